What follows belongs to an exercise in optimizing a design on an open flow for small area, a short achievable clock period and few clock cycles per item; a production flow would make more cautious choices.
At most, simulation tests tie the RTL to the original design; equivalence was not proved.
Order is by start time. A run may have started before the one above it ended, and the first run may already hold edits.
Not every run is shown, and edits may drop behaviour that the tests do not exercise.
Only the layout flow was run in runs 1, 5, 7 to 9, 14 and 17 to 19; the RTL was not checked for function there.
Power is estimated from default activity; no workload was simulated.

==> design/flow/design.v <==
package isr_pkg;
    localparam int DATA_WID = 256;
    localparam int ROOT_WID = DATA_WID / 2;
    typedef enum logic [1:0] {
        IDLE = 2'd0,
        CALC = 2'd1,
        DONE = 2'd2
    } isr_state_t;
endpackage
module isr_step #(
    parameter int ROOT_WID = isr_pkg::ROOT_WID
) (
    input  logic [ROOT_WID:0]   w,
    input  logic [ROOT_WID-1:0] r,
    input  logic [1:0]          bits,
    output logic [ROOT_WID:0]   w_next,
    output logic [ROOT_WID-1:0] r_next
);
    logic [ROOT_WID+2:0] t;
    logic [ROOT_WID+2:0] q;
    logic                ge;
    always_comb begin
        t      = {w, bits};
        q      = {1'b0, r, 2'b01};
        ge     = (t >= q);
        w_next = (ROOT_WID + 1)'(ge ? (t - q) : t);
        r_next = {r[ROOT_WID-2:0], ge};
    end
endmodule
module isr_core #(
    parameter  int DATA_WID = isr_pkg::DATA_WID,
    localparam int ROOT_WID = DATA_WID / 2,
    localparam int CNT_WID  = $clog2(ROOT_WID)
) (
    input  logic                clk,
    input  logic                rst,
    input  logic [DATA_WID-1:0] a,
    input  logic                clken,
    input  logic                calcen,
    output logic                busy,
    output logic                done,
    output logic [ROOT_WID-1:0] root,
    output logic [ROOT_WID:0]   rem
);
    localparam logic [CNT_WID-1:0] LAST_CNT = CNT_WID'(ROOT_WID - 1);
    isr_pkg::isr_state_t state;
    logic [DATA_WID-1:0] sr;
    logic [ROOT_WID-1:0] r_work;
    logic [ROOT_WID:0]   w_work;
    logic [CNT_WID-1:0]  cnt;
    logic                calcen_d;
    logic                done_seen;
    logic                armed;
    logic [ROOT_WID-1:0] r_next;
    logic [ROOT_WID:0]   w_next;
    logic                start;
    isr_step #(
        .ROOT_WID (ROOT_WID)
    ) u_step (
        .w      (w_work),
        .r      (r_work),
        .bits   (sr[DATA_WID-1 -: 2]),
        .w_next (w_next),
        .r_next (r_next)
    );
    always_comb begin
        start = calcen && !calcen_d && armed && (state == isr_pkg::IDLE) && !done_seen;
    end
    always_ff @(posedge clk or posedge rst) begin
        if (rst) begin
            state     <= isr_pkg::IDLE;
            sr        <= '0;
            r_work    <= '0;
            w_work    <= '0;
            cnt       <= '0;
            calcen_d  <= 1'b0;
            done_seen <= 1'b0;
            armed     <= 1'b0;
            busy      <= 1'b0;
            done      <= 1'b0;
            root      <= '0;
            rem       <= '0;
        end else begin
            calcen_d <= calcen;
            armed    <= 1'b1;
            done     <= 1'b0;
            case (state)
                isr_pkg::IDLE: begin
                    if (clken) begin
                        done_seen <= 1'b0;
                    end
                    if (start) begin
                        sr     <= a;
                        r_work <= '0;
                        w_work <= '0;
                        cnt    <= '0;
                        busy   <= 1'b1;
                        state  <= isr_pkg::CALC;
                    end
                end
                isr_pkg::CALC: begin
                    sr     <= sr << 2;
                    r_work <= r_next;
                    w_work <= w_next;
                    cnt    <= cnt + 1'b1;
                    if (cnt == LAST_CNT) begin
                        root  <= r_next;
                        rem   <= w_next;
                        busy  <= 1'b0;
                        done  <= 1'b1;
                        state <= isr_pkg::DONE;
                    end
                end
                isr_pkg::DONE: begin
                    done_seen <= 1'b1;
                    state     <= isr_pkg::IDLE;
                end
                default: begin
                    state <= isr_pkg::IDLE;
                end
            endcase
        end
    end
endmodule
==> design/flow/run.sh <==
#!/bin/bash
# synth_recipe.tcl (not shown) runs the flow's synth.tcl, then flattens the netlist and writes it again
# the make line also repeats each setting of config.mk as NAME=value (left out here)
make -C /OpenROAD-flow-scripts/flow DESIGN_CONFIG=/design/flow/config.mk WORK_HOME=/design/flow/orfs CLKGATE_MAP_FILE= SYNTH_SCRIPT=/design/flow/synth_recipe.tcl finish
==> design/flow/config.mk <==
export PLATFORM = sky130hd
export DESIGN_NAME = isr_core
export DESIGN_NICKNAME = isr_core
export VERILOG_FILES = /design/flow/design.v
export SDC_FILE = /design/flow/constraint.sdc
export NUM_CORES = 4
export LEC_CHECK = 0
export CAP_MARGIN = 20
export CORE_MARGIN = 2
export CORE_UTILIZATION = 40
export SLEW_MARGIN = 20
==> design/flow/constraint.sdc <==
create_clock -name core_clock -period 5.0 [get_ports {clk}]
set_input_delay 1.0000 -clock core_clock [delete_from_list [all_inputs] [get_ports {clk}]]
set_output_delay 1.0000 -clock core_clock [all_outputs]
set_load 0.01 [all_outputs]
==> out/results.ini, run 1 <==
[run_status]
status=complete, no violations

[die]
rows=116
die_w_um=321.7
dieArea_um2=103500
initial_core_util_pct=40.37
core_um2=100000
die_h_um=321.7
pin_count=519

[layout]
multi_input_area_um2=18850
final_util_pct=49.78
n_antenna_cell=0
top_regs=sr: 256 flops, rem: 129 flops, w_work: 129 flops
largest_reg_flops=256
nets=5432
layout-drive-gt1-share_pct=5.085
area_growth_pct=23.32
top_register=sr
layout_common_cells=dfrtp_1, nor2_1, o21ai_0
seq_area_um2=19620
mostFrequentLayoutCell=dfrtp_1
fillCellCount=9600

[cts]
cts.sinks=784
htree_levels=3
root_buffer=clkbuf_16
cts_buffer_depth=3
clk_pin_slew_ps=60
cts_resized=0
clock_latency_ps=690
hold_buffers=0
cts_setup_buffers=0
cts_tree=done
cts_made_buffers=89

[routing]
drt-pass1-iter-count=5
drcViolationCount=0
drtIter0Drc=2603
viasPerCell=5.542
antenna_left=0
via_count=35528
routed_wl_mm=131.0
wire_per_inst_um=20.44

[synth]
syn-instance-count=4691
synth_edf_count=0
yosys.area.top_type=dfrtp_1
synthArstFlopShare_pct=100.0
yosysWarnings=2
synth-seq-cells=784
synth_comb_area_leader=compound AO/OA/AOI/OAI gates
avgSynthCellArea_um2=8.606
seq_area_frac_synth_pct=48.60
synth_cell_type_count=92
synth_compound_area_share_pct=20.94
synth_flop_cell=dfrtp_1
syn-cell-area_um2=40370
synth-simple-area-share_pct=17.77
synth.area.top_cells=dfrtp_1, o21ai_0, nor2_1, nand2_1, ha_1
synth_nets=5082
yosys.area_share.adder_pct=4.060
muxShareOfSynthArea_pct=1.215
synth_xor_area_share_pct=2.538
yosysTopAreaCellShare_pct=48.60

[timing]
skew_ps=27.98
fin_ws_ps=706.8
rsz0062_at_grt=false
max_slew_margin_pct=31.05
fin_crit_ps=4293
worstMarginPinSlew_ps=1034
setup_viol=0
finalMaxSlewViolations=0
finalCritPeriodShare_pct=85.86
hold_viol_final=0
fmax_mhz=232.9

[power_and_ir_drop]
finalPower_mw=35.10
irDropWorstVdd_mv=0.4621
p_leak_nw=21.03
p_per_area_nw_per_um2=705.0

[placement]
numPortBuffers=518
globalplace.congestion=0.9076
post-dp-hpwl_mm=94.04
pre_cts_ws_ps=765.7

[worst_setup_path]
path_class=flop to flop
crit_fanout=7
rrSetupSlack_ps=710
worstPathArrival_ps=4850
cp-end-kind=flop
worstSetupStartpointType=flop
crit_required_ps=5550

[global_routing]
grtUsageTotal_pct=24.97
grt_antenna_before_repair=6
gr-total-overflow=0
grt_pass1_wl_mm=204.7
grt_pass1_vias=34764
grt_max_degree=239

[run]
maxCapViolCount=0

[min_path]
hold_class=flop to flop

per-stage QoR:
step	instances	hold slack [ps]	cell area (um2)	setup TNS, ps
5_1_grt	6411	497.3	49790	0
4_1_cts	6411	479.2	49780	0
2_1_floorplan	4691	442.4	40380	-5297430
6_report	6411	476.2	49790	0
3_3_place_gp	6248	459.2	46580	0
3_5_place_dp	6248	464.3	46580	0
synthesized netlist by cell type, types with 9 or more instances:
cell type,number
nor4_1,11
o22ai_1,254
buf_1,23
o21ai_0,593
nand2_1,500
nand3_1,277
a211oi_1,9
a31oi_1,36
a21oi_1,263
clkbuf_1,254
inv_1,174
xor2_1,57
nor2_1,669
o21a_1,27
nand4_1,58
o211ai_1,23
o31ai_1,12
xnor2_1,60
mux2i_1,43
and3_1,31
o21bai_1,41
buf_2,31
dfrtp_1,784
nand2b_1,12
o21ai_1,36
ha_1,131
a21o_1,56
a22oi_1,18
nor3_1,44
nor2b_1,13
critical path: stages (launching register included):
cell and delay, ps:
dfrtp_1 340, inv_1 90, ha_1 430, nand4_1 190, nor3b_1 460, nand4_1 400
o21bai_1 390, a2111oi_2 700, nor2_1 220, o211ai_1 400, a21oi_1 180, mux2i_1 260
nand2_1 80
final cells by class:
cell class,count,share of cell area (%)
Timing Repair Buffer,578,11.72
Sequential cell,784,39.41
Clock buffer,120,5.190
Clock inverter,43,1.226
Multi-Input combinational cell,3413,37.87
Tap cell,1298,3.262
Inverter,175,1.327
where the power goes:
part / internal (mW) / leakage [nW] / switching, mW / total, mW
Clock: 4.23 / 1.57 / 2.86 / 7.09
Combinational: 6.66 / 10.9 / 11.8 / 18.5
Sequential: 8.31 / 8.51 / 1.24 / 9.55
metal layers:
metal	global-route usage, %	routed length, um	up-vias
met1	34.27	59080	17186
li1	-	-	17164
met2	39.15	59480	975
met4	7.113	3398	10
met3	6.124	9002	193
met5	0	64	-
path summary, 6_finish.rpt:
kind                            start         end  depth (start not counted)
max in group asynchronous         rst  w_work[66]                          3
setup reg to reg           r_work[34]    rem[104]                         12
setup / recovery           r_work[34]    rem[104]                         12
hold reg to reg              root[65]    root[65]                          2
hold / removal               root[65]    root[65]                          2
min in group asynchronous         rst    root[95]                          2
logic make-up (layout without fill, tap and decap cells):
logic type               after synthesis  after routing
AO/OA/AOI/OAI                       1447           1447
XOR/XNOR                             117            117
adder cells (fa/ha/maj)              131            131
buffers and inverters                494            916
flip-flops                           784            784
multiplexers                          48             48
other                                  1              1
AND/OR/NAND/NOR                     1669           1669
==> run 2, diff against run 1 <==
==> design/flow/design.v (replaced) <==
package isr_pkg;
    localparam int DATA_WID = 256;
    localparam int ROOT_WID = DATA_WID / 2;
    typedef enum logic [1:0] {
        IDLE = 2'd0,
        CALC = 2'd1,
        DONE = 2'd2
    } isr_state_t;
endpackage
module isr_step #(
    parameter int ROOT_WID = isr_pkg::ROOT_WID
) (
    input  logic [ROOT_WID:0]   w,
    input  logic [ROOT_WID-1:0] r,
    input  logic [1:0]          bits,
    output logic [ROOT_WID:0]   w_next,
    output logic [ROOT_WID-1:0] r_next
);
    logic [ROOT_WID+2:0] t;
    logic [ROOT_WID+2:0] q;
    logic [ROOT_WID+3:0] d;
    logic                ge;
    always_comb begin
        t      = {w, bits};
        q      = {1'b0, r, 2'b01};
        d      = {1'b0, t} - {1'b0, q};
        ge     = !d[ROOT_WID+3];
        w_next = (ROOT_WID + 1)'(ge ? d[ROOT_WID+2:0] : t);
        r_next = {r[ROOT_WID-2:0], ge};
    end
endmodule
module isr_core #(
    parameter  int DATA_WID = isr_pkg::DATA_WID,
    localparam int ROOT_WID = DATA_WID / 2,
    localparam int CNT_WID  = $clog2(ROOT_WID)
) (
    input  logic                clk,
    input  logic                rst,
    input  logic [DATA_WID-1:0] a,
    input  logic                clken,
    input  logic                calcen,
    output logic                busy,
    output logic                done,
    output logic [ROOT_WID-1:0] root,
    output logic [ROOT_WID:0]   rem
);
    localparam logic [CNT_WID-1:0] LAST_CNT = CNT_WID'(ROOT_WID - 1);
    logic [DATA_WID-1:0] sr;
    logic [CNT_WID-1:0]  cnt;
    logic                calcen_d;
    logic                done_seen;
    logic                armed;
    logic [ROOT_WID-1:0] r_next;
    logic [ROOT_WID:0]   w_next;
    logic                idle;
    logic                start;
    isr_step #(
        .ROOT_WID (ROOT_WID)
    ) u_step (
        .w      (rem),
        .r      (root),
        .bits   (sr[DATA_WID-1 -: 2]),
        .w_next (w_next),
        .r_next (r_next)
    );
    always_comb begin
        idle  = !busy && !done;
        start = calcen && !calcen_d && armed && idle && !done_seen;
    end
    always_ff @(posedge clk) begin
        if (!busy) sr <= a;
        else       sr <= sr << 2;
    end
    always_ff @(posedge clk or posedge rst) begin
        if (rst) begin
            cnt       <= '0;
            calcen_d  <= 1'b0;
            done_seen <= 1'b0;
            armed     <= 1'b0;
            busy      <= 1'b0;
            done      <= 1'b0;
            root      <= '0;
            rem       <= '0;
        end else begin
            calcen_d <= calcen;
            armed    <= 1'b1;
            done     <= 1'b0;
            if (done) done_seen <= 1'b1;
            if (idle) begin
                if (clken) done_seen <= 1'b0;
                if (start) begin
                    root <= '0;
                    rem  <= '0;
                    cnt  <= '0;
                    busy <= 1'b1;
                end
            end
            if (busy) begin
                root <= r_next;
                rem  <= w_next;
                cnt  <= cnt + 1'b1;
                if (cnt == LAST_CNT) begin
                    busy <= 1'b0;
                    done <= 1'b1;
                end
            end
        end
    end
endmodule
==> run 2 against run 1 <==
Effect of this change: highest routed layer unchanged; critical endpoint is now rem[126]; non-clock buffer count decreased by 33; final cell count is 31% lower; still clean; die area down 30%; critical path depth up 3.
==> out/results.ini, run 2 <==
[synth]
yosys-top-cells-count=nand2_1, dfrtp_1, dfxtp_1
synth_nets=3437  ; -32%
seq_area_frac_synth_pct=42.42  ; -6.2 points
yosys.area.top_type=dfrtp_1
yosysWarnings=2  ; unchanged
synth_cell_type_count=64  ; -30%
avgSynthCellArea_um2=9.173  ; +6.6%
synth-seq-cells=525  ; -33%
synth.area.top_cells=dfrtp_1, dfxtp_1, mux2_2, ha_1, nand2_1
yosysTopAreaCellShare_pct=24.08  ; -25 points
syn-instance-count=3047  ; -35%
synth_edf_count=0  ; unchanged
synth.most_common_cell=nand2_1
synth_flop_cell=dfrtp_1
syn-cell-area_um2=27950  ; -31%
synthArstFlopShare_pct=51.24  ; -49 points

[layout]
top_regs=sr: 256 flops, rem: 129 flops, root: 128 flops
mostFrequentLayoutCell=clkdlybuf4s50_1
final_cell_area_um2=35820  ; -28%
fillCellCount=6339  ; -34%
largest_reg_flops=256  ; unchanged
layout_common_cells=clkdlybuf4s50_1, nand2_1, dfrtp_1
layout-drive-gt1-share_pct=11.44  ; +6.4 points
nets=3839  ; -29%
area_growth_pct=28.15
top_register=sr

[timing]
rsz0062_at_grt=false
worstMarginPinSlew_ps=1215  ; +180.9 ps
fin_ws_ps=325.3  ; -381.4 ps
holdWs_ps=449.5  ; -26.70 ps
fmax_mhz=213.9  ; -8.2%
max_slew_margin_pct=18.62  ; -12 points
finalMaxSlewViolations=0  ; unchanged
hold_viol_final=0  ; unchanged
setup_viol=0  ; unchanged
fin_crit_ps=4675  ; +381.4 ps
skew_ps=29.04  ; +1.056 ps
setup_tns_ps=0  ; unchanged
finalCritPeriodShare_pct=93.49  ; +7.6 points

[cts]
clk_pin_slew_ps=60  ; about the same
cts_made_buffers=57  ; -36%
cts.sinks=525  ; -33%
htree_levels=2  ; -1
hold_buffers=0  ; unchanged
cts_buffer_depth=3  ; unchanged
root_buffer=clkbuf_16
clock_latency_ps=630  ; -60 ps
cts_tree=done

[worst_setup_path]
critPathLaunch=root[0]
worstPathArrival_ps=5170  ; +320 ps
reg2reg_to=rem[126]
rrSetupSlack_ps=330  ; -380 ps
worstSetupStartpointType=flop
crit_path_top_delay_cell=a31oi_1
cp_top_family=compound AO/OA/AOI/OAI gates
cp_cell_sequence=inv_1, ha_1, nor2b_1, o31a_1, o311a_1, nor2_1, o21ai_0, buf_4, a31oi_1, o311ai_0, nand2_1, o21bai_1, a311oi_1, xor2_1, o21ai_1
cp-end-kind=flop
path_class=flop to flop
worstReg2RegStart=root[0]
crit_required_ps=5500  ; -50 ps
critPathMaxStageDelay_ps=950  ; +250 ps
rr_worst_depth=15  ; +3
cp_num_buf_inv=2  ; +1
crit_fanout=7  ; unchanged

[die]
die_h_um=268.3  ; -17%
pin_count=519  ; unchanged
dieArea_um2=72000  ; -30%
rows=96  ; -17%
initial_core_util_pct=40.61  ; +0.24 points
die_w_um=268.3  ; -17%
core_um2=68830  ; -31%

[routing]
antenna_left=0  ; unchanged
drt-pass1-iter-count=5  ; unchanged
drtIter0Drc=1768  ; -32%
routed_wl_mm=95.64  ; -27%
wire_per_inst_um=21.60  ; +5.7%
via_count=24740  ; -30%
drcViolationCount=0  ; unchanged
viasPerCell=5.587  ; +0.82%

[global_routing]
grt_pass1_wl_mm=145.6  ; -29%
grt_max_degree=176  ; -26%
grt_pass1_vias=24593  ; -29%
grt_antenna_before_repair=6  ; unchanged
grtUsageTotal_pct=25.87  ; +0.90 points
gr-total-overflow=0  ; unchanged

[run_status]
status=complete, no violations

[run]
maxCapViolCount=0  ; unchanged

[min_path]
hp-start=sr[193]
min_to=sr[195]
holdPathStages=1  ; -1
hold_class=flop to flop

[placement]
post-dp-hpwl_mm=72.60  ; -23%
dpl-instance-area_um2=33810  ; -27%
globalplace.congestion=0.9795  ; +7.9%
pre_cts_ws_ps=376.3  ; -389.5 ps
numPortBuffers=518  ; unchanged

==> run 2: changes by cell type after synthesis, moves of 54 or more <==
cell / change
nor2_1: -552
dfrtp_1: -515
o21ai_0: -475
dfxtp_1: +256
mux2_2: +251
o22ai_1: -249
o31ai_1: +130
nand2_1: -108
clkbuf_1: -97
a21oi_1: -81
nand3_1: -80
o311ai_1: +54
==> run 2: per-layer routing <==
layer,track usage (%),routed length (um),vias to the layer above
li1,-,-,11765
met1,32.23,39750,11990
met4,8.138,2932,10
met3,6.314,6640,167
met2,44.04,46260,808
met5,0,62,-
==> run 2: cells by family after synthesis <==
kind of cell               synth area share [%]
xor gates and xnor gates                  3.823
other                                   0.01342
adders and majority gates                 5.820
buffers and inverters                     5.233
AOI/OAI and AO/OA                         18.30
and+or+nand+nor                           14.16
muxes                                     10.23
DFF                                       42.42
==> run 2: area by class of cell <==
type / count / area (um2) / area share, %
Multi-Input combinational cell: 2149 / 14650 / 40.91
Clock buffer: 85 / 1723 / 4.810
Timing Repair Buffer: 545 / 5488 / 15.32
Antenna cell: 1 / 2.502 / 0.006987
Inverter: 171 / 645.6 / 1.803
Sequential cell: 525 / 11860 / 33.11
Tap cell: 931 / 1165 / 3.252
Clock inverter: 21 / 279.0 / 0.7790
==> run 2: what timing repair did <==
item | in CTS | in global routing
setup buffers | 0 | 0
setup endpoints to repair | 0 | 38
gates resized for setup | 0 | 1
==> run 2: per-stage QoR <==
| stage | util (%) | cells |
|---|---|---|
| detailed placement | 49.12 | 4321 |
| global placement | 49.12 | 4321 |
| CTS | 52.03 | 4427 |
| global route | 52.04 | 4427 |
| floorplan | - | 3047 |
| finish | 52.04 | 4428 |
==> run 2: how the worst max path moves through the flow <==
stage / slack, ps / endpoint / cells past startpoint
6_report: 330 / rem[126] / 15
5_1_grt: 140 / rem[126] / 15
4_1_cts: 350 / rem[83] / 14
3_5_place_dp: 380 / rem[0] / 14
3_3_place_gp: 460 / rem[126] / 14
2_1_floorplan: 450 / armed / 1
Testbench counts for the RTL of run 2, summed over its fixed seeds: cycles 33,528, items 256.
Power of run 2 is not shown: the default activity estimate is doubtful for this run.
==> run 3, diff against run 2 <==
--- a/design/flow/config.mk
+++ b/design/flow/config.mk
@@ -9,3 +9,4 @@
 export CORE_MARGIN = 2
 export CORE_UTILIZATION = 40
+export SETUP_SLACK_MARGIN = 1.5
 export SLEW_MARGIN = 20
==> run 3 against run 2 <==
Effect of this change: area after synthesis is the same; critical path depth up 3; worst hold slack worse by 3.4 ps; die area is the same; final cell count rose by 3.0%; utilization increased by 6.0 points; worst setup slack better by 810 ps; still clean on timing, DRC and antenna; routed wire length up 8.9%; critical endpoint is now rem[73]; register-to-register slack improved by 810 ps.
==> out/results.ini, run 3 <==
[synth]
yosysWarnings=2  ; unchanged
synth_flop_cell=dfrtp_1
synth-seq-cells=525  ; unchanged
synthArstFlopShare_pct=51.24  ; unchanged
yosys.area.top_type=dfrtp_1
synth_edf_count=0  ; unchanged
syn-instance-count=3047  ; unchanged
avgSynthCellArea_um2=9.173  ; unchanged
yosys-top-cells-count=nand2_1, dfrtp_1, dfxtp_1
synth.most_common_cell=nand2_1
synth_cell_type_count=64  ; unchanged
synth.area.top_cells=dfrtp_1, dfxtp_1, mux2_2, ha_1, nand2_1
seq_area_frac_synth_pct=42.42  ; unchanged
syn-cell-area_um2=27950  ; unchanged
yosysTopAreaCellShare_pct=24.08  ; unchanged
synth_nets=3437  ; unchanged

[die]
pin_count=519  ; unchanged
dieArea_um2=72000  ; unchanged
core_um2=68830  ; unchanged
die_w_um=268.3  ; unchanged
rows=96  ; unchanged
die_h_um=268.3  ; unchanged
initial_core_util_pct=40.61  ; unchanged

[worst_setup_path]
cp_top_family=simple AND/OR/NAND/NOR gates
reg2reg_to=rem[73]
crit_path_top_delay_cell=or4_4
cp_num_buf_inv=5  ; +3
worstPathArrival_ps=4410  ; -760 ps
crit_fanout=8  ; +1
path_class=flop to flop
cp-end-kind=flop
worstReg2RegStart=root[22]
rr_worst_depth=18  ; +3
cp_cell_sequence=inv_2, ha_4, nand4_1, nor3_2, nand4_1, a21oi_4, nor2_4, o21ai_4, a211oi_4, o21bai_4, a211o_1, a211oi_4, buf_6, buf_16, buf_12, buf_16, or4_4, nand3_2
path_depth=18  ; +3
rrSetupSlack_ps=1140  ; +810 ps
crit_required_ps=5550  ; +50 ps
critPathMaxStageDelay_ps=540  ; -410 ps
worstSetupStartpointType=flop

[routing]
drt-pass1-iter-count=5  ; unchanged
routed_wl_mm=104.2  ; +8.9%
drtIter0Drc=1754  ; -0.79%
drcViolationCount=0  ; unchanged
antenna_left=0  ; unchanged
via_count=25697  ; +3.9%
wire_per_inst_um=22.84  ; +5.7%
viasPerCell=5.633  ; +0.82%

[min_path]
min_to=sr[99]
holdPathStages=1  ; unchanged
hold_class=flop to flop
hp-start=sr[97]

[layout]
nets=3973  ; +3.5%
mostFrequentLayoutCell=clkdlybuf4s50_1
top_regs=sr: 256 flops, rem: 129 flops, root: 128 flops
seq_area_um2=11900  ; +0.30%
largest_reg_flops=256  ; unchanged
multi_input_area_um2=17010  ; +16%
fillCellCount=5949  ; -6.2%
layout-drive-gt1-share_pct=25.48  ; +14 points
top_register=sr
layout_common_cells=clkdlybuf4s50_1, nand2_1, dfxtp_1
area_growth_pct=42.97
final_util_pct=58.06  ; +6.0 points

[global_routing]
grt_pass1_wl_mm=154.2  ; +5.9%
grt_max_degree=167  ; -5.1%
grt_antenna_before_repair=4  ; -2
grtUsageTotal_pct=27.56  ; +1.7 points
gr-total-overflow=0  ; unchanged
grt_pass1_vias=25691  ; +4.5%

[cts]
clk_pin_slew_ps=70  ; about the same
root_buffer=clkbuf_16
cts.sinks=525  ; unchanged
hold_buffers=0  ; unchanged
cts_buffer_depth=3  ; unchanged
cts_tree=done
htree_levels=2  ; unchanged
cts_made_buffers=58  ; +1.8%
clock_latency_ps=650  ; +20 ps

[timing]
max_slew_margin_pct=28.11  ; +9.5 points
worstMarginPinSlew_ps=1078  ; -136.7 ps
hold_viol_final=0  ; unchanged
rsz0062_at_grt=true
setup_tns_ps=0  ; unchanged
finalMaxSlewViolations=0  ; unchanged
fmax_mhz=259.1  ; +21%
finalCritPeriodShare_pct=77.20  ; -16 points
fin_crit_ps=3860  ; -814.8 ps
skew_ps=41.25  ; +12.21 ps
setup_viol=0  ; unchanged

[run_status]
status=complete, no violations

[placement]
globalplace.congestion=0.9996  ; +2.1%
numPortBuffers=518  ; unchanged
post-dp-hpwl_mm=73.59  ; +1.4%

[run]
maxCapViolCount=0  ; unchanged

[run 3: cell counts after synthesis]
Identical to the previous run, type by type.
[run 3: layer usage]
metal / up-vias / track usage [%] / wire length [um]
li1: 12039 / - / -
met1: 12549 / 34.48 / 42600
met2: 908 / 46.63 / 49940
met3: 195 / 6.314 / 7472
met4: 6 / 9.625 / 4138
met5: - / 0 / 38
[run 3: layout make-up]
cell class	instances	share of cell area, %
diodes	1	0.006262
clock buffers	81	4.255
clock inverters	26	0.9456
inverters	171	1.616
multi-input cells	2150	42.56
flip-flops and latches	525	29.77
well taps	931	2.915
repair buffers	677	17.94
[run 3: how the worst max path moves through the flow]
| stage | startpoint | slack (ps) | endpoint |
|---|---|---|---|
| floorplan | rst | 450 | armed |
| global placement | root[52] | 640 | rem[73] |
| detailed placement | rem[51] | 660 | rem[73] |
| CTS | rem[65] | 1230 | rem[73] |
| global route | root[38] | 1050 | rem[58] |
| finish | root[22] | 1140 | rem[73] |
[run 3: metrics by stage]
stage	hold slack (ps)	std cells	cell area, um2	setup WS [ps]
after floorplan	432.9	3047	28590	446.5
after global placement	436.1	4327	34380	637.2
after detailed placement	438.4	4327	34380	659.6
after CTS	449.1	4517	38490	1234
after global routing	451.2	4562	39960	1048
final	446.1	4562	39960	1140
[run 3: timing repair]
item / in CTS / in global routing
setup buffers: 66 / 36
pin swaps: 54 / 65
setup endpoints to repair: 130 / 131
gates cloned: 17 / 8
resized for setup: 254 / 181
[run 3: cells by family after synthesis]
kind of cell / synth area share (%)
and+or+nand+nor: 14.16
AOI/OAI and AO/OA: 18.30
DFF: 42.42
buffers and inverters: 5.233
muxes: 10.23
adders and majority gates: 5.820
xor gates and xnor gates: 3.823
other: 0.01342
Power of run 3 is not shown: the default activity estimate is doubtful for this run.
==> run 4, diff against run 3 <==
--- a/design/flow/config.mk
+++ b/design/flow/config.mk
@@ -6,4 +6,5 @@
 export NUM_CORES = 4
 export LEC_CHECK = 0
+export ABC_CLOCK_PERIOD_IN_PS = 3000
 export CAP_MARGIN = 20
 export CORE_MARGIN = 2
==> run 4 against run 3 <==
Effect of this change: utilization did not move; sequential share of layout area did not move; worst setup slack did not move.
==> out/results.ini, run 4 <==
[synth]
seq_area_frac_synth_pct=42.42  ; unchanged
yosysWarnings=2  ; unchanged
yosys.area.top_type=dfrtp_1
avgSynthCellArea_um2=9.173  ; unchanged
synth_nets=3437  ; unchanged
synth-seq-cells=525  ; unchanged
syn-cell-area_um2=27950  ; unchanged
yosys-top-cells-count=nand2_1, dfrtp_1, dfxtp_1
syn-instance-count=3047  ; unchanged
yosysTopAreaCellShare_pct=24.08  ; unchanged
synth_edf_count=0  ; unchanged
synth_flop_cell=dfrtp_1
synthArstFlopShare_pct=51.24  ; unchanged
synth.most_common_cell=nand2_1
synth_cell_type_count=64  ; unchanged
synth.area.top_cells=dfrtp_1, dfxtp_1, mux2_2, ha_1, nand2_1

[min_path]
hold_class=flop to flop
hp-start=sr[97]

[timing]
max_slew_margin_pct=28.11  ; unchanged
finalCritPeriodShare_pct=77.20  ; unchanged
rsz0062_at_grt=true
fin_crit_ps=3860  ; unchanged
setup_tns_ps=0  ; unchanged
setup_viol=0  ; unchanged
skew_ps=41.25  ; unchanged
finalMaxSlewViolations=0  ; unchanged
fmax_mhz=259.1  ; unchanged
worstMarginPinSlew_ps=1078  ; unchanged
hold_viol_final=0  ; unchanged

[worst_setup_path]
crit_fanout=8  ; unchanged
cp-end-kind=flop
crit_required_ps=5550  ; about the same
worstSetupStartpointType=flop
worstPathArrival_ps=4410  ; about the same
critPathLaunch=root[22]
worstReg2RegStart=root[22]
path_class=flop to flop

[global_routing]
grt_pass1_wl_mm=154.2  ; unchanged
grt_pass1_vias=25691  ; unchanged
grt_antenna_before_repair=4  ; unchanged
gr-total-overflow=0  ; unchanged
grt_max_degree=167  ; unchanged
grtUsageTotal_pct=27.56  ; unchanged

[die]
die_h_um=268.3  ; unchanged
initial_core_util_pct=40.61  ; unchanged
die_w_um=268.3  ; unchanged
rows=96  ; unchanged
dieArea_um2=72000  ; unchanged
pin_count=519  ; unchanged
core_um2=68830  ; unchanged

[run]
maxCapViolCount=0  ; unchanged

[placement]
globalplace.congestion=0.9996  ; unchanged
dpl-instance-area_um2=34380  ; unchanged
numPortBuffers=518  ; unchanged
post-dp-hpwl_mm=73.59  ; unchanged

[cts]
clk_pin_slew_ps=70  ; about the same
root_buffer=clkbuf_16
cts.sinks=525  ; unchanged
cts_tree=done
cts_buffer_depth=3  ; unchanged
hold_buffers=0  ; unchanged
htree_levels=2  ; unchanged
cts_made_buffers=58  ; unchanged
clock_latency_ps=650  ; about the same

[layout]
largest_reg_flops=256  ; unchanged
area_growth_pct=42.97  ; unchanged
seq_area_um2=11900  ; unchanged
top_regs=sr: 256 flops, rem: 129 flops, root: 128 flops
top_register=sr
fillCellCount=5949  ; unchanged
final_cell_area_um2=39960  ; unchanged
multi_input_area_um2=17010  ; unchanged
nets=3973  ; unchanged
layout-drive-gt1-share_pct=25.48  ; unchanged
layout_common_cells=clkdlybuf4s50_1, nand2_1, dfxtp_1
mostFrequentLayoutCell=clkdlybuf4s50_1

[routing]
routed_wl_mm=104.2  ; unchanged
viasPerCell=5.633  ; unchanged
antenna_left=0  ; unchanged
drtIter0Drc=1754  ; unchanged
via_count=25697  ; unchanged
drcViolationCount=0  ; unchanged
drt-pass1-iter-count=5  ; unchanged
met1_length_mm=42.60  ; unchanged
met3RoutedLength_mm=7.472  ; unchanged
met2WireLength_mm=49.94  ; unchanged
top_layer_used=met5
wire_per_inst_um=22.84  ; unchanged

[run_status]
status=complete, no violations

-- run 4: cell counts after synthesis --
No cell type changed its count.
-- run 4: cell type report --
| class | instances | share of cell area, % |
|---|---|---|
| Multi-Input combinational cell | 2150 | 42.56 |
| Sequential cell | 525 | 29.77 |
| Timing Repair Buffer | 677 | 17.94 |
| Clock buffer | 81 | 4.255 |
| Tap cell | 931 | 2.915 |
| Inverter | 171 | 1.616 |
| Clock inverter | 26 | 0.9456 |
| Antenna cell | 1 | 0.006262 |
-- run 4: kinds of logic (layout without fill, tap and decap cells) --
family / count (synthesis) / in the layout / synth area share (%)
and+or+nand+nor: 876 / 877 / 14.16
AOI/OAI and AO/OA: 766 / 766 / 18.30
muxes: 254 / 254 / 10.23
buffers and inverters: 373 / 955 / 5.233
adders and majority gates: 130 / 130 / 5.820
DFF: 525 / 525 / 42.42
xor gates and xnor gates: 122 / 122 / 3.823
other: 1 / 2 / 0.01342
-- run 4: path summary, 6_finish.rpt --
kind	to	cells past startpoint	slack, ps
min in group asynchronous	root[50]	2	900
max in group asynchronous	rem[94]	3	3140
min reg2reg	sr[99]	1	450
max reg2reg	rem[73]	18	1140
min	sr[99]	1	450
max	rem[73]	18	1140
-- run 4: worst max-delay path: stages, from the launching register on --
cell and delay (ps):
dfrtp_1 390, inv_2 80, ha_4 310, nand4_1 150, nor3_2 290, nand4_1 180, a21oi_4 250, nor2_4 80
o21ai_4 290, a211oi_4 130, o21bai_4 140, a211o_1 190, a211oi_4 80, buf_6 130, buf_16 150, buf_12 130
buf_16 140, or4_4 540, nand3_2 90
-- run 4: per-layer routing --
metal	global-route usage [%]	up-vias
met5	0	-
met2	46.63	908
li1	-	12039
met4	9.625	6
met3	6.314	195
met1	34.48	12549
-- run 4: repair_timing --
item / 4_1_cts / 5_1_grt
endpoints found under the setup margin: 130 / 131
pin swaps: 54 / 65
setup buffers: 66 / 36
resized for setup: 254 / 181
cloned: 17 / 8
-- run 4: metrics by stage --
stage                     instances  util, %  setup slack, ps  hold WS [ps]
after CTS                      4517    55.92             1234         449.1
after global routing           4562    58.06             1048         451.2
final                          4562    58.06             1140         446.1
after floorplan                3047        -            446.5         432.9
after detailed placement       4327    49.96            659.6         438.4
after global placement         4327    49.96            637.2         436.1
Power of run 4 is not shown: the default activity estimate is doubtful for this run.
==> run 5, diff against run 4 <==
==> design/flow/design.v (replaced) <==
package isr_pkg;
    localparam int DATA_WID = 256;
    localparam int ROOT_WID = DATA_WID / 2;
    localparam int RES_WID  = ROOT_WID + 3;
endpackage
module isr_step #(
    parameter int ROOT_WID = isr_pkg::ROOT_WID,
    parameter int RES_WID  = isr_pkg::RES_WID
) (
    input  logic [RES_WID-1:0]  ys,
    input  logic [RES_WID-1:0]  yc,
    input  logic [1:0]          pin,      
    input  logic [ROOT_WID-1:0] q,
    input  logic [ROOT_WID-1:0] qm,
    input  logic [RES_WID-1:0]  mark,
    input  logic                hold,     
    output logic [RES_WID-1:0]  ys_next,
    output logic [RES_WID-1:0]  yc_next,
    output logic [ROOT_WID-1:0] q_next,
    output logic [ROOT_WID-1:0] qm_next
);
    localparam int T = RES_WID - 1;      
    function automatic logic [1:0] sel(input logic [4:0] s5, input logic [4:0] c5);
        logic [4:0] p;
        logic [4:0] g;
        logic       c4;
        p  = s5 ^ c5;
        g  = s5 & c5;
        c4 = g[3] | (p[3] & (g[2] | (p[2] & (g[1] | (p[1] & g[0])))));
        sel[1] = !(p[4] ^ c4);
        sel[0] = (p[4] ^ c4) && (p != 5'h1f);
    endfunction
    function automatic logic [1:0] sel_after(input logic [5:0] a6, input logic [5:0] b6,
                                             input logic [5:0] o6);
        logic [4:0] s5;
        logic [4:0] c5;
        s5 = a6[5:1] ^ b6[5:1] ^ o6[5:1];
        c5 = (a6[4:0] & b6[4:0]) | (a6[4:0] & o6[4:0]) | (b6[4:0] & o6[4:0]);
        sel_after = sel(s5, c5);
    endfunction
    logic [RES_WID-1:0]  u_a, u_b;
    logic                pos_a, neg_a, zer_a, pos_b, neg_b, zer_b;
    logic [1:0]          sb_pos, sb_neg, sb_zero;
    logic [RES_WID-1:0]  q2, qm2;
    logic [RES_WID-1:0]  a2_a, b2_a, fp_a, fn_a, op_a, ys_a, yc_a;
    logic [RES_WID-1:0]  a2_b, b2_b, fp_b, fn_b, op_b;
    logic [ROOT_WID-1:0] q_a, qm_a;
    logic                sel_q, sel_qm, v_qa, v_qma;
    always_comb begin
        u_a = mark >> 1;
        u_b = mark >> 2;
        q2  = {2'b00, q,  1'b0};
        qm2 = {2'b00, qm, 1'b0};
        {pos_a, neg_a} = hold ? 2'b00 : sel(ys[T -: 5], yc[T -: 5]);
        zer_a = !hold && !pos_a && !neg_a;
        a2_a = {ys[T-1:0], pin[1]};
        b2_a = {yc[T-1:0], 1'b0};
        fp_a = q2 | u_a;
        fn_a = qm2 | mark | u_a;
        op_a = ({RES_WID{pos_a}} & ~fp_a) | ({RES_WID{neg_a}} & fn_a);
        ys_a = a2_a ^ b2_a ^ op_a;
        yc_a = {(a2_a[T-1:0] & b2_a[T-1:0]) | (a2_a[T-1:0] & op_a[T-1:0]) |
                (b2_a[T-1:0] & op_a[T-1:0]), pos_a};
        q_a  = (neg_a ? qm : q)  | ({ROOT_WID{pos_a || neg_a}} & u_a[ROOT_WID-1:0]);
        qm_a = (pos_a ? q  : qm) | ({ROOT_WID{zer_a}} & u_a[ROOT_WID-1:0]);
        sb_pos  = sel_after(a2_a[T -: 6], b2_a[T -: 6], ~fp_a[T -: 6]);
        sb_neg  = sel_after(a2_a[T -: 6], b2_a[T -: 6], fn_a[T -: 6]);
        sb_zero = sel_after(a2_a[T -: 6], b2_a[T -: 6], 6'd0);
        if (hold)       {pos_b, neg_b} = 2'b00;
        else if (pos_a) {pos_b, neg_b} = sb_pos;
        else if (neg_a) {pos_b, neg_b} = sb_neg;
        else            {pos_b, neg_b} = sb_zero;
        zer_b = !hold && !pos_b && !neg_b;
        a2_b = {ys_a[T-1:0], pin[0]};
        b2_b = {yc_a[T-1:0], 1'b0};
        fp_b = {2'b00, q_a,  1'b0} | u_b;
        fn_b = {2'b00, qm_a, 1'b0} | u_a | u_b;
        op_b = ({RES_WID{pos_b}} & ~fp_b) | ({RES_WID{neg_b}} & fn_b);
        ys_next = a2_b ^ b2_b ^ op_b;
        yc_next = {(a2_b[T-1:0] & b2_b[T-1:0]) | (a2_b[T-1:0] & op_b[T-1:0]) |
                   (b2_b[T-1:0] & op_b[T-1:0]), pos_b};
        sel_q   = neg_b ? !pos_a : neg_a;
        sel_qm  = pos_b ? !neg_a : pos_a;
        v_qa    = neg_b ? zer_a : (pos_a || neg_a);
        v_qma   = pos_b ? (pos_a || neg_a) : zer_a;
        q_next  = (sel_q  ? qm : q) | ({ROOT_WID{v_qa}}  & u_a[ROOT_WID-1:0]) |
                  ({ROOT_WID{pos_b || neg_b}} & u_b[ROOT_WID-1:0]);
        qm_next = (sel_qm ? q : qm) | ({ROOT_WID{v_qma}} & u_a[ROOT_WID-1:0]) |
                  ({ROOT_WID{zer_b}} & u_b[ROOT_WID-1:0]);
    end
endmodule
module isr_bkadd #(
    parameter int WID = isr_pkg::RES_WID
) (
    input  logic [WID-1:0] x,
    input  logic [WID-1:0] y,
    output logic [WID-1:0] s
);
    localparam int LV = $clog2(WID);
    localparam int N  = 1 << LV;
    localparam int NS = 2 * LV;          
    logic [N-1:0] g0;
    logic [N-1:0] p0;
    assign g0 = N'(x & y);
    assign p0 = N'(x ^ y);
    for (genvar st = 1; st < NS; st++) begin : g_stage
        localparam int L  = (st <= LV) ? st - 1 : 2 * LV - 1 - st;
        localparam bit UP = (st <= LV);
        logic [N-1:0] gi, pi, go, po;
        if (st == 1) begin : g_first
            assign gi = g0;
            assign pi = p0;
        end else begin : g_next
            assign gi = g_stage[st-1].go;
            assign pi = g_stage[st-1].po;
        end
        for (genvar i = 0; i < N; i++) begin : g_bit
            if (( UP && (i + 1) % (2 << L) == 0) ||
                (!UP && (i + 1) % (2 << L) == (1 << L) && i >= (2 << L))) begin : g_op
                assign go[i] = gi[i] | (pi[i] & gi[i-(1<<L)]);
                assign po[i] = pi[i] & pi[i-(1<<L)];
            end else begin : g_pass
                assign go[i] = gi[i];
                assign po[i] = pi[i];
            end
        end
    end
    assign s = x ^ y ^ {g_stage[NS-1].go[WID-2:0], 1'b0};
endmodule
module isr_core #(
    parameter  int DATA_WID = isr_pkg::DATA_WID,
    localparam int ROOT_WID = DATA_WID / 2,
    localparam int RES_WID  = ROOT_WID + 3
) (
    input  logic                clk,
    input  logic                rst,
    input  logic [DATA_WID-1:0] a,
    input  logic                clken,
    input  logic                calcen,
    output logic                busy,
    output logic                done,
    output logic [ROOT_WID-1:0] root,
    output logic [ROOT_WID:0]   rem
);
    logic [RES_WID-1:0]  ys;
    logic [RES_WID-1:0]  yc;
    logic [ROOT_WID-1:0] pend;
    logic [ROOT_WID-1:0] qm;
    logic                run;
    logic                conv;
    logic                corr;
    logic                denorm;
    logic                norm;
    logic                skip_half;
    logic [6:0]          cnt;
    logic                at0;        
    logic                at1;        
    logic [5:0]          nsh;
    logic                calcen_d;
    logic                done_seen;
    logic                armed;
    logic                idle;
    logic                start;
    logic                skip;
    logic                last;
    logic                finish;
    logic [RES_WID-1:0]  mark;
    logic [RES_WID-1:0]  sum;
    logic [RES_WID-1:0]  ys_b, yc_b, ys_other, ys_nx;
    logic [ROOT_WID-1:0] root_other, root_nx;
    logic [ROOT_WID-1:0] q_b, qm_b;
    assign rem = ys[ROOT_WID:0];
    always_comb begin
        for (int i = 0; i < RES_WID; i++) begin
            if (i == ROOT_WID)
                mark[i] = at0;
            else if (i == ROOT_WID - 2)
                mark[i] = at1;
            else if (i % 2 == 0 && i < ROOT_WID)
                mark[i] = (cnt == 7'((ROOT_WID - i) / 2));
            else
                mark[i] = 1'b0;
        end
    end
    always_comb begin
        idle   = !busy && !done;
        start  = calcen && !calcen_d && armed && idle && !done_seen;
        skip   = norm && (skip_half || (ys[ROOT_WID-1 -: 4] == 4'd0 && nsh != 6'h3f));
        last   = (cnt[5:0] == ~nsh);
    end
    isr_bkadd #(
        .WID (RES_WID)
    ) u_add (
        .x   (ys),
        .y   (yc),
        .s   (sum)
    );
    isr_step #(
        .ROOT_WID (ROOT_WID),
        .RES_WID  (RES_WID)
    ) u_step (
        .ys      (ys),
        .yc      (yc),
        .pin     (pend[ROOT_WID-1 -: 2]),
        .q       (root),
        .qm      (qm),
        .mark    (mark),
        .hold    (skip),
        .ys_next (ys_b),
        .yc_next (yc_b),
        .q_next  (q_b),
        .qm_next (qm_b)
    );
    always_ff @(posedge clk) begin
        if (!busy) pend <= a[ROOT_WID-1:0];
        else       pend <= pend << 2;
    end
    always_ff @(posedge clk) begin
        qm <= qm_b;
        if (!busy)    yc <= '0;
        else if (run) yc <= yc_b;
        else          yc <= {qm, 1'b0} | mark;
    end
    always_comb begin
        finish = 1'b0;
        if (conv)   finish = !sum[RES_WID-1] && nsh == 6'd0;
        if (corr)   finish = nsh == 6'd0;
        if (denorm) finish = nsh == 6'd1;
    end
    always_comb begin
        ys_other   = ys;
        root_other = root;
        if (start) begin
            ys_other   = {{(RES_WID-ROOT_WID){1'b0}}, a[DATA_WID-1:ROOT_WID]};
            root_other = '0;
        end
        if (conv || corr) ys_other = sum;
        if (corr)   root_other = yc[ROOT_WID:1] & ~mark[ROOT_WID:1];
        if (denorm) begin
            ys_other   = ys >> 2;
            root_other = root >> 2;
        end
        ys_nx   = run ? ys_b : ys_other;
        root_nx = run ? q_b  : root_other;
    end
    always_ff @(posedge clk or posedge rst) begin
        if (rst) begin
            ys        <= '0;
            root      <= '0;
            run       <= 1'b0;
            conv      <= 1'b0;
            corr      <= 1'b0;
            denorm    <= 1'b0;
            norm      <= 1'b0;
            skip_half <= 1'b0;
            cnt       <= '0;
            at0       <= 1'b0;
            at1       <= 1'b0;
            nsh       <= '0;
            calcen_d  <= 1'b0;
            done_seen <= 1'b0;
            armed     <= 1'b0;
            busy      <= 1'b0;
            done      <= 1'b0;
        end else begin
            ys       <= ys_nx;
            root     <= root_nx;
            calcen_d <= calcen;
            armed    <= 1'b1;
            done     <= 1'b0;
            if (done) done_seen <= 1'b1;
            if (!busy) begin
                norm      <= 1'b1;
                skip_half <= 1'b0;
                cnt       <= '0;
                at0       <= 1'b1;
                at1       <= 1'b0;
                nsh       <= '0;
            end
            if (idle) begin
                if (clken) done_seen <= 1'b0;
                if (start) begin
                    busy <= 1'b1;
                    run  <= 1'b1;
                end
            end
            if (run) begin
                if (skip) begin
                    skip_half <= !skip_half;
                    if (skip_half) nsh <= nsh + 1'b1;
                end else begin
                    norm <= 1'b0;
                    cnt  <= cnt + 1'b1;
                    at0  <= 1'b0;
                    at1  <= at0;
                    if (last) begin
                        run  <= 1'b0;
                        conv <= 1'b1;
                    end
                end
            end
            if (conv) begin
                conv <= 1'b0;
                if (sum[RES_WID-1]) corr <= 1'b1;
                else if (nsh != 6'd0) denorm <= 1'b1;
            end
            if (corr) begin
                corr <= 1'b0;
                if (nsh != 6'd0) denorm <= 1'b1;
            end
            if (denorm) begin
                nsh  <= nsh - 1'b1;
                if (nsh == 6'd1) denorm <= 1'b0;
            end
            if (finish) begin
                busy <= 1'b0;
                done <= 1'b1;
            end
        end
    end
endmodule
--- a/design/flow/config.mk
+++ b/design/flow/config.mk
@@ -6,8 +6,7 @@
 export NUM_CORES = 4
 export LEC_CHECK = 0
-export ABC_CLOCK_PERIOD_IN_PS = 3000
 export CAP_MARGIN = 20
 export CORE_MARGIN = 2
 export CORE_UTILIZATION = 40
-export SETUP_SLACK_MARGIN = 1.5
+export SETUP_SLACK_MARGIN = 0.8
 export SLEW_MARGIN = 20
==> run 5 against run 4 <==
Effect of this change: still clean on timing, DRC and antenna; utilization decreased by 8.1 points; area after synthesis is 84% higher; clock skew is 11 ps lower; worst setup slack got worse by 700 ps; die area grew 82%; final cell count rose by 84%; worst hold slack improved by 3.8 ps; design area is 59% higher; register-to-register slack lost 700 ps; flip-flop and latch count increased by 147; first-iteration DRC count grew to 3.4 times the previous value; via count increased by 98%.
==> out/results.ini, run 5 <==
[routing]
met1_length_mm=88.95  ; +110%
met2WireLength_mm=94.62  ; +89%
antenna_left=0  ; unchanged
viasPerCell=6.055  ; +7.5%
drt-pass1-iter-count=7  ; +2
wire_per_inst_um=25.32  ; +11%
via_count=50810  ; +98%
drcViolationCount=0  ; unchanged
top_layer_used=met5
met3RoutedLength_mm=20.48  ; +170%
drtIter0Drc=6037  ; +240%
routed_wl_mm=212.4  ; +100%

[layout]
final_util_pct=49.92  ; -8.1 points
layout-drive-gt1-share_pct=13.53  ; -12 points
final_cell_area_um2=63580  ; +59%
layout_common_cells=nor2_1, nand2_1, clkdlybuf4s50_1
area_growth_pct=23.97
top_regs=yc: 131 flops, ys: 131 flops
mostFrequentLayoutCell=nor2_1
nets=7394  ; +86%

[synth]
synth_flop_cell=dfxtp_1
synth_edf_count=0  ; unchanged
synthArstFlopShare_pct=42.41  ; -8.8 points
yosys.area.top_type=dfxtp_1
syn-cell-area_um2=51290  ; +84%
syn-instance-count=6334  ; +110%
synth_nets=7076  ; +110%
yosysWarnings=2  ; unchanged
synth_cell_type_count=82  ; +28%
seq_area_frac_synth_pct=29.01  ; -13 points
synth-seq-cells=672  ; +28%
yosys-top-cells-count=nor2_1, nand2_1, o21ai_0
avgSynthCellArea_um2=8.097  ; -12%
synth.most_common_cell=nor2_1
yosysTopAreaCellShare_pct=15.11  ; -9.0 points
synth.area.top_cells=dfxtp_1, dfrtp_1, fa_1, nor2_1, nand2_1

[die]
rows=131  ; +36%
die_h_um=362.1  ; +35%
pin_count=519  ; unchanged
dieArea_um2=131100  ; +82%
core_um2=127400  ; +85%
initial_core_util_pct=40.27  ; -0.34 points
die_w_um=362.1  ; +35%

[placement]
numPortBuffers=518  ; unchanged
globalplace.congestion=0.8937  ; -11%
dpl-instance-area_um2=58140  ; +69%
pre_cts_ws_ps=-318.4  ; -978.0 ps
post-dp-hpwl_mm=140.6  ; +91%

[global_routing]
grt_pass1_wl_mm=314.8  ; +100%
grt_antenna_before_repair=7  ; +3
gr-total-overflow=0  ; unchanged
grt_max_degree=212  ; +27%
grtUsageTotal_pct=31.02  ; +3.5 points
grt_pass1_vias=48265  ; +88%

[cts]
htree_levels=3  ; +1
cts_made_buffers=87  ; +50%
clk_pin_slew_ps=60  ; about the same
cts_buffer_depth=3  ; unchanged
clock_latency_ps=690  ; +40 ps
cts.sinks=672  ; +28%
cts_tree=done
root_buffer=clkbuf_16
hold_buffers=0  ; unchanged

[worst_setup_path]
crit_required_ps=5600  ; +50 ps
cp-end-kind=flop
path_class=flop to flop
worstPathArrival_ps=5160  ; +750 ps
worstSetupStartpointType=flop
crit_fanout=3  ; -5

[timing]
holdWs_ps=449.9  ; +3.794 ps
skew_ps=30.38  ; -10.87 ps
fin_ws_ps=435.2  ; -704.9 ps
hold_viol_final=0  ; unchanged
fin_crit_ps=4565  ; +704.9 ps
finalCritPeriodShare_pct=91.30  ; +14 points
rsz0062_at_grt=true
fmax_mhz=219.1  ; -15%
finalMaxSlewViolations=0  ; unchanged
worstMarginPinSlew_ps=1304  ; +225.7 ps
setup_viol=0  ; unchanged
max_slew_margin_pct=13.07  ; -15 points

[run_status]
status=complete, no violations

[run]
maxCapViolCount=0  ; unchanged

[min_path]
hold_class=flop to flop

-- run 5: changes by cell type in the layout (fill, tap and decap cells not counted), moves of 118 or more --
cell,change
a21oi_1,+271
buf_4,+130
dfxtp_1,+128
fa_1,+285
mux2_2,-128
mux2i_1,+128
nand2_1,+499
nand3_2,-118
nor2_1,+947
o21ai_0,+250
o22ai_1,+308
-- run 5: through the flow --
stage	setup TNS, ps	instances
after detailed placement	-877.9	8155
after floorplan	0	6334
after global routing	0	8390
after CTS	0	8353
after global placement	-816.4	8154
final	0	8391
-- run 5: cell families (layout without fill, tap and decap cells) --
logic type	Yosys count	after routing	share of synthesized area (%)
compound gates	1860	1860	23.10
flops	672	672	29.01
xor+xnor	83	83	1.417
simple gates	2316	2316	18.49
buf+inv	665	1057	6.104
fa+ha+maj	482	482	16.59
other cells	1	4	0.007311
mux	255	255	5.284
-- run 5: timing repair --
item,in CTS,in global routing
endpoints found under the hold margin,0,0
pin swaps,75,181
cloned,4,8
setup endpoints to repair,372,237
setup buffers,31,26
resized for setup,140,376
-- run 5: critical path, cell delays in order (launching register included) --
cell and delay [ps]:
dfrtp_1 380, ha_2 180, fa_2 350, a21o_1 220, nand4_1 150, a31oi_4 140, o41a_4 480, o211ai_1 300
nand2_2 150, a21o_4 300, a21o_1 210, or2_1 220, a31o_2 260, fa_2 530, nand2_2 50, a21oi_2 150
a21oi_1 60, nor2_1 130, a21oi_1 50, o21ai_1 150
-- run 5: final cells by class --
class                           instances  area [um2]
Fill cell                           12012       63770
Clock inverter                         28       271.5
Multi-Input combinational cell       4997       34950
Inverter                               63       245.2
Antenna cell                            3       7.507
Timing Repair Buffer                  831        8462
Clock buffer                          135        2654
Sequential cell                       672       14910
Tap cell                             1662        2079
-- run 5: worst paths after layout --
path                           from  endpoint  slack, ps  depth (start not counted)
min reg2reg                pend[44]  pend[46]        450                          1
min                        pend[44]  pend[46]        450                          1
max in group asynchronous       rst    denorm       3190                          3
max reg2reg                   ys[0]   ys[102]        440                         19
max                           ys[0]   ys[102]        440                         19
min in group asynchronous       rst     ys[3]        710                          2
-- run 5: per-layer routing --
layer  vias to the layer above  track usage [%]
li1                      22852                -
met1                     24929            42.07
met2                      2626            47.73
met3                       397            7.445
met4                         6            11.74
met5                         -                0
Power of run 5 is left out: the tool's default activity adds up to more than one toggle a clock period on the data nets, which glitch-free logic cannot reach.
==> run 6, diff against run 5 <==
==> design/flow/design.v: back to that of run 2 <==
--- a/design/flow/config.mk
+++ b/design/flow/config.mk
@@ -9,4 +9,4 @@
 export CORE_MARGIN = 2
 export CORE_UTILIZATION = 40
-export SETUP_SLACK_MARGIN = 0.8
+export SETUP_SLACK_MARGIN = 2.5
 export SLEW_MARGIN = 20
==> run 6 against run 5 <==
Effect of this change: maximum frequency rose by 16%; design area fell by 38%; worst hold slack improved by 0.96 ps; worst setup slack better by 640 ps; synthesized cell count decreased by 52%; non-clock buffer count down 145; utilization grew 7.1 points; register-to-register slack improved by 640 ps; via count fell by 49%; critical endpoint is now rem[6].
==> out/results.ini, run 6 <==
[run_status]
status=complete, no violations

[synth]
synth_edf_count=0  ; unchanged
synth_flop_cell=dfrtp_1
yosysTopAreaCellShare_pct=24.08  ; +9.0 points
yosys-top-cells-count=nand2_1, dfrtp_1, dfxtp_1
synth_nets=3437  ; -51%
syn-instance-count=3047  ; -52%
synthArstFlopShare_pct=51.24  ; +8.8 points
synth.most_common_cell=nand2_1
yosysWarnings=2  ; unchanged
avgSynthCellArea_um2=9.173  ; +13%
syn-cell-area_um2=27950  ; -46%
synth-seq-cells=525  ; -22%
yosys.area.top_type=dfrtp_1
synth_cell_type_count=64  ; -22%
seq_area_frac_synth_pct=42.42  ; +13 points
synth.area.top_cells=dfrtp_1, dfxtp_1, mux2_2, ha_1, nand2_1

[worst_setup_path]
crit_fanout=16  ; +13
cp-end-kind=flop
cp_num_buf_inv=5  ; +5
crit_path_top_delay_cell=a211oi_4
cp_cell_sequence=inv_2, ha_4, a21o_1, o21bai_4, a221oi_2, o211ai_1, nor2_4, o21ai_4, a211oi_4, o21bai_4, a211o_1, a211oi_4, buf_12, buf_12, buf_12, buf_16, nand3_2, o311ai_1
rrSetupSlack_ps=1080  ; +640 ps
cp_top_family=compound AO/OA/AOI/OAI gates
rr_worst_depth=18  ; -1
crit_required_ps=5550  ; -50 ps
worstPathArrival_ps=4470  ; -690 ps
path_class=flop to flop
critPathMaxStageDelay_ps=420  ; -110 ps
reg2reg_to=rem[6]
worstReg2RegStart=root[18]
worstSetupStartpointType=flop
path_common_cell=buf_12

[global_routing]
grt_pass1_vias=25739  ; -47%
grt_pass1_wl_mm=152.9  ; -51%
gr-total-overflow=0  ; unchanged
grt_antenna_before_repair=3  ; -4
grtUsageTotal_pct=27.30  ; -3.7 points
grt_max_degree=206  ; -2.8%

[timing]
max_slew_margin_pct=24.56  ; +11 points
fmax_mhz=254.9  ; +16%
rsz0062_at_grt=true
setup_viol=0  ; unchanged
setup_tns_ps=0  ; unchanged
finalCritPeriodShare_pct=78.47  ; -13 points
hold_viol_final=0  ; unchanged
fin_crit_ps=3923  ; -641.5 ps
worstMarginPinSlew_ps=1132  ; -172.3 ps
holdWs_ps=450.9  ; +0.9620 ps
finalMaxSlewViolations=0  ; unchanged
skew_ps=47.22  ; +16.84 ps

[routing]
viasPerCell=5.652  ; -6.7%
routed_wl_mm=101.5  ; -52%
drt-pass1-iter-count=5  ; -2
via_count=25822  ; -49%
drcViolationCount=0  ; unchanged
wire_per_inst_um=22.21  ; -12%
antenna_left=0  ; unchanged
drtIter0Drc=1805  ; -70%

[layout]
seq_area_um2=11950  ; -20%
top_regs=sr: 256 flops, rem: 129 flops, root: 128 flops
fillCellCount=6191  ; -48%
final_cell_area_um2=39240  ; -38%
layout_common_cells=nand2_1, clkdlybuf4s50_1, dfxtp_1
mostFrequentLayoutCell=nand2_1
final_util_pct=57.01  ; +7.1 points
area_growth_pct=40.39
largest_reg_flops=256
top_register=sr
multi_input_area_um2=16230  ; -54%
nets=3983  ; -46%
layout-drive-gt1-share_pct=25.30  ; +12 points

[die]
die_w_um=268.3  ; -26%
pin_count=519  ; unchanged
dieArea_um2=72000  ; -45%
core_um2=68830  ; -46%
initial_core_util_pct=40.61  ; +0.34 points
rows=96  ; -27%
die_h_um=268.3  ; -26%

[cts]
root_buffer=clkbuf_16
cts_tree=done
cts.sinks=525  ; -22%
cts_buffer_depth=3  ; unchanged
cts_made_buffers=60  ; -31%
clock_latency_ps=660  ; -30 ps
clk_pin_slew_ps=60  ; about the same
htree_levels=2  ; -1

[placement]
post-dp-hpwl_mm=72.17  ; -49%
dpl-instance-area_um2=34400  ; -41%
numPortBuffers=518  ; unchanged
globalplace.congestion=0.9585  ; +7.3%

[run]
maxCapViolCount=0  ; unchanged

[min_path]
min_to=sr[187]
holdPathStages=1  ; unchanged
hp-start=sr[185]
hold_class=flop to flop

[run 6: cell types whose count changed after synthesis, moves of 185 or more]
cell	previous run	this run
o21ai_0	496	118
nand2_1	891	392
o22ai_1	320	5
fa_1	330	0
a21oi_1	455	182
nor2_1	1070	117
clkbuf_1	342	157
[run 6: worst max-delay path by stage]
stage / start / to / slack, ps / cells after the start
after floorplan: rst / armed / 450 / 1
after global placement: root[65] / rem[97] / 630 / 15
after detailed placement: root[76] / rem[74] / 540 / 15
after CTS: root[90] / rem[6] / 1160 / 18
after global routing: root[19] / rem[75] / 970 / 17
final: root[18] / rem[6] / 1080 / 18
[run 6: final cells by class]
| type | count | share of cell area, % |
|---|---|---|
| tap | 931 | 2.969 |
| clock inverter | 18 | 0.6888 |
| antenna | 2 | 0.01275 |
| timing repair buffer | 686 | 18.03 |
| clock buffer | 87 | 4.840 |
| multi-input combinational | 2149 | 41.37 |
| inverter | 171 | 1.649 |
| sequential | 525 | 30.44 |
[run 6: logic make-up after synthesis]
logic type / after synthesis / synth area share [%]
AO/OA/AOI/OAI: 766 / 18.30
XOR/XNOR: 122 / 3.823
adder cells (fa/ha/maj): 130 / 5.820
buffers and inverters: 373 / 5.233
flip-flops: 525 / 42.42
multiplexers: 254 / 10.23
other: 1 / 0.01342
AND/OR/NAND/NOR: 876 / 14.16
[run 6: through the flow]
step                      setup slack, ps  cells
after global routing                970.0   4567
after global placement              632.3   4325
after detailed placement            535.5   4325
after CTS                            1161   4540
after floorplan                     446.5   3047
final                                1077   4569
[run 6: layer usage]
metal	up-vias	global-route usage (%)	routed length, um
met1	12608	33.68	40650
li1	12076	-	-
met4	4	10.44	3913
met3	195	6.130	7415
met2	939	46.41	49460
met5	-	0	27
[run 6: what timing repair did]
item,CTS,global route
pin swaps,44,37
gates cloned,18,5
setup buffers,92,22
hold buffers,0,0
gates resized for setup,578,114
endpoints found under the setup margin,389,148
Testbench counts for the RTL of run 6, summed over its fixed seeds: cycles 33,528, items 256.
Power of run 6 is not shown: the default activity estimate is doubtful for this run.
==> run 7, diff against run 6 <==
==> design/flow/design.v (replaced) <==
package isr_pkg;
    localparam int DATA_WID = 256;
    localparam int ROOT_WID = DATA_WID / 2;
    localparam int RES_WID  = ROOT_WID + 3;
endpackage
module isr_step #(
    parameter int ROOT_WID = isr_pkg::ROOT_WID,
    parameter int RES_WID  = isr_pkg::RES_WID
) (
    input  logic [RES_WID-1:0]  ys,
    input  logic [RES_WID-1:0]  yc,
    input  logic [1:0]          pin,      
    input  logic [ROOT_WID-1:0] q,
    input  logic [ROOT_WID-1:0] qm,
    input  logic [RES_WID-1:0]  mark,
    input  logic                hold,     
    input  logic                pos_in,   
    input  logic                neg_in,
    output logic [RES_WID-1:0]  ys_next,
    output logic [RES_WID-1:0]  yc_next,
    output logic [ROOT_WID-1:0] q_next,
    output logic [ROOT_WID-1:0] qm_next,
    output logic                pos_next,  
    output logic                neg_next
);
    localparam int T = RES_WID - 1;      
    function automatic logic [1:0] sel(input logic [4:0] s5, input logic [4:0] c5);
        logic [4:0] p;
        logic [4:0] g;
        logic       c4;
        p  = s5 ^ c5;
        g  = s5 & c5;
        c4 = g[3] | (p[3] & (g[2] | (p[2] & (g[1] | (p[1] & g[0])))));
        sel[1] = !(p[4] ^ c4);
        sel[0] = (p[4] ^ c4) && (p != 5'h1f);
    endfunction
    function automatic logic [1:0] sel_after(input logic [5:0] a6, input logic [5:0] b6,
                                             input logic [5:0] o6);
        logic [4:0] s5;
        logic [4:0] c5;
        s5 = a6[5:1] ^ b6[5:1] ^ o6[5:1];
        c5 = (a6[4:0] & b6[4:0]) | (a6[4:0] & o6[4:0]) | (b6[4:0] & o6[4:0]);
        sel_after = sel(s5, c5);
    endfunction
    logic [RES_WID-1:0]  u_a, u_b;
    logic                pos_a, neg_a, zer_a, pos_b, neg_b, zer_b;
    logic [1:0]          sb_pos, sb_neg, sb_zero, sn_pos, sn_neg, sn_zero;
    logic [RES_WID-1:0]  q2, qm2;
    logic [RES_WID-1:0]  a2_a, b2_a, fp_a, fn_a, op_a, ys_a, yc_a;
    logic [RES_WID-1:0]  a2_b, b2_b, fp_b, fn_b, op_b;
    logic [ROOT_WID-1:0] q_a, qm_a;
    logic                sel_q, sel_qm, v_qa, v_qma;
    always_comb begin
        u_a = mark >> 1;
        u_b = mark >> 2;
        q2  = {2'b00, q,  1'b0};
        qm2 = {2'b00, qm, 1'b0};
        pos_a = pos_in && !hold;
        neg_a = neg_in && !hold;
        zer_a = !hold && !pos_a && !neg_a;
        a2_a = {ys[T-1:0], pin[1]};
        b2_a = {yc[T-1:0], 1'b0};
        fp_a = q2 | u_a;
        fn_a = qm2 | mark | u_a;
        op_a = ({RES_WID{pos_a}} & ~fp_a) | ({RES_WID{neg_a}} & fn_a);
        ys_a = a2_a ^ b2_a ^ op_a;
        yc_a = {(a2_a[T-1:0] & b2_a[T-1:0]) | (a2_a[T-1:0] & op_a[T-1:0]) |
                (b2_a[T-1:0] & op_a[T-1:0]), pos_a};
        q_a  = (neg_a ? qm : q)  | ({ROOT_WID{pos_a || neg_a}} & u_a[ROOT_WID-1:0]);
        qm_a = (pos_a ? q  : qm) | ({ROOT_WID{zer_a}} & u_a[ROOT_WID-1:0]);
        sb_pos  = sel_after(a2_a[T -: 6], b2_a[T -: 6], ~fp_a[T -: 6]);
        sb_neg  = sel_after(a2_a[T -: 6], b2_a[T -: 6], fn_a[T -: 6]);
        sb_zero = sel_after(a2_a[T -: 6], b2_a[T -: 6], 6'd0);
        if (hold)       {pos_b, neg_b} = 2'b00;
        else if (pos_a) {pos_b, neg_b} = sb_pos;
        else if (neg_a) {pos_b, neg_b} = sb_neg;
        else            {pos_b, neg_b} = sb_zero;
        zer_b = !hold && !pos_b && !neg_b;
        a2_b = {ys_a[T-1:0], pin[0]};
        b2_b = {yc_a[T-1:0], 1'b0};
        fp_b = {2'b00, q_a,  1'b0} | u_b;
        fn_b = {2'b00, qm_a, 1'b0} | u_a | u_b;
        op_b = ({RES_WID{pos_b}} & ~fp_b) | ({RES_WID{neg_b}} & fn_b);
        ys_next = a2_b ^ b2_b ^ op_b;
        yc_next = {(a2_b[T-1:0] & b2_b[T-1:0]) | (a2_b[T-1:0] & op_b[T-1:0]) |
                   (b2_b[T-1:0] & op_b[T-1:0]), pos_b};
        sn_pos  = sel_after(a2_b[T -: 6], b2_b[T -: 6], ~fp_b[T -: 6]);
        sn_neg  = sel_after(a2_b[T -: 6], b2_b[T -: 6], fn_b[T -: 6]);
        sn_zero = sel_after(a2_b[T -: 6], b2_b[T -: 6], 6'd0);
        if (pos_b)      {pos_next, neg_next} = sn_pos;
        else if (neg_b) {pos_next, neg_next} = sn_neg;
        else            {pos_next, neg_next} = sn_zero;
        sel_q   = neg_b ? !pos_a : neg_a;
        sel_qm  = pos_b ? !neg_a : pos_a;
        v_qa    = neg_b ? zer_a : (pos_a || neg_a);
        v_qma   = pos_b ? (pos_a || neg_a) : zer_a;
        q_next  = (sel_q  ? qm : q) | ({ROOT_WID{v_qa}}  & u_a[ROOT_WID-1:0]) |
                  ({ROOT_WID{pos_b || neg_b}} & u_b[ROOT_WID-1:0]);
        qm_next = (sel_qm ? q : qm) | ({ROOT_WID{v_qma}} & u_a[ROOT_WID-1:0]) |
                  ({ROOT_WID{zer_b}} & u_b[ROOT_WID-1:0]);
    end
endmodule
module isr_assim #(
    parameter int WID = isr_pkg::RES_WID,
    parameter int BLK = 16
) (
    input  logic [WID-1:0] x,
    input  logic [WID-1:0] y,
    output logic [WID-1:0] blk_sum,
    output logic [WID-1:0] blk_cy,
    output logic [WID-1:0] prop
);
    localparam int NBLK = (WID + BLK - 1) / BLK;
    logic [NBLK:0] cin;      
    assign cin[0] = 1'b0;
    for (genvar b = 0; b < NBLK; b++) begin : g_blk
        localparam int LO = b * BLK;
        localparam int W  = (LO + BLK <= WID) ? BLK : WID - LO;
        logic [W:0] s;
        assign s = {1'b0, x[LO +: W]} + {1'b0, y[LO +: W]};
        assign blk_sum[LO +: W] = s[W-1:0];
        if (LO + W < WID) begin : g_cy
            assign blk_cy[LO + W] = s[W];
            assign blk_cy[LO + W - 1 -: W - 1] = '0;
            assign cin[b+1] = y[LO + W] | (cin[b] & (&x[LO +: W]));
        end else begin : g_top
            assign blk_cy[WID-1 -: W - 1] = '0;
            assign cin[b+1] = 1'b0;
        end
        assign prop[LO +: W] = x[LO +: W] + W'(cin[b]);
    end
    assign blk_cy[0] = 1'b0;
endmodule
module isr_core #(
    parameter  int DATA_WID = isr_pkg::DATA_WID,
    localparam int ROOT_WID = DATA_WID / 2,
    localparam int RES_WID  = ROOT_WID + 3
) (
    input  logic                clk,
    input  logic                rst,
    input  logic [DATA_WID-1:0] a,
    input  logic                clken,
    input  logic                calcen,
    output logic                busy,
    output logic                done,
    output logic [ROOT_WID-1:0] root,
    output logic [ROOT_WID:0]   rem
);
    localparam int BLK = 16;                             
    logic [RES_WID-1:0]  ys;
    logic [RES_WID-1:0]  yc;
    logic [ROOT_WID-1:0] pend;
    logic [ROOT_WID-1:0] qm;
    logic                dpos;       
    logic                dneg;
    logic                run;
    logic                add1;       
    logic                add2;       
    logic                fix;        
    logic                denorm;
    logic                skip;       
    logic                skip_half;
    logic [6:0]          cnt;
    logic                at0;        
    logic                at1;        
    logic [5:0]          nsh;
    logic                calcen_d;
    logic                done_seen;
    logic                armed;
    logic                idle;
    logic                start;
    logic                last;
    logic                neg_res;
    logic                finish;
    logic [RES_WID-1:0]  mark;
    logic [RES_WID-1:0]  blk_sum;
    logic [RES_WID-1:0]  blk_cy;
    logic [RES_WID-1:0]  prop;
    logic [RES_WID-1:0]  ys_b, yc_b, ys_other, ys_nx;
    logic [ROOT_WID-1:0] q_b, qm_b, root_other, root_nx;
    logic                pos_n, neg_n;
    assign rem = ys[ROOT_WID:0];
    always_comb begin
        for (int i = 0; i < RES_WID; i++) begin
            if (i == ROOT_WID)
                mark[i] = at0;
            else if (i == ROOT_WID - 2)
                mark[i] = at1;
            else if (i % 2 == 0 && i < ROOT_WID)
                mark[i] = (cnt == 7'((ROOT_WID - i) / 2));
            else
                mark[i] = 1'b0;
        end
    end
    isr_assim #(
        .WID (RES_WID),
        .BLK (BLK)
    ) u_assim (
        .x       (ys),
        .y       (yc),
        .blk_sum (blk_sum),
        .blk_cy  (blk_cy),
        .prop    (prop)
    );
    always_comb begin
        idle    = !busy && !done;
        start   = calcen && !calcen_d && armed && idle && !done_seen;
        last    = (cnt[5:0] == ~nsh);
        neg_res = prop[RES_WID-1];
    end
    isr_step #(
        .ROOT_WID (ROOT_WID),
        .RES_WID  (RES_WID)
    ) u_step (
        .ys       (ys),
        .yc       (yc),
        .pin      (pend[ROOT_WID-1 -: 2]),
        .q        (root),
        .qm       (qm),
        .mark     (mark),
        .hold     (skip || !run),
        .pos_in   (dpos),
        .neg_in   (dneg),
        .ys_next  (ys_b),
        .yc_next  (yc_b),
        .q_next   (q_b),
        .qm_next  (qm_b),
        .pos_next (pos_n),
        .neg_next (neg_n)
    );
    always_ff @(posedge clk) begin
        if (!busy) pend <= a[ROOT_WID-1:0];
        else       pend <= pend << 2;
    end
    always_ff @(posedge clk) begin
        qm <= qm_b;
        if (!busy) begin
            yc   <= '0;
            dpos <= 1'b1;
            dneg <= 1'b0;
        end else begin
            dpos <= pos_n;
            dneg <= neg_n;
            if (run)       yc <= yc_b;
            else if (add1) yc <= blk_cy;
            else           yc <= {qm, 1'b0} | mark;
        end
    end
    always_comb begin
        finish = 1'b0;
        if (add2)   finish = (fix || !neg_res) && nsh == 6'd0;
        if (denorm) finish = nsh == 6'd1;
    end
    always_comb begin
        ys_other   = ys;
        root_other = root;
        if (start) begin
            ys_other   = {{(RES_WID-ROOT_WID){1'b0}}, a[DATA_WID-1:ROOT_WID]};
            root_other = '0;
        end
        if (add1) ys_other = blk_sum;
        if (add2) ys_other = prop;
        if (add1 && fix) root_other = yc[ROOT_WID:1] & ~mark[ROOT_WID:1];
        if (denorm) begin
            ys_other   = ys >> 2;
            root_other = root >> 2;
        end
        ys_nx   = run ? ys_b : ys_other;
        root_nx = run ? q_b  : root_other;
    end
    always_ff @(posedge clk or posedge rst) begin
        if (rst) begin
            ys        <= '0;
            root      <= '0;
            run       <= 1'b0;
            add1      <= 1'b0;
            add2      <= 1'b0;
            fix       <= 1'b0;
            denorm    <= 1'b0;
            skip      <= 1'b0;
            skip_half <= 1'b0;
            cnt       <= '0;
            at0       <= 1'b0;
            at1       <= 1'b0;
            nsh       <= '0;
            calcen_d  <= 1'b0;
            done_seen <= 1'b0;
            armed     <= 1'b0;
            busy      <= 1'b0;
            done      <= 1'b0;
        end else begin
            ys       <= ys_nx;
            root     <= root_nx;
            calcen_d <= calcen;
            armed    <= 1'b1;
            done     <= 1'b0;
            if (done) done_seen <= 1'b1;
            if (!busy) begin
                skip      <= 1'b0;
                skip_half <= 1'b0;
                cnt       <= '0;
                at0       <= 1'b1;
                at1       <= 1'b0;
                nsh       <= '0;
                fix       <= 1'b0;
            end
            if (idle) begin
                if (clken) done_seen <= 1'b0;
                if (start) begin
                    busy <= 1'b1;
                    run  <= 1'b1;
                    skip <= a[DATA_WID-1 -: 4] == 4'd0;
                end
            end
            if (run) begin
                if (skip) begin
                    skip_half <= !skip_half;
                    if (skip_half) begin
                        nsh  <= nsh + 1'b1;
                        skip <= ys[ROOT_WID-3 -: 4] == 4'd0 && nsh != 6'h3e;
                    end
                end else begin
                    cnt  <= cnt + 1'b1;
                    at0  <= 1'b0;
                    at1  <= at0;
                    if (last) begin
                        run  <= 1'b0;
                        add1 <= 1'b1;
                    end
                end
            end
            if (add1) begin
                add1 <= 1'b0;
                add2 <= 1'b1;
            end
            if (add2) begin
                add2 <= 1'b0;
                if (!fix && neg_res) begin
                    fix  <= 1'b1;
                    add1 <= 1'b1;
                end else if (nsh != 6'd0) begin
                    denorm <= 1'b1;
                end
            end
            if (denorm) begin
                nsh  <= nsh - 1'b1;
                if (nsh == 6'd1) denorm <= 1'b0;
            end
            if (finish) begin
                busy <= 1'b0;
                done <= 1'b1;
            end
        end
    end
endmodule
--- a/design/flow/config.mk
+++ b/design/flow/config.mk
@@ -9,4 +9,4 @@
 export CORE_MARGIN = 2
 export CORE_UTILIZATION = 40
-export SETUP_SLACK_MARGIN = 2.5
+export SETUP_SLACK_MARGIN = 0.8
 export SLEW_MARGIN = 20
==> run 7 against run 6 <==
Effect of this change: critical endpoint is now ys[8]; largest cell class unchanged; flip-flop and latch count increased by 150; final cell count increased by 87%; synthesized cell count increased by 110%; critical path type unchanged; first-iteration DRC count increased to 4.7 times the previous value.
==> out/results.ini, run 7 <==
[run]
maxCapViolCount=0  ; unchanged

[routing]
via_count=57731  ; +120%
wire_per_inst_um=31.22  ; +41%
drtIter0Drc=8481  ; +370%
routed_wl_mm=266.2  ; +160%
drcViolationCount=0  ; unchanged
viasPerCell=6.770  ; +20%
antenna_left=0  ; unchanged
drt-pass1-iter-count=7  ; +2

[synth]
synth_flop_cell=dfxtp_1
synth.area.top_cells=dfxtp_1, dfrtp_1, fa_1, o21ai_0, nand2_1
syn-instance-count=6362  ; +110%
synth_comb_area_leader=compound AO/OA/AOI/OAI gates
yosys.area.top_type=dfxtp_1
synth-simple-area-share_pct=13.99  ; -0.16 points
synth_edf_count=0  ; unchanged
yosys-top-cells-count=nand2_1, o21ai_0, nor2_1
synthArstFlopShare_pct=42.37  ; -8.9 points
syn-cell-area_um2=53430  ; +91%
synth_xor_area_share_pct=3.147  ; -0.68 points
avgSynthCellArea_um2=8.398  ; -8.4%
synth_compound_area_share_pct=29.10  ; +11 points
yosysWarnings=2  ; unchanged
synth-seq-cells=675  ; +29%
synth_cell_type_count=88  ; +38%
muxShareOfSynthArea_pct=4.660  ; -5.6 points
yosysTopAreaCellShare_pct=14.58  ; -9.5 points
seq_area_frac_synth_pct=27.97  ; -14 points
yosys.area_share.adder_pct=14.87  ; +9.1 points
synth.most_common_cell=nand2_1
synth_nets=7089  ; +110%

[placement]
numPortBuffers=518  ; unchanged
globalplace.congestion=0.9737  ; +1.6%
post-dp-hpwl_mm=177.3  ; +150%

[timing]
setup_tns_ps=0  ; unchanged
fmax_mhz=227.4  ; -11%
skew_ps=35.92  ; -11.30 ps
max_slew_margin_pct=20.13  ; -4.4 points
rsz0062_at_grt=true
hold_viol_final=0  ; unchanged
worstMarginPinSlew_ps=1198  ; +66.34 ps
setup_viol=0  ; unchanged
finalMaxSlewViolations=0  ; unchanged
finalCritPeriodShare_pct=87.95  ; +9.5 points
fin_crit_ps=4398  ; +474.5 ps

[global_routing]
grtUsageTotal_pct=37.43  ; +10 points
grt_pass1_wl_mm=384.0  ; +150%
grt_pass1_vias=55168  ; +110%
use_met3_pct=11.82  ; +5.7 points
grt_max_degree=163  ; -21%
grt_antenna_before_repair=9  ; +6
met2_usage_pct=54.91  ; +8.5 points
top_usage_layer=met2
met1_usage_pct=48.41  ; +15 points
gr-total-overflow=0  ; unchanged

[die]
pin_count=519  ; unchanged
die_h_um=369.5  ; +38%
dieArea_um2=136500  ; +90%
core_um2=133000  ; +93%
rows=134  ; +40%
initial_core_util_pct=40.18  ; -0.42 points
die_w_um=369.5  ; +38%

[cts]
clock_latency_ps=700  ; +40 ps
cts_made_buffers=85  ; +42%
root_buffer=clkbuf_16
cts.sinks=675  ; +29%
htree_levels=3  ; +1
cts_buffer_depth=3  ; unchanged
clk_pin_slew_ps=60  ; about the same
cts_tree=done

[worst_setup_path]
crit_required_ps=5580  ; +30 ps
crit_fanout=23  ; +7
rr_worst_depth=16  ; -2
path_class=flop to flop
worstReg2RegStart=at0
reg2reg_to=ys[8]
worstSetupStartpointType=flop
rrSetupSlack_ps=600  ; -470 ps
cp-end-kind=flop
worstPathArrival_ps=4980  ; +510 ps

[layout]
fillCellCount=12524  ; +100%
nets=7413  ; +86%
mostFrequentLayoutCell=nand2_1
area_growth_pct=23.53
multi_input_area_um2=36820  ; +130%
layout-drive-gt1-share_pct=13.07  ; -12 points
layout_common_cells=nand2_1, nor2_1, o21ai_0
top_regs=yc: 131 flops, ys: 131 flops
seq_area_um2=14980  ; +25%

[min_path]
hp-start=pend[66]
hold_class=flop to flop
min_to=pend[68]
holdPathStages=1  ; unchanged

[run_status]
status=complete, no violations

-- run 7: cell types whose count changed in the layout (fill, tap and decap cells not counted), sizes merged, moves of 188 or more --
cell           before  now
o22ai               5  193
nor2              118  600
dlygate4sd2       197    0
a21oi             182  458
nand2             392  624
clkdlybuf4s50     261  518
fa                  0  280
o21ai             129  632
-- run 7: cell type report --
cell class / instances / area share (%)
Antenna cell: 4 / 0.01517
Clock buffer: 138 / 3.973
Clock inverter: 18 / 0.2483
Inverter: 124 / 0.7659
Multi-Input combinational cell: 4939 / 55.79
Sequential cell: 675 / 22.69
Tap cell: 1768 / 3.352
Timing Repair Buffer: 861 / 13.17
-- run 7: critical path, cell delays in order (launching register included) --
cell and delay [ps]:
dfrtp_2 450, nor2_1 110, buf_4 130, fa_1 420, inv_2 80, ha_4 190, o21a_1 200, a21oi_4 200
mux2i_1 120, xor2_1 190, o31a_4 400, buf_6 250, o32ai_4 340, fa_1 460, a221o_1 360, a31oi_1 130
a21bo_2 230
-- run 7: through the flow --
stage	utilization [%]	instance area [um2]	worst slack, ps	hold WS, ps	instances
after floorplan	-	53450	128.0	432.9	6362
after global placement	45.54	60550	223.8	433.9	8287
after detailed placement	45.55	60560	219.9	439.0	8287
after CTS	48.41	64370	709.4	454.3	8482
after global routing	49.63	65990	486.0	460.1	8523
final	49.64	66000	602.3	446.3	8527
-- run 7: what timing repair did --
item | 4_1_cts | 5_1_grt
cloned | 6 | 7
setup endpoints to repair | 271 | 150
hold buffers | 0 | 0
pin swaps | 26 | 172
gates resized for setup | 96 | 260
setup buffers | 33 | 34
-- run 7: worst max path at each step --
stage,from,end,slack [ps]
finish,at0,ys[8],600
global route,at0,ys[62],490
CTS,at0,ys[62],710
detailed placement,at0,ys[109],220
global placement,at0,ys[62],220
floorplan,ys[126],ys[14],130
-- run 7: per-layer routing --
metal | part of all wire [%] | wire [um]
met3 | 13 | 35740
met4 | 6.6 | 17690
met1 | 38 | 100000
met5 | 0.043 | 115
met2 | 42 | 112600
-- run 7: logic make-up after synthesis --
kind of cell               after synthesis
other                                    1
adders and majority gates              467
buffers and inverters                  748
muxes                                  231
xor gates and xnor gates               192
AOI/OAI and AO/OA                     2342
DFF                                    675
and+or+nand+nor                       1706
Power of run 7 is not shown: the default activity estimate is doubtful for this run.
==> run 8, diff against run 7 <==
==> design/flow/flow/run.sh (new file) <==
#!/bin/bash
# The standard layout (standard.sh, all steps), with one synthesis
# option changed: no full/half-adder extraction (ADDER_MAP_FILE empty), so
# ABC maps the carry-save adders and the digit-selection logic as plain
# gates and can optimise across them. Registers are untouched by that step.
set -euo pipefail
bash standard.sh ADDER_MAP_FILE= finish > standard_make.log 2>&1
==> design/flow/standard.sh (new file) <==
#!/bin/bash
# synth_recipe.tcl (not shown) runs the flow's synth.tcl, then flattens the netlist and writes it again
# the make line also repeats each setting of config.mk as NAME=value (left out here)
make -C /OpenROAD-flow-scripts/flow DESIGN_CONFIG=/design/flow/config.mk WORK_HOME=/design/flow/orfs CLKGATE_MAP_FILE= SYNTH_SCRIPT=/design/flow/synth_recipe.tcl "${@:-finish}"
removed: design/flow/run.sh
==> run 8 against run 7 <==
Effect of this change: worst hold slack improved by 2.3 ps; sequential share of layout area is 0.57 points higher; worst setup slack improved by 260 ps; final cell count is 7.6% higher; register-to-register slack better by 260 ps; clock-buffer cell count fell by 8.
==> out/results.ini, run 8 <==
[cts]
hold_buffers=0  ; unchanged
root_buffer=clkbuf_16
cts.sinks=675  ; unchanged
cts_tree=done
clock_latency_ps=750  ; +50 ps
cts_buffer_depth=3  ; unchanged
clk_pin_slew_ps=60  ; about the same
cts_made_buffers=87  ; +2.4%
htree_levels=3  ; unchanged

[layout]
seq_area_um2=15000  ; +0.13%
nets=7568  ; +2.1%
final-instance-count-excl-fill=9179  ; +7.6%
multi_input_area_um2=36810  ; about the same
fillCellCount=13579  ; +8.4%
layout_common_cells=nor2_1, nand2_1, o21ai_0
area_growth_pct=16.96
final_cell_area_um2=64470  ; -2.3%
mostFrequentLayoutCell=nor2_1
top_regs=yc: 131 flops, ys: 131 flops
layout-drive-gt1-share_pct=9.580  ; -3.5 points

[timing]
finalCritPeriodShare_pct=82.72  ; -5.2 points
skew_ps=39.48  ; +3.562 ps
hold_viol_final=0  ; unchanged
setup_tns_ps=0  ; unchanged
setup_viol=0  ; unchanged
worstMarginPinSlew_ps=1268  ; +70.31 ps
fin_ws_ps=864.1  ; +261.8 ps
fin_crit_ps=4136  ; -261.8 ps
fmax_mhz=241.8  ; +6.3%
finalMaxSlewViolations=0  ; unchanged
rsz0062_at_grt=true
max_slew_margin_pct=15.13  ; -5.0 points

[synth]
yosysWarnings=2  ; unchanged
synth_cell_type_count=106  ; +20%
avgSynthCellArea_um2=7.583  ; -9.7%
synth_flop_cell=dfxtp_1
yosys-top-cells-count=nor2_1, nand2_1, o21ai_0
synth_edf_count=0  ; unchanged
synth-seq-cells=675  ; unchanged
seq_area_frac_synth_pct=27.11  ; -0.86 points
syn-cell-area_um2=55120  ; +3.2%
syn-instance-count=7269  ; +14%
yosysTopAreaCellShare_pct=14.13  ; -0.45 points
yosys.area.top_type=dfxtp_1
synth.most_common_cell=nor2_1
synth.area.top_cells=dfxtp_1, dfrtp_1, xnor2_1, nor2_1, o21ai_0
synthArstFlopShare_pct=42.37  ; unchanged
synth_nets=7529  ; +6.2%

[global_routing]
grt_antenna_before_repair=13  ; +4
gr-total-overflow=0  ; unchanged
grt_pass1_vias=56473  ; +2.4%
grt_max_degree=147  ; -9.8%
grtUsageTotal_pct=35.78  ; -1.7 points
grt_pass1_wl_mm=383.7  ; about the same

[routing]
routed_wl_mm=263.4  ; -1.0%
via_count=60271  ; +4.4%
drcViolationCount=0  ; unchanged
viasPerCell=6.566  ; -3.0%
drt-pass1-iter-count=10  ; +3
drtIter0Drc=8170  ; -3.7%
wire_per_inst_um=28.70  ; -8.1%
antenna_left=0  ; unchanged

[placement]
globalplace.congestion=0.9879  ; +1.5%
post-dp-hpwl_mm=177.5  ; +0.14%
dpl-instance-area_um2=61140  ; +0.96%
numPortBuffers=518  ; unchanged
dp_cells=8990  ; +8.5%
pre_cts_ws_ps=516.7  ; +296.8 ps

[die]
rows=136  ; +1.5%
die_w_um=375.2  ; +1.6%
initial_core_util_pct=40.19  ; about the same
dieArea_um2=140800  ; +3.1%
pin_count=519  ; unchanged
core_um2=137200  ; +3.2%
die_h_um=375.2  ; +1.6%

[worst_setup_path]
path_class=flop to flop
worstSetupStartpointType=flop
crit_fanout=64  ; +180%
rr_worst_depth=13  ; -3
crit_required_ps=5640  ; +60 ps
cp-end-kind=flop
worstPathArrival_ps=4770  ; -210 ps

[min_path]
holdPathStages=1  ; unchanged
hold_class=flop to flop

[run]
maxCapViolCount=0  ; unchanged

[run_status]
status=complete, no violations

==> run 8: cell type report <==
type,count,area share (%)
clock buffer,130,3.862
clock inverter,31,0.4910
multi-input combinational,5733,57.10
inverter,59,0.3649
tap,1794,3.482
sequential,675,23.26
antenna,5,0.01941
timing repair buffer,752,11.42
==> run 8: worst max-delay path: stages, from the launching register on <==
cell and delay (ps):
dfrtp_4 570, xnor2_4 190, buf_12 150, xor2_4 190, o21ai_1 140, a21boi_1 90, o32a_1 300, a21oi_2 260
nor3_1 80, o31ai_1 520, a21oi_1 200, or3_2 440, buf_4 500, o22ai_1 350
==> run 8: timing repair <==
item                                    in CTS  in global routing
gates resized for setup                     10                 69
setup buffers                                8                 14
cloned                                       1                  0
endpoints found under the hold margin        0                  0
endpoints found under the setup margin     271                432
pin swaps                                    4                  5
==> run 8: worst paths after layout <==
path / start / to / slack (ps)
setup / recovery: ys[126] / qm[60] / 860
min in group asynchronous: rst / root[87] / 850
hold / removal: pend[119] / pend[121] / 450
setup reg to reg: ys[126] / qm[60] / 860
max in group asynchronous: rst / ys[97] / 3110
hold reg to reg: pend[119] / pend[121] / 450
==> run 8: per-stage QoR <==
stage	hold slack, ps	util (%)
2_1_floorplan	432.9	-
4_1_cts	449.1	46.73
3_3_place_gp	435.0	44.58
6_report	448.5	47.01
3_5_place_dp	440.5	44.58
5_1_grt	467.4	47.00
==> run 8: cells by family after synthesis <==
kind of cell | Yosys count | synth area share, %
AOI/OAI and AO/OA | 2433 | 29.73
other | 1 | 0.006803
adders and majority gates | 256 | 4.664
xor gates and xnor gates | 715 | 11.46
buffers and inverters | 862 | 6.984
and+or+nand+nor | 2147 | 16.46
DFF | 675 | 27.11
muxes | 180 | 3.586
==> run 8: metal layers <==
layer  vias to the layer above  track usage, %  wire length [um]
li1                      26454               -                 -
met1                     28983           45.12            100600
met2                      3996           53.84            113000
met3                       824           11.03             32600
met4                        14           20.60             17210
met5                         -               0                92
Power of run 8 is not shown: default switching activity piles up to over one toggle a cycle in this logic, so the estimate is an artifact.
==> run 9, diff against run 8 <==
--- a/design/flow/config.mk
+++ b/design/flow/config.mk
@@ -9,4 +9,4 @@
 export CORE_MARGIN = 2
 export CORE_UTILIZATION = 40
-export SETUP_SLACK_MARGIN = 0.8
+export SETUP_SLACK_MARGIN = 1.5
 export SLEW_MARGIN = 20
==> run 9 against run 8 <==
Effect of this change: still clean; final cell count grew 4.6%; utilization grew 8.6 points; critical path depth shrank 2; clock skew shrank 6.7 ps; via count grew 8.8%; sequential share of layout area shrank 3.5 points; routed wire length grew 15%; flip-flop and latch count is the same; maximum frequency grew 3.9%; worst setup slack gained 150 ps; first-iteration DRC count grew 32%; non-clock buffer count grew 407; critical path type unchanged; critical endpoint is now ys[63]; largest cell class unchanged.
==> out/results.ini, run 9 <==
[timing]
skew_ps=32.80  ; -6.679 ps
setup_tns_ps=0  ; unchanged
fmax_mhz=251.1  ; +3.9%
setup_viol=0  ; unchanged
fin_crit_ps=3983  ; -153.4 ps
hold_viol_final=0  ; unchanged
rsz0062_at_grt=true
max_slew_margin_pct=9.678  ; -5.5 points
fin_ws_ps=1018  ; +153.4 ps
worstMarginPinSlew_ps=1347  ; +79.17 ps
finalMaxSlewViolations=0  ; unchanged
finalCritPeriodShare_pct=79.65  ; -3.1 points

[layout]
area_growth_pct=38.41
fillCellCount=12170  ; -10%
final_cell_area_um2=76300  ; +18%
mostFrequentLayoutCell=nand2_1
top_regs=yc: 131 flops, ys: 131 flops
layout-drive-gt1-share_pct=24.36  ; +15 points
final-instance-count-excl-fill=9602  ; +4.6%
layout_common_cells=nand2_1, nor2_1, clkdlybuf4s50_1
nets=7980  ; +5.4%

[placement]
globalplace.congestion=0.9526  ; -3.6%
dp_cells=8986  ; -0.044%
numPortBuffers=518  ; unchanged
pre_cts_ws_ps=451.4  ; -65.32 ps
dpl-instance-area_um2=61140  ; about the same
post-dp-hpwl_mm=175.6  ; -1.1%

[die]
rows=136  ; unchanged
die_w_um=375.2  ; unchanged
initial_core_util_pct=40.19  ; unchanged
dieArea_um2=140800  ; unchanged
pin_count=519  ; unchanged
core_um2=137200  ; unchanged
die_h_um=375.2  ; unchanged

[worst_setup_path]
worstPathArrival_ps=4650  ; -120 ps
cp-end-kind=flop
worstSetupStartpointType=flop
crit_required_ps=5670  ; +30 ps
path_class=flop to flop
critPathMaxStageDelay_ps=960  ; +390 ps
crit_path_top_delay_cell=nor2_1
crit_fanout=17  ; -73%
critPathLaunch=cnt[2]
worstReg2RegStart=cnt[2]
cp_cell_sequence=buf_4, nor2_1, nand2_1, nor2_1, o31ai_1, maj3_1, xor2_1, xnor2_1, nand2_1, o221ai_1, a31oi_1

[routing]
antenna_left=0  ; unchanged
drtIter0Drc=10764  ; +32%
wire_per_inst_um=31.44  ; +9.6%
via_count=65575  ; +8.8%
drt-pass1-iter-count=9  ; -1
routed_wl_mm=301.9  ; +15%
viasPerCell=6.829  ; +4.0%
drcViolationCount=0  ; unchanged

[global_routing]
grt_antenna_before_repair=21  ; +8
grt_pass1_vias=58850  ; +4.2%
gr-total-overflow=0  ; unchanged
grt_pass1_wl_mm=398.9  ; +4.0%
grtUsageTotal_pct=37.31  ; +1.5 points
grt_max_degree=125  ; -15%

[synth]
syn-cell-area_um2=55120  ; unchanged
yosys-top-cells-count=nor2_1, nand2_1, o21ai_0
synth_flop_cell=dfxtp_1
syn-instance-count=7269  ; unchanged
yosysWarnings=2  ; unchanged
yosysTopAreaCellShare_pct=14.13  ; unchanged
synth_cell_type_count=106  ; unchanged
synth.area.top_cells=dfxtp_1, dfrtp_1, xnor2_1, nor2_1, o21ai_0
synth-seq-cells=675  ; unchanged
avgSynthCellArea_um2=7.583  ; unchanged
yosys.area.top_type=dfxtp_1
synth.most_common_cell=nor2_1
synth_nets=7529  ; unchanged
synthArstFlopShare_pct=42.37  ; unchanged
seq_area_frac_synth_pct=27.11  ; unchanged
synth_edf_count=0  ; unchanged

[min_path]
hold_class=flop to flop
hp-start=pend[92]

[cts]
cts_made_buffers=89  ; +2.3%
hold_buffers=0  ; unchanged
cts_tree=done
htree_levels=3  ; unchanged
clk_pin_slew_ps=60  ; about the same
cts_buffer_depth=3  ; unchanged
clock_latency_ps=760  ; about the same
root_buffer=clkbuf_16
cts.sinks=675  ; unchanged

[run_status]
status=complete, no violations

[run]
maxCapViolCount=0  ; unchanged

==> run 9: cell counts after synthesis <==
No cell type changed its count.
==> run 9: layout make-up <==
cell class / instances / area (um2) / share of cell area, %
clock buffers: 131 / 2666 / 3.495
inverters: 59 / 240.2 / 0.3149
multi-input cells: 5736 / 42500 / 55.71
diodes: 13 / 32.53 / 0.04264
well taps: 1794 / 2245 / 2.942
repair buffers: 1159 / 13000 / 17.03
clock inverters: 35 / 528.0 / 0.6920
flip-flops and latches: 675 / 15090 / 19.77
==> run 9: path summary, 6_finish.rpt <==
kind / to / slack [ps] / cells after the start
worst min register to register: pend[94] / 450 / 1
worst max-delay path: ys[63] / 1020 / 11
min in group asynchronous: root[89] / 630 / 2
worst max register to register: ys[63] / 1020 / 11
worst min-delay path: pend[94] / 450 / 1
max in group asynchronous: ys[1] / 3360 / 3
==> run 9: timing repair <==
item	CTS	global route
gates resized for setup	651	849
pin swaps	236	395
setup endpoints to repair	523	520
cloned	18	75
setup buffers	181	162
==> run 9: cells by family (layout without fill, tap and decap cells) <==
family	after synthesis	in the layout	synth area share [%]
xor+xnor	715	715	11.46
simple gates	2147	2149	16.46
flops	675	675	27.11
other cells	1	14	0.006803
fa+ha+maj	256	256	4.664
compound gates	2433	2435	29.73
mux	180	180	3.586
buf+inv	862	1384	6.984
==> run 9: metal layers <==
layer  routed length (um)  global-route usage [%]  up-vias
li1                     -                       -    27358
met5                  239                       0        -
met2               122100                   54.83     5515
met3                47230                   13.19     1511
met4                26210                   23.50       20
met1               106200                   46.34    31171
==> run 9: through the flow <==
stage	utilization [%]	hold slack, ps
floorplan	-	432.9
global placement	44.58	435.1
detailed placement	44.58	439.4
CTS	50.84	453.8
global route	55.61	463.0
finish	55.63	448.6
==> run 9: critical path: cells and delay by family (launching register included) <==
| family | cells | cell delay [ps] |
|---|---|---|
| simple gates | 4 | 1970 |
| flops | 1 | 430 |
| xor+xnor | 2 | 330 |
| fa+ha+maj | 1 | 430 |
| compound gates | 3 | 520 |
| buf+inv | 1 | 210 |
Power of run 9 is left out for the same reason.
==> run 10, diff against run 9 <==
==> design/flow/design.v: back to that of run 2 <==
==> design/flow/flow/run.sh (replaced) <==
#!/bin/bash
# The standard layout (standard.sh, all steps) with two options
# changed: no full/half-adder extraction in synthesis (ADDER_MAP_FILE empty),
# so ABC maps adders as plain gates, and the port buffers that placement
# inserts on every input and output are the small buf_1 (the resizer still
# sizes them as timing needs). Registers are untouched by either.
set -euo pipefail
bash standard.sh ADDER_MAP_FILE= "BUFFER_PORTS_ARGS=-buffer_cell sky130_fd_sc_hd__buf_1" finish > standard_make.log 2>&1
==> run 10 against run 9 <==
Effect of this change: global-route usage down 12 points; design area down 51%; still clean on timing, DRC and antenna; sequential share of layout area grew 12 points; maximum frequency up 2.3%; final cell count is 50% lower.
==> out/results.ini, run 10 <==
[timing]
max_slew_margin_pct=20.30  ; +11 points
skew_ps=25.61  ; -7.196 ps
finalCritPeriodShare_pct=77.89  ; -1.8 points
fin_crit_ps=3895  ; -87.90 ps
finalMaxSlewViolations=0  ; unchanged
worstMarginPinSlew_ps=1195  ; -152.0 ps
fin_ws_ps=1105  ; +87.90 ps
setup_viol=0  ; unchanged
rsz0062_at_grt=true
hold_viol_final=0  ; unchanged
fmax_mhz=256.8  ; +2.3%
setup_tns_ps=0  ; unchanged

[layout]
largest_reg_flops=256
mostFrequentLayoutCell=buf_1
final_cell_area_um2=37630  ; -51%
top_register=sr
top_regs=sr: 256 flops, rem: 129 flops, root: 128 flops
layout_common_cells=buf_1, nand2_1, dfxtp_1
nets=4026  ; -50%
layout-drive-gt1-share_pct=24.77  ; +0.41 points
area_growth_pct=29.71
n_antenna_cell=0  ; -13
fillCellCount=6728  ; -45%

[die]
die_w_um=273.3  ; -27%
die_h_um=273.3  ; -27%
core_um2=71610  ; -48%
rows=98  ; -28%
pin_count=519  ; unchanged
dieArea_um2=74700  ; -47%
initial_core_util_pct=40.52  ; +0.32 points

[cts]
cts_made_buffers=58  ; -35%
cts_buffer_depth=3  ; unchanged
cts_tree=done
htree_levels=2  ; -1
clock_latency_ps=640  ; -120 ps
root_buffer=clkbuf_16
hold_buffers=0  ; unchanged
cts.sinks=525  ; -22%
clk_pin_slew_ps=60  ; about the same

[worst_setup_path]
crit_path_top_delay_cell=dfrtp_2
cp_num_buf_inv=2  ; +1
cp-end-kind=flop
worstReg2RegStart=root[2]
worstPathArrival_ps=4410  ; -240 ps
path_class=flop to flop
critPathMaxStageDelay_ps=410  ; -550 ps
cp_top_family=compound AO/OA/AOI/OAI gates
worstSetupStartpointType=flop
crit_fanout=4  ; -13
rr_worst_depth=17  ; +6
cp_cell_sequence=nand2b_4, a2111oi_4, o21ai_4, a21boi_4, o31ai_4, buf_4, a21oi_4, o2111ai_4, a2111oi_4, buf_4, o21ai_4, o21ba_4, o32ai_4, a21boi_2, xnor2_2, mux2i_1, nand2_1
reg2reg_to=rem[121]
crit_required_ps=5520  ; -150 ps
rrSetupSlack_ps=1110  ; +90 ps

[placement]
post-dp-hpwl_mm=66.66  ; -62%
pre_cts_ws_ps=434.8  ; -16.54 ps
numPortBuffers=518  ; unchanged
dpl-instance-area_um2=31870  ; -48%
globalplace.congestion=0.9591  ; +0.68%

[min_path]
hold_class=flop to flop
min_to=sr[198]
hp-start=sr[196]
holdPathStages=1  ; unchanged

[routing]
antenna_left=0  ; unchanged
drcViolationCount=0  ; unchanged
drt-pass1-iter-count=5  ; -4
routed_wl_mm=97.88  ; -68%
via_count=25483  ; -61%
drtIter0Drc=1751  ; -84%
met2WireLength_mm=46.76  ; -62%
met1_length_mm=40.55  ; -62%
met3RoutedLength_mm=7.444  ; -84%
top_layer_used=met5
wire_per_inst_um=20.56  ; -35%
viasPerCell=5.352  ; -22%

[global_routing]
gr-total-overflow=0  ; unchanged
grtUsageTotal_pct=25.21  ; -12 points
grt_pass1_vias=25094  ; -57%
grt_pass1_wl_mm=148.1  ; -63%
grt_antenna_before_repair=2  ; -90%
grt_max_degree=167  ; +34%

[run]
maxCapViolCount=0  ; unchanged

[synth]
synthArstFlopShare_pct=51.24  ; +8.9 points
synth_nets=3429  ; -54%
synth.most_common_cell=nand2_1
syn-instance-count=3169  ; -56%
yosys.area.top_type=dfrtp_1
synth_cell_type_count=96  ; -9.4%
synth_flop_cell=dfrtp_1
synth_edf_count=0  ; unchanged
yosysTopAreaCellShare_pct=23.20  ; +9.1 points
seq_area_frac_synth_pct=40.87  ; +14 points
synth.area.top_cells=dfrtp_1, dfxtp_1, mux2_2, xnor2_1, nand2_1
avgSynthCellArea_um2=9.155  ; +21%
syn-cell-area_um2=29010  ; -47%
yosys-top-cells-count=nand2_1, dfrtp_1, dfxtp_1
yosysWarnings=2  ; unchanged
synth-seq-cells=525  ; -22%

[run_status]
status=complete, no violations

## run 10: changes by cell type after synthesis, sizes merged, moves of 167 or more
cell,change
clkbuf,-425
buf,-228
a221oi,-167
maj3,-183
xnor2,-305
nand2,-499
a211oi,-218
a21oi,-298
o21ai,-328
nor2,-628
o22ai,-247
## run 10: area by class of cell
class                   count  area [um2]  area share [%]
repair buffers            687        3817           10.14
multi-input cells        2373       18320           48.68
clock inverters            21       246.5          0.6550
clock buffers              84        1649           4.382
flip-flops and latches    525       11950           31.75
well taps                 950        1189           3.158
inverters                 121       462.9           1.230
## run 10: cells by family after synthesis
| family | share of synthesized area, % |
|---|---|
| buffers and inverters | 3.838 |
| adder cells (fa/ha/maj) | 2.536 |
| XOR/XNOR | 10.08 |
| AND/OR/NAND/NOR | 17.10 |
| multiplexers | 9.928 |
| flip-flops | 40.87 |
| other | 0.01293 |
| AO/OA/AOI/OAI | 15.65 |
## run 10: worst max-delay path by stage
stage	start	end	slack [ps]	cells after the start
after floorplan	rst	armed	450	1
after global placement	root[35]	rem[65]	550	16
after detailed placement	root[35]	rem[65]	430	16
after CTS	root[1]	rem[42]	1110	19
after global routing	root[2]	rem[42]	950	20
final	root[2]	rem[121]	1110	17
## run 10: worst reg2reg max path, stage by stage (launching register included)
cell and delay [ps]:
dfrtp_2 410, nand2b_4 160, a2111oi_4 390, o21ai_4 130, a21boi_4 240, o31ai_4 120
buf_4 160, a21oi_4 190, o2111ai_4 160, a2111oi_4 360, buf_4 200, o21ai_4 110
o21ba_4 270, o32ai_4 340, a21boi_2 120, xnor2_2 150, mux2i_1 200, nand2_1 70
## run 10: routing by layer
layer  track usage [%]  vias up
li1                  -    12148
met1             31.67    12345
met2             42.17      825
met3             6.289      161
met4             8.484        4
met5                 0        -
## run 10: metrics by stage
stage,hold WS (ps),utilization [%],instances
floorplan,432.9,-,3169
CTS,450.7,50.87,4722
finish,447.2,52.55,4761
global route,457.1,52.55,4761
global placement,434.9,44.51,4517
detailed placement,438.9,44.51,4517
## run 10: what timing repair did
| item | 4_1_cts | 5_1_grt |
|---|---|---|
| setup buffers | 83 | 36 |
| resized for setup | 419 | 171 |
| endpoints found under the setup margin | 130 | 130 |
| pin swaps | 120 | 105 |
| cloned | 17 | 3 |
Testbench counts for the RTL of run 10, summed over its fixed seeds: cycles 33,528, items 256.
Power of run 10 is not shown: the default activity estimate is doubtful for this run.
==> run 11, diff against run 10 <==
==> design/flow/design.v (replaced) <==
package isr_pkg;
    localparam int DATA_WID = 256;
    localparam int ROOT_WID = DATA_WID / 2;
    localparam int RES_WID  = ROOT_WID + 3;
endpackage
module isr_step #(
    parameter int ROOT_WID = isr_pkg::ROOT_WID,
    parameter int RES_WID  = isr_pkg::RES_WID
) (
    input  logic [RES_WID-1:0]  ys,
    input  logic [RES_WID-1:0]  yc,
    input  logic [1:0]          pin,      
    input  logic [ROOT_WID-1:0] q,
    input  logic [ROOT_WID-1:0] qm,
    input  logic [RES_WID-1:0]  mark,
    input  logic                hold,     
    input  logic                pos_in,   
    input  logic                neg_in,
    output logic [RES_WID-1:0]  ys_next,
    output logic [RES_WID-1:0]  yc_next,
    output logic [ROOT_WID-1:0] q_next,
    output logic [ROOT_WID-1:0] qm_next,
    output logic                pos_next,  
    output logic                neg_next
);
    localparam int T = RES_WID - 1;      
    function automatic logic [1:0] sel(input logic [4:0] s5, input logic [4:0] c5);
        logic [4:0] p;
        logic [4:0] g;
        logic       c4;
        p  = s5 ^ c5;
        g  = s5 & c5;
        c4 = g[3] | (p[3] & (g[2] | (p[2] & (g[1] | (p[1] & g[0])))));
        sel[1] = !(p[4] ^ c4);
        sel[0] = (p[4] ^ c4) && (p != 5'h1f);
    endfunction
    function automatic logic [1:0] sel_after(input logic [5:0] a6, input logic [5:0] b6,
                                             input logic [5:0] o6);
        logic [4:0] s5;
        logic [4:0] c5;
        s5 = a6[5:1] ^ b6[5:1] ^ o6[5:1];
        c5 = (a6[4:0] & b6[4:0]) | (a6[4:0] & o6[4:0]) | (b6[4:0] & o6[4:0]);
        sel_after = sel(s5, c5);
    endfunction
    logic [RES_WID-1:0]  u_a, u_b;
    logic                pos_a, neg_a, zer_a, pos_b, neg_b, zer_b;
    logic [1:0]          sb_pos, sb_neg, sb_zero, sn_pos, sn_neg, sn_zero;
    logic [RES_WID-1:0]  q2, qm2;
    logic [RES_WID-1:0]  a2_a, b2_a, fp_a, fn_a, op_a, ys_a, yc_a;
    logic [RES_WID-1:0]  a2_b, b2_b, fp_b, fn_b, op_b;
    logic [ROOT_WID-1:0] q_a, qm_a;
    logic                sel_q, sel_qm, v_qa, v_qma;
    always_comb begin
        u_a = mark >> 1;
        u_b = mark >> 2;
        q2  = {2'b00, q,  1'b0};
        qm2 = {2'b00, qm, 1'b0};
        pos_a = pos_in && !hold;
        neg_a = neg_in && !hold;
        zer_a = !hold && !pos_a && !neg_a;
        a2_a = {ys[T-1:0], pin[1]};
        b2_a = {yc[T-1:0], 1'b0};
        fp_a = q2 | u_a;
        fn_a = qm2 | mark | u_a;
        op_a = ({RES_WID{pos_a}} & ~fp_a) | ({RES_WID{neg_a}} & fn_a);
        ys_a = a2_a ^ b2_a ^ op_a;
        yc_a = {(a2_a[T-1:0] & b2_a[T-1:0]) | (a2_a[T-1:0] & op_a[T-1:0]) |
                (b2_a[T-1:0] & op_a[T-1:0]), pos_a};
        q_a  = (neg_a ? qm : q)  | ({ROOT_WID{pos_a || neg_a}} & u_a[ROOT_WID-1:0]);
        qm_a = (pos_a ? q  : qm) | ({ROOT_WID{zer_a}} & u_a[ROOT_WID-1:0]);
        sb_pos  = sel_after(a2_a[T -: 6], b2_a[T -: 6], ~fp_a[T -: 6]);
        sb_neg  = sel_after(a2_a[T -: 6], b2_a[T -: 6], fn_a[T -: 6]);
        sb_zero = sel_after(a2_a[T -: 6], b2_a[T -: 6], 6'd0);
        pos_b = (pos_a & sb_pos[1]) | (neg_a & sb_neg[1]) | (zer_a & sb_zero[1]);
        neg_b = (pos_a & sb_pos[0]) | (neg_a & sb_neg[0]) | (zer_a & sb_zero[0]);
        zer_b = !hold && !pos_b && !neg_b;
        a2_b = {ys_a[T-1:0], pin[0]};
        b2_b = {yc_a[T-1:0], 1'b0};
        fp_b = {2'b00, q_a,  1'b0} | u_b;
        fn_b = {2'b00, qm_a, 1'b0} | u_a | u_b;
        op_b = ({RES_WID{pos_b}} & ~fp_b) | ({RES_WID{neg_b}} & fn_b);
        ys_next = a2_b ^ b2_b ^ op_b;
        yc_next = {(a2_b[T-1:0] & b2_b[T-1:0]) | (a2_b[T-1:0] & op_b[T-1:0]) |
                   (b2_b[T-1:0] & op_b[T-1:0]), pos_b};
        sn_pos  = sel_after(a2_b[T -: 6], b2_b[T -: 6], ~fp_b[T -: 6]);
        sn_neg  = sel_after(a2_b[T -: 6], b2_b[T -: 6], fn_b[T -: 6]);
        sn_zero = sel_after(a2_b[T -: 6], b2_b[T -: 6], 6'd0);
        if (pos_b)      {pos_next, neg_next} = sn_pos;
        else if (neg_b) {pos_next, neg_next} = sn_neg;
        else            {pos_next, neg_next} = sn_zero;
        sel_q   = neg_b ? !pos_a : neg_a;
        sel_qm  = pos_b ? !neg_a : pos_a;
        v_qa    = neg_b ? zer_a : (pos_a || neg_a);
        v_qma   = pos_b ? (pos_a || neg_a) : zer_a;
        q_next  = (sel_q  ? qm : q) | ({ROOT_WID{v_qa}}  & u_a[ROOT_WID-1:0]) |
                  ({ROOT_WID{pos_b || neg_b}} & u_b[ROOT_WID-1:0]);
        qm_next = (sel_qm ? q : qm) | ({ROOT_WID{v_qma}} & u_a[ROOT_WID-1:0]) |
                  ({ROOT_WID{zer_b}} & u_b[ROOT_WID-1:0]);
    end
endmodule
module isr_assim #(
    parameter int WID = isr_pkg::RES_WID,
    parameter int BLK = 16
) (
    input  logic [WID-1:0] x,
    input  logic [WID-1:0] y,
    output logic [WID-1:0] blk_sum,
    output logic [WID-1:0] blk_cy,
    output logic [WID-1:0] prop
);
    localparam int NBLK = (WID + BLK - 1) / BLK;
    logic [NBLK:0] cin;      
    assign cin[0] = 1'b0;
    for (genvar b = 0; b < NBLK; b++) begin : g_blk
        localparam int LO = b * BLK;
        localparam int W  = (LO + BLK <= WID) ? BLK : WID - LO;
        logic         co;
        logic [W-1:0] lower_ones;    
        isr_bkadd #(
            .WID (W)
        ) u_add (
            .x    (x[LO +: W]),
            .y    (y[LO +: W]),
            .s    (blk_sum[LO +: W]),
            .cout (co)
        );
        if (LO + W < WID) begin : g_cy
            assign blk_cy[LO + W] = co;
            if (W > 1) begin : g_z
                assign blk_cy[LO + W - 1 -: W - 1] = '0;
            end
            assign cin[b+1] = y[LO + W] | (cin[b] & (&x[LO +: W]));
        end else begin : g_top
            if (W > 1) begin : g_z
                assign blk_cy[WID-1 -: W - 1] = '0;
            end
            assign cin[b+1] = 1'b0;
        end
        assign lower_ones[0] = 1'b1;
        for (genvar i = 1; i < W; i++) begin : g_ones
            assign lower_ones[i] = &x[LO +: i];
        end
        assign prop[LO +: W] = x[LO +: W] ^ ({W{cin[b]}} & lower_ones);
    end
    assign blk_cy[0] = 1'b0;
endmodule
module isr_bkadd #(
    parameter int WID = 16
) (
    input  logic [WID-1:0] x,
    input  logic [WID-1:0] y,
    output logic [WID-1:0] s,
    output logic           cout
);
    localparam int LV = (WID < 2) ? 1 : $clog2(WID);
    localparam int N  = 1 << LV;
    localparam int NS = 2 * LV;          
    logic [N-1:0] g0;
    logic [N-1:0] p0;
    assign g0 = N'(x & y);
    assign p0 = N'(x ^ y);
    for (genvar st = 1; st < NS; st++) begin : g_stage
        localparam int L  = (st <= LV) ? st - 1 : 2 * LV - 1 - st;
        localparam bit UP = (st <= LV);
        logic [N-1:0] gi, pi, go, po;
        if (st == 1) begin : g_first
            assign gi = g0;
            assign pi = p0;
        end else begin : g_next
            assign gi = g_stage[st-1].go;
            assign pi = g_stage[st-1].po;
        end
        for (genvar i = 0; i < N; i++) begin : g_bit
            if (( UP && (i + 1) % (2 << L) == 0) ||
                (!UP && (i + 1) % (2 << L) == (1 << L) && i >= (2 << L))) begin : g_op
                assign go[i] = gi[i] | (pi[i] & gi[i-(1<<L)]);
                assign po[i] = pi[i] & pi[i-(1<<L)];
            end else begin : g_pass
                assign go[i] = gi[i];
                assign po[i] = pi[i];
            end
        end
    end
    assign s    = x ^ y ^ {g_stage[NS-1].go[WID-2:0], 1'b0};
    assign cout = g_stage[NS-1].go[WID-1];
endmodule
module isr_core #(
    parameter  int DATA_WID = isr_pkg::DATA_WID,
    localparam int ROOT_WID = DATA_WID / 2,
    localparam int RES_WID  = ROOT_WID + 3
) (
    input  logic                clk,
    input  logic                rst,
    input  logic [DATA_WID-1:0] a,
    input  logic                clken,
    input  logic                calcen,
    output logic                busy,
    output logic                done,
    output logic [ROOT_WID-1:0] root,
    output logic [ROOT_WID:0]   rem
);
    localparam int BLK = 16;                             
    logic [RES_WID-1:0]  ys;
    logic [RES_WID-1:0]  yc;
    logic [ROOT_WID-1:0] pend;
    logic [ROOT_WID-1:0] qm;
    logic                dpos;       
    logic                dneg;
    logic                run;
    logic                add1;       
    logic                add2;       
    logic                fix;        
    logic                denorm;
    logic                skip;       
    logic                skip_half;
    logic [6:0]          cnt;
    logic [7:0]          cnt_lo;     
    logic [15:0]         cnt_hi;     
    logic                at0;        
    logic                at1;        
    logic [5:0]          nsh;
    logic                calcen_d;
    logic                done_seen;
    logic                armed;
    logic                idle;
    logic                start;
    logic                last;
    logic                neg_res;
    logic                finish;
    logic [RES_WID-1:0]  mark;
    logic [RES_WID-1:0]  blk_sum;
    logic [RES_WID-1:0]  blk_cy;
    logic [RES_WID-1:0]  prop;
    logic [RES_WID-1:0]  ys_b, yc_b, ys_other, ys_nx;
    logic [ROOT_WID-1:0] q_b, qm_b, root_other, root_nx;
    logic                pos_n, neg_n;
    assign rem = ys[ROOT_WID:0];
    always_comb begin
        for (int i = 0; i < RES_WID; i++) begin
            if (i == ROOT_WID)
                mark[i] = at0;
            else if (i == ROOT_WID - 2)
                mark[i] = at1;
            else if (i % 2 == 0 && i < ROOT_WID)
                mark[i] = cnt_lo[((ROOT_WID - i) / 2) % 8] && cnt_hi[((ROOT_WID - i) / 2) / 8];
            else
                mark[i] = 1'b0;
        end
    end
    isr_assim #(
        .WID (RES_WID),
        .BLK (BLK)
    ) u_assim (
        .x       (ys),
        .y       (yc),
        .blk_sum (blk_sum),
        .blk_cy  (blk_cy),
        .prop    (prop)
    );
    always_comb begin
        idle    = !busy && !done;
        start   = calcen && !calcen_d && armed && idle && !done_seen;
        last    = (cnt[5:0] == ~nsh);
        neg_res = prop[RES_WID-1];
    end
    isr_step #(
        .ROOT_WID (ROOT_WID),
        .RES_WID  (RES_WID)
    ) u_step (
        .ys       (ys),
        .yc       (yc),
        .pin      (pend[ROOT_WID-1 -: 2]),
        .q        (root),
        .qm       (qm),
        .mark     (mark),
        .hold     (skip || !run),
        .pos_in   (dpos),
        .neg_in   (dneg),
        .ys_next  (ys_b),
        .yc_next  (yc_b),
        .q_next   (q_b),
        .qm_next  (qm_b),
        .pos_next (pos_n),
        .neg_next (neg_n)
    );
    always_ff @(posedge clk) begin
        if (!busy) pend <= a[ROOT_WID-1:0];
        else       pend <= pend << 2;
    end
    always_ff @(posedge clk) begin
        qm <= qm_b;
        if (!busy) begin
            yc   <= '0;
            dpos <= 1'b1;
            dneg <= 1'b0;
        end else begin
            dpos <= pos_n;
            dneg <= neg_n;
            if (run)       yc <= yc_b;
            else if (add1) yc <= blk_cy;
            else           yc <= {qm, 1'b0} | mark;
        end
    end
    always_comb begin
        finish = 1'b0;
        if (add2)   finish = (fix || !neg_res) && nsh == 6'd0;
        if (denorm) finish = nsh == 6'd1;
    end
    always_comb begin
        ys_other   = ys;
        root_other = root;
        if (start) begin
            ys_other   = {{(RES_WID-ROOT_WID){1'b0}}, a[DATA_WID-1:ROOT_WID]};
            root_other = '0;
        end
        if (add1) ys_other = blk_sum;
        if (add2) ys_other = prop;
        if (add1 && fix) root_other = yc[ROOT_WID:1] & ~mark[ROOT_WID:1];
        if (denorm) begin
            ys_other   = ys >> 2;
            root_other = root >> 2;
        end
        ys_nx   = run ? ys_b : ys_other;
        root_nx = run ? q_b  : root_other;
    end
    always_ff @(posedge clk or posedge rst) begin
        if (rst) begin
            ys        <= '0;
            root      <= '0;
            run       <= 1'b0;
            add1      <= 1'b0;
            add2      <= 1'b0;
            fix       <= 1'b0;
            denorm    <= 1'b0;
            skip      <= 1'b0;
            skip_half <= 1'b0;
            cnt       <= '0;
            cnt_lo    <= '0;
            cnt_hi    <= '0;
            at0       <= 1'b0;
            at1       <= 1'b0;
            nsh       <= '0;
            calcen_d  <= 1'b0;
            done_seen <= 1'b0;
            armed     <= 1'b0;
            busy      <= 1'b0;
            done      <= 1'b0;
        end else begin
            ys       <= ys_nx;
            root     <= root_nx;
            calcen_d <= calcen;
            armed    <= 1'b1;
            done     <= 1'b0;
            if (done) done_seen <= 1'b1;
            if (!busy) begin
                skip      <= 1'b0;
                skip_half <= 1'b0;
                cnt       <= '0;
                cnt_lo    <= 8'd1;
                cnt_hi    <= 16'd1;
                at0       <= 1'b1;
                at1       <= 1'b0;
                nsh       <= '0;
                fix       <= 1'b0;
            end
            if (idle) begin
                if (clken) done_seen <= 1'b0;
                if (start) begin
                    busy <= 1'b1;
                    run  <= 1'b1;
                    skip <= a[DATA_WID-1 -: 4] == 4'd0;
                end
            end
            if (run) begin
                if (skip) begin
                    skip_half <= !skip_half;
                    if (skip_half) begin
                        nsh  <= nsh + 1'b1;
                        skip <= ys[ROOT_WID-3 -: 4] == 4'd0 && nsh != 6'h3e;
                    end
                end else begin
                    cnt    <= cnt + 1'b1;
                    cnt_lo <= {cnt_lo[6:0], cnt_lo[7]};
                    if (cnt_lo[7]) cnt_hi <= {cnt_hi[14:0], cnt_hi[15]};
                    at0  <= 1'b0;
                    at1  <= at0;
                    if (last) begin
                        run  <= 1'b0;
                        add1 <= 1'b1;
                    end
                end
            end
            if (add1) begin
                add1 <= 1'b0;
                add2 <= 1'b1;
            end
            if (add2) begin
                add2 <= 1'b0;
                if (!fix && neg_res) begin
                    fix  <= 1'b1;
                    add1 <= 1'b1;
                end else if (nsh != 6'd0) begin
                    denorm <= 1'b1;
                end
            end
            if (denorm) begin
                nsh  <= nsh - 1'b1;
                if (nsh == 6'd1) denorm <= 1'b0;
            end
            if (finish) begin
                busy <= 1'b0;
                done <= 1'b1;
            end
        end
    end
endmodule
--- a/design/flow/config.mk
+++ b/design/flow/config.mk
@@ -8,5 +8,5 @@
 export CAP_MARGIN = 20
 export CORE_MARGIN = 2
-export CORE_UTILIZATION = 40
-export SETUP_SLACK_MARGIN = 1.5
+export CORE_UTILIZATION = 55
+export SETUP_SLACK_MARGIN = 0.8
 export SLEW_MARGIN = 20
==> run 11 against run 10 <==
Effect of this change: still clean; clock skew decreased by 0.80 ps; clock-buffer cell count increased by 34; die area increased by 35%; register-to-register slack got worse by 420 ps; routed wire length increased to 2.6 times the previous value; utilization increased by 9.4 points; design area increased by 61%; worst hold slack got worse by 93 ps; via count increased by 140%; area after synthesis increased by 86%; sequential share of layout area decreased by 6.1 points; first-iteration DRC count increased to 5.8 times the previous value; highest routed layer unchanged.
==> out/results.ini, run 11 <==
[layout]
final-instance-count-excl-fill=8844  ; +86%
layout_common_cells=nand2_1, nor2_1, o21ai_0
area_growth_pct=12.21
layout-drive-gt1-share_pct=8.837  ; -16 points
mostFrequentLayoutCell=nand2_1
fillCellCount=9106  ; +35%
top_regs=yc: 131 flops, ys: 131 flops
nets=7740  ; +92%

[timing]
worstMarginPinSlew_ps=1316  ; +120.2 ps
max_slew_margin_pct=11.63  ; -8.7 points
fin_crit_ps=4320  ; +424.9 ps
fin_ws_ps=680.5  ; -424.9 ps
finalMaxSlewViolations=0  ; unchanged
setup_tns_ps=0  ; unchanged
skew_ps=24.81  ; -0.7999 ps
holdWs_ps=353.7  ; -93.47 ps
fmax_mhz=231.5  ; -9.8%
setup_viol=0  ; unchanged
rsz0062_at_grt=true
hold_viol_final=0  ; unchanged
finalCritPeriodShare_pct=86.39  ; +8.5 points

[routing]
drtIter0Drc=10153  ; +480%
wire_per_inst_um=28.88  ; +40%
routed_wl_mm=255.4  ; +160%
viasPerCell=6.975  ; +30%
drt-pass1-iter-count=10  ; +5
drcViolationCount=0  ; unchanged
antenna_left=0  ; unchanged
via_count=61684  ; +140%

[worst_setup_path]
crit_required_ps=5580  ; +60 ps
cp-end-kind=flop
worstSetupStartpointType=flop
crit_fanout=138  ; +134
path_class=flop to flop
worstPathArrival_ps=4900  ; +490 ps

[global_routing]
grt_antenna_before_repair=26  ; +24
gr-total-overflow=0  ; unchanged
met1_usage_pct=63.73  ; +32 points
met2_usage_pct=65.04  ; +23 points
grt_max_degree=142  ; -15%
use_met3_pct=20.16  ; +14 points
top_usage_layer=met2
grtUsageTotal_pct=48.24  ; +23 points
grt_pass1_vias=55766  ; +120%
grt_pass1_wl_mm=372.2  ; +150%

[synth]
synth_nets=7599  ; +120%
syn-instance-count=7339  ; +130%
synth_flop_cell=dfxtp_1
synth.area.top_cells=dfxtp_1, dfrtp_1, xnor2_1, nand2_1, nor2_1
yosys.area.top_type=dfxtp_1
seq_area_frac_synth_pct=28.69  ; -12 points
synth.most_common_cell=nand2_1
synth-seq-cells=698  ; +33%
yosysTopAreaCellShare_pct=14.40  ; -8.8 points
synth_edf_count=0  ; unchanged
yosysWarnings=2  ; unchanged
avgSynthCellArea_um2=7.371  ; -19%
syn-cell-area_um2=54100  ; +86%
yosys-top-cells-count=nand2_1, nor2_1, o21ai_0
synth_cell_type_count=98  ; +2.1%
synthArstFlopShare_pct=44.27  ; -7.0 points

[cts]
clock_latency_ps=680  ; +40 ps
cts.sinks=698  ; +33%
cts_buffer_depth=3  ; unchanged
hold_buffers=0  ; unchanged
cts_tree=done
htree_levels=3  ; +1
clk_pin_slew_ps=70  ; about the same
cts_made_buffers=84  ; +45%
root_buffer=clkbuf_16

[placement]
globalplace.congestion=1.015  ; +5.8%
post-dp-hpwl_mm=172.4  ; +160%
dp_cells=8659  ; +92%
numPortBuffers=518  ; unchanged
pre_cts_ws_ps=656.0  ; +221.2 ps

[die]
initial_core_util_pct=55.21  ; +15 points
rows=115  ; +17%
die_h_um=317.6  ; +16%
core_um2=97990  ; +37%
die_w_um=317.6  ; +16%
pin_count=519  ; unchanged
dieArea_um2=100900  ; +35%

[min_path]
hold_class=input pin to async pin

[run_status]
status=complete, no violations

[run]
maxCapViolCount=0  ; unchanged

[run 11: cell types whose count changed after synthesis, moves of 98 or more]
| cell | previous run | this run |
|---|---|---|
| a211oi_1 | 8 | 119 |
| o22ai_1 | 5 | 325 |
| a31oi_1 | 30 | 194 |
| nor2_1 | 249 | 949 |
| nand2b_1 | 126 | 28 |
| a21oi_1 | 108 | 365 |
| maj3_1 | 69 | 222 |
| clkbuf_1 | 116 | 520 |
| mux2_2 | 254 | 150 |
| o21ai_0 | 206 | 572 |
| nand2_1 | 314 | 1046 |
| dfxtp_1 | 256 | 389 |
| xnor2_1 | 231 | 492 |
[run 11: critical path, stage by stage, from the launching register on]
cell and delay [ps]:
dfrtp_4 630, buf_12 270, inv_2 220, buf_4 850
nand2_4 690, buf_4 540, o22a_1 290, a31o_2 240
a32o_1 190
[run 11: final timing paths]
path	to	cells past startpoint	slack, ps	start
min reg2reg	pend[44]	1	450	pend[42]
max reg2reg	ys[32]	8	680	run
max	ys[32]	8	680	run
min in group core_clock	pend[44]	1	450	pend[42]
max in group asynchronous	ys[1]	3	3330	rst
min	ys[37]	2	350	rst
[run 11: cells by family after synthesis]
kind of cell    share of synthesized area (%)
compound gates                          28.04
flops                                   28.69
mux                                     3.548
other cells                          0.006932
fa+ha+maj                               4.212
buf+inv                                 5.405
xor+xnor                                10.88
simple gates                            19.22
[run 11: metrics by stage]
stage / util, % / area [um2]
after floorplan: - / 54100
after global placement: 58.33 / 57160
after global routing: 61.93 / 60680
final: 61.95 / 60700
after detailed placement: 58.33 / 57160
after CTS: 61.34 / 60100
[run 11: cell type report]
cell class | instances | area (um2) | area share (%)
repair buffers | 722 | 3964 | 6.530
well taps | 1287 | 1610 | 2.653
multi-input cells | 5880 | 36290 | 59.78
clock inverters | 36 | 455.4 | 0.7503
flip-flops and latches | 698 | 15560 | 25.64
clock buffers | 118 | 2446 | 4.030
inverters | 94 | 356.6 | 0.5874
diodes | 9 | 22.52 | 0.03710
[run 11: per-layer routing]
layer | routed length, um | part of all wire (%) | vias up
li1 | - | - | 26657
met1 | 97180 | 38 | 28897
met2 | 98870 | 39 | 5055
met3 | 41940 | 16 | 1035
met4 | 17140 | 6.7 | 40
met5 | 278 | 0.11 | -
[run 11: timing repair]
item	4_1_cts	5_1_grt
pin swaps	1	18
cloned	0	1
setup buffers	0	20
endpoints found under the setup margin	89	272
gates resized for setup	9	75
Testbench counts for the RTL of run 11, summed over its fixed seeds: cycles 17,998, items 256.
Power of run 11 is not shown: default switching activity piles up to over one toggle a cycle in this logic, so the estimate is an artifact.
==> run 12, diff against run 11 <==
--- a/design/flow/config.mk
+++ b/design/flow/config.mk
@@ -8,5 +8,5 @@
 export CAP_MARGIN = 20
 export CORE_MARGIN = 2
-export CORE_UTILIZATION = 55
+export CORE_UTILIZATION = 40
 export SETUP_SLACK_MARGIN = 0.8
 export SLEW_MARGIN = 20
==> run 12 against run 11 <==
Effect of this change: non-clock buffer count is 6 higher; global-route usage is 13 points lower; routed wire length is 1.7% lower; flip-flop and latch count stayed put; worst setup slack better by 220 ps; area after synthesis stayed put; largest cell class unchanged.
==> out/results.ini, run 12 <==
[global_routing]
grt_antenna_before_repair=13  ; -50%
grt_pass1_wl_mm=367.3  ; -1.3%
gr-total-overflow=0  ; unchanged
grt_pass1_vias=55663  ; -0.18%
grtUsageTotal_pct=34.92  ; -13 points
grt_max_degree=157  ; +11%

[routing]
drt-pass1-iter-count=9  ; -1
antenna_left=0  ; unchanged
drtIter0Drc=8447  ; -17%
routed_wl_mm=251.0  ; -1.7%
via_count=59890  ; -2.9%
drcViolationCount=0  ; unchanged
viasPerCell=6.413  ; -8.1%
wire_per_inst_um=26.88  ; -6.9%

[die]
initial_core_util_pct=40.43  ; -15 points
core_um2=133800  ; +37%
rows=134  ; +17%
dieArea_um2=138200  ; +37%
pin_count=519  ; unchanged
die_h_um=371.8  ; +17%
die_w_um=371.8  ; +17%

[layout]
final-instance-count-excl-fill=9339  ; +5.6%
final_cell_area_um2=61400  ; +1.1%
nets=7751  ; +0.14%
top_regs=yc: 131 flops, ys: 131 flops
mostFrequentLayoutCell=nand2_1
layout_common_cells=nand2_1, nor2_1, o21ai_0
layout-drive-gt1-share_pct=8.724  ; -0.11 points
area_growth_pct=13.50

[timing]
rsz0062_at_grt=true
max_slew_margin_pct=21.23  ; +9.6 points
fmax_mhz=244.0  ; +5.4%
fin_crit_ps=4098  ; -222.0 ps
holdWs_ps=424.4  ; +70.71 ps
hold_viol_final=0  ; unchanged
finalCritPeriodShare_pct=81.95  ; -4.4 points
finalMaxSlewViolations=0  ; unchanged
setup_viol=0  ; unchanged
skew_ps=47.17  ; +22.36 ps
setup_tns_ps=0  ; unchanged
worstMarginPinSlew_ps=1181  ; -134.1 ps

[synth]
synth_cell_type_count=98  ; unchanged
synth-seq-cells=698  ; unchanged
synth.most_common_cell=nand2_1
synth_flop_cell=dfxtp_1
yosys-top-cells-count=nand2_1, nor2_1, o21ai_0
synth.area.top_cells=dfxtp_1, dfrtp_1, xnor2_1, nand2_1, nor2_1
synthArstFlopShare_pct=44.27  ; unchanged
synth_edf_count=0  ; unchanged
seq_area_frac_synth_pct=28.69  ; unchanged
avgSynthCellArea_um2=7.371  ; unchanged
yosysTopAreaCellShare_pct=14.40  ; unchanged
syn-cell-area_um2=54100  ; unchanged
synth_nets=7599  ; unchanged
syn-instance-count=7339  ; unchanged
yosys.area.top_type=dfxtp_1
yosysWarnings=2  ; unchanged

[placement]
dpl-instance-area_um2=57710  ; +0.97%
globalplace.congestion=0.9500  ; -6.4%
numPortBuffers=518  ; unchanged
dp_cells=9144  ; +5.6%
post-dp-hpwl_mm=169.6  ; -1.6%

[cts]
cts_made_buffers=89  ; +6.0%
cts.sinks=698  ; unchanged
htree_levels=3  ; unchanged
cts_tree=done
hold_buffers=0  ; unchanged
clk_pin_slew_ps=60  ; about the same
clock_latency_ps=760  ; +80 ps
cts_buffer_depth=3  ; unchanged
root_buffer=clkbuf_16

[worst_setup_path]
path_class=flop to flop
crit_fanout=9  ; -93%
worstPathArrival_ps=4740  ; -160 ps
crit_required_ps=5640  ; +60 ps
worstSetupStartpointType=flop
cp-end-kind=flop

[run]
maxCapViolCount=0  ; unchanged

[min_path]
hold_class=input pin to flop

[run_status]
status=complete, no violations

## run 12: cell counts after synthesis
Identical to the previous run, type by type.
## run 12: metrics by stage
| stage | worst slack, ps | util, % |
|---|---|---|
| 3_5_place_dp | 418.9 | 43.14 |
| 2_1_floorplan | -112.9 | - |
| 4_1_cts | 806.9 | 45.60 |
| 3_3_place_gp | 466.4 | 43.14 |
| 6_report | 902.5 | 45.89 |
| 5_1_grt | 651.7 | 45.88 |
## run 12: worst paths after layout
path,from,to,slack [ps],depth (start not counted)
min in group asynchronous,rst,ys[48],480,3
hold / removal,calcen,calcen_d,420,1
setup reg to reg,ys[17],ys[111],900,17
max in group asynchronous,rst,ys[108],3420,4
hold reg to reg,cnt_hi[11],cnt_hi[12],440,2
setup / recovery,ys[17],ys[111],900,17
## run 12: logic make-up after synthesis
family | count (synthesis) | share of synthesized area [%]
AO/OA/AOI/OAI | 2323 | 28.04
XOR/XNOR | 671 | 10.88
adder cells (fa/ha/maj) | 227 | 4.212
AND/OR/NAND/NOR | 2485 | 19.22
flip-flops | 698 | 28.69
other | 1 | 0.006932
buffers and inverters | 761 | 5.405
multiplexers | 173 | 3.548
## run 12: cell type report
class / count / area, um2
Antenna cell: 6 / 15.01
Clock buffer: 135 / 2706
Clock inverter: 30 / 459.2
Fill cell: 13478 / 72400
Inverter: 94 / 356.6
Multi-Input combinational cell: 5880 / 36200
Sequential cell: 698 / 15550
Tap cell: 1768 / 2212
Timing Repair Buffer: 728 / 3904
## run 12: worst max-delay path, stage by stage, from the launching register on
cell	delay, ps
dfrtp_2	450
nand4_1	200
nor4_4	290
buf_4	180
a41oi_4	180
nor4_4	300
buf_4	210
o211ai_1	230
a211oi_2	260
buf_4	170
a21oi_4	100
o21ai_4	250
buf_4	220
nand4_1	230
nor2_1	260
xor2_1	170
nand2_1	70
a211oi_1	210
## run 12: per-layer routing
layer,vias up,track usage [%],share of wire [%]
met1,28384,43.87,38
met3,832,11.01,13
met5,-,0,0.023
li1,26678,-,-
met2,3986,52.18,42
met4,10,20.84,6.7
## run 12: what timing repair did
action | CTS | global route
pin swaps | 7 | 8
gates resized for setup | 11 | 45
setup buffers | 10 | 13
endpoints found under the setup margin | 200 | 205
Power of run 12 is left out for the same reason.
==> run 13, diff against run 12 <==
--- a/design/flow/config.mk
+++ b/design/flow/config.mk
@@ -9,4 +9,5 @@
 export CORE_MARGIN = 2
 export CORE_UTILIZATION = 40
+export CTS_BUF_LIST = sky130_fd_sc_hd__clkbuf_4 sky130_fd_sc_hd__clkbuf_8
 export SETUP_SLACK_MARGIN = 0.8
 export SLEW_MARGIN = 20
==> run 13 against run 12 <==
Effect of this change: clock skew decreased by 2.9 ps; routed wire length increased by 1.2%; sequential share of layout area decreased by 0.056 points; critical endpoint is now ys[124]; highest routed layer unchanged; still clean on timing, DRC and antenna; critical path type unchanged.
==> out/results.ini, run 13 <==
[run_status]
status=complete, no violations

[timing]
setup_tns_ps=0  ; unchanged
finalCritPeriodShare_pct=83.12  ; +1.2 points
hold_viol_final=0  ; unchanged
max_slew_margin_pct=24.01  ; +2.8 points
skew_ps=44.26  ; -2.911 ps
fmax_mhz=240.6  ; -1.4%
worstMarginPinSlew_ps=1136  ; -45.88 ps
rsz0062_at_grt=true
finalMaxSlewViolations=0  ; unchanged
fin_crit_ps=4156  ; +58.41 ps
setup_viol=0  ; unchanged
holdWs_ps=254.6  ; -169.9 ps

[layout]
multi_input_area_um2=36270  ; +0.20%
layout_common_cells=nand2_1, nor2_1, o21ai_0
final_util_pct=45.99  ; +0.10 points
mostFrequentLayoutCell=nand2_1
layout-drive-gt1-share_pct=10.30  ; +1.6 points
top_regs=yc: 131 flops, ys: 131 flops
nets=7805  ; +0.70%
fillCellCount=13530  ; +0.39%
area_growth_pct=13.75
seq_area_um2=15550  ; about the same

[die]
die_w_um=371.8  ; unchanged
die_h_um=371.8  ; unchanged
pin_count=519  ; unchanged
rows=134  ; unchanged
core_um2=133800  ; unchanged
dieArea_um2=138200  ; unchanged
initial_core_util_pct=40.43  ; unchanged

[cts]
cts_buffer_depth=3  ; unchanged
root_buffer=clkbuf_8
cts_made_buffers=141  ; +58%
clk_pin_slew_ps=60  ; about the same
cts.sinks=698  ; unchanged
htree_levels=4  ; +1
cts_tree=done
clock_latency_ps=940  ; +180 ps

[synth]
yosysWarnings=2  ; unchanged
synthArstFlopShare_pct=44.27  ; unchanged
yosysTopAreaCellShare_pct=14.40  ; unchanged
synth_cell_type_count=98  ; unchanged
synth.area.top_cells=dfxtp_1, dfrtp_1, xnor2_1, nand2_1, nor2_1
seq_area_frac_synth_pct=28.69  ; unchanged
avgSynthCellArea_um2=7.371  ; unchanged
yosys-top-cells-count=nand2_1, nor2_1, o21ai_0
syn-instance-count=7339  ; unchanged
synth_nets=7599  ; unchanged
yosys.area.top_type=dfxtp_1
syn-cell-area_um2=54100  ; unchanged
synth.most_common_cell=nand2_1
synth-seq-cells=698  ; unchanged
synth_flop_cell=dfxtp_1
synth_edf_count=0  ; unchanged

[routing]
via_count=60440  ; +0.92%
drtIter0Drc=8344  ; -1.2%
antenna_left=0  ; unchanged
routed_wl_mm=254.1  ; +1.2%
wire_per_inst_um=26.92  ; +0.14%
drcViolationCount=0  ; unchanged
drt-pass1-iter-count=9  ; unchanged
viasPerCell=6.403  ; -0.15%

[global_routing]
grt_max_degree=157  ; unchanged
grt_antenna_before_repair=17  ; +4
gr-total-overflow=0  ; unchanged
grtUsageTotal_pct=35.08  ; +0.16 points
grt_pass1_wl_mm=368.5  ; +0.35%
grt_pass1_vias=56249  ; +1.1%

[worst_setup_path]
crit_fanout=8  ; -1
crit_required_ps=5800  ; +160 ps
cp_top_family=compound AO/OA/AOI/OAI gates
cp_num_buf_inv=3  ; -1
worstPathArrival_ps=4960  ; +220 ps
cp-end-kind=flop
crit_path_top_delay_cell=dfrtp_1
critPathMaxStageDelay_ps=480  ; +30 ps
path_common_cell=buf_4
worstSetupStartpointType=flop
cp_cell_sequence=and4_1, and4_1, a41oi_4, nor4_4, buf_4, o211ai_1, a211oi_2, buf_4, a21oi_4, o21ai_4, a32o_2, buf_4, and3_1, a21oi_1, o22ai_1, a311oi_1
path_class=flop to flop

[min_path]
hold_class=input pin to flop

[placement]
globalplace.congestion=0.9500  ; unchanged
post-dp-hpwl_mm=169.6  ; unchanged
numPortBuffers=518  ; unchanged

[run]
maxCapViolCount=0  ; unchanged

run 13: worst reg2reg max path: stages, from the launching register on:
cell and delay (ps):
dfrtp_1 480, and4_1 260, and4_1 250, a41oi_4 350
nor4_4 70, buf_4 170, o211ai_1 480, a211oi_2 140
buf_4 180, a21oi_4 300, o21ai_4 150, a32o_2 340
buf_4 170, and3_1 180, a21oi_1 140, o22ai_1 100
a311oi_1 270
run 13: cell families (layout without fill, tap and decap cells):
kind of cell / count (synthesis) / after routing / share of synthesized area, %
AND/OR/NAND/NOR: 2485 / 2485 / 19.22
AO/OA/AOI/OAI: 2323 / 2323 / 28.04
buffers and inverters: 761 / 1085 / 5.405
flip-flops: 698 / 698 / 28.69
XOR/XNOR: 671 / 671 / 10.88
adder cells (fa/ha/maj): 227 / 227 / 4.212
multiplexers: 173 / 173 / 3.548
other: 1 / 9 / 0.006932
run 13: what timing repair did:
item | 4_1_cts | 5_1_grt
pin swaps | 8 | 13
gates resized for setup | 10 | 64
setup buffers | 15 | 7
hold buffers | 0 | 0
cloned | 0 | 3
endpoints found under the setup margin | 201 | 279
run 13: cell type report:
class	count	share of cell area [%]
Tap cell	1768	3.595
Timing Repair Buffer	730	6.455
Antenna cell	8	0.03253
Clock inverter	38	0.6405
Sequential cell	698	25.27
Multi-Input combinational cell	5880	58.94
Inverter	94	0.5795
Clock buffer	223	4.489
run 13: path summary, 6_finish.rpt:
kind | from | end | slack [ps] | cells after the start
max | ys[28] | ys[124] | 840 | 16
min | calcen | calcen_d | 250 | 1
max reg2reg | ys[28] | ys[124] | 840 | 16
min reg2reg | pend[111] | pend[113] | 450 | 1
max in group asynchronous | rst | ys[96] | 3580 | 4
min in group asynchronous | rst | root[48] | 270 | 3
run 13: layer usage:
metal | global-route usage, % | wire, um
met2 | 52.18 | 107600
met4 | 21.71 | 17130
met5 | 0 | 160
met1 | 43.84 | 96130
met3 | 11.26 | 33020
run 13: stage by stage:
step / cells / area, um2 / setup WS, ps
CTS: 9420 / 61050 / 780.2
floorplan: 7339 / 54100 / -112.9
global placement: 9144 / 57710 / 466.4
detailed placement: 9144 / 57710 / 418.9
global route: 9434 / 61530 / 783.9
finish: 9439 / 61540 / 844.1
Power of run 13 is left out for the same reason.
==> run 14, diff against run 13 <==
--- a/design/flow/design.v
+++ b/design/flow/design.v
@@ -11,14 +11,17 @@
     input  logic [RES_WID-1:0]  yc,
     input  logic [1:0]          pin,      
-    input  logic [ROOT_WID-1:0] q,
-    input  logic [ROOT_WID-1:0] qm,
+    input  logic [ROOT_WID-1:0] q_reg,    
+    input  logic [ROOT_WID-1:0] qm_reg,
     input  logic [RES_WID-1:0]  mark,
     input  logic                hold,     
     input  logic                pos_in,   
     input  logic                neg_in,
+    input  logic                upd,      
+    input  logic [3:0]          dprev,    
     output logic [RES_WID-1:0]  ys_next,
     output logic [RES_WID-1:0]  yc_next,
-    output logic [ROOT_WID-1:0] q_next,
-    output logic [ROOT_WID-1:0] qm_next,
+    output logic [ROOT_WID-1:0] q_cur,    
+    output logic [ROOT_WID-1:0] qm_cur,
+    output logic [3:0]          dthis,    
     output logic                pos_next,  
     output logic                neg_next
@@ -51,5 +54,23 @@
     logic [ROOT_WID-1:0] q_a, qm_a;
     logic                sel_q, sel_qm, v_qa, v_qma;
+    logic                pp_a, pn_a, pz_a, pp_b, pn_b, pz_b;
+    logic [ROOT_WID-1:0] q, qm;
     always_comb begin
+        pp_a   = upd && dprev[3];
+        pn_a   = upd && dprev[2];
+        pz_a   = upd && !dprev[3] && !dprev[2];
+        pp_b   = upd && dprev[1];
+        pn_b   = upd && dprev[0];
+        pz_b   = upd && !dprev[1] && !dprev[0];
+        sel_q  = pn_b ? !pp_a : pn_a;
+        sel_qm = pp_b ? !pn_a : pp_a;
+        v_qa   = pn_b ? pz_a : (pp_a || pn_a);
+        v_qma  = pp_b ? (pp_a || pn_a) : pz_a;
+        q  = (sel_q  ? qm_reg : q_reg) | ({ROOT_WID{v_qa}}  & {mark[ROOT_WID-2:0], 1'b0}) |
+             ({ROOT_WID{pp_b || pn_b}} & mark[ROOT_WID-1:0]);
+        qm = (sel_qm ? q_reg : qm_reg) | ({ROOT_WID{v_qma}} & {mark[ROOT_WID-2:0], 1'b0}) |
+             ({ROOT_WID{pz_b}} & mark[ROOT_WID-1:0]);
+        q_cur  = q;
+        qm_cur = qm;
         u_a = mark >> 1;
         u_b = mark >> 2;
@@ -89,12 +110,5 @@
         else if (neg_b) {pos_next, neg_next} = sn_neg;
         else            {pos_next, neg_next} = sn_zero;
-        sel_q   = neg_b ? !pos_a : neg_a;
-        sel_qm  = pos_b ? !neg_a : pos_a;
-        v_qa    = neg_b ? zer_a : (pos_a || neg_a);
-        v_qma   = pos_b ? (pos_a || neg_a) : zer_a;
-        q_next  = (sel_q  ? qm : q) | ({ROOT_WID{v_qa}}  & u_a[ROOT_WID-1:0]) |
-                  ({ROOT_WID{pos_b || neg_b}} & u_b[ROOT_WID-1:0]);
-        qm_next = (sel_qm ? q : qm) | ({ROOT_WID{v_qma}} & u_a[ROOT_WID-1:0]) |
-                  ({ROOT_WID{zer_b}} & u_b[ROOT_WID-1:0]);
+        dthis = {pos_a, neg_a, pos_b, neg_b};
     end
 endmodule
@@ -233,5 +247,8 @@
     logic [RES_WID-1:0]  prop;
     logic [RES_WID-1:0]  ys_b, yc_b, ys_other, ys_nx;
-    logic [ROOT_WID-1:0] q_b, qm_b, root_other, root_nx;
+    logic [ROOT_WID-1:0] q_c, qm_c, root_other, root_nx;
+    logic [3:0]          dthis;
+    logic [3:0]          dprev;      
+    logic                upd;        
     logic                pos_n, neg_n;
     assign rem = ys[ROOT_WID:0];
@@ -271,14 +288,17 @@
         .yc       (yc),
         .pin      (pend[ROOT_WID-1 -: 2]),
-        .q        (root),
-        .qm       (qm),
+        .q_reg    (root),
+        .qm_reg   (qm),
         .mark     (mark),
         .hold     (skip || !run),
         .pos_in   (dpos),
         .neg_in   (dneg),
+        .upd      (upd),
+        .dprev    (dprev),
         .ys_next  (ys_b),
         .yc_next  (yc_b),
-        .q_next   (q_b),
-        .qm_next  (qm_b),
+        .q_cur    (q_c),
+        .qm_cur   (qm_c),
+        .dthis    (dthis),
         .pos_next (pos_n),
         .neg_next (neg_n)
@@ -289,5 +309,7 @@
     end
     always_ff @(posedge clk) begin
-        qm <= qm_b;
+        qm    <= qm_c;
+        dprev <= dthis;
+        upd   <= run && !skip;
         if (!busy) begin
             yc   <= '0;
@@ -316,5 +338,5 @@
         if (add1) ys_other = blk_sum;
         if (add2) ys_other = prop;
-        if (add1 && fix) root_other = yc[ROOT_WID:1] & ~mark[ROOT_WID:1];
+        if (add1) root_other = fix ? (yc[ROOT_WID:1] & ~mark[ROOT_WID:1]) : q_c;
         if (denorm) begin
             ys_other   = ys >> 2;
@@ -322,5 +344,5 @@
         end
         ys_nx   = run ? ys_b : ys_other;
-        root_nx = run ? q_b  : root_other;
+        root_nx = run ? q_c  : root_other;
     end
     always_ff @(posedge clk or posedge rst) begin
--- a/design/flow/config.mk
+++ b/design/flow/config.mk
@@ -9,5 +9,4 @@
 export CORE_MARGIN = 2
 export CORE_UTILIZATION = 40
-export CTS_BUF_LIST = sky130_fd_sc_hd__clkbuf_4 sky130_fd_sc_hd__clkbuf_8
 export SETUP_SLACK_MARGIN = 0.8
 export SLEW_MARGIN = 20
==> run 14 against run 13 <==
Effect of this change: via count shrank 0.34%; worst setup slack gained 39 ps; area after synthesis grew 2.4%; first-iteration DRC count shrank 11%; sequential share of layout area shrank 0.75 points; highest routed layer unchanged; flip-flop and latch count grew 5; largest cell class unchanged.
==> out/results.ini, run 14 <==
[synth]
yosysTopAreaCellShare_pct=14.23  ; -0.16 points
yosys-top-cells-count=nor2_1, a21oi_1, clkbuf_1
synth_nets=7430  ; -2.2%
synth-seq-cells=703  ; +0.72%
avgSynthCellArea_um2=7.728  ; +4.8%
yosysWarnings=2  ; unchanged
syn-cell-area_um2=55410  ; +2.4%
synth.area.top_cells=dfxtp_1, dfrtp_1, xnor2_1, nor2_1, a21oi_1
seq_area_frac_synth_pct=28.19  ; -0.50 points
yosys.area.top_type=dfxtp_1
synth.most_common_cell=nor2_1
synth_cell_type_count=97  ; -1.0%
synth_flop_cell=dfxtp_1
synth_edf_count=0  ; unchanged
syn-instance-count=7170  ; -2.3%
synthArstFlopShare_pct=43.95  ; -0.31 points

[routing]
drcViolationCount=0  ; unchanged
drtIter0Drc=7443  ; -11%
drt-pass1-iter-count=9  ; unchanged
via_count=60236  ; -0.34%
antenna_left=0  ; unchanged
wire_per_inst_um=28.35  ; +5.3%
viasPerCell=6.504  ; +1.6%
routed_wl_mm=262.5  ; +3.3%

[timing]
finalMaxSlewViolations=0  ; unchanged
fin_crit_ps=4117  ; -39.03 ps
finalCritPeriodShare_pct=82.34  ; -0.78 points
max_slew_margin_pct=13.83  ; -10 points
fmax_mhz=242.9  ; +0.95%
hold_viol_final=0  ; unchanged
holdWs_ps=387.0  ; +132.4 ps
worstMarginPinSlew_ps=1292  ; +156.9 ps
rsz0062_at_grt=true
setup_viol=0  ; unchanged
skew_ps=33.95  ; -10.31 ps

[die]
pin_count=519  ; unchanged
dieArea_um2=141500  ; +2.4%
initial_core_util_pct=40.30  ; -0.13 points
die_h_um=376.2  ; +1.2%
rows=136  ; +1.5%
die_w_um=376.2  ; +1.2%
core_um2=137500  ; +2.8%

[cts]
cts_tree=done
cts_made_buffers=91  ; -35%
clock_latency_ps=760  ; -180 ps
root_buffer=clkbuf_16
clk_pin_slew_ps=60  ; about the same
cts_buffer_depth=3  ; unchanged
cts.sinks=703  ; +0.72%
hold_buffers=0  ; unchanged
htree_levels=3  ; -1

[worst_setup_path]
worstPathArrival_ps=4750  ; -210 ps
reg2reg_to=ys[75]
cp-end-kind=flop
crit_path_top_delay_cell=a222oi_1
cp_top_family=compound AO/OA/AOI/OAI gates
worstSetupStartpointType=flop
cp_cell_sequence=or3_4, nand4_1, o211ai_1, maj3_2, a222oi_1, a211oi_2, xnor2_1, a222oi_1, buf_4, buf_16, buf_6, o22ai_1, xnor2_1, nor2_1, a221oi_1
crit_fanout=11  ; +3
worstReg2RegStart=dprev[2]
cp_num_buf_inv=3  ; unchanged
path_class=flop to flop
rrSetupSlack_ps=880  ; +40 ps
rr_worst_depth=15  ; -1
critPathMaxStageDelay_ps=440  ; -40 ps
crit_required_ps=5630  ; -170 ps

[placement]
globalplace.congestion=0.9497  ; about the same
numPortBuffers=518  ; unchanged
post-dp-hpwl_mm=174.8  ; +3.1%

[global_routing]
grt_pass1_vias=57501  ; +2.2%
gr-total-overflow=0  ; unchanged
grt_max_degree=184  ; +17%
grt_antenna_before_repair=12  ; -5
grtUsageTotal_pct=35.28  ; +0.20 points
grt_pass1_wl_mm=380.3  ; +3.2%

[layout]
nets=7639  ; -2.1%
layout_common_cells=nor2_1, a21oi_1, xnor2_1
fillCellCount=13724  ; +1.4%
mostFrequentLayoutCell=nor2_1
layout-drive-gt1-share_pct=11.75  ; +1.4 points
multi_input_area_um2=37220  ; +2.6%
area_growth_pct=15.32
seq_area_um2=15670  ; +0.76%
top_regs=yc: 131 flops, ys: 131 flops

[run]
maxCapViolCount=0  ; unchanged

[min_path]
hold_class=input pin to async pin

[run_status]
status=complete, no violations

## run 14: changes by cell type in the layout (fill, tap and decap cells not counted), sizes merged, moves of 80 or more
| cell | before | now |
|---|---|---|
| nand2 | 1047 | 550 |
| o21ai | 614 | 337 |
| a21oi | 368 | 643 |
| mux2i | 23 | 142 |
| a31oi | 195 | 99 |
| buf | 728 | 816 |
| inv | 104 | 184 |
## run 14: worst max-delay path by stage
stage                         from       to  slack (ps)  cells after the start
after floorplan                rst     add1        -110                      1
after global placement         upd   ys[98]         170                     13
after detailed placement       upd   ys[98]         160                     13
after CTS                      upd   ys[34]         800                     14
after global routing      dprev[2]  ys[110]         660                     15
final                     dprev[2]   ys[75]         880                     15
## run 14: layer usage
metal  track usage [%]  up-vias  routed length [um]
met5                 0        -                  68
met4             22.58       12               18640
met3             10.34      951               30620
met2             55.18     3912              116000
met1             42.26    28988               97210
li1                  -    26373                   -
## run 14: worst reg2reg max path: cells and delay by family, from the launching register on
family / cells / cell delay (ps)
DFF: 1 / 370
adders and majority gates: 1 / 350
AOI/OAI and AO/OA: 6 / 1450
and+or+nand+nor: 3 / 640
buffers and inverters: 3 / 730
xor gates and xnor gates: 2 / 480
## run 14: metrics by stage
| stage | setup slack (ps) | std cells | instance area, um2 | setup TNS (ps) | utilization, % |
|---|---|---|---|---|---|
| 2_1_floorplan | -112.9 | 7170 | 55420 | -34900 | - |
| 4_1_cts | 804.5 | 9219 | 62930 | 0 | 45.77 |
| 6_report | 883.1 | 9261 | 63910 | 0 | 46.48 |
| 3_3_place_gp | 166.2 | 9027 | 59220 | 0 | 43.07 |
| 5_1_grt | 662.2 | 9253 | 63890 | 0 | 46.46 |
| 3_5_place_dp | 157.7 | 9027 | 59230 | 0 | 43.08 |
## run 14: cell families after synthesis
group                      after synthesis  synth area share, %
adders and majority gates              290                5.259
AOI/OAI and AO/OA                     2354                28.47
buffers and inverters                  892                6.187
DFF                                    703                28.19
xor gates and xnor gates               736                11.68
other                                    1             0.006767
and+or+nand+nor                       1904                14.62
muxes                                  290                5.579
## run 14: area by class of cell
type	instances	share of cell area, %
inverters	186	1.120
well taps	1794	3.512
clock inverters	31	0.7949
diodes	9	0.03524
flip-flops and latches	703	24.52
multi-input cells	5576	58.25
repair buffers	821	7.420
clock buffers	141	4.352
## run 14: what timing repair did
item                       4_1_cts  5_1_grt
gates cloned                     3        5
pin swaps                       11       46
setup endpoints to repair      262      259
resized for setup               47      129
setup buffers                   17       27
Power of run 14 is left out for the same reason.
==> run 15, diff against run 14 <==
==> design/flow/design.v: back to that of run 11 <==
--- a/design/flow/config.mk
+++ b/design/flow/config.mk
@@ -9,4 +9,4 @@
 export CORE_MARGIN = 2
 export CORE_UTILIZATION = 40
-export SETUP_SLACK_MARGIN = 0.8
+export SETUP_SLACK_MARGIN = 0.5
 export SLEW_MARGIN = 20
==> run 15 against run 14 <==
Effect of this change: still clean; worst hold slack improved by 35 ps; design area shrank 4.4%; register-to-register slack got worse by 350 ps; highest routed layer unchanged.
==> out/results.ini, run 15 <==
[worst_setup_path]
reg2reg_to=ys[122]
critPathMaxStageDelay_ps=560  ; +120 ps
rrSetupSlack_ps=530  ; -350 ps
path_depth=16  ; +1
cp-end-kind=flop
rr_worst_depth=16  ; +1
crit_fanout=8  ; -3
worstPathArrival_ps=5090  ; +340 ps
path_common_cell=buf_4
crit_path_top_delay_cell=o211ai_1
cp_top_family=compound AO/OA/AOI/OAI gates
worstReg2RegStart=ys[28]
path_class=flop to flop
crit_required_ps=5620  ; about the same
cp_num_buf_inv=3  ; unchanged
worstSetupStartpointType=flop
cp_cell_sequence=and4_1, and4_1, a41oi_4, nor4_4, buf_4, o211ai_1, a211oi_2, buf_4, a21oi_2, o21ai_4, a32oi_1, nor4_1, buf_4, nand2_1, nand3_1, a22o_1

[cts]
htree_levels=3  ; unchanged
cts_made_buffers=89  ; -2.2%
cts.sinks=698  ; -0.71%
cts_buffer_depth=3  ; unchanged
cts_tree=done
clk_pin_slew_ps=60  ; about the same
root_buffer=clkbuf_16
clock_latency_ps=760  ; about the same

[placement]
numPortBuffers=518  ; unchanged
globalplace.congestion=0.9500  ; about the same
dp_cells=9144  ; +1.3%
post-dp-hpwl_mm=169.6  ; -3.0%

[synth]
synth_flop_cell=dfxtp_1
yosysWarnings=2  ; unchanged
synth-simple-area-share_pct=19.22  ; +4.6 points
yosysTopAreaCellShare_pct=14.40  ; +0.16 points
yosys.area_share.adder_pct=4.212  ; -1.0 points
synthArstFlopShare_pct=44.27  ; +0.31 points
syn-instance-count=7339  ; +2.4%
synth.most_common_cell=nand2_1
yosys-top-cells-count=nand2_1, nor2_1, o21ai_0
seq_area_frac_synth_pct=28.69  ; +0.50 points
synth_nets=7599  ; +2.3%
synth.area.top_cells=dfxtp_1, dfrtp_1, xnor2_1, nand2_1, nor2_1
synth_xor_area_share_pct=10.88  ; -0.81 points
synth_edf_count=0  ; unchanged
synth_comb_area_leader=compound AO/OA/AOI/OAI gates
synth_cell_type_count=98  ; +1.0%
muxShareOfSynthArea_pct=3.548  ; -2.0 points
avgSynthCellArea_um2=7.371  ; -4.6%
syn-cell-area_um2=54100  ; -2.4%
yosys.area.top_type=dfxtp_1
synth-seq-cells=698  ; -0.71%
synth_compound_area_share_pct=28.04  ; -0.43 points

[layout]
layout-drive-gt1-share_pct=8.126  ; -3.6 points
top_regs=yc: 131 flops, ys: 131 flops
nets=7742  ; +1.3%
final_util_pct=45.66  ; -0.81 points
area_growth_pct=12.94
mostFrequentLayoutCell=nand2_1
layout_common_cells=nand2_1, nor2_1, o21ai_0
final-instance-count-excl-fill=9330  ; +0.75%

[min_path]
hold_class=input pin to flop
hp-start=calcen
holdPathStages=1
min_to=calcen_d

[routing]
antenna_left=0  ; unchanged
routed_wl_mm=250.8  ; -4.5%
drcViolationCount=0  ; unchanged
wire_per_inst_um=26.88  ; -5.2%
via_count=59794  ; -0.73%
viasPerCell=6.409  ; -1.5%
drtIter0Drc=8301  ; +12%
drt-pass1-iter-count=7  ; -2

[global_routing]
grt_antenna_before_repair=13  ; +1
grtUsageTotal_pct=34.87  ; -0.41 points
grt_max_degree=157  ; -15%
gr-total-overflow=0  ; unchanged
grt_pass1_wl_mm=366.9  ; -3.5%
grt_pass1_vias=55560  ; -3.4%

[die]
initial_core_util_pct=40.43  ; +0.13 points
die_w_um=371.8  ; -1.2%
rows=134  ; -1.5%
dieArea_um2=138200  ; -2.4%
pin_count=519  ; unchanged
core_um2=133800  ; -2.7%
die_h_um=371.8  ; -1.2%

[timing]
fmax_mhz=223.7  ; -7.9%
finalCritPeriodShare_pct=89.41  ; +7.1 points
skew_ps=44.42  ; +10.47 ps
finalMaxSlewViolations=0  ; unchanged
rsz0062_at_grt=true
setup_viol=0  ; unchanged
fin_crit_ps=4471  ; +353.6 ps
worstMarginPinSlew_ps=1217  ; -75.21 ps
max_slew_margin_pct=18.85  ; +5.0 points
holdWs_ps=421.8  ; +34.82 ps
hold_viol_final=0  ; unchanged

[run_status]
status=complete, no violations

[run]
maxCapViolCount=0  ; unchanged

## run 15: routing by layer
metal | vias up | wire [um] | track usage, %
met3 | 795 | 31970 | 11.01
met2 | 4006 | 106800 | 52.16
li1 | 26639 | - | -
met5 | - | 43 | 0
met4 | 8 | 16160 | 20.57
met1 | 28346 | 95870 | 43.84
## run 15: layout make-up
cell class | instances | area (um2)
clock inverter | 30 | 459.2
multi-input combinational | 5880 | 35960
fill | 13503 | 72700
sequential | 698 | 15540
tap | 1768 | 2212
antenna | 6 | 15.01
clock buffer | 135 | 2706
inverter | 94 | 356.6
timing repair buffer | 719 | 3844
## run 15: through the flow
| step | cell area [um2] | setup WS, ps | TNS (ps) |
|---|---|---|---|
| 2_1_floorplan | 54100 | -112.9 | -34900 |
| 3_3_place_gp | 57710 | 466.4 | 0 |
| 3_5_place_dp | 57710 | 418.9 | 0 |
| 4_1_cts | 60890 | 532.4 | 0 |
| 5_1_grt | 61090 | 453.8 | 0 |
| 6_report | 61100 | 529.4 | 0 |
## run 15: what timing repair did
item	in CTS	in global routing
hold buffers	0	0
pin swaps	2	5
resized for setup	0	11
setup endpoints to repair	11	191
setup buffers	1	13
## run 15: kinds of logic (layout without fill, tap and decap cells)
family	count (synthesis)	count (layout)
and+or+nand+nor	2485	2485
buffers and inverters	761	978
DFF	698	698
other	1	7
adders and majority gates	227	227
AOI/OAI and AO/OA	2323	2323
muxes	173	173
xor gates and xnor gates	671	671
## run 15: how the worst max path moves through the flow
stage | startpoint | endpoint | slack, ps
detailed placement | ys[17] | done | 420
floorplan | rst | add1 | -110
global route | yc[126] | ys[1] | 450
finish | ys[28] | ys[122] | 530
global placement | ys[17] | denorm | 470
CTS | yc[126] | root[11] | 530
## run 15: worst register-to-register path: stages, from the launching register on
cell,delay [ps]
dfrtp_1,490
and4_1,260
and4_1,250
a41oi_4,340
nor4_4,100
buf_4,180
o211ai_1,570
a211oi_2,150
buf_4,190
a21oi_2,450
o21ai_4,160
a32oi_1,510
nor4_1,180
buf_4,180
nand2_1,50
nand3_1,80
a22o_1,220
Testbench counts for the RTL of run 15, summed over its fixed seeds: cycles 17,998, items 256.
Power of run 15 is left out for the same reason.
==> run 16, diff against run 15 <==
--- a/design/flow/config.mk
+++ b/design/flow/config.mk
@@ -9,4 +9,4 @@
 export CORE_MARGIN = 2
 export CORE_UTILIZATION = 40
-export SETUP_SLACK_MARGIN = 0.5
+export SETUP_SLACK_MARGIN = 1.1
 export SLEW_MARGIN = 20
==> run 16 against run 15 <==
Effect of this change: critical path type unchanged; final cell count rose by 1.0%; highest routed layer unchanged; largest cell class unchanged; global-route usage rose by 0.47 points; still clean on timing, DRC and antenna; clock skew rose by 4.3 ps; worst setup slack improved by 440 ps.
==> out/results.ini, run 16 <==
[run_status]
status=complete, no violations

[synth]
syn-cell-area_um2=54100  ; unchanged
yosysTopAreaCellShare_pct=14.40  ; unchanged
avgSynthCellArea_um2=7.371  ; unchanged
synthArstFlopShare_pct=44.27  ; unchanged
synth.area.top_cells=dfxtp_1, dfrtp_1, xnor2_1, nand2_1, nor2_1
yosysWarnings=2  ; unchanged
synth-seq-cells=698  ; unchanged
synth_flop_cell=dfxtp_1
yosys-top-cells-count=nand2_1, nor2_1, o21ai_0
syn-instance-count=7339  ; unchanged
yosys.area.top_type=dfxtp_1
synth_edf_count=0  ; unchanged
seq_area_frac_synth_pct=28.69  ; unchanged
synth_nets=7599  ; unchanged
synth.most_common_cell=nand2_1
synth_cell_type_count=98  ; unchanged

[global_routing]
met2_usage_pct=52.72  ; +0.56 points
use_met3_pct=11.13  ; +0.11 points
grt_antenna_before_repair=14  ; +1
grtUsageTotal_pct=35.34  ; +0.47 points
grt_pass1_vias=56205  ; +1.2%
grt_pass1_wl_mm=371.6  ; +1.3%
grt_max_degree=157  ; unchanged
met1_usage_pct=44.31  ; +0.47 points
top_usage_layer=met2
gr-total-overflow=0  ; unchanged

[layout]
mostFrequentLayoutCell=nand2_1
layout-drive-gt1-share_pct=11.59  ; +3.5 points
seq_area_um2=15590  ; +0.30%
final_util_pct=47.23  ; +1.6 points
nets=7838  ; +1.2%
multi_input_area_um2=37000  ; +2.9%
top_regs=yc: 131 flops, ys: 131 flops
layout_common_cells=nand2_1, nor2_1, o21ai_0
area_growth_pct=16.80
fillCellCount=13338  ; -1.2%

[timing]
worstMarginPinSlew_ps=1120  ; -97.61 ps
skew_ps=48.69  ; +4.277 ps
max_slew_margin_pct=25.08  ; +6.2 points
fin_crit_ps=4030  ; -440.3 ps
hold_viol_final=0  ; unchanged
finalCritPeriodShare_pct=80.60  ; -8.8 points
finalMaxSlewViolations=0  ; unchanged
fin_ws_ps=969.8  ; +440.3 ps
fmax_mhz=248.1  ; +11%
setup_viol=0  ; unchanged
rsz0062_at_grt=true

[worst_setup_path]
crit_required_ps=5660  ; +40 ps
path_class=flop to flop
crit_fanout=5  ; -3
critPathLaunch=ys[19]
worstReg2RegStart=ys[19]
crit_path_top_delay_cell=or3_4
path_common_cell=buf_4
worstSetupStartpointType=flop
cp_cell_sequence=nand4_1, buf_4, nor4_4, buf_4, a41oi_4, nor4_4, buf_6, o211ai_1, a211oi_2, buf_4, a21oi_4, o21ai_4, a32o_2, a21oi_1, or3_4, a21oi_4, o31a_1
worstPathArrival_ps=4690  ; -400 ps
cp-end-kind=flop
critPathMaxStageDelay_ps=380  ; -180 ps

[cts]
cts_made_buffers=89  ; unchanged
htree_levels=3  ; unchanged
root_buffer=clkbuf_16
clk_pin_slew_ps=60  ; about the same
cts.sinks=698  ; unchanged
cts_buffer_depth=3  ; unchanged
clock_latency_ps=760  ; about the same
cts_tree=done

[routing]
wire_per_inst_um=27.23  ; +1.3%
viasPerCell=6.423  ; +0.21%
drtIter0Drc=8348  ; +0.57%
drt-pass1-iter-count=8  ; +1
routed_wl_mm=256.6  ; +2.3%
drcViolationCount=0  ; unchanged
via_count=60526  ; +1.2%
antenna_left=0  ; unchanged

[placement]
numPortBuffers=518  ; unchanged
pre_cts_ws_ps=418.9  ; unchanged
post-dp-hpwl_mm=169.6  ; unchanged
globalplace.congestion=0.9500  ; unchanged

[min_path]
hp-start=calcen
hold_class=input pin to flop

[die]
initial_core_util_pct=40.43  ; unchanged
core_um2=133800  ; unchanged
die_w_um=371.8  ; unchanged
pin_count=519  ; unchanged
dieArea_um2=138200  ; unchanged
die_h_um=371.8  ; unchanged
rows=134  ; unchanged

[run]
maxCapViolCount=0  ; unchanged

[run 16: per-layer routing]
| metal | vias to the layer above | wire length (um) |
|---|---|---|
| met5 | - | 92 |
| met4 | 12 | 18000 |
| met3 | 897 | 33240 |
| met2 | 4135 | 108600 |
| met1 | 28663 | 96720 |
| li1 | 26819 | - |
[run 16: cell type report]
cell class / instances / share of cell area (%)
antenna: 4 / 0.01584
clock buffer: 135 / 4.283
clock inverter: 30 / 0.7267
inverter: 94 / 0.5644
multi-input combinational: 5881 / 58.55
sequential: 698 / 24.67
tap: 1768 / 3.501
timing repair buffer: 814 / 7.691
[run 16: logic make-up (layout without fill, tap and decap cells)]
kind of cell	after synthesis	count (layout)	synth area share [%]
AND/OR/NAND/NOR	2485	2486	19.22
adder cells (fa/ha/maj)	227	227	4.212
flip-flops	698	698	28.69
buffers and inverters	761	1073	5.405
XOR/XNOR	671	671	10.88
multiplexers	173	173	3.548
other	1	5	0.006932
AO/OA/AOI/OAI	2323	2323	28.04
[run 16: per-stage QoR]
stage	hold slack [ps]	std cells	TNS [ps]	cell area, um2
floorplan	432.9	7339	-34900	54100
global placement	435.7	9144	0	57710
detailed placement	439.6	9144	0	57710
CTS	395.9	9358	0	61770
global route	407.2	9421	0	63180
finish	423.3	9424	0	63190
[run 16: timing repair]
| item | in CTS | in global routing |
|---|---|---|
| endpoints found under the setup margin | 356 | 333 |
| hold buffers | 0 | 0 |
| cloned | 3 | 3 |
| pin swaps | 35 | 82 |
| setup buffers | 46 | 58 |
| gates resized for setup | 76 | 197 |
[run 16: critical path, delay by kind of cell (launching register included)]
family          cells  cell delay, ps
compound gates      9            1850
simple gates        4            1030
flops               1             350
buf+inv             4             730
[run 16: final timing paths]
kind,to,slack [ps],depth (start not counted)
min in group asynchronous,ys[48],480,3
worst max-delay path,busy,970,17
max in group asynchronous,ys[108],3410,4
worst max register to register,busy,970,17
worst min-delay path,calcen_d,420,1
worst min register to register,cnt_hi[12],440,2
Power of run 16 is left out for the same reason.
==> run 17, diff against run 16 <==
--- a/design/flow/design.v
+++ b/design/flow/design.v
@@ -316,5 +316,5 @@
         if (add1) ys_other = blk_sum;
         if (add2) ys_other = prop;
-        if (add1 && fix) root_other = yc[ROOT_WID:1] & ~mark[ROOT_WID:1];
+        if (add1 && fix) root_other = qm;     
         if (denorm) begin
             ys_other   = ys >> 2;
--- a/design/flow/config.mk
+++ b/design/flow/config.mk
@@ -9,4 +9,5 @@
 export CORE_MARGIN = 2
 export CORE_UTILIZATION = 40
-export SETUP_SLACK_MARGIN = 1.1
+export SETUP_SLACK_MARGIN = 0.8
 export SLEW_MARGIN = 20
+export TNS_END_PERCENT = 5
==> run 17 against run 16 <==
Effect of this change: die area shrank 0.16%; sequential share of layout area rose by 0.57 points; still clean; flip-flop and latch count unchanged; critical path type unchanged; global-route usage rose by 0.24 points.
==> out/results.ini, run 17 <==
[worst_setup_path]
worstSetupStartpointType=flop
crit_path_top_delay_cell=or3_4
cp_cell_sequence=buf_4, maj3_1, o2bb2a_1, a21oi_1, maj3_1, xor2_1, a31o_4, or3_4, buf_12, buf_4, a221o_1, maj3_1, a22o_1
critPathLaunch=ys[126]
crit_required_ps=5620  ; -40 ps
worstReg2RegStart=ys[126]
path_class=flop to flop
critPathMaxStageDelay_ps=530  ; +150 ps
worstPathArrival_ps=4870  ; +180 ps
path_common_cell=maj3_1
cp_num_buf_inv=3  ; -1
cp_top_family=compound AO/OA/AOI/OAI gates
cp-end-kind=flop
crit_fanout=14  ; +9

[global_routing]
grt_antenna_before_repair=21  ; +7
grt_pass1_vias=54267  ; -3.4%
grtUsageTotal_pct=35.58  ; +0.24 points
gr-total-overflow=0  ; unchanged
grt_pass1_wl_mm=372.1  ; +0.12%
grt_max_degree=146  ; -7.0%

[die]
die_w_um=371.5  ; about the same
pin_count=519  ; unchanged
initial_core_util_pct=40.37  ; -0.066 points
rows=134  ; unchanged
core_um2=133800  ; unchanged
dieArea_um2=138000  ; -0.16%
die_h_um=371.5  ; about the same

[timing]
fin_crit_ps=4245  ; +214.6 ps
finalMaxSlewViolations=0  ; unchanged
fmax_mhz=235.6  ; -5.1%
setup_viol=0  ; unchanged
finalCritPeriodShare_pct=84.90  ; +4.3 points
skew_ps=41.84  ; -6.850 ps
hold_viol_final=0  ; unchanged
max_slew_margin_pct=19.49  ; -5.6 points
worstMarginPinSlew_ps=1208  ; +87.96 ps
rsz0062_at_grt=true

[synth]
synthArstFlopShare_pct=44.27  ; unchanged
synth_flop_cell=dfxtp_1
synth_edf_count=0  ; unchanged
synth-seq-cells=698  ; unchanged
synth_cell_type_count=99  ; +1.0%
synth.area.top_cells=dfxtp_1, dfrtp_1, xnor2_1, nand2_1, nor2_1
avgSynthCellArea_um2=7.606  ; +3.2%
synth.most_common_cell=nand2_1
yosys.area.top_type=dfxtp_1
yosysTopAreaCellShare_pct=14.42  ; +0.024 points
syn-cell-area_um2=54010  ; -0.16%
seq_area_frac_synth_pct=28.74  ; +0.047 points
syn-instance-count=7101  ; -3.2%
yosysWarnings=2  ; unchanged
synth_nets=7361  ; -3.1%
yosys-top-cells-count=nand2_1, nor2_1, xnor2_1

[layout]
layout_common_cells=nand2_1, nor2_1, xnor2_1
area_growth_pct=14.31
top_regs=yc: 131 flops, ys: 131 flops
fillCellCount=13401  ; +0.47%
final_util_pct=46.14  ; -1.1 points
nets=7548  ; -3.7%
final-instance-count-excl-fill=9140  ; -3.0%
layout-drive-gt1-share_pct=10.35  ; -1.2 points
mostFrequentLayoutCell=nand2_1

[cts]
cts_buffer_depth=3  ; unchanged
cts.sinks=698  ; unchanged
htree_levels=3  ; unchanged
clock_latency_ps=730  ; -30 ps
root_buffer=clkbuf_16
clk_pin_slew_ps=60  ; about the same
hold_buffers=0  ; unchanged
cts_made_buffers=89  ; unchanged
cts_tree=done

[routing]
drtIter0Drc=9035  ; +8.2%
antenna_left=0  ; unchanged
drt-pass1-iter-count=6  ; -2
via_count=59401  ; -1.9%
viasPerCell=6.499  ; +1.2%
wire_per_inst_um=28.17  ; +3.4%
routed_wl_mm=257.4  ; +0.32%
drcViolationCount=0  ; unchanged

[run_status]
status=complete, no violations

[placement]
post-dp-hpwl_mm=171.7  ; +1.2%
numPortBuffers=518  ; unchanged
dp_cells=8892  ; -2.8%
globalplace.congestion=0.9391  ; -1.1%

[run]
maxCapViolCount=0  ; unchanged

[min_path]
hp-start=calcen
hold_class=input pin to flop

-- run 17: cell count changes in the layout (fill, tap and decap cells not counted), sizes merged, moves of 46 or more --
cell and delta:
nand2 -46, a31oi -144, nor2 -113, a22o +71, maj3 +76, a32o +51, o22ai -81, a32oi -76
a221o +69, xnor2 +59, o21ai -122
-- run 17: cells by family after synthesis --
kind of cell / after synthesis / synth area share [%]
simple gates: 2303 / 17.75
compound gates: 2136 / 26.98
buf+inv: 750 / 5.301
xor+xnor: 739 / 12.05
flops: 698 / 28.74
fa+ha+maj: 303 / 5.676
mux: 171 / 3.505
other cells: 1 / 0.006943
-- run 17: metrics by stage --
| step | setup TNS (ps) | hold WS (ps) | setup WS [ps] | area (um2) |
|---|---|---|---|---|
| 6_report | 0 | 439.1 | 755.2 | 61730 |
| 5_1_grt | 0 | 438.7 | 635.8 | 61720 |
| 4_1_cts | 0 | 408.6 | 746.2 | 61000 |
| 3_5_place_dp | 0 | 438.7 | 485.2 | 57630 |
| 3_3_place_gp | 0 | 436.8 | 542.6 | 57630 |
| 2_1_floorplan | -34900 | 432.9 | -112.9 | 54010 |
-- run 17: worst reg2reg max path: stages, from the launching register on --
cell      delay, ps
dfrtp_2         450
buf_4           220
maj3_1          410
o2bb2a_1        260
a21oi_1          90
maj3_1          380
xor2_1          200
a31o_4          340
or3_4           530
buf_12          180
buf_4           180
a221o_1         380
maj3_1          360
a22o_1          180
-- run 17: repair_timing --
item	CTS	global route
gates resized for setup	50	62
setup buffers	16	52
cloned	3	2
setup endpoints to repair	260	281
pin swaps	11	27
-- run 17: area by class of cell --
type | count | area [um2] | area share [%]
diodes | 8 | 20.02 | 0.03243
clock buffers | 138 | 2715 | 4.398
clock inverters | 29 | 342.8 | 0.5553
inverters | 65 | 252.7 | 0.4094
multi-input cells | 5657 | 36270 | 58.75
flip-flops and latches | 698 | 15580 | 25.24
well taps | 1768 | 2212 | 3.583
repair buffers | 777 | 4345 | 7.039
-- run 17: worst paths after layout --
path | endpoint | slack, ps | depth (start not counted)
worst max-delay path | yc[41] | 760 | 13
worst min-delay path | calcen_d | 440 | 1
worst max register to register | yc[41] | 760 | 13
worst min register to register | pend[126] | 440 | 1
max in group asynchronous | ys[52] | 3210 | 3
min in group asynchronous | root[101] | 530 | 2
-- run 17: routing by layer --
metal  vias up  part of all wire, %  global-route usage, %
met2      4203                   41                  50.27
met5         -                0.053                      0
met1     28455                   40                  47.53
met3       791                   13                  11.54
li1      25930                    -                      -
met4        22                  6.3                  19.60
Power of run 17 is left out for the same reason.
==> run 18, diff against run 17 <==
--- a/design/flow/config.mk
+++ b/design/flow/config.mk
@@ -9,5 +9,5 @@
 export CORE_MARGIN = 2
 export CORE_UTILIZATION = 40
+export PLACE_DENSITY = 0.75
 export SETUP_SLACK_MARGIN = 0.8
 export SLEW_MARGIN = 20
-export TNS_END_PERCENT = 5
==> run 18 against run 17 <==
Effect of this change: still clean; design area increased by 0.47%; maximum frequency is 1.8% higher; sequential share of layout area fell by 0.12 points; synthesized cell count is the same; flip-flop and latch count stayed put; highest routed layer unchanged.
==> out/results.ini, run 18 <==
[placement]
pre_cts_ws_ps=324.5  ; -160.7 ps
globalplace.congestion=0.9893  ; +5.3%
post-dp-hpwl_mm=173.8  ; +1.2%
numPortBuffers=518  ; unchanged

[timing]
fin_crit_ps=4171  ; -73.34 ps
rsz0062_at_grt=true
max_slew_margin_pct=13.91  ; -5.6 points
fin_ws_ps=828.5  ; +73.34 ps
finalMaxSlewViolations=0  ; unchanged
hold_viol_final=0  ; unchanged
finalCritPeriodShare_pct=83.43  ; -1.5 points
fmax_mhz=239.7  ; +1.8%
worstMarginPinSlew_ps=1291  ; +83.79 ps
setup_viol=0  ; unchanged
skew_ps=25.43  ; -16.42 ps

[synth]
synthArstFlopShare_pct=44.27  ; unchanged
yosys-top-cells-count=nand2_1, nor2_1, xnor2_1
yosysTopAreaCellShare_pct=14.42  ; unchanged
yosysWarnings=2  ; unchanged
synth_nets=7361  ; unchanged
syn-instance-count=7101  ; unchanged
yosys.area.top_type=dfxtp_1
synth.most_common_cell=nand2_1
synth_cell_type_count=99  ; unchanged
synth_edf_count=0  ; unchanged
seq_area_frac_synth_pct=28.74  ; unchanged
synth-seq-cells=698  ; unchanged
synth.area.top_cells=dfxtp_1, dfrtp_1, xnor2_1, nand2_1, nor2_1
synth_flop_cell=dfxtp_1
avgSynthCellArea_um2=7.606  ; unchanged
syn-cell-area_um2=54010  ; unchanged

[routing]
drt-pass1-iter-count=12  ; +6
drcViolationCount=0  ; unchanged
via_count=61064  ; +2.8%
drtIter0Drc=10179  ; +13%
routed_wl_mm=256.4  ; -0.39%
viasPerCell=6.659  ; +2.5%
wire_per_inst_um=27.97  ; -0.71%
antenna_left=0  ; unchanged

[cts]
cts_buffer_depth=3  ; unchanged
hold_buffers=0  ; unchanged
cts_tree=done
htree_levels=3  ; unchanged
cts_made_buffers=87  ; -2.2%
clk_pin_slew_ps=60  ; about the same
cts.sinks=698  ; unchanged
root_buffer=clkbuf_16
clock_latency_ps=720  ; about the same

[global_routing]
gr-total-overflow=0  ; unchanged
grtUsageTotal_pct=35.05  ; -0.53 points
grt_pass1_vias=55472  ; +2.2%
grt_pass1_wl_mm=368.7  ; -0.92%
grt_max_degree=148  ; +1.4%
grt_antenna_before_repair=13  ; -38%

[worst_setup_path]
cp-end-kind=flop
crit_fanout=4  ; -10
path_class=flop to flop
cp-endpoint=ys[63]
rr_worst_depth=14  ; +1
crit_required_ps=5610  ; about the same
worstPathArrival_ps=4780  ; -90 ps
critPathLaunch=ys[49]
reg2reg_to=ys[63]
worstReg2RegStart=ys[49]
rrSetupSlack_ps=830  ; +70 ps
worstSetupStartpointType=flop

[die]
initial_core_util_pct=40.37  ; unchanged
die_h_um=371.5  ; unchanged
die_w_um=371.5  ; unchanged
dieArea_um2=138000  ; unchanged
core_um2=133800  ; unchanged
pin_count=519  ; unchanged
rows=134  ; unchanged

[layout]
fillCellCount=13034  ; -2.7%
seq_area_um2=15580  ; about the same
layout_common_cells=nand2_1, nor2_1, xnor2_1
top_regs=yc: 131 flops, ys: 131 flops
mostFrequentLayoutCell=nand2_1
nets=7576  ; +0.37%
multi_input_area_um2=36420  ; +0.41%
area_growth_pct=14.85
layout-drive-gt1-share_pct=10.98  ; +0.63 points

[run_status]
status=complete, no violations

[min_path]
hold_class=input pin to async pin

[run]
maxCapViolCount=0  ; unchanged

run 18: cell count changes in the layout (fill, tap and decap cells not counted), moves of 5 or more:
cell	change
buf_4	+31
clkinv_2	+7
clkbuf_8	-6
maj3_1	-6
maj3_2	+6
diode_2	+5
run 18: cell families (layout without fill, tap and decap cells):
logic type | count (synthesis) | in the layout | synth area share (%)
and+or+nand+nor | 2303 | 2304 | 17.75
AOI/OAI and AO/OA | 2136 | 2137 | 26.98
buffers and inverters | 750 | 1036 | 5.301
xor gates and xnor gates | 739 | 739 | 12.05
DFF | 698 | 698 | 28.74
adders and majority gates | 303 | 303 | 5.676
muxes | 171 | 171 | 3.505
other | 1 | 14 | 0.006943
run 18: final cells by class:
cell class	count	share of cell area, %
Multi-Input combinational cell	5655	58.71
Sequential cell	698	25.12
Timing Repair Buffer	809	7.385
Clock buffer	128	4.204
Tap cell	1768	3.566
Clock inverter	34	0.5547
Inverter	65	0.4075
Antenna cell	13	0.05245
run 18: worst max-delay path, cell delays in order (launching register included):
cell and delay (ps):
dfrtp_2 430, o211ai_4 240, a31oi_4 170, a311oi_4 380, nor3_4 80, o41ai_2 410
a31oi_2 170, maj3_2 360, maj3_2 340, maj3_2 330, maj3_2 330, maj3_2 340
xor2_1 170, o21ai_0 110, a21bo_2 230
run 18: routing by layer:
layer	vias up	GRT usage, %	share of wire (%)
met2	5175	48.80	40
met5	-	0	0.037
met3	1134	13.35	16
met1	28757	44.64	37
li1	25984	-	-
met4	14	23.36	7.9
run 18: worst min-delay path by stage:
stage               cells after the start         to  startpoint  slack (ps)
floorplan                               1  pend[110]   pend[108]         430
global placement                        1  pend[124]   pend[122]         440
detailed placement                      1   pend[82]    pend[80]         440
CTS                                     2    ys[112]         rst         210
global route                            2  done_seen         rst         230
finish                                  2  done_seen         rst         230
run 18: through the flow:
stage          hold slack (ps)  instance area [um2]  cells  util (%)  setup TNS (ps)
2_1_floorplan            432.9                54010   7101         -          -34900
3_3_place_gp             436.3                57620   8906     43.07               0
3_5_place_dp             441.0                57630   8906     43.07               0
4_1_cts                  206.2                61060   9091     45.63               0
5_1_grt                  226.3                61990   9157     46.34               0
6_report                 225.1                62030   9170     46.36               0
run 18: what timing repair did:
item                       4_1_cts  5_1_grt
setup buffers                   21       65
setup endpoints to repair      470      386
gates cloned                     2        1
gates resized for setup         65       88
pin swaps                       16       48
Power of run 18 is left out for the same reason.
==> run 19, diff against run 18 <==
--- a/design/flow/design.v
+++ b/design/flow/design.v
@@ -15,12 +15,12 @@
     input  logic [RES_WID-1:0]  mark,
     input  logic                hold,     
-    input  logic                pos_in,   
-    input  logic                neg_in,
+    input  logic [3:0]          pos_in,   
+    input  logic [3:0]          neg_in,   
     output logic [RES_WID-1:0]  ys_next,
     output logic [RES_WID-1:0]  yc_next,
     output logic [ROOT_WID-1:0] q_next,
     output logic [ROOT_WID-1:0] qm_next,
-    output logic                pos_next,  
-    output logic                neg_next
+    output logic [3:0]          pos_next,  
+    output logic [3:0]          neg_next   
 );
     localparam int T = RES_WID - 1;      
@@ -51,4 +51,6 @@
     logic [ROOT_WID-1:0] q_a, qm_a;
     logic                sel_q, sel_qm, v_qa, v_qma;
+    logic [RES_WID-1:0]  pv_a, nv_a;    
+    logic                zz_b;
     always_comb begin
         u_a = mark >> 1;
@@ -56,6 +58,10 @@
         q2  = {2'b00, q,  1'b0};
         qm2 = {2'b00, qm, 1'b0};
-        pos_a = pos_in && !hold;
-        neg_a = neg_in && !hold;
+        pos_a = pos_in[0] && !hold;
+        neg_a = neg_in[0] && !hold;
+        for (int i = 0; i < RES_WID; i++) begin
+            pv_a[i] = pos_in[i * 4 / RES_WID] && !hold;
+            nv_a[i] = neg_in[i * 4 / RES_WID] && !hold;
+        end
         zer_a = !hold && !pos_a && !neg_a;
         a2_a = {ys[T-1:0], pin[1]};
@@ -63,10 +69,12 @@
         fp_a = q2 | u_a;
         fn_a = qm2 | mark | u_a;
-        op_a = ({RES_WID{pos_a}} & ~fp_a) | ({RES_WID{neg_a}} & fn_a);
+        op_a = (pv_a & ~fp_a) | (nv_a & fn_a);
         ys_a = a2_a ^ b2_a ^ op_a;
         yc_a = {(a2_a[T-1:0] & b2_a[T-1:0]) | (a2_a[T-1:0] & op_a[T-1:0]) |
                 (b2_a[T-1:0] & op_a[T-1:0]), pos_a};
-        q_a  = (neg_a ? qm : q)  | ({ROOT_WID{pos_a || neg_a}} & u_a[ROOT_WID-1:0]);
-        qm_a = (pos_a ? q  : qm) | ({ROOT_WID{zer_a}} & u_a[ROOT_WID-1:0]);
+        for (int i = 0; i < ROOT_WID; i++) begin
+            q_a[i]  = (nv_a[i] ? qm[i] : q[i])  | ((pv_a[i] || nv_a[i]) & u_a[i]);
+            qm_a[i] = (pv_a[i] ? q[i]  : qm[i]) | (zer_a & u_a[i]);
+        end
         sb_pos  = sel_after(a2_a[T -: 6], b2_a[T -: 6], ~fp_a[T -: 6]);
         sb_neg  = sel_after(a2_a[T -: 6], b2_a[T -: 6], fn_a[T -: 6]);
@@ -86,7 +94,15 @@
         sn_neg  = sel_after(a2_b[T -: 6], b2_b[T -: 6], fn_b[T -: 6]);
         sn_zero = sel_after(a2_b[T -: 6], b2_b[T -: 6], 6'd0);
-        if (pos_b)      {pos_next, neg_next} = sn_pos;
-        else if (neg_b) {pos_next, neg_next} = sn_neg;
-        else            {pos_next, neg_next} = sn_zero;
+        zz_b = !pos_b && !neg_b;
+        if (pos_b)      {pos_next[0], neg_next[0]} = sn_pos;
+        else if (neg_b) {pos_next[0], neg_next[0]} = sn_neg;
+        else            {pos_next[0], neg_next[0]} = sn_zero;
+        if (neg_b)      {pos_next[1], neg_next[1]} = sn_neg;
+        else if (pos_b) {pos_next[1], neg_next[1]} = sn_pos;
+        else            {pos_next[1], neg_next[1]} = sn_zero;
+        pos_next[2] = (pos_b & sn_pos[1]) | (neg_b & sn_neg[1]) | (zz_b & sn_zero[1]);
+        neg_next[2] = (pos_b & sn_pos[0]) | (neg_b & sn_neg[0]) | (zz_b & sn_zero[0]);
+        pos_next[3] = !((pos_b & !sn_pos[1]) | (neg_b & !sn_neg[1]) | (zz_b & !sn_zero[1]));
+        neg_next[3] = !((pos_b & !sn_pos[0]) | (neg_b & !sn_neg[0]) | (zz_b & !sn_zero[0]));
         sel_q   = neg_b ? !pos_a : neg_a;
         sel_qm  = pos_b ? !neg_a : pos_a;
@@ -205,6 +221,6 @@
     logic [ROOT_WID-1:0] pend;
     logic [ROOT_WID-1:0] qm;
-    logic                dpos;       
-    logic                dneg;
+    logic [3:0]          dpos;       
+    logic [3:0]          dneg;
     logic                run;
     logic                add1;       
@@ -234,5 +250,5 @@
     logic [RES_WID-1:0]  ys_b, yc_b, ys_other, ys_nx;
     logic [ROOT_WID-1:0] q_b, qm_b, root_other, root_nx;
-    logic                pos_n, neg_n;
+    logic [3:0]          pos_n, neg_n;
     assign rem = ys[ROOT_WID:0];
     always_comb begin
@@ -292,6 +308,6 @@
         if (!busy) begin
             yc   <= '0;
-            dpos <= 1'b1;
-            dneg <= 1'b0;
+            dpos <= '1;
+            dneg <= '0;
         end else begin
             dpos <= pos_n;
--- a/design/flow/config.mk
+++ b/design/flow/config.mk
@@ -9,5 +9,4 @@
 export CORE_MARGIN = 2
 export CORE_UTILIZATION = 40
-export PLACE_DENSITY = 0.75
 export SETUP_SLACK_MARGIN = 0.8
 export SLEW_MARGIN = 20
==> run 19 against run 18 <==
Effect of this change: final cell count rose by 3.2%; via count up 0.54%; global-route usage up 0.53 points; first-iteration DRC count shrank 18%; critical path depth grew 1; worst setup slack gained 55 ps; register-to-register slack better by 50 ps; critical endpoint is now ys[83].
==> out/results.ini, run 19 <==
[global_routing]
grtUsageTotal_pct=35.57  ; +0.53 points
gr-total-overflow=0  ; unchanged
grt_antenna_before_repair=20  ; +7
grt_max_degree=141  ; -4.7%
grt_pass1_wl_mm=379.8  ; +3.0%
grt_pass1_vias=55277  ; -0.35%

[cts]
clock_latency_ps=750  ; +30 ps
cts_buffer_depth=3  ; unchanged
cts.sinks=704  ; +0.86%
cts_tree=done
hold_buffers=0  ; unchanged
htree_levels=3  ; unchanged
cts_made_buffers=89  ; +2.3%
root_buffer=clkbuf_16
clk_pin_slew_ps=60  ; about the same

[worst_setup_path]
cp_num_buf_inv=2  ; +2
crit_fanout=49  ; +45
worstReg2RegStart=at0
cp-end-kind=flop
reg2reg_to=ys[83]
worstSetupStartpointType=flop
crit_path_top_delay_cell=dfrtp_1
rrSetupSlack_ps=880  ; +50 ps
cp_top_family=compound AO/OA/AOI/OAI gates
worstPathArrival_ps=4720  ; -60 ps
path_class=flop to flop
cp_cell_sequence=or2_2, maj3_1, a22oi_1, o21ai_1, nand2_1, xnor2_1, nand2b_1, a21boi_4, buf_12, nand2_4, buf_12, a31oi_1, xnor2_1, a21oi_1, a22o_1
crit_required_ps=5600  ; about the same
critPathMaxStageDelay_ps=490  ; +60 ps
rr_worst_depth=15  ; +1

[routing]
viasPerCell=6.487  ; -2.6%
wire_per_inst_um=28.11  ; +0.50%
drtIter0Drc=8337  ; -18%
via_count=61395  ; +0.54%
drcViolationCount=0  ; unchanged
drt-pass1-iter-count=10  ; -2
routed_wl_mm=266.0  ; +3.7%
antenna_left=0  ; unchanged

[run]
maxCapViolCount=0  ; unchanged

[timing]
rsz0062_at_grt=true
finalMaxSlewViolations=0  ; unchanged
setup_viol=0  ; unchanged
fmax_mhz=242.9  ; +1.3%
fin_crit_ps=4117  ; -54.92 ps
worstMarginPinSlew_ps=1287  ; -4.288 ps
max_slew_margin_pct=14.19  ; +0.29 points
setup_tns_ps=0  ; unchanged
hold_viol_final=0  ; unchanged
finalCritPeriodShare_pct=82.33  ; -1.1 points
skew_ps=55.58  ; +30.15 ps

[layout]
nets=7860  ; +3.7%
area_growth_pct=14.00
final_cell_area_um2=62610  ; +0.94%
mostFrequentLayoutCell=nor2_1
top_regs=yc: 131 flops, ys: 131 flops
layout_common_cells=nor2_1, nand2_1, o21ai_0
layout-drive-gt1-share_pct=9.613  ; -1.4 points

[placement]
dpl-instance-area_um2=58570  ; +1.6%
globalplace.congestion=0.9973  ; +0.81%
numPortBuffers=518  ; unchanged
post-dp-hpwl_mm=183.3  ; +5.4%

[die]
dieArea_um2=140300  ; +1.7%
die_w_um=374.5  ; +0.83%
initial_core_util_pct=40.44  ; +0.075 points
pin_count=519  ; unchanged
core_um2=135800  ; +1.5%
rows=135  ; +0.75%
die_h_um=374.5  ; +0.83%

[synth]
avgSynthCellArea_um2=7.407  ; -2.6%
yosysTopAreaCellShare_pct=14.40  ; -0.021 points
seq_area_frac_synth_pct=28.48  ; -0.26 points
yosys-top-cells-count=nor2_1, nand2_1, o21ai_0
yosys.area.top_type=dfxtp_1
synth_edf_count=0  ; unchanged
synth-seq-cells=704  ; +0.86%
synth.most_common_cell=nor2_1
syn-cell-area_um2=54920  ; +1.7%
synth_nets=7675  ; +4.3%
synthArstFlopShare_pct=43.89  ; -0.38 points
synth.area.top_cells=dfxtp_1, dfrtp_1, xnor2_1, nor2_1, nand2_1
synth_flop_cell=dfxtp_1
synth_cell_type_count=103  ; +4.0%
yosysWarnings=2  ; unchanged
syn-instance-count=7415  ; +4.4%

[min_path]
hold_class=input pin to async pin

[run_status]
status=complete, no violations

run 19: cell families (layout without fill, tap and decap cells):
logic type / after synthesis / in the layout / share of synthesized area (%)
xor gates and xnor gates: 659 / 659 / 10.61
and+or+nand+nor: 2556 / 2557 / 19.96
DFF: 704 / 704 / 28.48
other: 1 / 7 / 0.006828
adders and majority gates: 239 / 239 / 4.383
buffers and inverters: 740 / 1001 / 5.278
AOI/OAI and AO/OA: 2358 / 2358 / 28.11
muxes: 158 / 158 / 3.180
run 19: cell type report:
cell class              count  area [um2]
repair buffers            760        4345
fillers                 13611       73190
clock buffers             128        2596
multi-input cells        5972       36920
flip-flops and latches    704       15680
diodes                      6       15.01
clock inverters            40       544.3
inverters                  73       285.3
well taps                1781        2228
run 19: metrics by stage:
stage | hold slack, ps | setup WS (ps) | cells | util [%]
3_5_place_dp | 439.5 | 452.2 | 9244 | 43.13
6_report | 332.5 | 883.4 | 9464 | 46.10
4_1_cts | 312.3 | 810.6 | 9420 | 45.54
2_1_floorplan | 432.9 | -112.9 | 7415 | -
3_3_place_gp | 435.2 | 500.3 | 9243 | 43.11
5_1_grt | 358.2 | 678.7 | 9460 | 46.10
run 19: layer usage:
layer  up-vias  part of all wire [%]  global-route usage, %
li1      27036                     -                      -
met1     29694                    40                  48.40
met2      3973                    40                  50.53
met3       680                    14                  11.32
met4        12                   5.4                  16.80
met5         -                  0.10                  1.063
run 19: worst max path at each step:
stage / start / endpoint / slack (ps) / depth (start not counted)
after floorplan: rst / add1 / -110 / 1
after global routing: ys[48] / yc[64] / 680 / 14
after global placement: ys[18] / busy / 500 / 14
after detailed placement: ys[16] / busy / 450 / 14
final: at0 / ys[83] / 880 / 15
after CTS: ys[125] / root[76] / 810 / 14
run 19: timing repair:
action                                  in CTS  in global routing
endpoints found under the setup margin     288                381
cloned                                       0                  6
resized for setup                           15                 75
setup buffers                                8                 32
endpoints found under the hold margin        0                  0
pin swaps                                    4                 11
run 19: worst register-to-register path: cells and delay by family, from the launching register on:
kind / cells / cell delay (ps)
and+or+nand+nor: 4 / 750
adders and majority gates: 1 / 370
xor gates and xnor gates: 2 / 370
DFF: 1 / 490
buffers and inverters: 2 / 510
AOI/OAI and AO/OA: 6 / 1500
Power of run 19 is left out for the same reason.
==> run 20, diff against run 19 <==
--- a/design/flow/design.v
+++ b/design/flow/design.v
@@ -15,4 +15,9 @@
     input  logic [RES_WID-1:0]  mark,
     input  logic                hold,     
+    input  logic [RES_WID-1:0]  mark_nx,  
+    input  logic [5:0]          sbc_in,   
+    input  logic [3:0]          ld_top,   
+    output logic [5:0]          sbc_out,  
+    output logic [1:0]          sbc_ld,   
     input  logic [3:0]          pos_in,   
     input  logic [3:0]          neg_in,   
@@ -53,4 +58,9 @@
     logic [RES_WID-1:0]  pv_a, nv_a;    
     logic                zz_b;
+    logic [RES_WID-1:0]  ua_n;
+    logic [6:0]          opb_k;
+    logic [5:0]          ysn_k, ycn_k, opa_p, opa_n;
+    logic [3:0]          qn_k, qmn_k;
+    logic [1:0]          c_k [3][3];    
     always_comb begin
         u_a = mark >> 1;
@@ -77,7 +87,7 @@
             qm_a[i] = (pv_a[i] ? q[i]  : qm[i]) | (zer_a & u_a[i]);
         end
-        sb_pos  = sel_after(a2_a[T -: 6], b2_a[T -: 6], ~fp_a[T -: 6]);
-        sb_neg  = sel_after(a2_a[T -: 6], b2_a[T -: 6], fn_a[T -: 6]);
-        sb_zero = sel_after(a2_a[T -: 6], b2_a[T -: 6], 6'd0);
+        sb_pos  = sbc_in[5:4];
+        sb_neg  = sbc_in[3:2];
+        sb_zero = sbc_in[1:0];
         pos_b = (pos_a & sb_pos[1]) | (neg_a & sb_neg[1]) | (zer_a & sb_zero[1]);
         neg_b = (pos_a & sb_pos[0]) | (neg_a & sb_neg[0]) | (zer_a & sb_zero[0]);
@@ -105,4 +115,40 @@
         pos_next[3] = !((pos_b & !sn_pos[1]) | (neg_b & !sn_neg[1]) | (zz_b & !sn_zero[1]));
         neg_next[3] = !((pos_b & !sn_pos[0]) | (neg_b & !sn_neg[0]) | (zz_b & !sn_zero[0]));
+        ua_n = mark_nx >> 1;
+        for (int k = 0; k < 3; k++) begin
+            case (k)
+                0:       opb_k = ~fp_b[T-1 -: 7];
+                1:       opb_k = fn_b[T-1 -: 7];
+                default: opb_k = '0;
+            endcase
+            ysn_k = a2_b[T-1 -: 6] ^ b2_b[T-1 -: 6] ^ opb_k[6:1];
+            ycn_k = (a2_b[T-2 -: 6] & b2_b[T-2 -: 6]) | (a2_b[T-2 -: 6] & opb_k[5:0]) |
+                    (b2_b[T-2 -: 6] & opb_k[5:0]);
+            case (k)
+                0: begin
+                    qn_k  = q_a[ROOT_WID-1 -: 4] | u_b[ROOT_WID-1 -: 4];
+                    qmn_k = q_a[ROOT_WID-1 -: 4];
+                end
+                1: begin
+                    qn_k  = qm_a[ROOT_WID-1 -: 4] | u_b[ROOT_WID-1 -: 4];
+                    qmn_k = qm_a[ROOT_WID-1 -: 4];
+                end
+                default: begin
+                    qn_k  = q_a[ROOT_WID-1 -: 4];
+                    qmn_k = qm_a[ROOT_WID-1 -: 4] | ({4{!hold}} & u_b[ROOT_WID-1 -: 4]);
+                end
+            endcase
+            opa_p = ~({2'b00, qn_k} | ua_n[T -: 6]);
+            opa_n = {2'b00, qmn_k} | mark_nx[T -: 6] | ua_n[T -: 6];
+            c_k[k][0] = sel_after(ysn_k, ycn_k, opa_p);
+            c_k[k][1] = sel_after(ysn_k, ycn_k, opa_n);
+            c_k[k][2] = sel_after(ysn_k, ycn_k, 6'd0);
+        end
+        for (int x = 0; x < 3; x++) begin
+            if (pos_b)      sbc_out[5-2*x -: 2] = c_k[0][x];
+            else if (neg_b) sbc_out[5-2*x -: 2] = c_k[1][x];
+            else            sbc_out[5-2*x -: 2] = c_k[2][x];
+        end
+        sbc_ld = sel_after({2'b00, ld_top}, 6'd0, 6'b111011);
         sel_q   = neg_b ? !pos_a : neg_a;
         sel_qm  = pos_b ? !neg_a : pos_a;
@@ -127,4 +173,22 @@
     localparam int NBLK = (WID + BLK - 1) / BLK;
     logic [NBLK:0] cin;      
+    logic [NBLK-1:0] bg;     
+    logic [NBLK-1:0] bp;     
+    localparam int NL = $clog2(NBLK);
+    logic [NBLK-1:0] pg [NL+1];
+    logic [NBLK-1:0] pp [NL+1];
+    assign pg[0] = bg;
+    assign pp[0] = bp;
+    for (genvar l = 0; l < NL; l++) begin : g_lvl
+        for (genvar b = 0; b < NBLK; b++) begin : g_b
+            if (b >= (1 << l)) begin : g_op
+                assign pg[l+1][b] = pg[l][b] | (pp[l][b] & pg[l][b - (1 << l)]);
+                assign pp[l+1][b] = pp[l][b] & pp[l][b - (1 << l)];
+            end else begin : g_pass
+                assign pg[l+1][b] = pg[l][b];
+                assign pp[l+1][b] = pp[l][b];
+            end
+        end
+    end
     assign cin[0] = 1'b0;
     for (genvar b = 0; b < NBLK; b++) begin : g_blk
@@ -146,5 +210,5 @@
                 assign blk_cy[LO + W - 1 -: W - 1] = '0;
             end
-            assign cin[b+1] = y[LO + W] | (cin[b] & (&x[LO +: W]));
+            assign cin[b+1] = pg[NL][b];
         end else begin : g_top
             if (W > 1) begin : g_z
@@ -153,4 +217,10 @@
             assign cin[b+1] = 1'b0;
         end
+        if (LO + W < WID) begin : g_bg
+            assign bg[b] = y[LO + W];
+        end else begin : g_bg_top
+            assign bg[b] = 1'b0;
+        end
+        assign bp[b] = &x[LO +: W];
         assign lower_ones[0] = 1'b1;
         for (genvar i = 1; i < W; i++) begin : g_ones
@@ -216,5 +286,5 @@
     output logic [ROOT_WID:0]   rem
 );
-    localparam int BLK = 16;                             
+    localparam int BLK = 8;  
     logic [RES_WID-1:0]  ys;
     logic [RES_WID-1:0]  yc;
@@ -251,4 +321,8 @@
     logic [ROOT_WID-1:0] q_b, qm_b, root_other, root_nx;
     logic [3:0]          pos_n, neg_n;
+    logic [5:0]          sbc;        
+    logic [5:0]          sbc_n;
+    logic [1:0]          sbc_ld;
+    logic [RES_WID-1:0]  mark_nx;
     assign rem = ys[ROOT_WID:0];
     always_comb begin
@@ -279,4 +353,5 @@
         last    = (cnt[5:0] == ~nsh);
         neg_res = prop[RES_WID-1];
+        mark_nx = (run && !skip) ? mark >> 2 : mark;
     end
     isr_step #(
@@ -291,4 +366,9 @@
         .mark     (mark),
         .hold     (skip || !run),
+        .mark_nx  (mark_nx),
+        .sbc_in   (sbc),
+        .ld_top   (a[DATA_WID-1 -: 4]),
+        .sbc_out  (sbc_n),
+        .sbc_ld   (sbc_ld),
         .pos_in   (dpos),
         .neg_in   (dneg),
@@ -310,7 +390,9 @@
             dpos <= '1;
             dneg <= '0;
+            sbc  <= {sbc_ld, sbc_ld, sbc_ld};
         end else begin
             dpos <= pos_n;
             dneg <= neg_n;
+            sbc  <= sbc_n;
             if (run)       yc <= yc_b;
             else if (add1) yc <= blk_cy;
--- a/design/flow/config.mk
+++ b/design/flow/config.mk
@@ -9,4 +9,4 @@
 export CORE_MARGIN = 2
 export CORE_UTILIZATION = 40
-export SETUP_SLACK_MARGIN = 0.8
+export SETUP_SLACK_MARGIN = 1.0
 export SLEW_MARGIN = 20
==> run 20 against run 19 <==
Effect of this change: still clean; clock-buffer cell count increased by 9; design area decreased by 0.59%; first-iteration DRC count is 0.24% higher; die area increased by 0.69%; utilization fell by 0.78 points; non-clock buffer count decreased by 65; worst setup slack better by 180 ps; register-to-register slack better by 180 ps; synthesized cell count down 2.7%; final cell count is 2.8% lower; area after synthesis is 0.70% higher; highest routed layer unchanged.
==> out/results.ini, run 20 <==
[cts]
cts.sinks=710  ; +0.85%
clk_pin_slew_ps=60  ; about the same
cts_tree=done
htree_levels=3  ; unchanged
clock_latency_ps=730  ; -20 ps
root_buffer=clkbuf_16
cts_buffer_depth=3  ; unchanged
cts_made_buffers=87  ; -2.2%

[worst_setup_path]
path_class=flop to flop
crit_path_top_delay_cell=maj3_2
crit_fanout=13  ; -73%
cp-end-kind=flop
cp_cell_sequence=buf_6, nand3b_2, o32ai_4, xnor2_2, maj3_2, and2_1, maj3_2, a31oi_4, nand3_1, maj3_2, mux2_4, a21bo_1, a221oi_2
worstSetupStartpointType=flop
crit_required_ps=5600  ; about the same
path_common_cell=maj3_2
critPathMaxStageDelay_ps=470  ; -20 ps
worstPathArrival_ps=4540  ; -180 ps

[timing]
worstMarginPinSlew_ps=1202  ; -85.39 ps
hold_viol_final=0  ; unchanged
fin_ws_ps=1061  ; +177.7 ps
skew_ps=49.52  ; -6.057 ps
setup_tns_ps=0  ; unchanged
setup_viol=0  ; unchanged
finalMaxSlewViolations=0  ; unchanged
fmax_mhz=253.9  ; +4.5%
finalCritPeriodShare_pct=78.78  ; -3.6 points
fin_crit_ps=3939  ; -177.7 ps
max_slew_margin_pct=19.69  ; +5.5 points
rsz0062_at_grt=true

[synth]
synth_cell_type_count=104  ; +0.97%
yosysTopAreaCellShare_pct=14.52  ; +0.12 points
yosys.area.top_type=dfxtp_1
synth_flop_cell=dfxtp_1
syn-instance-count=7215  ; -2.7%
synthArstFlopShare_pct=43.52  ; -0.37 points
synth-seq-cells=710  ; +0.85%
syn-cell-area_um2=55300  ; +0.70%
seq_area_frac_synth_pct=28.50  ; about the same
synth_nets=7475  ; -2.6%
synth.most_common_cell=nand2_1
synth.area.top_cells=dfxtp_1, dfrtp_1, xnor2_1, nand2_1, o21ai_0
avgSynthCellArea_um2=7.665  ; +3.5%
yosys-top-cells-count=nand2_1, o21ai_0, nor2_1
yosysWarnings=6  ; +4
synth_edf_count=0  ; unchanged

[die]
initial_core_util_pct=40.27  ; -0.17 points
die_w_um=375.8  ; +0.34%
core_um2=137300  ; +1.1%
dieArea_um2=141300  ; +0.69%
pin_count=519  ; unchanged
rows=136  ; +0.74%
die_h_um=375.8  ; +0.34%

[placement]
post-dp-hpwl_mm=175.9  ; -4.0%
pre_cts_ws_ps=639.0  ; +186.8 ps
globalplace.congestion=0.9957  ; -0.16%
numPortBuffers=518  ; unchanged
dpl-instance-area_um2=58670  ; +0.16%

[layout]
top_regs=yc: 131 flops, ys: 131 flops
nets=7584  ; -3.5%
area_growth_pct=12.55
layout-drive-gt1-share_pct=8.570  ; -1.0 points
fillCellCount=13694  ; +0.61%
layout_common_cells=nand2_1, o21ai_0, nor2_1
mostFrequentLayoutCell=nand2_1
final_cell_area_um2=62240  ; -0.59%

[global_routing]
grt_max_degree=159  ; +13%
grt_pass1_vias=56813  ; +2.8%
grt_pass1_wl_mm=384.5  ; +1.2%
grt_antenna_before_repair=18  ; -10%
grtUsageTotal_pct=35.88  ; +0.31 points
gr-total-overflow=0  ; unchanged

[routing]
drcViolationCount=0  ; unchanged
drt-pass1-iter-count=7  ; -3
wire_per_inst_um=28.76  ; +2.3%
via_count=60215  ; -1.9%
drtIter0Drc=8357  ; +0.24%
viasPerCell=6.548  ; +0.94%
antenna_left=0  ; unchanged
routed_wl_mm=264.4  ; -0.59%

[min_path]
hold_class=input pin to async pin

[run]
maxCapViolCount=0  ; unchanged

[run_status]
status=complete, no violations

[run 20: cell count changes in the layout (fill, tap and decap cells not counted), moves of 121 or more]
cell / before / now
o22ai_1: 297 / 148
nor2_1: 1076 / 588
o21ai_0: 542 / 700
nand2_1: 866 / 1116
a31oi_1: 240 / 119
a21oi_1: 422 / 290
[run 20: layout make-up]
class / instances / area [um2] / area share, %
Tap cell: 1794 / 2245 / 3.606
Sequential cell: 710 / 15790 / 25.37
Clock inverter: 26 / 295.3 / 0.4744
Antenna cell: 4 / 10.01 / 0.01608
Multi-Input combinational cell: 5744 / 37290 / 59.91
Inverter: 86 / 331.6 / 0.5327
Clock buffer: 137 / 2616 / 4.203
Timing Repair Buffer: 695 / 3664 / 5.886
[run 20: what timing repair did]
| action | 4_1_cts | 5_1_grt |
|---|---|---|
| endpoints found under the setup margin | 45 | 65 |
| pin swaps | 0 | 11 |
| gates resized for setup | 14 | 73 |
| hold buffers | 0 | 0 |
| setup buffers | 3 | 21 |
| cloned | 1 | 2 |
[run 20: per-stage QoR]
step / cells / utilization, % / hold WS [ps]
3_3_place_gp: 9002 / 42.72 / 435.6
6_report: 9196 / 45.33 / 334.4
3_5_place_dp: 9002 / 42.72 / 439.4
2_1_floorplan: 7215 / - / 432.9
5_1_grt: 9193 / 45.32 / 366.0
4_1_cts: 9169 / 44.92 / 321.1
[run 20: worst paths after layout]
path	start	to	slack [ps]	cells past startpoint
setup / recovery	skip	dneg[3]	1060	13
hold / removal	rst	cnt_hi[8]	330	2
setup reg to reg	skip	dneg[3]	1060	13
hold reg to reg	cnt_hi[10]	cnt_hi[11]	440	2
max in group asynchronous	rst	ys[10]	3360	4
min in group core_clock	cnt_hi[10]	cnt_hi[11]	440	2
[run 20: logic make-up (layout without fill, tap and decap cells)]
group | Yosys count | in the layout | share of synthesized area [%]
buf+inv | 764 | 944 | 5.249
flops | 710 | 710 | 28.50
other cells | 1 | 5 | 0.006781
simple gates | 2282 | 2284 | 17.59
fa+ha+maj | 351 | 352 | 6.375
xor+xnor | 748 | 748 | 12.37
compound gates | 2174 | 2174 | 26.23
mux | 185 | 185 | 3.685
[run 20: worst max-delay path, delay by kind of cell, from the launching register on]
kind	cells	cell delay (ps)
AOI/OAI and AO/OA	4	930
xor gates and xnor gates	1	190
adders and majority gates	3	1140
buffers and inverters	1	160
DFF	1	390
muxes	1	280
and+or+nand+nor	3	750
[run 20: metal layers]
layer	share of wire, %	global-route usage (%)
met1	38	45.60
met2	41	51.78
met3	14	13.13
met4	6.6	21.06
met5	0.096	0
Testbench counts for the RTL of run 20, summed over its fixed seeds: cycles 17,998, items 256.
Power of run 20 is left out for the same reason.
==> run 21, diff against run 20 <==
--- a/design/flow/config.mk
+++ b/design/flow/config.mk
@@ -8,5 +8,5 @@
 export CAP_MARGIN = 20
 export CORE_MARGIN = 2
-export CORE_UTILIZATION = 40
+export CORE_UTILIZATION = 30
 export SETUP_SLACK_MARGIN = 1.0
 export SLEW_MARGIN = 20
==> run 21 against run 20 <==
Effect of this change: still clean; flip-flop and latch count unchanged; global-route usage shrank 7.7 points; final cell count rose by 7.6%; critical path depth shrank 1; worst setup slack got worse by 150 ps; synthesized cell count did not move; via count down 1.0%; non-clock buffer count up 28; clock-buffer cell count is 2 lower; sequential share of layout area is 0.43 points lower; routed wire length is 4.2% higher; utilization is 11 points lower.
==> out/results.ini, run 21 <==
[synth]
synth_cell_type_count=104  ; unchanged
synthArstFlopShare_pct=43.52  ; unchanged
syn-cell-area_um2=55300  ; unchanged
yosysWarnings=6  ; unchanged
synth_nets=7475  ; unchanged
synth.most_common_cell=nand2_1
synth_flop_cell=dfxtp_1
seq_area_frac_synth_pct=28.50  ; unchanged
yosys.area.top_type=dfxtp_1
syn-instance-count=7215  ; unchanged
yosys-top-cells-count=nand2_1, o21ai_0, nor2_1
synth.area.top_cells=dfxtp_1, dfrtp_1, xnor2_1, nand2_1, o21ai_0
avgSynthCellArea_um2=7.665  ; unchanged
synth_edf_count=0  ; unchanged
synth-seq-cells=710  ; unchanged
yosysTopAreaCellShare_pct=14.52  ; unchanged

[routing]
wire_per_inst_um=27.84  ; -3.2%
met2WireLength_mm=118.8  ; +9.2%
drt-pass1-iter-count=7  ; unchanged
top_layer_used=met5
routed_wl_mm=275.5  ; +4.2%
met3RoutedLength_mm=27.55  ; -24%
drtIter0Drc=8184  ; -2.1%
drcViolationCount=0  ; unchanged
antenna_left=0  ; unchanged
met1_length_mm=102.4  ; +0.66%
via_count=59585  ; -1.0%
viasPerCell=6.020  ; -8.1%

[worst_setup_path]
worstPathArrival_ps=4680  ; +140 ps
path_common_cell=and3_1
worstReg2RegStart=run
rrSetupSlack_ps=910  ; -150 ps
cp_top_family=simple AND/OR/NAND/NOR gates
reg2reg_to=sbc[2]
rr_worst_depth=12  ; -1
path_class=flop to flop
crit_fanout=16  ; +3
cp_cell_sequence=buf_4, nor4b_2, a21oi_1, and3_1, maj3_1, or2_0, o21ai_1, or3b_1, a211o_1, and3_1, o21bai_1, a31oi_1
crit_required_ps=5600  ; about the same
crit_path_top_delay_cell=nor4b_2
critPathMaxStageDelay_ps=650  ; +180 ps
cp_num_buf_inv=1  ; unchanged
worstSetupStartpointType=flop
cp-end-kind=flop

[global_routing]
grt_pass1_wl_mm=394.3  ; +2.6%
grt_antenna_before_repair=16  ; -2
grtUsageTotal_pct=28.17  ; -7.7 points
grt_pass1_vias=55247  ; -2.8%
gr-total-overflow=0  ; unchanged
grt_max_degree=141  ; -11%

[cts]
htree_levels=3  ; unchanged
cts.sinks=710  ; unchanged
cts_made_buffers=88  ; +1.1%
clk_pin_slew_ps=60  ; about the same
cts_buffer_depth=3  ; unchanged
root_buffer=clkbuf_16
cts_tree=done
hold_buffers=0  ; unchanged
clock_latency_ps=740  ; about the same

[placement]
pre_cts_ws_ps=509.4  ; -129.6 ps
numPortBuffers=518  ; unchanged
globalplace.congestion=0.9892  ; -0.65%
post-dp-hpwl_mm=194.7  ; +11%

[timing]
skew_ps=42.07  ; -7.451 ps
finalCritPeriodShare_pct=81.72  ; +2.9 points
hold_viol_final=0  ; unchanged
setup_viol=0  ; unchanged
worstMarginPinSlew_ps=1190  ; -11.81 ps
finalMaxSlewViolations=0  ; unchanged
max_slew_margin_pct=20.48  ; +0.79 points
fin_crit_ps=4086  ; +147.2 ps
rsz0062_at_grt=true
fmax_mhz=244.7  ; -3.6%
fin_ws_ps=914.0  ; -147.2 ps

[die]
core_um2=183100  ; +33%
pin_count=519  ; unchanged
dieArea_um2=187800  ; +33%
initial_core_util_pct=30.21  ; -10 points
die_h_um=433.4  ; +15%
rows=157  ; +15%
die_w_um=433.4  ; +15%

[layout]
layout-drive-gt1-share_pct=9.011  ; +0.44 points
nets=7610  ; +0.34%
layout_common_cells=nand2_1, o21ai_0, nor2_1
mostFrequentLayoutCell=nand2_1
top_regs=yc: 131 flops, ys: 131 flops
area_growth_pct=14.48

[run_status]
status=complete, no violations

[run]
maxCapViolCount=0  ; unchanged

[min_path]
hold_class=input pin to async pin

[run 21: cell counts after synthesis]
Identical to the previous run, type by type.
[run 21: final cells by class]
class / count / area, um2
antenna: 10 / 25.02
clock inverter: 29 / 330.3
timing repair buffer: 723 / 3770
multi-input combinational: 5741 / 37200
sequential: 710 / 15790
tap: 2464 / 3083
clock buffer: 135 / 2776
fill: 19341 / 119800
inverter: 86 / 331.6
[run 21: kinds of logic after synthesis]
logic type | synth area share, %
adders and majority gates | 6.375
DFF | 28.50
other | 0.006781
xor gates and xnor gates | 12.37
AOI/OAI and AO/OA | 26.23
buffers and inverters | 5.249
and+or+nand+nor | 17.59
muxes | 3.685
[run 21: metal layers]
metal,track usage [%],vias to the layer above
met5,0.2862,-
met4,23.37,12
met3,6.906,904
met2,42.77,3673
met1,33.52,28778
li1,-,26218
[run 21: worst max-delay path by stage]
stage | startpoint | end | slack [ps] | cells past startpoint
2_1_floorplan | rst | add1 | -110 | 1
3_3_place_gp | skip | sbc[4] | 450 | 13
3_5_place_dp | skip | sbc[2] | 510 | 13
4_1_cts | skip | sbc[2] | 990 | 13
5_1_grt | run | sbc[2] | 820 | 12
6_report | run | sbc[2] | 910 | 12
[run 21: timing repair]
item / CTS / global route
gates resized for setup: 30 / 57
endpoints found under the hold margin: 0 / 0
pin swaps: 2 / 7
setup buffers: 14 / 15
endpoints found under the setup margin: 49 / 61
[run 21: stage by stage]
| step | instance area [um2] | setup TNS (ps) | hold WS, ps | instances | utilization [%] |
|---|---|---|---|---|---|
| 2_1_floorplan | 55310 | -34900 | 432.9 | 7215 | - |
| 3_3_place_gp | 59520 | 0 | 435.6 | 9695 | 32.51 |
| 3_5_place_dp | 59530 | 0 | 439.5 | 9695 | 32.52 |
| 4_1_cts | 62940 | 0 | 371.4 | 9873 | 34.38 |
| 5_1_grt | 63290 | 0 | 409.0 | 9890 | 34.57 |
| 6_report | 63310 | 0 | 355.6 | 9898 | 34.58 |
[run 21: worst register-to-register path, stage by stage, from the launching register on]
cell and delay [ps]:
dfrtp_4 520, buf_4 290, nor4b_2 650, a21oi_1 140, and3_1 310, maj3_1 570, or2_0 330, o21ai_1 130
or3b_1 350, a211o_1 260, and3_1 180, o21bai_1 150, a31oi_1 100
Power of run 21 is left out for the same reason.
==> run 22, diff against run 21 <==
--- a/design/flow/config.mk
+++ b/design/flow/config.mk
@@ -8,5 +8,5 @@
 export CAP_MARGIN = 20
 export CORE_MARGIN = 2
-export CORE_UTILIZATION = 30
-export SETUP_SLACK_MARGIN = 1.0
+export CORE_UTILIZATION = 40
+export SETUP_SLACK_MARGIN = 1.4
 export SLEW_MARGIN = 20
==> run 22 against run 21 <==
Effect of this change: largest cell class unchanged; clock skew is 1.3 ps lower; critical path depth is 2 higher; first-iteration DRC count is 5.8% higher; register-to-register slack better by 310 ps; worst hold slack better by 7.7 ps.
==> out/results.ini, run 22 <==
[die]
core_um2=137300  ; -25%
die_h_um=375.8  ; -13%
pin_count=519  ; unchanged
die_w_um=375.8  ; -13%
rows=136  ; -13%
dieArea_um2=141300  ; -25%
initial_core_util_pct=40.27  ; +10 points

[worst_setup_path]
critPathMaxStageDelay_ps=460  ; -190 ps
crit_required_ps=5630  ; +30 ps
worstSetupStartpointType=flop
cp-end-kind=flop
path_class=flop to flop
crit_fanout=8  ; -8
worstPathArrival_ps=4400  ; -280 ps
crit_path_top_delay_cell=dfrtp_2
cp_cell_sequence=nand3b_1, buf_6, o32a_1, buf_6, xnor2_4, maj3_1, inv_1, xnor2_2, xnor2_1, xnor2_1, nand4_1, o21ai_0, o22ai_1, a41o_1
rr_worst_depth=14  ; +2

[cts]
htree_levels=3  ; unchanged
cts_buffer_depth=3  ; unchanged
clk_pin_slew_ps=60  ; about the same
cts.sinks=710  ; unchanged
root_buffer=clkbuf_16
cts_made_buffers=91  ; +3.4%
cts_tree=done
clock_latency_ps=740  ; about the same

[routing]
drcViolationCount=0  ; unchanged
antenna_left=0  ; unchanged
routed_wl_mm=267.2  ; -3.0%
viasPerCell=6.533  ; +8.5%
via_count=60927  ; +2.3%
wire_per_inst_um=28.65  ; +2.9%
drt-pass1-iter-count=9  ; +2
drtIter0Drc=8662  ; +5.8%

[synth]
yosysWarnings=6  ; unchanged
yosysTopAreaCellShare_pct=14.52  ; unchanged
avgSynthCellArea_um2=7.665  ; unchanged
synth_flop_cell=dfxtp_1
synth-seq-cells=710  ; unchanged
yosys.area.top_type=dfxtp_1
syn-instance-count=7215  ; unchanged
synth_nets=7475  ; unchanged
synth.most_common_cell=nand2_1
synth_cell_type_count=104  ; unchanged
synth_edf_count=0  ; unchanged
syn-cell-area_um2=55300  ; unchanged
seq_area_frac_synth_pct=28.50  ; unchanged
synthArstFlopShare_pct=43.52  ; unchanged
yosys-top-cells-count=nand2_1, o21ai_0, nor2_1
synth.area.top_cells=dfxtp_1, dfrtp_1, xnor2_1, nand2_1, o21ai_0

[global_routing]
grt_pass1_vias=56795  ; +2.8%
grt_antenna_before_repair=12  ; -4
gr-total-overflow=0  ; unchanged
grtUsageTotal_pct=35.95  ; +7.8 points
grt_max_degree=170  ; +21%
grt_pass1_wl_mm=384.5  ; -2.5%

[timing]
fmax_mhz=265.0  ; +8.3%
finalCritPeriodShare_pct=75.47  ; -6.3 points
fin_crit_ps=3773  ; -312.5 ps
fin_ws_ps=1227  ; +312.5 ps
rsz0062_at_grt=true
worstMarginPinSlew_ps=1229  ; +39.32 ps
max_slew_margin_pct=17.74  ; -2.7 points
setup_viol=0  ; unchanged
finalMaxSlewViolations=0  ; unchanged
hold_viol_final=0  ; unchanged
skew_ps=40.73  ; -1.344 ps

[layout]
top_regs=yc: 131 flops, ys: 131 flops
area_growth_pct=15.96
layout_common_cells=nand2_1, o21ai_0, nor2_1
final-instance-count-excl-fill=9326  ; -5.8%
nets=7711  ; +1.3%
mostFrequentLayoutCell=nand2_1
layout-drive-gt1-share_pct=12.56  ; +3.5 points

[placement]
globalplace.congestion=0.9929  ; +0.37%
dp_cells=9019  ; -7.0%
numPortBuffers=518  ; unchanged
pre_cts_ws_ps=768.9  ; +259.4 ps
post-dp-hpwl_mm=178.7  ; -8.2%

[run]
maxCapViolCount=0  ; unchanged

[min_path]
hold_class=input pin to async pin

[run_status]
status=complete, no violations

==> run 22: cells by family after synthesis <==
group | count (synthesis) | share of synthesized area [%]
flip-flops | 710 | 28.50
AND/OR/NAND/NOR | 2282 | 17.59
other | 1 | 0.006781
AO/OA/AOI/OAI | 2174 | 26.23
XOR/XNOR | 748 | 12.37
multiplexers | 185 | 3.685
buffers and inverters | 764 | 5.249
adder cells (fa/ha/maj) | 351 | 6.375
==> run 22: metrics by stage <==
step                area, um2  hold slack [ps]  util, %  TNS [ps]
finish                  64130            363.4    46.70         0
global route            64120            403.5    46.70         0
CTS                     62660            376.7    45.63         0
detailed placement      58720            439.5    42.76         0
global placement        58720            435.4    42.76         0
floorplan               55330            432.9        -    -34900
==> run 22: routing by layer <==
metal / routed length (um) / track usage, % / vias to the layer above
met1: 101700 / 45.61 / 29105
met2: 109200 / 51.51 / 4433
met3: 36860 / 12.72 / 971
met4: 19200 / 22.68 / 8
li1: - / - / 26410
met5: 166 / 0.7547 / -
==> run 22: repair_timing <==
action / in CTS / in global routing
resized for setup: 147 / 199
pin swaps: 25 / 73
cloned: 2 / 3
setup endpoints to repair: 131 / 111
hold buffers: 0 / 0
setup buffers: 51 / 77
==> run 22: final cells by class <==
type | count | area, um2
fillers | 13503 | 73190
well taps | 1794 | 2245
diodes | 7 | 17.52
multi-input cells | 5745 | 38090
clock inverters | 27 | 272.8
flip-flops and latches | 710 | 15880
clock buffers | 140 | 2683
repair buffers | 817 | 4618
inverters | 86 | 331.6
==> run 22: path summary, 6_finish.rpt <==
path | from | to | slack [ps]
worst max-delay path | skip | sbc[4] | 1230
worst min-delay path | rst | cnt_hi[5] | 360
worst max register to register | skip | sbc[4] | 1230
worst min register to register | pend[86] | pend[88] | 450
max in group asynchronous | rst | run | 3230
min in group core_clock | pend[86] | pend[88] | 450
==> run 22: worst max-delay path: cells and delay by family (launching register included) <==
family                   cells  cell delay [ps]
XOR/XNOR                     4              990
AO/OA/AOI/OAI                4              820
buffers and inverters        3              530
flip-flops                   1              460
adder cells (fa/ha/maj)      1              460
AND/OR/NAND/NOR              2              400
Power of run 22 is left out for the same reason.
==> run 23, diff against run 22 <==
--- a/design/flow/config.mk
+++ b/design/flow/config.mk
@@ -9,4 +9,4 @@
 export CORE_MARGIN = 2
 export CORE_UTILIZATION = 40
-export SETUP_SLACK_MARGIN = 1.4
+export SETUP_SLACK_MARGIN = 1.2
 export SLEW_MARGIN = 20
==> run 23 against run 22 <==
Effect of this change: still clean on timing, DRC and antenna; critical path depth is the same; die area is the same; routed wire length shrank 0.55%; via count shrank 0.91%; non-clock buffer count decreased by 69; design area fell by 1.6%; critical endpoint unchanged; largest cell class unchanged.
==> out/results.ini, run 23 <==
[timing]
finalMaxSlewViolations=0  ; unchanged
setup_tns_ps=0  ; unchanged
worstMarginPinSlew_ps=1195  ; -34.46 ps
fmax_mhz=263.8  ; -0.45%
finalCritPeriodShare_pct=75.81  ; +0.34 points
fin_crit_ps=3791  ; +17.15 ps
setup_viol=0  ; unchanged
holdWs_ps=336.8  ; -26.63 ps
skew_ps=46.07  ; +5.342 ps
rsz0062_at_grt=true
fin_ws_ps=1209  ; -17.15 ps
hold_viol_final=0  ; unchanged
max_slew_margin_pct=20.15  ; +2.4 points

[synth]
syn-instance-count=7215  ; unchanged
yosys.area.top_type=dfxtp_1
avgSynthCellArea_um2=7.665  ; unchanged
syn-cell-area_um2=55300  ; unchanged
synth_xor_area_share_pct=12.37  ; unchanged
synth.area.top_cells=dfxtp_1, dfrtp_1, xnor2_1, nand2_1, o21ai_0
synthArstFlopShare_pct=43.52  ; unchanged
seq_area_frac_synth_pct=28.50  ; unchanged
synth_flop_cell=dfxtp_1
synth_compound_area_share_pct=26.23  ; unchanged
muxShareOfSynthArea_pct=3.685  ; unchanged
synth.most_common_cell=nand2_1
synth-seq-cells=710  ; unchanged
yosys-top-cells-count=nand2_1, o21ai_0, nor2_1
yosys.area_share.adder_pct=6.375  ; unchanged
synth_cell_type_count=104  ; unchanged
synth_nets=7475  ; unchanged
yosysTopAreaCellShare_pct=14.52  ; unchanged
synth_edf_count=0  ; unchanged
synth_comb_area_leader=compound AO/OA/AOI/OAI gates
yosysWarnings=6  ; unchanged
synth-simple-area-share_pct=17.59  ; unchanged

[layout]
mostFrequentLayoutCell=nand2_1
area_growth_pct=14.15
layout-drive-gt1-share_pct=10.26  ; -2.3 points
nets=7635  ; -0.99%
fillCellCount=13618  ; +0.85%
top_regs=yc: 131 flops, ys: 131 flops
layout_common_cells=nand2_1, o21ai_0, nor2_1
final-instance-count-excl-fill=9246  ; -0.86%

[cts]
clk_pin_slew_ps=70  ; about the same
root_buffer=clkbuf_16
cts_tree=done
clock_latency_ps=720  ; -20 ps
cts_made_buffers=87  ; -4.4%
htree_levels=3  ; unchanged
cts.sinks=710  ; unchanged
cts_buffer_depth=3  ; unchanged

[worst_setup_path]
rr_worst_depth=14  ; unchanged
crit_fanout=7  ; -1
critPathMaxStageDelay_ps=430  ; -30 ps
path_common_cell=mux2i_1
worstSetupStartpointType=flop
path_class=flop to flop
worstPathArrival_ps=4380  ; -20 ps
cp_cell_sequence=buf_6, nand3b_4, o32a_1, maj3_2, buf_4, o21ai_0, mux2i_1, nor2_2, mux2i_1, and3_1, a31oi_1, nor4_1, o22ai_2, a41o_1
rrSetupSlack_ps=1210  ; -20 ps
cp_num_buf_inv=2  ; -1
cp_top_family=compound AO/OA/AOI/OAI gates
crit_path_top_delay_cell=maj3_2
path_depth=14  ; unchanged
cp-end-kind=flop
crit_required_ps=5590  ; -40 ps

[run]
maxCapViolCount=0  ; unchanged

[run_status]
status=complete, no violations

[placement]
globalplace.congestion=0.9957  ; +0.28%
pre_cts_ws_ps=639.0  ; -129.8 ps
post-dp-hpwl_mm=175.9  ; -1.6%
dp_cells=9002  ; -0.19%
numPortBuffers=518  ; unchanged

[routing]
viasPerCell=6.530  ; about the same
drt-pass1-iter-count=9  ; unchanged
routed_wl_mm=265.7  ; -0.55%
wire_per_inst_um=28.74  ; +0.31%
drcViolationCount=0  ; unchanged
via_count=60374  ; -0.91%
antenna_left=0  ; unchanged
drtIter0Drc=8283  ; -4.4%

[die]
core_um2=137300  ; unchanged
dieArea_um2=141300  ; unchanged
die_h_um=375.8  ; unchanged
pin_count=519  ; unchanged
initial_core_util_pct=40.27  ; unchanged
die_w_um=375.8  ; unchanged
rows=136  ; unchanged

[min_path]
hold_class=input pin to async pin

[global_routing]
gr-total-overflow=0  ; unchanged
grt_pass1_vias=57097  ; +0.53%
grt_antenna_before_repair=17  ; +5
grt_max_degree=159  ; -6.5%
grt_pass1_wl_mm=386.1  ; +0.43%
grtUsageTotal_pct=36.00  ; +0.050 points

## run 23: cell counts after synthesis
No cell type changed its count.
## run 23: layout make-up
cell class | instances | area, um2 | area share [%]
Antenna cell | 3 | 7.507 | 0.01189
Clock buffer | 137 | 2616 | 4.144
Clock inverter | 26 | 295.3 | 0.4678
Inverter | 86 | 331.6 | 0.5252
Multi-Input combinational cell | 5742 | 37710 | 59.74
Sequential cell | 710 | 15820 | 25.06
Tap cell | 1794 | 2245 | 3.556
Timing Repair Buffer | 748 | 4099 | 6.493
## run 23: metal layers
metal / global-route usage (%) / routed length (um) / up-vias
met2: 52.12 / 109600 / 4268
met3: 12.99 / 37590 / 890
met1: 45.75 / 101000 / 28983
met4: 21.10 / 17410 / 12
met5: 0 / 85 / -
li1: - / - / 26221
## run 23: path summary, 6_finish.rpt
kind                       startpoint         end
max in group asynchronous         rst      ys[13]
min reg2reg                cnt_hi[10]  cnt_hi[11]
max reg2reg                      skip      sbc[4]
min in group core_clock    cnt_hi[10]  cnt_hi[11]
min                               rst    root[16]
max                              skip      sbc[4]
## run 23: cells by family after synthesis
logic type / after synthesis
AOI/OAI and AO/OA: 2174
xor gates and xnor gates: 748
adders and majority gates: 351
buffers and inverters: 764
DFF: 710
muxes: 185
other: 1
and+or+nand+nor: 2282
## run 23: through the flow
step	instance area (um2)	utilization, %
floorplan	55310	-
global placement	58670	42.72
detailed placement	58670	42.72
CTS	62220	45.31
global route	63120	45.97
finish	63130	45.97
## run 23: what timing repair did
action,in CTS,in global routing
endpoints found under the setup margin,74,63
hold buffers,0,0
setup buffers,28,49
pin swaps,17,41
gates resized for setup,81,133
cloned,1,0
endpoints found under the hold margin,0,0
## run 23: worst register-to-register path: stages, from the launching register on
cell and delay [ps]:
dfrtp_1 400, buf_6 140, nand3b_4 230, o32a_1 390, maj3_2 430, buf_4 200
o21ai_0 290, mux2i_1 180, nor2_2 220, mux2i_1 210, and3_1 170, a31oi_1 50
nor4_1 390, o22ai_2 150, a41o_1 250
Power of run 23 is left out for the same reason.

## re-timing with driven ports
Ports are ideal in the flow. The routed layouts listed here were re-timed in OpenROAD.
Step 1 sets driving cells, clkbuf_16 on the clock port and buf_2 on the other inputs (assumed; they add their load-dependent delay and slew).
Step 2 times the ports against the registers' clock, not the clock port: input delays grow and output delays shrink by t, the midpoint of the rising clock arrivals with the driver on.
Slacks: no drivers / after step 1 / after step 2; pairs: no drivers / after step 1.
run	t, ns	slack for setup (ns)	latest minus earliest clock arrival (ns)
run 1	0.743	0.707 / 0.707 / 0.707	0.028 / 0.028
run 2	0.684	0.325 / 0.325 / 0.325	0.031 / 0.032
run 3	0.690	1.140 / 1.140 / 1.140	0.043 / 0.043
run 4	0.690	1.140 / 1.140 / 1.140	0.043 / 0.043
run 5	0.761	0.435 / 0.435 / 0.435	0.031 / 0.030
run 6	0.696	1.077 / 1.077 / 1.077	0.048 / 0.048
run 7	0.768	0.602 / 0.602 / 0.602	0.036 / 0.036
run 8	0.807	0.864 / 0.864 / 0.864	0.039 / 0.040
run 9	0.827	1.017 / 1.017 / 0.769	0.034 / 0.034
run 10	0.690	1.105 / 1.105 / 1.105	0.026 / 0.025
run 11	0.749	0.680 / 0.680 / 0.680	0.028 / 0.028
run 12	0.818	0.902 / 0.902 / 0.865	0.049 / 0.049
run 13	0.986	0.844 / 0.844 / 0.844	0.054 / 0.053
run 14	0.821	0.883 / 0.883 / 0.819	0.034 / 0.034
run 15	0.817	0.529 / 0.529 / 0.529	0.046 / 0.047
run 16	0.817	0.970 / 0.970 / 0.890	0.049 / 0.050
run 17	0.792	0.755 / 0.755 / 0.755	0.045 / 0.044
run 18	0.791	0.829 / 0.829 / 0.829	0.033 / 0.034
run 19	0.804	0.883 / 0.883 / 0.645	0.057 / 0.058
run 20	0.787	1.061 / 1.061 / 1.000	0.050 / 0.050
run 21	0.801	0.914 / 0.914 / 0.914	0.044 / 0.044
run 22	0.805	1.227 / 1.227 / 1.227	0.044 / 0.043
run 23	0.786	1.209 / 1.209 / 1.048	0.046 / 0.047
After both steps every run listed still meets setup and hold. The setup slack of run 9, which loses most, moves by 0.000 ns with the drivers and by -0.248 ns with both steps.
